This is an optimization exercise on Yosys and OpenROAD, whose aim is small area and a short achievable clock period, not a production implementation. Where RTL was checked, it was by simulation tests only, not by an equivalence proof against the original. Order is by start time. A run may have started before the one above it ended, and the first run may already hold edits. The series may have gaps, and a smaller design here may also do less where the tests do not look. Only the layout flow was run in runs 2 to 4 and 12; the RTL was not checked for function there. Power and IR drop assume default switching activity.

==> design.v <==
package mem_instr_cargable_pkg;
    localparam logic [1:0] S_IDLE = 2'd0;
    localparam logic [1:0] S_LOAD = 2'd1;
    localparam logic [1:0] S_DONE = 2'd2;
    localparam logic [31:0] NOP_WORD      = 32'h0000_0000;
    localparam logic [31:0] HALT_WORD_DEF = 32'hFFFF_FFFF;
endpackage
module mem_instr_byte_packer #(
    parameter int NBITS     = 32,
    parameter int BYTE_BITS = 8
) (
    input  logic                 i_clk,
    input  logic                 i_reset_n,
    input  logic                 i_clr,
    input  logic                 i_byte_en,
    input  logic [BYTE_BITS-1:0] i_byte,
    output logic [NBITS-1:0]     o_word,
    output logic                 o_word_valid
);
    localparam int NB = NBITS / BYTE_BITS;
    localparam int CW = (NB > 1) ? $clog2(NB) : 1;
    localparam int SW = NBITS - BYTE_BITS;
    logic [SW-1:0] shift_q, shift_d;
    logic [CW-1:0] cnt_q, cnt_d;
    assign o_word       = {shift_q, i_byte};
    assign o_word_valid = i_byte_en && (cnt_q == CW'(NB - 1));
    always_comb begin
        shift_d = shift_q;
        cnt_d   = cnt_q;
        if (i_clr) begin
            shift_d = '0;
            cnt_d   = '0;
        end else if (i_byte_en) begin
            shift_d = o_word[SW-1:0];
            cnt_d   = o_word_valid ? '0 : cnt_q + CW'(1);
        end
    end
    always_ff @(posedge i_clk or negedge i_reset_n) begin
        if (!i_reset_n) begin
            shift_q <= '0;
            cnt_q   <= '0;
        end else begin
            shift_q <= shift_d;
            cnt_q   <= cnt_d;
        end
    end
endmodule
import mem_instr_cargable_pkg::*;
module mem_instr_cargable #(
    parameter int               NBITS     = 32,
    parameter int               CELDAS    = 64,
    parameter int               BYTE_BITS = 8,
    parameter logic [NBITS-1:0] HALT_WORD = NBITS'(HALT_WORD_DEF),
    localparam int              LCW       = $clog2(CELDAS + 1)
) (
    input  logic                 i_clk,
    input  logic                 i_reset_n,
    input  logic [NBITS-1:0]     i_PC,
    input  logic                 i_fetch_en,
    output logic [NBITS-1:0]     o_Instruction,
    output logic                 o_pc_err,
    input  logic                 i_load_start,
    input  logic                 i_load_valid,
    input  logic [BYTE_BITS-1:0] i_load_byte,
    output logic                 o_load_ready,
    output logic                 o_load_done,
    output logic [LCW-1:0]       o_load_count
);
    localparam int CW = $clog2(CELDAS + 1);
    localparam int AW = (CELDAS > 1) ? $clog2(CELDAS) : 1;
    localparam int IW = NBITS - 2;
    localparam logic HALT_EN = 1'b0;
    logic [NBITS-1:0] mem [CELDAS];
    logic [1:0]       state_q, state_d;
    logic [CW-1:0]    count_q, count_d;
    logic [NBITS-1:0] instr_q, instr_d;
    logic             err_q, err_d;
    logic             byte_en, pk_clr, word_valid, we;
    logic [NBITS-1:0] word;
    logic [IW-1:0]    idx;
    logic             unused_pc;
    assign idx       = i_PC[NBITS-1:2];
    assign unused_pc = ^i_PC[1:0];
    assign byte_en   = i_load_valid && (state_q == S_LOAD);
    assign pk_clr    = (state_q == S_IDLE) && i_load_start;
    assign we        = word_valid;
    mem_instr_byte_packer #(
        .NBITS     (NBITS),
        .BYTE_BITS (BYTE_BITS)
    ) u_packer (
        .i_clk        (i_clk),
        .i_reset_n    (i_reset_n),
        .i_clr        (pk_clr),
        .i_byte_en    (byte_en),
        .i_byte       (i_load_byte),
        .o_word       (word),
        .o_word_valid (word_valid)
    );
    always_comb begin
        state_d = state_q;
        count_d = count_q;
        unique case (1'b1)
            state_q == S_LOAD: begin
                if (word_valid) begin
                    count_d = count_q + CW'(1);
                    if (count_d == CW'(CELDAS) ||
                        (HALT_EN && word == HALT_WORD))
                        state_d = S_DONE;
                end
            end
            state_q == S_DONE: state_d = S_IDLE;
            default: begin
                if (i_load_start) begin
                    state_d = S_LOAD;
                    count_d = '0;
                end
            end
        endcase
    end
    always_comb begin
        instr_d = instr_q;
        err_d   = err_q;
        if (i_fetch_en) begin
            if (state_q != S_IDLE) begin
                instr_d = NBITS'(NOP_WORD);
                err_d   = 1'b0;
            end else if (!i_load_start) begin
                if (idx >= IW'(CELDAS)) begin
                    instr_d = NBITS'(NOP_WORD);
                    err_d   = 1'b1;
                end else begin
                    instr_d = mem[idx[AW-1:0]];
                    err_d   = 1'b0;
                end
            end
        end
    end
    always_ff @(posedge i_clk or negedge i_reset_n) begin
        if (!i_reset_n) begin
            state_q <= S_IDLE;
            count_q <= '0;
            instr_q <= '0;
            err_q   <= 1'b0;
        end else begin
            state_q <= state_d;
            count_q <= count_d;
            instr_q <= instr_d;
            err_q   <= err_d;
        end
    end
    always_ff @(posedge i_clk) begin
        if (we)
            mem[count_q[AW-1:0]] <= word;
    end
    assign o_Instruction = instr_q;
    assign o_pc_err      = err_q;
    assign o_load_ready  = (state_q == S_LOAD);
    assign o_load_done   = (state_q == S_DONE);
    assign o_load_count  = count_q;
endmodule
==> run.sh <==
#!/bin/bash
# synth_recipe.tcl (not shown) runs the flow's synth.tcl, then flattens the netlist and writes it again
# the make line also repeats each setting of config.mk as NAME=value (left out here)
make -C /OpenROAD-flow-scripts/flow DESIGN_CONFIG=/design/flow/config.mk WORK_HOME=/design/flow/orfs CLKGATE_MAP_FILE= SYNTH_SCRIPT=/design/flow/synth_recipe.tcl finish
==> config.mk <==
export PLATFORM = sky130hd
export DESIGN_NAME = mem_instr_cargable
export DESIGN_NICKNAME = mem_instr_cargable
export VERILOG_FILES = /design/flow/design.v
export SDC_FILE = /design/flow/constraint.sdc
export NUM_CORES = 4
export LEC_CHECK = 0
export CAP_MARGIN = 20
export CORE_MARGIN = 2
export CORE_UTILIZATION = 40
export SLEW_MARGIN = 20
==> constraint.sdc <==
create_clock -name core_clock -period 5.0 [get_ports {i_clk}]
set_input_delay 1.0000 -clock core_clock [delete_from_list [all_inputs] [get_ports {i_clk}]]
set_output_delay 1.0000 -clock core_clock [all_outputs]
set_load 0.01 [all_outputs]
==> results.txt, run 1 <==
CP Buf/Inv Count=1; multi-input logic area=17600 µm²; Leak=around 30 nW; layout cell share with drive strength beyond 1=0.235; EDFF count, synth=between 2000 and 2500; Hold WC Path Type=input port to asynchronous set/reset pin; DRT Pass-1 Iters=5; top cells by area, synth=edfxtp_1 75%, mux4_2 9.9%, mux2i_1 4.7%, dfrtp_1 2.1%, a22oi_1 1.6%; largest net degree at the start of global routing=slightly below 80; setup violators final=0; Die ar.=208000 µm²; clock latency (worst-skew pair)=between 0.8 and 0.9 ns; Max FO, Critical Path=25; Arr. time, crit path=around 4.2 ns; setup TNS=0 ns; Design Power=37.0 mW; CP top delay family=simple AND/OR/NAND/NOR gates; worst-path cell chain=buf_2, nand2_1, nor2_1, nand3_1, nand4_1, a221o_1; clk buf depth=3; Post-Route WL=between 200000 and 250000 µm; clock sink count=between 2000 and 2500; cts bufs inserted=between 200 and 250; DR vias/cell=between 5 and 6; complex-gate fraction of the synthesized area=0.0348; outcome=finished clean; top_reg_cell synth=edfxtp_1; DRC viols=0; Worst Setup End Kind=flop; Post-Place Cells=6581; commonest non-fill, non-tap cells in the layout=2048 x edfxtp_1, 380 x mux2i_1, 360 x mux4_2, 207 x clkbuf_16; worst r2r dst=instr_q[20]$_DFFE_PN0P_; Warnings, synthesis=2; area post-placement=approximately 87000 µm²; power per cell area=between 300 and 400 nW/µm²; WL/cell=roughly 31 µm; Reg2Reg Setup Slack=1.60 ns; FF-to-FF path depth=8; CTS clk-pin slew, worst paths=around 0.060 ns; cell count after synthesis=3821; Site Rows=roughly 170; number of global-route vias before repair=a little over 40000; sequential share of the synthesized area=0.774; CTS resizes=0; hold_ws=between 0.2 and 0.25 ns; io pins=between 80 and 90; Placer Congestion=around 0.8; worst vdd ir=roughly 0.00031 V; total congestion overflow=0; Final Non-Filler Cells=6972; CP max-delay cell=nor2_1; Slew @ Worst Pin=1.13 ns; Synth async-reset ratio=0.0321; most common cell after layout, fill and taps aside=edfxtp_1; design area=roughly 94000 µm²; Max H-tree Level=4; Root Driver=clkbuf_16; simple-gate portion of the synthesized area=0.0189; CTS Hold Bufs=0; Final nets=~4200; portion of netlist area occupied by mux cells=0.154; Final period util=0.687; Final Util=0.463; post-synth top area share=0.753; TritonCTS clock tree=done; Core ar.=around 200000 µm²; Seq cells post-synth=between 2000 and 2500; Initial Util=0.403; cell taking the most area after synthesis=edfxtp_1; Synth Area per Inst=~21 µm²; RSZ-0062 raised after global routing=no; Adder-Cell Fraction of Synth Area=0.000766; WP data required=5.77 ns; Final Skew=0.0233 ns; Layout fillers=16700; FF-to-FF Start=state_q[0]$_DFFE_PN0P_; Levels on crit path=6; initial antenna violation count=4; Vias=slightly above 40000; final-report max-slew violation count=0; normalized max-slew margin=0.245; port buffer count=84; post-CTS setup buffer count=0; Iter 0 DRT Violations=4820; Post-Syn Area=81700 µm²; Seq. cell area=between 60000 and 70000 µm²; min cycle time layout=3.44 ns; HPWL after DPL=between 100000 and 150000 µm; fmax=0.291 GHz; pre-CTS WS=between 0.8 and 0.9 ns; first-pass GRT wire length=approximately 310000 µm; XOR/XNOR share of the synthesized area=0; Chip Height=around 460 µm; slowest stage delay, CP=0.97 ns; Post-DRT Antenna Nets=0; syn_nets=just under 4000; CP Launch Type=input port; PnR worst setup slack=around 1.6 ns; Max-cap violations=0; main combinational cell family by area after synthesis=multiplexers; Final Hold Vio Count=0; Die W=about 460 µm; WS Path Type=input port to flop; Area growth syn-to-layout=14.7%; synth unique cells=61; Total Routing Usage GR=0.208
## synthesized netlist by cell type (12+ instances only)
cell type	instances
buf_2	61
nand3_1	64
mux4_2	360
mux2i_1	380
nor2_1	106
nor2b_1	14
edfxtp_1	2048
nand4_1	25
clkbuf_1	57
a22oi_1	177
a211oi_1	25
mux4_1	23
a22o_1	30
a31oi_1	12
a21oi_1	26
nand2_1	61
o21ai_0	39
buf_6	32
dfrtp_1	68
buf_4	42
## per-layer routing
layer / part of all wire / wire [µm] / global-route usage / vias to the layer above
li1: - / - / - / 16700
met1: 0.42 / 91600 / 0.292 / 22000
met2: 0.48 / 106000 / 0.337 / 1730
met3: 0.068 / 14800 / 0.0318 / 309
met4: 0.030 / 6540 / 0.0605 / 0
met5: 0 / 0 / 0 / -
## report_power, final
| group | total [mW] | internal, mW | switching [mW] |
|---|---|---|---|
| Combinational | 1.96 | 0.663 | 1.30 |
| Sequential | 20.0 | 19.8 | 0.231 |
| Clock | 15.0 | 8.37 | 6.64 |
## logic make-up after synthesis
family | count (synthesis)
DFF | 2116
muxes | 771
AOI/OAI and AO/OA | 384
and+or+nand+nor | 325
buffers and inverters | 220
adders and majority gates | 5
## layout make-up
| cell class | count | area share |
|---|---|---|
| inverter | 5 | 0.000214 |
| tap | 2672 | 0.0357 |
| multi-input combinational | 1485 | 0.188 |
| clock buffer | 272 | 0.0592 |
| timing repair buffer | 303 | 0.0321 |
| clock inverter | 112 | 0.00976 |
| antenna | 7 | 0.000187 |
| sequential | 2116 | 0.675 |
## worst register-to-register path, delay by kind of cell (launching register included)
kind / cells / cell delay (ns)
simple gates: 6 / 2.66
buf+inv: 1 / 0.07
flops: 1 / 0.35
fa+ha+maj: 1 / 0.25
## registers in the layout, summed over array words and instances (netlist names)
name and cells:
err_q 1, count_q 7, u_packer.cnt_q 2, u_packer.shift_q 24
mem 2048, state_q 2, instr_q 32
## worst max path at each step
stage	from	slack [ns]	end
after floorplan	i_load_valid	1.60	mem[61][0]$_DFFE_PP_
after global placement	i_PC[5]	0.84	instr_q[9]$_DFFE_PN0P_
after detailed placement	i_PC[5]	0.84	instr_q[9]$_DFFE_PN0P_
after CTS	state_q[1]$_DFFE_PN0P_	1.63	o_load_ready
after global routing	state_q[1]$_DFFE_PN0P_	1.54	instr_q[20]$_DFFE_PN0P_
final	i_PC[5]	1.56	instr_q[25]$_DFFE_PN0P_
==> run 2, diff against run 1 <==
==> design.v (replaced) <==
package mem_instr_cargable_pkg;
    localparam logic [1:0] S_IDLE = 2'd0;
    localparam logic [1:0] S_LOAD = 2'd1;
    localparam logic [1:0] S_DONE = 2'd2;
    localparam logic [31:0] NOP_WORD      = 32'h0000_0000;
    localparam logic [31:0] HALT_WORD_DEF = 32'hFFFF_FFFF;
endpackage
module mem_instr_byte_packer #(
    parameter int NBITS     = 32,
    parameter int BYTE_BITS = 8
) (
    input  logic                 i_clk,
    input  logic                 i_reset_n,
    input  logic                 i_clr,
    input  logic                 i_byte_en,
    input  logic [BYTE_BITS-1:0] i_byte,
    output logic [NBITS-1:0]     o_word,
    output logic                 o_word_valid
);
    localparam int NB = NBITS / BYTE_BITS;
    localparam int CW = (NB > 1) ? $clog2(NB) : 1;
    logic [NBITS-1:0] shift_q;
    logic [CW-1:0]    cnt_q;
    assign o_word       = shift_q;
    assign o_word_valid = i_byte_en && (cnt_q == CW'(NB - 1));
    always_ff @(posedge i_clk or negedge i_reset_n) begin
        if (!i_reset_n)
            cnt_q <= '0;
        else if (i_clr)
            cnt_q <= '0;
        else if (i_byte_en)
            cnt_q <= cnt_q + CW'(1);
    end
    always_ff @(posedge i_clk) begin
        if (i_byte_en)
            shift_q <= {shift_q[NBITS-BYTE_BITS-1:0], i_byte};
    end
endmodule
import mem_instr_cargable_pkg::*;
module mem_instr_cargable #(
    parameter int               NBITS     = 32,
    parameter int               CELDAS    = 64,
    parameter int               BYTE_BITS = 8,
    parameter logic [NBITS-1:0] HALT_WORD = NBITS'(HALT_WORD_DEF),
    localparam int              LCW       = $clog2(CELDAS + 1)
) (
    input  logic                 i_clk,
    input  logic                 i_reset_n,
    input  logic [NBITS-1:0]     i_PC,
    input  logic                 i_fetch_en,
    output logic [NBITS-1:0]     o_Instruction,
    output logic                 o_pc_err,
    input  logic                 i_load_start,
    input  logic                 i_load_valid,
    input  logic [BYTE_BITS-1:0] i_load_byte,
    output logic                 o_load_ready,
    output logic                 o_load_done,
    output logic [LCW-1:0]       o_load_count
);
    localparam int CW = $clog2(CELDAS + 1);
    localparam int AW = (CELDAS > 1) ? $clog2(CELDAS) : 1;
    localparam int IW = NBITS - 2;
    logic [NBITS-1:0] mem [CELDAS];
    logic [1:0]       state_q;
    logic [CW-1:0]    count_q;
    logic [NBITS-1:0] instr_q;
    logic             err_q;
    logic             byte_en, pk_clr, word_valid;
    logic [NBITS-1:0] word;
    logic [IW-1:0]    idx;
    logic             unused_pc;
    logic             wr_q;
    logic [AW-1:0]    wr_addr_q;
    assign idx       = i_PC[NBITS-1:2];
    assign unused_pc = ^i_PC[1:0];
    assign byte_en   = i_load_valid && (state_q == S_LOAD);
    assign pk_clr    = (state_q == S_IDLE) && i_load_start;
    mem_instr_byte_packer #(
        .NBITS     (NBITS),
        .BYTE_BITS (BYTE_BITS)
    ) u_packer (
        .i_clk        (i_clk),
        .i_reset_n    (i_reset_n),
        .i_clr        (pk_clr),
        .i_byte_en    (byte_en),
        .i_byte       (i_load_byte),
        .o_word       (word),
        .o_word_valid (word_valid)
    );
    always_ff @(posedge i_clk or negedge i_reset_n) begin
        if (!i_reset_n) begin
            state_q <= S_IDLE;
            count_q <= '0;
        end else begin
            unique case (state_q)
                S_LOAD: begin
                    if (word_valid) begin
                        count_q <= count_q + CW'(1);
                        if (count_q == CW'(CELDAS - 1))
                            state_q <= S_DONE;
                    end
                end
                S_DONE: state_q <= S_IDLE;
                default: begin
                    if (i_load_start) begin
                        state_q <= S_LOAD;
                        count_q <= '0;
                    end
                end
            endcase
        end
    end
    always_ff @(posedge i_clk or negedge i_reset_n) begin
        if (!i_reset_n) begin
            instr_q <= '0;
            err_q   <= 1'b0;
        end else if (i_fetch_en) begin
            if (state_q != S_IDLE) begin
                instr_q <= NBITS'(NOP_WORD);
                err_q   <= 1'b0;
            end else if (!i_load_start) begin
                if (idx >= IW'(CELDAS)) begin
                    instr_q <= NBITS'(NOP_WORD);
                    err_q   <= 1'b1;
                end else begin
                    instr_q <= mem[idx[AW-1:0]];
                    err_q   <= 1'b0;
                end
            end
        end
    end
    always_ff @(posedge i_clk) begin
        wr_q      <= word_valid;
        wr_addr_q <= count_q[AW-1:0];
    end
    always_ff @(posedge i_clk) begin
        if (wr_q)
            mem[wr_addr_q] <= word;
    end
    assign o_Instruction = instr_q;
    assign o_pc_err      = err_q;
    assign o_load_ready  = state_q[0];
    assign o_load_done   = state_q[1];
    assign o_load_count  = count_q;
endmodule
--- a/config.mk
+++ b/config.mk
@@ -7,5 +7,5 @@
 export LEC_CHECK = 0
 export CAP_MARGIN = 20
 export CORE_MARGIN = 2
-export CORE_UTILIZATION = 40
+export CORE_UTILIZATION = 55
 export SLEW_MARGIN = 20
==> run 2 against run 1 <==
Compared with the run above: power rose by 9.6%; setup slack improved by 0.036 ns; die area fell by 27%; critical endpoint is now mem[19][22]$_DFFE_PP_; highest routed layer unchanged.
==> results.txt, run 2 <==
outcome=finished clean; hold_ws=0.413 ns (+0.208 ns); Final nets=4068 (-2.3%); clock sink count=2131 (+0.71%); total congestion overflow=0 (unchanged); Area growth syn-to-layout=12.9%; CP Launch Type=flop; Seq pwr share=0.536 (-0.005); Post-Route WL=202000 µm (-7.7%); Leak=29.4 nW (-2.8%); Final Util=0.625 (+0.163); Synth async-reset ratio=0.0206 (-0.0115); worst vdd ir=0.000337 V (+9.0%); Total Routing Usage GR=0.267 (+0.0596); fmax=0.294 GHz (+1.1%); CP max-delay cell=nor2_4; Die W=390 µm (-14%); sequential share of the synthesized area=0.778 (+0.00380); Arr. time, crit path=3.88 ns (-0.33 ns); final-report max-slew violation count=0 (unchanged); Post-DRT Antenna Nets=0 (unchanged); most common cell after layout, fill and taps aside=edfxtp_1; Vias=39500 (-3.1%); Core ar.=148000 µm² (-27%); Post-Place Cells=5738 (-13%); Max H-tree Level=4 (unchanged); top cells by area, synth=edfxtp_1 76%, mux4_2 11%, mux2i_1 2.5%, dfrtp_1 1.3%, mux2_2 0.93%; WP data required=5.48 ns (-0.29 ns); Sw Share=0.232 (+0.0117); io pins=87 (unchanged); Logic pwr share=0.090 (+0.037); area post-placement=85900 µm² (-1.5%); DRC viols=0 (unchanged); port buffer count=84 (unchanged); synth unique cells=61 (unchanged); syn_nets=3802 (-1.8%); largest net degree at the start of global routing=81 (+5.2%); post-synth top area share=0.763 (+0.00949); Synth Area per Inst=21.8 µm² (+2.1%); power per cell area=439 nW/µm² (+11%); RSZ-0062 raised after global routing=no; cell taking the most area after synthesis=edfxtp_1; normalized max-slew margin=0.266 (+0.0206); FF-to-FF Start=wr_addr_q[1]$_DFF_P_; Root Driver=clkbuf_16; NetSw=9.42 mW (+15%); first-pass GRT wire length=286000 µm (-7.1%); Die ar.=152000 µm² (-27%); Final Skew=0.0237 ns (+0.000372 ns); Seq cells post-synth=2131 (+0.71%); WL/cell=33.0 µm (+5.2%); Site Rows=141 (-15%); post-CTS setup buffer count=0 (unchanged); top_reg_cell synth=edfxtp_1; Final period util=0.680 (-0.00721); Commonest cells post-synth=2080 x edfxtp_1, 415 x mux4_2, 207 x mux2i_1; Warnings, synthesis=2 (unchanged); pre-CTS WS=1.04 ns (+0.202 ns); HPWL after DPL=119000 µm (-5.3%); CTS resizes=0 (unchanged); Final Non-Filler Cells=6115 (-12%); cell count after synthesis=3752 (-1.8%); layout cell share with drive strength beyond 1=0.250 (+0.0156); slowest stage delay, CP=1.07 ns (+0.10 ns); cts bufs inserted=207 (+1.5%); Hold WC Path Type=input port to asynchronous set/reset pin; max FFs per register=2048 (unchanged); design area=92500 µm² (-1.3%); Initial Util=0.554 (+0.151); Worst Setup End Kind=flop; setup TNS=0 ns (unchanged); Max-cap violations=0 (unchanged); Post-Syn Area=81900 µm² (+0.30%); Clock power frac=0.374 (-0.032); CTS Hold Bufs=0 (unchanged); Iter 0 DRT Violations=4395 (-8.8%); commonest non-fill, non-tap cells in the layout=2080 x edfxtp_1, 415 x mux4_2, 216 x clkbuf_16, 207 x mux2i_1, 155 x buf_4; Placer Congestion=0.824 (+3.3%); Max FO, Critical Path=19 (-24%); Chip Height=390 µm (-14%); DR vias/cell=6.46 (+10%); number of global-route vias before repair=40000 (-1.6%); EDFF count, synth=2080 (+1.6%); CTS clk-pin slew, worst paths=0.06 ns (about the same); worst-path cell chain=nor2b_1, nand3_1, nor2_4, buf_4; Design Power=40.6 mW (+9.6%); min cycle time layout=3.40 ns (-0.0361 ns); WS Path Type=flop to flop; TritonCTS clock tree=done; initial antenna violation count=5 (+1); count leader, synth=edfxtp_1; Final Hold Vio Count=0 (unchanged); clk buf depth=3 (unchanged); clock latency (worst-skew pair)=0.82 ns (about the same); Slew @ Worst Pin=1.10 ns (-0.0289 ns); Critical Path Start=wr_addr_q[1]$_DFF_P_; ant diodes=0 (-7); PnR worst setup slack=1.60 ns (+0.0361 ns); Pint=31.1 mW (+8.0%); setup violators final=0 (unchanged); DRT Pass-1 Iters=5 (unchanged)
run 2: per-layer routing:
layer,part of all wire,global-route usage,up-vias
met4,0.026,0.0779,0
met2,0.49,0.431,1610
li1,-,-,16400
met1,0.42,0.387,21200
met3,0.072,0.0380,291
met5,0,0,-
run 2: cell families (layout without fill, tap and decap cells):
group | after synthesis | in the layout | share of synthesized area
adders and majority gates | 5 | 5 | 0.000764
AOI/OAI and AO/OA | 325 | 325 | 0.0313
DFF | 2131 | 2131 | 0.778
muxes | 693 | 693 | 0.149
xor gates and xnor gates | 5 | 5 | 0.000535
and+or+nand+nor | 383 | 383 | 0.0229
buffers and inverters | 210 | 643 | 0.0177
run 2: path summary, 6_finish.rpt:
kind	cells after the start	slack (ns)	to
setup reg to reg	4	1.60	mem[19][22]$_DFFE_PP_
hold / removal	2	0.41	err_q$_DFFE_PN0P_
min in group core_clock	0	0.46	u_packer.shift_q[19]$_DFFE_PP_
hold reg to reg	0	0.46	u_packer.shift_q[19]$_DFFE_PP_
max in group asynchronous	2	3.92	instr_q[22]$_DFFE_PN0P_
setup / recovery	4	1.60	mem[19][22]$_DFFE_PP_
run 2: power by group through the flow:
stage,Combinational (mW),Sequential [mW],Clock (mW)
3_5_place_dp,3.64,22.1,0
2_1_floorplan,1.23,22.8,0
5_1_grt,3.88,21.8,16.1
3_3_place_gp,3.43,22.1,0
6_report,3.63,21.8,15.2
4_1_cts,3.64,21.8,15.4
run 2: final cells by class:
type	instances	area, µm²
inverters	5	18.8
well taps	1930	2410
multi-input cells	1411	17300
flip-flops and latches	2131	63700
clock inverters	106	955
repair buffers	262	2470
clock buffers	270	5630
fillers	10000	55400
run 2: critical path, delay by kind of cell, from the launching register on:
family,cells,cell delay [ns]
and+or+nand+nor,3,1.97
buffers and inverters,1,0.45
DFF,1,0.60
==> run 3, diff against run 2 <==
--- a/config.mk
+++ b/config.mk
@@ -8,4 +8,5 @@
 export CAP_MARGIN = 20
 export CORE_MARGIN = 2
 export CORE_UTILIZATION = 55
+export SETUP_SLACK_MARGIN = 2.3
 export SLEW_MARGIN = 20
==> run 3 against run 2 <==
Compared with the run above: sequential power barely moved; routed wire length is 3.5% higher; critical path depth unchanged; final area grew 1.5%; synthesized cell count did not move; final cell count grew 2.0%; register-to-register slack improved by 0.45 ns; core utilization up 0.97 points; first-iteration DRC count increased by 5.2%; global-route usage increased by 0.98 points; area after synthesis unchanged; critical path type unchanged; critical endpoint is now mem[19][23]$_DFFE_PP_; largest cell class unchanged.
==> results.txt, run 3 <==
clk buf depth=3 (unchanged); Post-DRT Antenna Nets=0 (unchanged); setup TNS=0 ns (unchanged); Root Driver=clkbuf_16; outcome=finished clean; Area growth syn-to-layout=14.6%; Worst Setup End Kind=flop; PnR worst setup slack=2.05 ns (+0.450 ns); clock sink count=2131 (unchanged); min cycle time layout=2.95 ns (-0.450 ns); normalized max-slew margin=0.270 (+0.00434); Core ar.=148000 µm² (unchanged); cts bufs inserted=209 (+0.97%); Site Rows=141 (unchanged); total congestion overflow=0 (unchanged); final-report max-slew violation count=0 (unchanged); Seq cells post-synth=2131 (unchanged); WS Path Type=flop to flop; clock latency (worst-skew pair)=0.84 ns (+0.02 ns); count leader, synth=edfxtp_1; layout cell share with drive strength beyond 1=0.277 (+0.0267); CTS clk-pin slew, worst paths=0.06 ns (about the same); Initial Util=0.554 (unchanged); Total Routing Usage GR=0.277 (+0.00982); Final period util=0.590 (-0.0900); Leak=30.3 nW (+3.1%); top cells by area, synth=edfxtp_1 76%, mux4_2 11%, mux2i_1 2.5%, dfrtp_1 1.3%, mux2_2 0.93%; FF-to-FF path depth=4 (unchanged); worst vdd ir=0.000333 V (-1.3%); Final Skew=0.0296 ns (+0.00597 ns); Max FO, Critical Path=20 (+1); syn_nets=3802 (unchanged); Final Util=0.635 (+0.00969); setup violators final=0 (unchanged); Post-Syn Area=81900 µm² (unchanged); Placer Congestion=0.831 (+0.91%); post-synth top area share=0.763 (unchanged); HPWL after DPL=118000 µm (-0.91%); pre-CTS WS=0.910 ns (-0.134 ns); worst r2r dst=mem[19][23]$_DFFE_PP_; Warnings, synthesis=2 (unchanged); cell taking the most area after synthesis=edfxtp_1; hold_ws=0.378 ns (-0.0342 ns); multi-input logic area=17500 µm² (+1.2%); WL/cell=33.5 µm (+1.4%); Arr. time, crit path=3.40 ns (-0.48 ns); Final Hold Vio Count=0 (unchanged); max FFs per register=2048 (unchanged); io pins=87 (unchanged); synth unique cells=61 (unchanged); largest net degree at the start of global routing=94 (+16%); Vias=40500 (+2.6%); initial antenna violation count=10 (+5); Max-cap violations=0 (unchanged); commonest non-fill, non-tap cells in the layout=2080 x edfxtp_1, 415 x mux4_2, 240 x buf_4, 217 x clkbuf_16, 207 x mux2i_1; most common cell after layout, fill and taps aside=edfxtp_1; DR vias/cell=6.49 (+0.58%); WP data required=5.45 ns (-0.03 ns); Synth Area per Inst=21.8 µm² (unchanged); DRT Pass-1 Iters=5 (unchanged); number of global-route vias before repair=40800 (+1.9%); Chip Height=390 µm (unchanged); top_reg_cell synth=edfxtp_1; Hold WC Path Type=input port to asynchronous set/reset pin; Iter 0 DRT Violations=4625 (+5.2%); Die W=390 µm (unchanged); sequential share of the synthesized area=0.778 (unchanged); Seq. cell area=63700 µm² (about the same); Post-Route WL=209000 µm (+3.5%); Commonest cells post-synth=2080 x edfxtp_1, 415 x mux4_2, 207 x mux2i_1; CP Launch Type=flop; Design Power=40.7 mW (+0.36%); port buffer count=84 (unchanged); first-pass GRT wire length=296000 µm (+3.7%); TritonCTS clock tree=done; Synth async-reset ratio=0.0206 (unchanged); Die ar.=152000 µm² (unchanged); CTS Hold Bufs=0 (unchanged); FF-to-FF Start=wr_addr_q[1]$_DFF_P_; DRC viols=0 (unchanged); RSZ-0062 raised after global routing=yes; Slew @ Worst Pin=1.09 ns (-0.00704 ns); EDFF count, synth=2080 (unchanged); Max H-tree Level=4 (unchanged); cell count after synthesis=3752 (unchanged); power per cell area=434 nW/µm² (-1.2%); Final nets=4189 (+3.0%); Reg2Reg Setup Slack=2.05 ns (+0.45 ns); Layout fillers=9978 (-0.34%); fmax=0.339 GHz (+15%); Critical Path Start=wr_addr_q[1]$_DFF_P_
-- run 3: final cells by class --
type	instances	share of cell area
multi-input cells	1421	0.186
diodes	1	0.0000267
clock inverters	115	0.0107
flip-flops and latches	2131	0.679
clock buffers	265	0.0593
well taps	1930	0.0257
repair buffers	371	0.0392
inverters	5	0.000200
-- run 3: power breakdown --
part | switching [mW] | leakage [nW] | internal [mW]
logic | 2.91 | 7.80 | 0.900
clock network | 6.44 | 3.19 | 8.74
registers | 0.228 | 19.4 | 21.5
total | 9.58 | 30.3 | 31.1
-- run 3: how the worst max path moves through the flow --
| stage | endpoint |
|---|---|
| floorplan | mem[16][0]$_DFFE_PP_ |
| global placement | instr_q[5]$_DFFE_PN0P_ |
| detailed placement | instr_q[5]$_DFFE_PN0P_ |
| CTS | mem[35][22]$_DFFE_PP_ |
| global route | mem[42][14]$_DFFE_PP_ |
| finish | mem[19][23]$_DFFE_PP_ |
-- run 3: kinds of logic after synthesis --
logic type | share of synthesized area
flops | 0.778
mux | 0.149
simple gates | 0.0229
fa+ha+maj | 0.000764
compound gates | 0.0313
buf+inv | 0.0177
xor+xnor | 0.000535
-- run 3: routing by layer --
layer | vias up | GRT usage | wire length (µm)
met5 | - | 0 | 8
met4 | 2 | 0.0875 | 6540
met3 | 330 | 0.0453 | 16300
met2 | 1781 | 0.442 | 101000
met1 | 21800 | 0.398 | 84900
li1 | 16600 | - | -
-- run 3: worst max-delay path, cell delays in order, from the launching register on --
cell	delay (ns)
dfxtp_1	0.72
nor2b_1	0.27
nand3_1	0.65
nor2_4	0.43
buf_4	0.46
-- run 3: per-stage QoR --
stage	std cells	instance area, µm²
6_report	6239	93900
5_1_grt	6238	93900
4_1_cts	6216	93600
3_5_place_dp	5728	85800
3_3_place_gp	5723	85600
2_1_floorplan	3752	82000
-- run 3: what timing repair did --
action | 4_1_cts | 5_1_grt
endpoints found under the setup margin | 1581 | 820
pin swaps | 55 | 9
resized for setup | 95 | 12
cloned | 15 | 2
setup buffers | 93 | 19
==> run 4, diff against run 3 <==
--- a/design.v
+++ b/design.v
@@ -35,6 +35,65 @@
         if (i_byte_en)
             shift_q <= {shift_q[NBITS-BYTE_BITS-1:0], i_byte};
     end
+endmodule
+module mem_instr_rd_mux #(
+    parameter int NBITS  = 32,
+    parameter int CELDAS = 64,
+    localparam int AW    = (CELDAS > 1) ? $clog2(CELDAS) : 1
+) (
+    input  logic [CELDAS*NBITS-1:0] i_words,
+    input  logic [AW-1:0]           i_idx,
+    output logic [NBITS-1:0]        o_word
+);
+    localparam int G = CELDAS / 8;
+    logic [7:0]       s_lo, s_hi;
+    logic [NBITS-1:0] grp [G];
+    always_comb begin
+        for (int k = 0; k < 8; k++) begin
+            s_lo[k] = (i_idx[2:0] == 3'(k));
+            s_hi[k] = (i_idx[AW-1:3] == 3'(k));
+        end
+    end
+    for (genvar g = 0; g < G; g++) begin : g_grp
+        for (genvar b = 0; b < NBITS; b++) begin : g_bit
+            logic [7:0] d;
+            for (genvar k = 0; k < 8; k++) begin : g_k
+                assign d[k] = i_words[(g*8+k)*NBITS + b];
+            end
+            mem_instr_sel8 u_sel (
+                .i_sel (s_lo),
+                .i_d   (d),
+                .o_q   (grp[g][b])
+            );
+        end
+    end
+    for (genvar b = 0; b < NBITS; b++) begin : g_hi
+        logic [7:0] d;
+        for (genvar g = 0; g < G; g++) begin : g_g
+            assign d[g] = grp[g][b];
+        end
+        mem_instr_sel8 u_sel (
+            .i_sel (s_hi),
+            .i_d   (d),
+            .o_q   (o_word[b])
+        );
+    end
+endmodule
+module mem_instr_sel8 (
+    input  logic [7:0] i_sel,
+    input  logic [7:0] i_d,
+    output logic       o_q
+);
+    assign o_q = |(i_sel & i_d);
+endmodule
+module mem_instr_ld_hold (
+    input  logic i_ld,
+    input  logic i_hold,
+    input  logic i_d,
+    input  logic i_q,
+    output logic o_d
+);
+    assign o_d = (i_ld & i_d) | (i_hold & i_q);
 endmodule
 import mem_instr_cargable_pkg::*;
 module mem_instr_cargable #(
@@ -69,8 +128,7 @@
     logic [NBITS-1:0] word;
     logic [IW-1:0]    idx;
     logic             unused_pc;
-    logic             wr_q;
-    logic [AW-1:0]    wr_addr_q;
+    logic [7:0]       wr_hi_q, wr_lo_q;
     assign idx       = i_PC[NBITS-1:2];
     assign unused_pc = ^i_PC[1:0];
     assign byte_en   = i_load_valid && (state_q == S_LOAD);
@@ -123,20 +181,47 @@
                     instr_q <= NBITS'(NOP_WORD);
                     err_q   <= 1'b1;
                 end else begin
-                    instr_q <= mem[idx[AW-1:0]];
+                    instr_q <= rd_word;
                     err_q   <= 1'b0;
                 end
             end
         end
     end
     always_ff @(posedge i_clk) begin
-        wr_q      <= word_valid;
-        wr_addr_q <= count_q[AW-1:0];
-    end
-    always_ff @(posedge i_clk) begin
-        if (wr_q)
-            mem[wr_addr_q] <= word;
-    end
+        for (int j = 0; j < 8; j++) begin
+            wr_hi_q[j] <= word_valid && (count_q[AW-1:3] == 3'(j));
+            wr_lo_q[j] <= (count_q[2:0] == 3'(j));
+        end
+    end
+    for (genvar w = 0; w < CELDAS; w++) begin : g_word
+        logic             ld;
+        logic [NBITS-1:0] nxt;
+        assign ld = wr_hi_q[w / 8] && wr_lo_q[w % 8];
+        for (genvar b = 0; b < NBITS; b++) begin : g_bit
+            mem_instr_ld_hold u_ld (
+                .i_ld   (ld),
+                .i_hold (!ld),
+                .i_d    (word[b]),
+                .i_q    (mem[w][b]),
+                .o_d    (nxt[b])
+            );
+        end
+        always_ff @(posedge i_clk)
+            mem[w] <= nxt;
+    end
+    logic [CELDAS*NBITS-1:0] mem_flat;
+    logic [NBITS-1:0]        rd_word;
+    for (genvar w = 0; w < CELDAS; w++) begin : g_flat
+        assign mem_flat[w*NBITS +: NBITS] = mem[w];
+    end
+    mem_instr_rd_mux #(
+        .NBITS  (NBITS),
+        .CELDAS (CELDAS)
+    ) u_rd_mux (
+        .i_words (mem_flat),
+        .i_idx   (idx[AW-1:0]),
+        .o_word  (rd_word)
+    );
     assign o_Instruction = instr_q;
     assign o_pc_err      = err_q;
     assign o_load_ready  = state_q[0];
--- a/config.mk
+++ b/config.mk
@@ -7,6 +7,7 @@
 export LEC_CHECK = 0
 export CAP_MARGIN = 20
 export CORE_MARGIN = 2
-export CORE_UTILIZATION = 55
-export SETUP_SLACK_MARGIN = 2.3
+export CORE_UTILIZATION = 50
+export SETUP_SLACK_MARGIN = 2.8
 export SLEW_MARGIN = 20
+export SYNTH_HIERARCHICAL = 1
==> run 4 against run 3 <==
Compared with the run above: core utilization is 0.72 points higher; fmax grew 13%; non-clock buffer count increased by 342; highest routed layer unchanged.
==> results.txt, run 4 <==
most frequent CP cell=buf_16; Pint=30.4 mW (-2.4%); layout cell share with drive strength beyond 1=0.201 (-0.0756); CP Buf/Inv Count=5 (+4); CTS Hold Bufs=0 (unchanged); DRT Pass-1 Iters=9 (+4); pre-CTS WS=0.788 ns (-0.122 ns); CP top delay family=compound AO/OA/AOI/OAI gates; DR vias/cell=7.33 (+13%); Root Driver=clkbuf_16; Slew @ Worst Pin=1.09 ns (-0.000673 ns); max FFs per register=2048 (unchanged); Warnings, synthesis=12 (+10); WS Path Type=input port to flop; area post-placement=79700 µm² (-7.1%); largest net degree at the start of global routing=66 (-30%); min cycle time layout=2.62 ns (-0.329 ns); Sw Share=0.266 (+0.0306); Clock power frac=0.394 (+0.021); Post-DRT Antenna Nets=0 (unchanged); Worst Setup End Kind=flop; final-report max-slew violation count=0 (unchanged); Seq pwr share=0.487 (-0.047); Die W=387 µm (-0.73%); post-synth top area share=0.563 (-0.199); Area growth syn-to-layout=27.6%; Final nets=6883 (+64%); Design Power=41.4 mW (+1.7%); TritonCTS clock tree=done; Logic pwr share=0.119 (+0.025); Arr. time, crit path=3.34 ns (-0.06 ns); design area=93600 µm² (-0.30%); clock sink count=2140 (+0.42%); Core ar.=146000 µm² (-1.4%); Leak=35.8 nW (+18%); WL/cell=35.5 µm (+6.2%); initial antenna violation count=10 (unchanged); io pins=87 (unchanged); port buffer count=84 (unchanged); Initial Util=0.503 (-0.0506); Hold WC Path Type=input port to asynchronous set/reset pin; slowest stage delay, CP=0.46 ns (-0.26 ns); normalized max-slew margin=0.272 (+0.00221); Placer Congestion=0.872 (+4.9%); Site Rows=140 (-0.71%); clock latency (worst-skew pair)=0.83 ns (about the same); CTS clk-pin slew, worst paths=0.06 ns (about the same); Vias=65400 (+61%); cell taking the most area after synthesis=dfxtp_1; PnR worst setup slack=2.38 ns (+0.329 ns); cell count after synthesis=5918 (+58%); setup violators final=0 (unchanged); most common cell after layout, fill and taps aside=a22o_1; Die ar.=150000 µm² (-1.5%); CP Launch Type=input port; top_reg_cell synth=dfxtp_1; sequential share of the synthesized area=0.591 (-0.186); Synth Area per Inst=12.4 µm² (-43%); number of global-route vias before repair=61000 (+50%); Post-Syn Area=73400 µm² (-10%); Total Routing Usage GR=0.399 (+0.122); outcome=finished clean; Max H-tree Level=4 (unchanged); total congestion overflow=0 (unchanged); syn_nets=5973 (+57%); Max-cap violations=0 (unchanged); Final period util=0.524 (-0.0657); HPWL after DPL=168000 µm (+43%); Final Hold Vio Count=0 (unchanged); Chip Height=387 µm (-0.73%); synth unique cells=33 (-46%); DRC viols=0 (unchanged); first-pass GRT wire length=445000 µm (+50%); WP data required=5.71 ns (+0.26 ns); cts bufs inserted=212 (+1.4%); NetSw=11.0 mW (+15%); Final Util=0.642 (+0.00723); worst vdd ir=0.000372 V (+12%); Synth async-reset ratio=0.0206 (-0.0000868); setup TNS=0 ns (unchanged); fmax=0.381 GHz (+13%); Seq cells post-synth=2140 (+0.42%); power per cell area=442 nW/µm² (+2.0%); worst-path cell chain=buf_16, buf_8, nor3b_4, buf_12, buf_16, buf_16, a22oi_2, nand4_1, a22oi_2, nand4_1, a22o_1; commonest non-fill, non-tap cells in the layout=2080 x a22o_1, 2056 x dfxtp_1, 844 x a22oi_1, 362 x buf_4, 308 x a22oi_2; Final Skew=0.0248 ns (-0.00480 ns); RSZ-0062 raised after global routing=yes; EDFF count, synth=32 (-98%); count leader, synth=a22o_1; Max FO, Critical Path=8 (-60%); CP max-delay cell=a22oi_2; top cells by area, synth=dfxtp_1 56%, a22o_1 25%, a22oi_1 12%, nand4_1 2.5%, dfrtp_1 1.5%; Commonest cells post-synth=2080 x a22o_1, 2064 x dfxtp_1, 1152 x a22oi_1; Iter 0 DRT Violations=8252 (+78%); Post-Route WL=317000 µm (+52%); clk buf depth=3 (unchanged)
-- run 4: cell count changes after synthesis, moves of 281 or more --
cell,change
edfxtp_1,-2048
a22o_1,+2074
a22oi_1,+1107
dfxtp_1,+2057
nand4_1,+281
mux4_2,-415
-- run 4: final cells by class --
cell class | count | area, µm²
clock buffers | 325 | 6390
inverters | 70 | 364
repair buffers | 713 | 8940
flip-flops and latches | 2140 | 43400
clock inverters | 66 | 733
fillers | 11300 | 52100
well taps | 1917 | 2400
diodes | 2 | 5.00
multi-input cells | 3691 | 31400
-- run 4: per-module statistics from Yosys (local to each module, per instance), a selection --
module / flops+latches / times used / cell area [µm²] / cells
mem_instr_sel8: 0 / 288 / 36.3 / 5
mem_instr_cargable: 2106 / 1 / 43800 / 2374
mem_instr_ld_hold: 0 / 2048 / 8.76 / 1
-- run 4: kinds of logic (layout without fill, tap and decap cells) --
| logic type | Yosys count | count (layout) | synth area share |
|---|---|---|---|
| buf+inv | 94 | 1174 | 0.00525 |
| mux | 4 | 4 | 0.000546 |
| simple gates | 426 | 433 | 0.0341 |
| flops | 2140 | 2140 | 0.591 |
| xor+xnor | 4 | 4 | 0.000477 |
| fa+ha+maj | 10 | 10 | 0.00171 |
| other cells | 0 | 2 | 0 |
| compound gates | 3240 | 3240 | 0.367 |
-- run 4: stage by stage --
step	instances	hold slack, ns
5_1_grt	8922	0.343
2_1_floorplan	5918	0.440
4_1_cts	8837	0.289
3_3_place_gp	8251	0.452
6_report	8924	0.286
3_5_place_dp	8251	0.453
-- run 4: worst paths after layout --
kind,slack [ns],depth (start not counted),startpoint,end
setup / recovery,2.38,11,i_PC[4],instr_q[12]$_DFFE_PN0P_
hold / removal,0.29,2,i_reset_n,instr_q[6]$_DFFE_PN0P_
setup reg to reg,2.76,8,state_q[0]$_DFFE_PN0P_,instr_q[25]$_DFFE_PN0P_
hold reg to reg,0.47,1,mem[63][5]$_DFF_P_,mem[63][5]$_DFF_P_
max in group asynchronous,4.08,2,i_reset_n,count_q[0]$_DFFE_PN0P_
min in group core_clock,0.47,1,mem[63][5]$_DFF_P_,mem[63][5]$_DFF_P_
-- run 4: timing repair --
action,CTS,global route
pin swaps,274,177
endpoints found under the setup margin,1280,227
setup buffers,128,64
resized for setup,688,186
gates cloned,67,21
-- run 4: power groups by stage --
stage	Sequential, mW	Clock, mW	Combinational (mW)
6_report	20.1	16.3	4.92
5_1_grt	20.3	17.0	5.07
4_1_cts	20.1	16.4	4.58
3_5_place_dp	20.4	0	4.07
3_3_place_gp	20.3	0	3.96
2_1_floorplan	20.5	0	1.96
-- run 4: metal layers --
metal | vias up | global-route usage | share of wire
met4 | 8 | 0.220 | 0.067
met5 | - | 0.0191 | 0.0010
met1 | 32900 | 0.534 | 0.39
li1 | 27100 | - | -
met2 | 4507 | 0.574 | 0.41
met3 | 914 | 0.122 | 0.13
==> run 5, diff against run 4 <==
--- a/design.v
+++ b/design.v
@@ -55,45 +55,34 @@
         end
     end
     for (genvar g = 0; g < G; g++) begin : g_grp
-        for (genvar b = 0; b < NBITS; b++) begin : g_bit
-            logic [7:0] d;
-            for (genvar k = 0; k < 8; k++) begin : g_k
-                assign d[k] = i_words[(g*8+k)*NBITS + b];
-            end
-            mem_instr_sel8 u_sel (
-                .i_sel (s_lo),
-                .i_d   (d),
-                .o_q   (grp[g][b])
-            );
-        end
-    end
-    for (genvar b = 0; b < NBITS; b++) begin : g_hi
-        logic [7:0] d;
-        for (genvar g = 0; g < G; g++) begin : g_g
-            assign d[g] = grp[g][b];
-        end
-        mem_instr_sel8 u_sel (
-            .i_sel (s_hi),
-            .i_d   (d),
-            .o_q   (o_word[b])
+        mem_instr_sel8 #(.NBITS(NBITS)) u_sel (
+            .i_sel (s_lo),
+            .i_d   (i_words[g*8*NBITS +: 8*NBITS]),
+            .o_q   (grp[g])
         );
     end
-endmodule
-module mem_instr_sel8 (
-    input  logic [7:0] i_sel,
-    input  logic [7:0] i_d,
-    output logic       o_q
-);
-    assign o_q = |(i_sel & i_d);
-endmodule
-module mem_instr_ld_hold (
-    input  logic i_ld,
-    input  logic i_hold,
-    input  logic i_d,
-    input  logic i_q,
-    output logic o_d
-);
-    assign o_d = (i_ld & i_d) | (i_hold & i_q);
+    logic [G*NBITS-1:0] grp_flat;
+    for (genvar g = 0; g < G; g++) begin : g_gf
+        assign grp_flat[g*NBITS +: NBITS] = grp[g];
+    end
+    mem_instr_sel8 #(.NBITS(NBITS)) u_sel_hi (
+        .i_sel (s_hi),
+        .i_d   (grp_flat),
+        .o_q   (o_word)
+    );
+endmodule
+module mem_instr_sel8 #(
+    parameter int NBITS = 32
+) (
+    input  logic [7:0]         i_sel,
+    input  logic [8*NBITS-1:0] i_d,
+    output logic [NBITS-1:0]   o_q
+);
+    always_comb begin
+        o_q = '0;
+        for (int k = 0; k < 8; k++)
+            o_q = o_q | ({NBITS{i_sel[k]}} & i_d[k*NBITS +: NBITS]);
+    end
 endmodule
 import mem_instr_cargable_pkg::*;
 module mem_instr_cargable #(
@@ -194,20 +183,10 @@
         end
     end
     for (genvar w = 0; w < CELDAS; w++) begin : g_word
-        logic             ld;
-        logic [NBITS-1:0] nxt;
-        assign ld = wr_hi_q[w / 8] && wr_lo_q[w % 8];
-        for (genvar b = 0; b < NBITS; b++) begin : g_bit
-            mem_instr_ld_hold u_ld (
-                .i_ld   (ld),
-                .i_hold (!ld),
-                .i_d    (word[b]),
-                .i_q    (mem[w][b]),
-                .o_d    (nxt[b])
-            );
-        end
-        always_ff @(posedge i_clk)
-            mem[w] <= nxt;
+        always_ff @(posedge i_clk) begin
+            if (wr_hi_q[w / 8] && wr_lo_q[w % 8])
+                mem[w] <= word;
+        end
     end
     logic [CELDAS*NBITS-1:0] mem_flat;
     logic [NBITS-1:0]        rd_word;
--- a/config.mk
+++ b/config.mk
@@ -7,7 +7,7 @@
 export LEC_CHECK = 0
 export CAP_MARGIN = 20
 export CORE_MARGIN = 2
-export CORE_UTILIZATION = 50
+export CORE_UTILIZATION = 55
 export SETUP_SLACK_MARGIN = 2.8
 export SLEW_MARGIN = 20
 export SYNTH_HIERARCHICAL = 1
==> run 5 against run 4 <==
Compared with the run above: final cell count decreased by 25%; via count decreased by 30%; global-route usage decreased by 6.1 points; register-to-register slack improved by 0.03 ns; first-iteration DRC count decreased by 24%; sequential cell count unchanged; count of clock-buffer cells in the layout decreased by 63; routed wire length decreased by 22%.
==> results.txt, run 5 <==
outcome=finished clean; synth unique cells=44 (+33%); Post-Place Cells=6046 (-27%); DR vias/cell=6.88 (-6.1%); Arr. time, crit path=3.27 ns (-0.07 ns); Final Util=0.665 (+0.0232); largest net degree at the start of global routing=66 (unchanged); setup TNS=0 ns (unchanged); Hold WC Path Type=input port to asynchronous set/reset pin; commonest non-fill, non-tap cells in the layout=2080 x edfxtp_1, 925 x a22oi_1, 290 x nand4_1, 227 x a22oi_2, 215 x clkbuf_16; Root Driver=clkbuf_16; Pint=29.7 mW (-2.3%); Chip Height=381 µm (-1.7%); top_reg_cell synth=edfxtp_1; Final nets=4647 (-32%); power per cell area=411 nW/µm² (-6.9%); Final Non-Filler Cells=6651 (-25%); setup violators final=0 (unchanged); min cycle time layout=2.57 ns (-0.0504 ns); worst r2r dst=instr_q[2]$_DFFE_PN0P_; normalized max-slew margin=0.232 (-0.0401); Reg2Reg Setup Slack=2.79 ns (+0.03 ns); Seq cells post-synth=2140 (unchanged); initial antenna violation count=20 (+10); DRT Pass-1 Iters=6 (-3); FF-to-FF path depth=7 (-1); Iter 0 DRT Violations=6304 (-24%); HPWL after DPL=119000 µm (-29%); Commonest cells post-synth=2080 x edfxtp_1, 1143 x a22oi_1, 290 x nand4_1; max FFs per register=2048 (unchanged); Area growth syn-to-layout=20.4%; count leader, synth=edfxtp_1; Warnings, synthesis=12 (unchanged); pre-CTS WS=0.690 ns (-0.0978 ns); Final period util=0.514 (-0.0101); CTS Hold Bufs=0 (unchanged); Die W=381 µm (-1.7%); Placer Congestion=0.796 (-8.8%); Logic pwr share=0.083 (-0.036); Layout fillers=9209 (-18%); cts bufs inserted=205 (-3.3%); Post-DRT Antenna Nets=0 (unchanged); Site Rows=138 (-1.4%); Leak=29.6 nW (-17%); Post-Route WL=247000 µm (-22%); Max-cap violations=0 (unchanged); Die ar.=145000 µm² (-3.4%); CTS clk-pin slew, worst paths=0.06 ns (about the same); Max H-tree Level=4 (unchanged); CP Launch Type=input port; Initial Util=0.553 (+0.0493); PnR worst setup slack=2.43 ns (+0.0504 ns); number of global-route vias before repair=43600 (-29%); design area=93900 µm² (+0.29%); NetSw=8.94 mW (-19%); sequential share of the synthesized area=0.819 (+0.228); Post-Syn Area=78000 µm² (+6.3%); top cells by area, synth=edfxtp_1 80%, a22oi_1 11%, nand4_1 2.3%, dfrtp_1 1.4%, buf_6 1.2%; Max FO, Critical Path=10 (+2); Final Hold Vio Count=0 (unchanged); Worst Setup End Kind=flop; most common cell after layout, fill and taps aside=edfxtp_1; Vias=45800 (-30%); clk buf depth=3 (unchanged); Synth Area per Inst=19.1 µm² (+54%); first-pass GRT wire length=340000 µm (-24%); Final Skew=0.0214 ns (-0.00347 ns); Core ar.=141000 µm² (-3.2%); Clock power frac=0.381 (-0.013); Slew @ Worst Pin=1.15 ns (+0.0602 ns); worst vdd ir=0.000369 V (-0.71%); WS Path Type=input port to flop; port buffer count=84 (unchanged); fmax=0.389 GHz (+2.0%); WP data required=5.70 ns (about the same); EDFF count, synth=2080 (+6400%); DRC viols=0 (unchanged); post-synth top area share=0.801 (+0.238); io pins=87 (unchanged); clock latency (worst-skew pair)=0.83 ns (about the same); clock sink count=2140 (unchanged); TritonCTS clock tree=done; final-report max-slew violation count=0 (unchanged); cell taking the most area after synthesis=edfxtp_1; syn_nets=4132 (-31%); Seq pwr share=0.537 (+0.050); FF-to-FF Start=state_q[0]$_DFFE_PN0P_; layout cell share with drive strength beyond 1=0.238 (+0.0364); Sw Share=0.231 (-0.0343); area post-placement=82000 µm² (+2.9%); total congestion overflow=0 (unchanged); Synth async-reset ratio=0.0206 (unchanged); RSZ-0062 raised after global routing=yes; Total Routing Usage GR=0.338 (-0.0614); cell count after synthesis=4077 (-31%); WL/cell=37.1 µm (+4.5%)
==> run 5: cell types whose count changed in the layout (fill, tap and decap cells not counted), sizes merged, moves of 7 or more <==
| cell | previous run | this run |
|---|---|---|
| nor2 | 17 | 10 |
| clkinv | 48 | 92 |
| clkbuf | 343 | 265 |
| and2 | 7 | 71 |
| buf | 644 | 474 |
| o41ai | 0 | 32 |
| edfxtp | 32 | 2080 |
| a22o | 2080 | 0 |
| dfxtp | 2064 | 16 |
| clkinvlp | 28 | 1 |
| inv | 47 | 11 |
==> run 5: what timing repair did <==
action | 4_1_cts | 5_1_grt
pin swaps | 144 | 121
endpoints found under the setup margin | 88 | 81
setup buffers | 97 | 35
resized for setup | 559 | 123
cloned | 82 | 3
==> run 5: kinds of logic after synthesis <==
| family | Yosys count | synth area share |
|---|---|---|
| buf+inv | 242 | 0.0222 |
| flops | 2140 | 0.819 |
| xor+xnor | 1 | 0.000112 |
| simple gates | 481 | 0.0370 |
| mux | 6 | 0.000786 |
| fa+ha+maj | 10 | 0.00160 |
| compound gates | 1197 | 0.119 |
==> run 5: worst max-delay path by stage <==
stage,start,end,slack (ns),depth (start not counted)
floorplan,i_PC[2],instr_q[30]$_DFFE_PN0P_,1.69,8
global placement,i_PC[4],instr_q[4]$_DFFE_PN0P_,0.71,11
detailed placement,i_PC[3],instr_q[4]$_DFFE_PN0P_,0.69,11
CTS,count_q[3]$_DFFE_PN0P_,o_load_count[3],2.51,1
global route,i_PC[3],instr_q[2]$_DFFE_PN0P_,2.41,15
finish,i_PC[4],instr_q[6]$_DFFE_PN0P_,2.43,11
==> run 5: through the flow <==
step	hold slack, ns	power (mW)
after global placement	0.428	23.5
final	0.202	38.6
after global routing	0.209	39.4
after CTS	0.169	38.4
after floorplan	0.490	22.2
after detailed placement	0.442	23.6
==> run 5: final cells by class <==
type | instances | area (µm²) | share of cell area
Antenna cell | 6 | 15.0 | 0.000160
Clock buffer | 262 | 5500 | 0.0586
Clock inverter | 108 | 746 | 0.00794
Inverter | 6 | 22.5 | 0.000240
Multi-Input combinational cell | 1705 | 13900 | 0.148
Sequential cell | 2140 | 63900 | 0.681
Tap cell | 1890 | 2360 | 0.0252
Timing Repair Buffer | 534 | 7470 | 0.0796
==> run 5: power by group through the flow <==
stage | Clock (mW) | Combinational [mW] | Sequential [mW]
2_1_floorplan | 0 | 0.840 | 21.4
3_3_place_gp | 0 | 2.26 | 21.2
3_5_place_dp | 0 | 2.37 | 21.2
4_1_cts | 14.7 | 2.86 | 20.8
5_1_grt | 15.4 | 3.29 | 20.7
6_report | 14.7 | 3.20 | 20.7
==> run 5: critical path, stage by stage <==
cell and delay (ns):
buf_16 0.12, buf_12 0.13, buf_12 0.12, and3b_4 0.29, buf_4 0.23, a22oi_1 0.17
nand4_1 0.16, a22oi_2 0.32, nand4_1 0.40, nand2_1 0.21, o41ai_2 0.07
==> run 5: layer usage <==
layer | track usage | vias up | share of wire
met1 | 0.460 | 23800 | 0.37
met4 | 0.153 | 18 | 0.048
met2 | 0.517 | 2919 | 0.46
met3 | 0.0887 | 515 | 0.12
met5 | 0 | - | 0.00048
li1 | - | 18500 | -
==> run 6, diff against run 5 <==
--- a/design.v
+++ b/design.v
@@ -19,9 +19,10 @@
 );
     localparam int NB = NBITS / BYTE_BITS;
     localparam int CW = (NB > 1) ? $clog2(NB) : 1;
-    logic [NBITS-1:0] shift_q;
+    localparam int SW = NBITS - BYTE_BITS;
+    logic [SW-1:0]    shift_q;
     logic [CW-1:0]    cnt_q;
-    assign o_word       = shift_q;
+    assign o_word       = {shift_q, i_byte};
     assign o_word_valid = i_byte_en && (cnt_q == CW'(NB - 1));
     always_ff @(posedge i_clk or negedge i_reset_n) begin
         if (!i_reset_n)
@@ -33,7 +34,7 @@
     end
     always_ff @(posedge i_clk) begin
         if (i_byte_en)
-            shift_q <= {shift_q[NBITS-BYTE_BITS-1:0], i_byte};
+            shift_q <= o_word[SW-1:0];
     end
 endmodule
 module mem_instr_rd_mux #(
@@ -43,6 +44,9 @@
 ) (
     input  logic [CELDAS*NBITS-1:0] i_words,
     input  logic [AW-1:0]           i_idx,
+    input  logic                    i_take,
+    input  logic                    i_hold,
+    input  logic [NBITS-1:0]        i_q,
     output logic [NBITS-1:0]        o_word
 );
     localparam int G = CELDAS / 8;
@@ -51,38 +55,48 @@
     always_comb begin
         for (int k = 0; k < 8; k++) begin
             s_lo[k] = (i_idx[2:0] == 3'(k));
-            s_hi[k] = (i_idx[AW-1:3] == 3'(k));
+            s_hi[k] = i_take && (i_idx[AW-1:3] == 3'(k));
         end
     end
     for (genvar g = 0; g < G; g++) begin : g_grp
-        mem_instr_sel8 #(.NBITS(NBITS)) u_sel (
-            .i_sel (s_lo),
-            .i_d   (i_words[g*8*NBITS +: 8*NBITS]),
-            .o_q   (grp[g])
+        for (genvar b = 0; b < NBITS; b++) begin : g_bit
+            logic [7:0] d;
+            for (genvar k = 0; k < 8; k++) begin : g_k
+                assign d[k] = i_words[(g*8+k)*NBITS + b];
+            end
+            mem_instr_sel8 u_sel (
+                .i_sel (s_lo),
+                .i_d   (d),
+                .o_q   (grp[g][b])
+            );
+        end
+    end
+    for (genvar b = 0; b < NBITS; b++) begin : g_hi
+        logic [8:0] d;
+        for (genvar g = 0; g < G; g++) begin : g_g
+            assign d[g] = grp[g][b];
+        end
+        assign d[8] = i_q[b];
+        mem_instr_sel9 u_sel (
+            .i_sel ({i_hold, s_hi}),
+            .i_d   (d),
+            .o_q   (o_word[b])
         );
     end
-    logic [G*NBITS-1:0] grp_flat;
-    for (genvar g = 0; g < G; g++) begin : g_gf
-        assign grp_flat[g*NBITS +: NBITS] = grp[g];
-    end
-    mem_instr_sel8 #(.NBITS(NBITS)) u_sel_hi (
-        .i_sel (s_hi),
-        .i_d   (grp_flat),
-        .o_q   (o_word)
-    );
-endmodule
-module mem_instr_sel8 #(
-    parameter int NBITS = 32
-) (
-    input  logic [7:0]         i_sel,
-    input  logic [8*NBITS-1:0] i_d,
-    output logic [NBITS-1:0]   o_q
-);
-    always_comb begin
-        o_q = '0;
-        for (int k = 0; k < 8; k++)
-            o_q = o_q | ({NBITS{i_sel[k]}} & i_d[k*NBITS +: NBITS]);
-    end
+endmodule
+module mem_instr_sel8 (
+    input  logic [7:0] i_sel,
+    input  logic [7:0] i_d,
+    output logic       o_q
+);
+    assign o_q = |(i_sel & i_d);
+endmodule
+module mem_instr_sel9 (
+    input  logic [8:0] i_sel,
+    input  logic [8:0] i_d,
+    output logic       o_q
+);
+    assign o_q = |(i_sel & i_d);
 endmodule
 import mem_instr_cargable_pkg::*;
 module mem_instr_cargable #(
@@ -117,7 +131,6 @@
     logic [NBITS-1:0] word;
     logic [IW-1:0]    idx;
     logic             unused_pc;
-    logic [7:0]       wr_hi_q, wr_lo_q;
     assign idx       = i_PC[NBITS-1:2];
     assign unused_pc = ^i_PC[1:0];
     assign byte_en   = i_load_valid && (state_q == S_LOAD);
@@ -157,39 +170,41 @@
             endcase
         end
     end
+    logic fetch_hold, fetch_take;
+    assign fetch_hold = !i_fetch_en || ((state_q == S_IDLE) && i_load_start);
+    assign fetch_take = i_fetch_en && (state_q == S_IDLE) && !i_load_start &&
+                        (idx < IW'(CELDAS));
+    always_ff @(posedge i_clk or negedge i_reset_n) begin
+        if (!i_reset_n)
+            instr_q <= '0;
+        else
+            instr_q <= instr_d;
+    end
     always_ff @(posedge i_clk or negedge i_reset_n) begin
         if (!i_reset_n) begin
-            instr_q <= '0;
-            err_q   <= 1'b0;
+            err_q <= 1'b0;
         end else if (i_fetch_en) begin
-            if (state_q != S_IDLE) begin
-                instr_q <= NBITS'(NOP_WORD);
-                err_q   <= 1'b0;
-            end else if (!i_load_start) begin
-                if (idx >= IW'(CELDAS)) begin
-                    instr_q <= NBITS'(NOP_WORD);
-                    err_q   <= 1'b1;
-                end else begin
-                    instr_q <= rd_word;
-                    err_q   <= 1'b0;
-                end
-            end
-        end
-    end
-    always_ff @(posedge i_clk) begin
+            if (state_q != S_IDLE)
+                err_q <= 1'b0;
+            else if (!i_load_start)
+                err_q <= (idx >= IW'(CELDAS));
+        end
+    end
+    logic [7:0] wr_hi, wr_lo;
+    always_comb begin
         for (int j = 0; j < 8; j++) begin
-            wr_hi_q[j] <= word_valid && (count_q[AW-1:3] == 3'(j));
-            wr_lo_q[j] <= (count_q[2:0] == 3'(j));
+            wr_hi[j] = word_valid && (count_q[AW-1:3] == 3'(j));
+            wr_lo[j] = (count_q[2:0] == 3'(j));
         end
     end
     for (genvar w = 0; w < CELDAS; w++) begin : g_word
         always_ff @(posedge i_clk) begin
-            if (wr_hi_q[w / 8] && wr_lo_q[w % 8])
+            if (wr_hi[w / 8] && wr_lo[w % 8])
                 mem[w] <= word;
         end
     end
     logic [CELDAS*NBITS-1:0] mem_flat;
-    logic [NBITS-1:0]        rd_word;
+    logic [NBITS-1:0]        instr_d;
     for (genvar w = 0; w < CELDAS; w++) begin : g_flat
         assign mem_flat[w*NBITS +: NBITS] = mem[w];
     end
@@ -199,7 +214,10 @@
     ) u_rd_mux (
         .i_words (mem_flat),
         .i_idx   (idx[AW-1:0]),
-        .o_word  (rd_word)
+        .i_take  (fetch_take),
+        .i_hold  (fetch_hold),
+        .i_q     (instr_q),
+        .o_word  (instr_d)
     );
     assign o_Instruction = instr_q;
     assign o_pc_err      = err_q;
--- a/config.mk
+++ b/config.mk
@@ -8,6 +8,6 @@
 export CAP_MARGIN = 20
 export CORE_MARGIN = 2
 export CORE_UTILIZATION = 55
-export SETUP_SLACK_MARGIN = 2.8
+export SETUP_SLACK_MARGIN = 2.55
 export SLEW_MARGIN = 20
 export SYNTH_HIERARCHICAL = 1
==> run 6 against run 5 <==
Compared with the run above: still clean on timing, DRC and antenna; core utilization up 0.40 points; clock skew grew 0.0075 ns; power shrank 2.9%; global-route usage decreased by 2.7 points; setup slack got worse by 0.10 ns; first-iteration DRC count down 5.0%; hold slack worse by 0.053 ns; final cell count shrank 4.4%; largest cell class unchanged.
==> results.txt, run 6 <==
pre-CTS WS=0.757 ns (+0.0675 ns); HPWL after DPL=110000 µm (-7.6%); final-report max-slew violation count=0 (unchanged); Chip Height=374 µm (-1.8%); EDFF count, synth=2072 (-0.38%); FF-to-FF path depth=12 (+5); count leader, synth=edfxtp_1; multi-input logic area=12700 µm² (-8.3%); post-synth top area share=0.828 (+0.0265); power per cell area=413 nW/µm² (+0.36%); Max-cap violations=0 (unchanged); setup TNS=0 ns (unchanged); worst-path cell chain=dlygate4sd2_1, nor4_2, nand4_1, buf_4, buf_4, buf_4, buf_4, buf_4, buf_4, buf_4, buf_4, buf_4, buf_4, buf_4, o221a_2; worst vdd ir=0.000357 V (-3.3%); largest net degree at the start of global routing=82 (+24%); most common cell after layout, fill and taps aside=edfxtp_1; RSZ-0062 raised after global routing=yes; Placer Congestion=0.785 (-1.3%); Core ar.=136000 µm² (-3.9%); Vias=43800 (-4.2%); WP data required=5.70 ns (about the same); Seq. cell area=63300 µm² (-0.85%); Max FO, Critical Path=2 (-8); clock sink count=2116 (-1.1%); synth unique cells=46 (+4.5%); cell count after synthesis=3740 (-8.3%); Iter 0 DRT Violations=5988 (-5.0%); Final Skew=0.0289 ns (+0.00754 ns); Synth async-reset ratio=0.0208 (+0.000233); Slew @ Worst Pin=1.00 ns (-0.150 ns); WS Path Type=input port to flop; worst r2r dst=instr_q[28]$_DFF_PN0_; min cycle time layout=2.67 ns (+0.0995 ns); port buffer count=84 (unchanged); PnR worst setup slack=2.33 ns (-0.0995 ns); slowest stage delay, CP=0.32 ns (-0.08 ns); CP max-delay cell=nor4_2; Post-DRT Antenna Nets=0 (unchanged); Hold WC Path Type=input port to asynchronous set/reset pin; syn_nets=3795 (-8.2%); number of global-route vias before repair=41700 (-4.4%); DRC viols=0 (unchanged); Final period util=0.534 (+0.0199); Post-Route WL=225000 µm (-9.0%); Worst Setup End Kind=flop; Final nets=4457 (-4.1%); sequential share of the synthesized area=0.842 (+0.0229); Die W=374 µm (-1.8%); most frequent CP cell=buf_4; clk buf depth=3 (unchanged); Reg2Reg Setup Slack=2.38 ns (-0.41 ns); clock latency (worst-skew pair)=0.83 ns (about the same); top cells by area, synth=edfxtp_1 83%, a22oi_1 11%, nand4_1 2.1%, dfrtp_1 1.5%, a221oi_2 0.64%; DRT Pass-1 Iters=6 (unchanged); Max H-tree Level=4 (unchanged); Leak=28.5 nW (-4.0%); top_reg_cell synth=edfxtp_1; Arr. time, crit path=3.37 ns (+0.10 ns); Initial Util=0.554 (+0.00158); Root Driver=clkbuf_16; Seq cells post-synth=2116 (-1.1%); initial antenna violation count=3 (-85%); total congestion overflow=0 (unchanged); Warnings, synthesis=11 (-1); first-pass GRT wire length=308000 µm (-9.3%); Final Util=0.669 (+0.00400); outcome=finished clean; cell taking the most area after synthesis=edfxtp_1; CP Launch Type=input port; commonest non-fill, non-tap cells in the layout=2072 x edfxtp_1, 1056 x a22oi_1, 258 x nand4_1, 228 x clkbuf_16, 194 x buf_4; Die ar.=140000 µm² (-3.5%); Commonest cells post-synth=2072 x edfxtp_1, 1056 x a22oi_1, 258 x nand4_1; Post-Syn Area=75200 µm² (-3.6%); max FFs per register=2048 (unchanged); Area growth syn-to-layout=20.8%; Synth Area per Inst=20.1 µm² (+5.1%); Design Power=37.5 mW (-2.9%); FF-to-FF Start=state_q[1]$_DFFE_PN0P_; Site Rows=135 (-2.2%); Layout fillers=8872 (-3.7%); WL/cell=35.4 µm (-4.8%); setup violators final=0 (unchanged); layout cell share with drive strength beyond 1=0.196 (-0.0421); CP Buf/Inv Count=12 (+8); normalized max-slew margin=0.332 (+0.0998); Total Routing Usage GR=0.311 (-0.0274); CP top delay family=buffers and inverters; DR vias/cell=6.90 (+0.17%); Final Hold Vio Count=0 (unchanged); io pins=87 (unchanged); cts bufs inserted=205 (unchanged); TritonCTS clock tree=done; CTS clk-pin slew, worst paths=0.06 ns (about the same); fmax=0.374 GHz (-3.7%)
## run 6: stage by stage
| stage | cells | cell area (µm²) | hold slack [ns] |
|---|---|---|---|
| detailed placement | 5794 | 81300 | 0.442 |
| finish | 6358 | 90800 | 0.149 |
| CTS | 6302 | 89600 | 0.0934 |
| floorplan | 3740 | 75500 | 0.490 |
| global route | 6357 | 90800 | 0.144 |
| global placement | 5794 | 81300 | 0.433 |
## run 6: worst max path at each step
stage / start / endpoint / cells past startpoint
floorplan: i_PC[3] / instr_q[0]$_DFF_PN0_ / 6
global placement: i_PC[3] / instr_q[16]$_DFF_PN0_ / 8
detailed placement: i_PC[2] / instr_q[22]$_DFF_PN0_ / 8
CTS: state_q[1]$_DFFE_PN0P_ / instr_q[24]$_DFF_PN0_ / 12
global route: i_PC[30] / err_q$_DFFE_PN0P_ / 15
finish: i_PC[18] / err_q$_DFFE_PN0P_ / 15
## run 6: logic make-up (layout without fill, tap and decap cells)
| family | count (synthesis) | in the layout | synth area share |
|---|---|---|---|
| flops | 2116 | 2116 | 0.842 |
| compound gates | 1168 | 1168 | 0.121 |
| simple gates | 418 | 423 | 0.0324 |
| buf+inv | 23 | 854 | 0.00171 |
| fa+ha+maj | 10 | 10 | 0.00166 |
| mux | 4 | 4 | 0.000549 |
| xor+xnor | 1 | 1 | 0.000117 |
| other cells | 0 | 1 | 0 |
## run 6: power by group
part | total, mW | switching [mW] | internal [mW] | leakage [nW]
sequential | 20.1 | 0.0431 | 20.1 | 19.2
clock | 15.1 | 6.49 | 8.61 | 3.21
combinational | 2.26 | 1.73 | 0.524 | 6.06
## run 6: what timing repair did
| action | 4_1_cts | 5_1_grt |
|---|---|---|
| cloned | 15 | 23 |
| setup endpoints to repair | 2082 | 693 |
| setup buffers | 112 | 32 |
| resized for setup | 353 | 65 |
| pin swaps | 56 | 42 |
| hold buffers | 0 | 0 |
## run 6: modules after synthesis (local to each module, per instance), excerpt
module	times used	area, µm²	cells inside
mem_instr_sel8	256	36.3	5
mem_instr_cargable	1	63400	2244
mem_instr_sel9	32	46.3	5
## run 6: layout make-up
type / instances / area share
tap: 1781 / 0.0245
clock buffer: 247 / 0.0601
inverter: 9 / 0.000441
timing repair buffer: 464 / 0.0654
clock inverter: 134 / 0.0119
sequential: 2116 / 0.698
multi-input combinational: 1606 / 0.140
antenna: 1 / 0.0000276
## run 6: metal layers
metal,GRT usage,share of wire,up-vias
met2,0.491,0.48,2416
met3,0.0491,0.098,368
met1,0.451,0.40,23100
met4,0.0958,0.030,4
li1,-,-,18000
met5,0,0.00012,-
==> run 7, diff against run 6 <==
--- a/design.v
+++ b/design.v
@@ -55,7 +55,7 @@
     always_comb begin
         for (int k = 0; k < 8; k++) begin
             s_lo[k] = (i_idx[2:0] == 3'(k));
-            s_hi[k] = i_take && (i_idx[AW-1:3] == 3'(k));
+            s_hi[k] = (i_idx[AW-1:3] == 3'(k));
         end
     end
     for (genvar g = 0; g < G; g++) begin : g_grp
@@ -72,15 +72,22 @@
         end
     end
     for (genvar b = 0; b < NBITS; b++) begin : g_hi
-        logic [8:0] d;
+        logic [7:0] d;
+        logic       rd;
         for (genvar g = 0; g < G; g++) begin : g_g
             assign d[g] = grp[g][b];
         end
-        assign d[8] = i_q[b];
-        mem_instr_sel9 u_sel (
-            .i_sel ({i_hold, s_hi}),
+        mem_instr_sel8 u_sel (
+            .i_sel (s_hi),
             .i_d   (d),
-            .o_q   (o_word[b])
+            .o_q   (rd)
+        );
+        mem_instr_ao22 u_out (
+            .i_a0 (i_take),
+            .i_a1 (rd),
+            .i_b0 (i_hold),
+            .i_b1 (i_q[b]),
+            .o_q  (o_word[b])
         );
     end
 endmodule
@@ -91,12 +98,14 @@
 );
     assign o_q = |(i_sel & i_d);
 endmodule
-module mem_instr_sel9 (
-    input  logic [8:0] i_sel,
-    input  logic [8:0] i_d,
-    output logic       o_q
-);
-    assign o_q = |(i_sel & i_d);
+module mem_instr_ao22 (
+    input  logic i_a0,
+    input  logic i_a1,
+    input  logic i_b0,
+    input  logic i_b1,
+    output logic o_q
+);
+    assign o_q = (i_a0 & i_a1) | (i_b0 & i_b1);
 endmodule
 import mem_instr_cargable_pkg::*;
 module mem_instr_cargable #(
==> run 7 against run 6 <==
Compared with the run above: final cell count up 0.14%; non-clock buffer count down 26; sequential share of layout area up 0.33 points; global-route usage up 1.1 points; via count up 0.50%; clock skew down 0.0014 ns; clock power about the same; highest routed layer unchanged.
==> results.txt, run 7 <==
Final Hold Vio Count=0 (unchanged); fmax=0.393 GHz (+5.0%); Root Driver=clkbuf_16; power per cell area=416 nW/µm² (+0.78%); Die W=374 µm (about the same); Max FO, Critical Path=26 (+24); cell taking the most area after synthesis=edfxtp_1; total congestion overflow=0 (unchanged); sequential share of the synthesized area=0.843 (about the same); max FFs per register=2048 (unchanged); DRC viols=0 (unchanged); cts bufs inserted=203 (-0.98%); outcome=finished clean; number of global-route vias before repair=42200 (+1.2%); syn_nets=3827 (+0.84%); Final nets=4465 (+0.18%); area post-placement=81400 µm² (+0.20%); DRT Pass-1 Iters=6 (unchanged); initial antenna violation count=11 (+8); largest net degree at the start of global routing=99 (+21%); Chip Height=374 µm (about the same); clock latency (worst-skew pair)=0.83 ns (about the same); Slew @ Worst Pin=1.14 ns (+0.136 ns); FF-to-FF path depth=5 (-7); RSZ-0062 raised after global routing=yes; first-pass GRT wire length=316000 µm (+2.5%); Post-Route WL=230000 µm (+2.3%); EDFF count, synth=2072 (unchanged); count leader, synth=edfxtp_1; min cycle time layout=2.54 ns (-0.126 ns); pre-CTS WS=0.441 ns (-0.316 ns); most common cell after layout, fill and taps aside=edfxtp_1; Post-Syn Area=75100 µm² (about the same); synth unique cells=40 (-13%); Commonest cells post-synth=2072 x edfxtp_1, 1152 x a22oi_1, 290 x nand4_1; worst vdd ir=0.000385 V (+7.9%); Total Routing Usage GR=0.321 (+0.0105); Final Non-Filler Cells=6367 (+0.14%); CTS clk-pin slew, worst paths=0.06 ns (about the same); Synth async-reset ratio=0.0208 (unchanged); Core ar.=135000 µm² (-0.12%); Leak=28.0 nW (-1.4%); DR vias/cell=6.92 (+0.36%); post-synth top area share=0.828 (about the same); io pins=87 (unchanged); clk buf depth=3 (unchanged); Post-DRT Antenna Nets=0 (unchanged); PnR worst setup slack=2.46 ns (+0.126 ns); Arr. time, crit path=3.29 ns (-0.08 ns); cell count after synthesis=3772 (+0.86%); CP Launch Type=input port; WS Path Type=input port to flop; top cells by area, synth=edfxtp_1 83%, a22oi_1 12%, nand4_1 2.4%, dfrtp_1 1.5%, a22o_1 0.37%; Warnings, synthesis=11 (unchanged); WL/cell=36.1 µm (+2.1%); Post-Place Cells=5845 (+0.88%); layout cell share with drive strength beyond 1=0.198 (+0.00241); final-report max-slew violation count=0 (unchanged); commonest non-fill, non-tap cells in the layout=2072 x edfxtp_1, 1057 x a22oi_1, 290 x nand4_1, 228 x clkbuf_16, 183 x buf_4; Placer Congestion=0.785 (about the same); design area=90400 µm² (-0.48%); Layout fillers=8969 (+1.1%); Die ar.=140000 µm² (about the same); Iter 0 DRT Violations=6171 (+3.1%); Max H-tree Level=4 (unchanged); Worst Setup End Kind=flop; Vias=44100 (+0.50%); clock sink count=2116 (unchanged); Area growth syn-to-layout=20.3%; top_reg_cell synth=edfxtp_1; Final Skew=0.0275 ns (-0.00139 ns); Seq cells post-synth=2116 (unchanged); Synth Area per Inst=19.9 µm² (-0.94%); Design Power=37.6 mW (+0.29%); WP data required=5.75 ns (+0.05 ns); HPWL after DPL=114000 µm (+3.6%); Site Rows=135 (unchanged); port buffer count=84 (unchanged); Hold WC Path Type=input port to asynchronous set/reset pin; TritonCTS clock tree=done; Final period util=0.509 (-0.0252); Initial Util=0.555 (about the same); Max-cap violations=0 (unchanged); setup violators final=0 (unchanged); normalized max-slew margin=0.241 (-0.0906)
==> run 7: path summary, 6_finish.rpt <==
check	end	slack [ns]	start
max	instr_q[23]$_DFF_PN0_	2.46	i_PC[7]
min in group core_clock	u_packer.shift_q[11]$_DFFE_PP_	0.48	u_packer.shift_q[3]$_DFFE_PP_
max reg2reg	mem[33][14]$_DFFE_PP_	2.58	count_q[4]$_DFFE_PN0P_
max in group asynchronous	instr_q[3]$_DFF_PN0_	3.90	i_reset_n
min	count_q[1]$_DFFE_PN0P_	0.19	i_reset_n
min reg2reg	u_packer.shift_q[11]$_DFFE_PP_	0.48	u_packer.shift_q[3]$_DFFE_PP_
==> run 7: repair_timing <==
action	CTS	global route
setup buffers	66	36
gates cloned	14	21
pin swaps	18	50
hold buffers	0	0
resized for setup	353	87
endpoints found under the setup margin	2123	954
==> run 7: cell type report <==
| class | count | area (µm²) | share of cell area |
|---|---|---|---|
| Timing Repair Buffer | 438 | 5390 | 0.0596 |
| Sequential cell | 2116 | 63300 | 0.701 |
| Tap cell | 1781 | 2230 | 0.0247 |
| Clock inverter | 116 | 895 | 0.00990 |
| Antenna cell | 5 | 12.5 | 0.000138 |
| Multi-Input combinational cell | 1642 | 12900 | 0.143 |
| Inverter | 9 | 41.3 | 0.000457 |
| Clock buffer | 260 | 5540 | 0.0613 |
==> run 7: layer usage <==
layer	up-vias	track usage	wire, µm
met5	-	0	52
met2	2638	0.498	108000
met3	386	0.0656	24400
met1	23000	0.458	89600
li1	18000	-	-
met4	10	0.113	8000
==> run 7: metrics by stage <==
step	util	hold slack, ns	setup TNS [ns]
CTS	0.658	0.156	0
floorplan	-	0.490	-57.36
finish	0.667	0.187	0
detailed placement	0.601	0.449	0
global route	0.667	0.193	0
global placement	0.601	0.433	0
==> run 7: kinds of logic after synthesis <==
family / after synthesis / synth area share
AO/OA/AOI/OAI: 1200 / 0.120
XOR/XNOR: 1 / 0.000117
adder cells (fa/ha/maj): 10 / 0.00167
buffers and inverters: 23 / 0.00172
flip-flops: 2116 / 0.843
multiplexers: 4 / 0.000550
AND/OR/NAND/NOR: 418 / 0.0326
==> run 7: critical path: stages <==
cell,delay [ns]
clkdlybuf4s15_2,0.62
and3_4,0.77
a22oi_2,0.26
nand4_1,0.32
a22o_1,0.19
==> run 7: power by group <==
group	internal [mW]	switching (mW)	total, mW
Sequential	20.1	0.121	20.2
Combinational	0.639	1.87	2.51
Clock	8.44	6.43	14.9
==> run 7: modules after synthesis (local to each module, per instance), a selection <==
module              flip-flops and latches  copies in the design  cells inside
mem_instr_ao22                           0                    32             1
mem_instr_sel8                           0                   288             5
mem_instr_cargable                    2090                     1          2244
==> run 8, diff against run 7 <==
--- a/config.mk
+++ b/config.mk
@@ -8,6 +8,8 @@
 export CAP_MARGIN = 20
 export CORE_MARGIN = 2
 export CORE_UTILIZATION = 55
+export CTS_CLUSTER_DIAMETER = 80
+export CTS_CLUSTER_SIZE = 25
 export SETUP_SLACK_MARGIN = 2.55
 export SLEW_MARGIN = 20
 export SYNTH_HIERARCHICAL = 1
==> run 8 against run 7 <==
Compared with the run above: sequential cell count unchanged; critical path depth increased by 5; combinational power grew 5%; still clean on timing, DRC and antenna; largest cell class unchanged; first-iteration DRC count rose by 1.2%; critical path type unchanged; fmax fell by 3.1%; synthesized cell count unchanged; register-to-register slack hardly changed; count of clock-buffer cells in the layout shrank 123; hold slack improved by 0.063 ns; global-route usage up 0.59 points.
==> results.txt, run 8 <==
main combinational cell family by area after synthesis=compound AO/OA/AOI/OAI gates; FF-to-FF Start=state_q[1]$_DFFE_PN0P_; most common cell after layout, fill and taps aside=edfxtp_1; Final nets=4422 (-0.96%); Synth Area per Inst=19.9 µm² (unchanged); Chip Height=374 µm (unchanged); Placer Congestion=0.785 (unchanged); Root Driver=clkbuf_16; WL/cell=37.7 µm (+4.4%); Hold WC Path Type=input port to asynchronous set/reset pin; Post-Place Cells=5845 (unchanged); clock latency (worst-skew pair)=0.78 ns (-0.05 ns); normalized max-slew margin=0.265 (+0.0236); Die ar.=140000 µm² (unchanged); setup violators final=0 (unchanged); CTS clk-pin slew, worst paths=0.10 ns (+0.04 ns); TritonCTS clock tree=done; Final Util=0.652 (-0.0153); PnR worst setup slack=2.37 ns (-0.0820 ns); Die W=374 µm (unchanged); sequential share of the synthesized area=0.843 (unchanged); Reg2Reg Setup Slack=2.59 ns (about the same); power per cell area=366 nW/µm² (-12%); FF-to-FF path depth=12 (+7); fmax=0.381 GHz (-3.1%); Max H-tree Level=3 (-1); Initial Util=0.555 (unchanged); EDFF count, synth=2072 (unchanged); largest net degree at the start of global routing=99 (unchanged); Final Hold Vio Count=0 (unchanged); synth unique cells=40 (unchanged); Seq cells post-synth=2116 (unchanged); Worst setup endpoint=instr_q[19]$_DFF_PN0_; initial antenna violation count=9 (-2); count leader, synth=edfxtp_1; gr busiest metal=met2; setup TNS=0 ns (unchanged); min cycle time layout=2.63 ns (+0.0820 ns); Final Non-Filler Cells=6207 (-2.5%); Slew @ Worst Pin=1.10 ns (-0.0353 ns); cell count after synthesis=3772 (unchanged); post-synth top area share=0.828 (unchanged); HPWL after DPL=114000 µm (unchanged); Total Routing Usage GR=0.327 (+0.00593); top cells by area, synth=edfxtp_1 83%, a22oi_1 12%, nand4_1 2.4%, dfrtp_1 1.5%, a22o_1 0.37%; Vias=43800 (-0.54%); M1 GR Usage=0.470 (+0.0122); total congestion overflow=0 (unchanged); cell taking the most area after synthesis=edfxtp_1; CP Launch Type=input port; worst r2r dst=mem[31][13]$_DFFE_PP_; Leak=26.9 nW (-4.1%); clk buf depth=3 (unchanged); port buffer count=84 (unchanged); Layout fillers=9128 (+1.8%); final-report max-slew violation count=0 (unchanged); RSZ-0062 raised after global routing=yes; first-pass GRT wire length=321000 µm (+1.5%); Site Rows=135 (unchanged); outcome=finished clean; Adder-Cell Fraction of Synth Area=0.00167 (unchanged); Core ar.=135000 µm² (unchanged); simple-gate portion of the synthesized area=0.0326 (unchanged); GR Util met2=0.511 (+0.0125); Final period util=0.525 (+0.0164); Warnings, synthesis=11 (unchanged); Worst Setup End Kind=flop; commonest non-fill, non-tap cells in the layout=2072 x edfxtp_1, 1012 x a22oi_1, 290 x nand4_1, 211 x buf_4, 140 x a22oi_2; syn_nets=3827 (unchanged); DRC viols=0 (unchanged); GR Util met3=0.0616 (-0.00396); worst vdd ir=0.000362 V (-6.1%); io pins=87 (unchanged); Synth async-reset ratio=0.0208 (unchanged); top_reg_cell synth=edfxtp_1; Iter 0 DRT Violations=6247 (+1.2%); Critical Path Start=i_PC[2]; cts bufs inserted=99 (-51%); WS Path Type=input port to flop; DR vias/cell=7.06 (+2.0%); Post-Route WL=234000 µm (+1.8%); Max FO, Critical Path=16 (-38%); DRT Pass-1 Iters=6 (unchanged); clock sink count=2116 (unchanged); portion of netlist area occupied by mux cells=0.000550 (unchanged); number of global-route vias before repair=41500 (-1.5%); Arr. time, crit path=3.27 ns (-0.02 ns); complex-gate fraction of the synthesized area=0.120 (unchanged); layout cell share with drive strength beyond 1=0.193 (-0.00495); max FFs per register=2048 (unchanged); Final Skew=0.0410 ns (+0.0135 ns); WP data required=5.65 ns (-0.10 ns); Commonest cells post-synth=2072 x edfxtp_1, 1152 x a22oi_1, 290 x nand4_1; Post-Syn Area=75100 µm² (unchanged); Max-cap violations=0 (unchanged); Post-DRT Antenna Nets=0 (unchanged); pre-CTS WS=0.441 ns (unchanged); XOR/XNOR share of the synthesized area=0.000117 (unchanged); Area growth syn-to-layout=17.6%
run 8: cell counts after synthesis:
No cell type changed its count.
run 8: critical path, cell delays in order:
cell	delay, ns
clkbuf_16	0.14
and3b_4	0.30
buf_4	0.19
buf_12	0.16
buf_4	0.18
a22oi_1	0.20
nand4_1	0.17
a22oi_2	0.34
nand4_1	0.27
a22o_1	0.29
run 8: logic make-up after synthesis:
family,count (synthesis)
compound gates,1200
xor+xnor,1
fa+ha+maj,10
buf+inv,23
flops,2116
mux,4
simple gates,418
run 8: worst min path at each step:
stage | startpoint | end | slack, ns
final | i_reset_n | count_q[1]$_DFFE_PN0P_ | 0.25
after global routing | i_reset_n | state_q[0]$_DFFE_PN0P_ | 0.28
after CTS | i_reset_n | state_q[0]$_DFFE_PN0P_ | 0.23
after detailed placement | u_packer.shift_q[3]$_DFFE_PP_ | u_packer.shift_q[11]$_DFFE_PP_ | 0.45
after global placement | u_packer.shift_q[3]$_DFFE_PP_ | u_packer.shift_q[11]$_DFFE_PP_ | 0.43
after floorplan | u_packer.cnt_q[1]$_DFFE_PN0P_ | u_packer.cnt_q[1]$_DFFE_PN0P_ | 0.49
run 8: repair_timing:
action / CTS / global route
setup buffers: 104 / 42
hold buffers: 0 / 0
pin swaps: 63 / 92
setup endpoints to repair: 2123 / 1008
cloned: 36 / 16
gates resized for setup: 369 / 114
run 8: per-module statistics from Yosys, one instance, submodules excluded, a selection:
module              flip-flops and latches  area (µm²)  cells  times used
mem_instr_cargable                    2090       63400   2244           1
mem_instr_ao22                           0        8.76      1          32
mem_instr_sel8                           0        36.3      5         288
run 8: layer usage:
| layer | vias up | part of all wire | wire [µm] |
|---|---|---|---|
| met5 | - | 0.00028 | 66 |
| met1 | 23000 | 0.38 | 90100 |
| met4 | 10 | 0.034 | 8050 |
| li1 | 17800 | - | - |
| met2 | 2681 | 0.47 | 110000 |
| met3 | 360 | 0.11 | 25800 |
run 8: through the flow:
step | cell area, µm² | hold slack, ns | power (mW)
finish | 88300 | 0.250 | 32.3
global route | 88300 | 0.276 | 33.1
CTS | 87000 | 0.230 | 32.2
detailed placement | 81400 | 0.449 | 22.8
global placement | 81400 | 0.433 | 22.8
floorplan | 75400 | 0.490 | 21.7
run 8: cell type report:
cell class | count | area [µm²] | area share
flip-flops and latches | 2116 | 63300 | 0.717
multi-input cells | 1643 | 13200 | 0.149
well taps | 1781 | 2230 | 0.0252
repair buffers | 498 | 6500 | 0.0736
clock buffers | 137 | 2770 | 0.0313
clock inverters | 21 | 251 | 0.00285
diodes | 2 | 5.00 | 0.0000567
inverters | 9 | 41.3 | 0.000468
run 8: report_power, final:
group | total [mW] | leakage, nW | switching (mW) | internal [mW]
Sequential | 20.2 | 19.2 | 0.118 | 20.1
Clock | 9.47 | 1.46 | 5.42 | 4.05
Combinational | 2.64 | 6.23 | 1.92 | 0.721
Total | 32.3 | 26.9 | 7.46 | 24.8
==> run 9, diff against run 8 <==
--- a/config.mk
+++ b/config.mk
@@ -8,8 +8,8 @@
 export CAP_MARGIN = 20
 export CORE_MARGIN = 2
 export CORE_UTILIZATION = 55
-export CTS_CLUSTER_DIAMETER = 80
-export CTS_CLUSTER_SIZE = 25
+export CTS_CLUSTER_DIAMETER = 60
+export CTS_CLUSTER_SIZE = 16
 export SETUP_SLACK_MARGIN = 2.55
 export SLEW_MARGIN = 20
 export SYNTH_HIERARCHICAL = 1
==> run 9 against run 8 <==
Compared with the run above: still clean on timing, DRC and antenna; critical path depth is 1 lower; fmax is 1.2% higher; final cell count hardly changed; core utilization hardly changed; count of clock-buffer cells in the layout is 66 higher; area after synthesis stayed put; critical path type unchanged.
==> results.txt, run 9 <==
outcome=finished clean; Leak=27.0 nW (+0.39%); cts bufs inserted=155 (+57%); EDFF count, synth=2072 (unchanged); max FFs per register=2048 (unchanged); Root Driver=clkbuf_16; Warnings, synthesis=11 (unchanged); clk buf depth=3 (unchanged); worst vdd ir=0.000335 V (-7.4%); fmax=0.385 GHz (+1.2%); most common cell after layout, fill and taps aside=edfxtp_1; multi-input logic area=13000 µm² (-1.7%); cell count after synthesis=3772 (unchanged); Clock power frac=0.341 (+0.048); TritonCTS clock tree=done; HPWL after DPL=114000 µm (unchanged); Site Rows=135 (unchanged); syn_nets=3827 (unchanged); WL/cell=36.8 µm (-2.5%); Synth async-reset ratio=0.0208 (unchanged); Synth Area per Inst=19.9 µm² (unchanged); Hold WC Path Type=input port to asynchronous set/reset pin; Layout fillers=9152 (+0.26%); Max H-tree Level=4 (+1); Logic pwr share=0.073 (-0.009); Die ar.=140000 µm² (unchanged); Initial Util=0.555 (unchanged); Seq cells post-synth=2116 (unchanged); clock latency (worst-skew pair)=0.80 ns (+0.02 ns); layout cell share with drive strength beyond 1=0.182 (-0.0106); largest net degree at the start of global routing=99 (unchanged); number of global-route vias before repair=41700 (+0.47%); Final Hold Vio Count=0 (unchanged); CTS clk-pin slew, worst paths=0.07 ns (-0.03 ns); Max FO, Critical Path=18 (+2); design area=88200 µm² (about the same); area post-placement=81400 µm² (unchanged); Chip Height=374 µm (unchanged); io pins=87 (unchanged); Vias=43400 (-1.1%); top_reg_cell synth=edfxtp_1; Post-Route WL=228000 µm (-2.5%); Total Routing Usage GR=0.320 (-0.00689); Pint=26.7 mW (+7.6%); WP data required=5.69 ns (+0.04 ns); Seq pwr share=0.586 (-0.039); WS Path Type=input port to flop; DRC viols=0 (unchanged); Post-DRT Antenna Nets=0 (unchanged); DRT Pass-1 Iters=6 (unchanged); min cycle time layout=2.60 ns (-0.0307 ns); DR vias/cell=6.99 (-1.0%); Placer Congestion=0.785 (unchanged); PnR worst setup slack=2.40 ns (+0.0307 ns); Die W=374 µm (unchanged); Arr. time, crit path=3.28 ns (about the same); pre-CTS WS=0.441 ns (unchanged); top cells by area, synth=edfxtp_1 83%, a22oi_1 12%, nand4_1 2.4%, dfrtp_1 1.5%, a22o_1 0.37%; Iter 0 DRT Violations=6068 (-2.9%); sequential share of the synthesized area=0.843 (unchanged); final-report max-slew violation count=0 (unchanged); Final Skew=0.0255 ns (-0.0155 ns); Sw Share=0.225 (-0.00628); commonest non-fill, non-tap cells in the layout=2072 x edfxtp_1, 1050 x a22oi_1, 290 x nand4_1, 181 x buf_4, 171 x clkbuf_16; Final period util=0.519 (-0.00615); Seq. cell area=63300 µm² (unchanged); cell taking the most area after synthesis=edfxtp_1; Final nets=4407 (-0.34%); worst-path cell chain=buf_16, and3b_4, buf_12, buf_12, a22oi_1, nand4_1, a22oi_2, nand4_1, a22o_1; clock sink count=2116 (unchanged); count leader, synth=edfxtp_1; post-synth top area share=0.828 (unchanged); Area growth syn-to-layout=17.5% (about the same); Core ar.=135000 µm² (unchanged); power per cell area=391 nW/µm² (+6.8%); Post-Syn Area=75100 µm² (unchanged); setup violators final=0 (unchanged); initial antenna violation count=9 (unchanged); RSZ-0062 raised after global routing=yes; Commonest cells post-synth=2072 x edfxtp_1, 1152 x a22oi_1, 290 x nand4_1; Worst Setup End Kind=flop; Slew @ Worst Pin=1.12 ns (+0.0200 ns); slowest stage delay, CP=0.50 ns (+0.16 ns); FF-to-FF path depth=11 (-1); CP max-delay cell=a22oi_2; total congestion overflow=0 (unchanged); NetSw=7.74 mW (+3.9%); synth unique cells=40 (unchanged); Max-cap violations=0 (unchanged); first-pass GRT wire length=314000 µm (-1.9%); CP Launch Type=input port; normalized max-slew margin=0.252 (-0.0133); port buffer count=84 (unchanged); setup TNS=0 ns (unchanged)
==> run 9: cells by family after synthesis <==
group | synth area share
muxes | 0.000550
DFF | 0.843
adders and majority gates | 0.00167
xor gates and xnor gates | 0.000117
buffers and inverters | 0.00172
and+or+nand+nor | 0.0326
AOI/OAI and AO/OA | 0.120
==> run 9: layout make-up <==
type                    count  area share
well taps                1781      0.0253
inverters                   9    0.000425
clock buffers             203      0.0472
multi-input cells        1641       0.147
repair buffers            429      0.0600
clock inverters            21     0.00254
diodes                      4    0.000113
flip-flops and latches   2116       0.718
==> run 9: power groups by stage <==
stage	Sequential, mW	Combinational (mW)	Clock, mW
global placement	20.6	2.15	0
CTS	20.2	2.33	11.9
detailed placement	20.6	2.20	0
global route	20.2	2.64	12.5
finish	20.2	2.51	11.8
floorplan	20.9	0.823	0
==> run 9: path summary, 6_finish.rpt <==
kind / from / endpoint / slack (ns)
max: i_PC[2] / instr_q[5]$_DFF_PN0_ / 2.40
min: i_reset_n / state_q[0]$_DFFE_PN0P_ / 0.21
max reg2reg: state_q[1]$_DFFE_PN0P_ / mem[26][13]$_DFFE_PP_ / 2.59
min reg2reg: u_packer.shift_q[3]$_DFFE_PP_ / u_packer.shift_q[11]$_DFFE_PP_ / 0.48
max in group asynchronous: i_reset_n / instr_q[2]$_DFF_PN0_ / 3.87
min in group core_clock: u_packer.shift_q[3]$_DFFE_PP_ / u_packer.shift_q[11]$_DFFE_PP_ / 0.48
==> run 9: modules after synthesis (local to each module, per instance), excerpt <==
module / times used / cells / flip-flops and latches / area (µm²)
mem_instr_cargable: 1 / 2244 / 2090 / 63400
mem_instr_sel8: 288 / 5 / 0 / 36.3
mem_instr_ao22: 32 / 1 / 0 / 8.76
==> run 9: critical path: cells and delay by family <==
family	cells	cell delay [ns]
compound gates	3	0.99
buf+inv	3	0.52
simple gates	3	0.72
==> run 9: metrics by stage <==
step                      power, mW  utilization  std cells  hold slack [ns]
final                          34.5        0.651       6204            0.211
after global routing           35.3        0.651       6200            0.224
after floorplan                21.7            -       3772            0.490
after CTS                      34.4        0.645       6164            0.187
after global placement         22.8        0.601       5843            0.433
after detailed placement       22.8        0.601       5845            0.449
==> run 9: repair_timing <==
| action | 4_1_cts | 5_1_grt |
|---|---|---|
| setup buffers | 82 | 16 |
| hold buffers | 0 | 0 |
| pin swaps | 22 | 46 |
| cloned | 13 | 16 |
| endpoints found under the setup margin | 2123 | 917 |
| resized for setup | 365 | 86 |
==> run 9: per-layer routing <==
| layer | GRT usage | part of all wire | vias to the layer above |
|---|---|---|---|
| met4 | 0.110 | 0.034 | 10 |
| met1 | 0.461 | 0.39 | 22600 |
| met2 | 0.496 | 0.47 | 2584 |
| li1 | - | - | 17800 |
| met5 | 0 | 0.00024 | - |
| met3 | 0.0626 | 0.11 | 381 |
==> run 10, diff against run 9 <==
--- a/config.mk
+++ b/config.mk
@@ -7,9 +7,10 @@
 export LEC_CHECK = 0
 export CAP_MARGIN = 20
 export CORE_MARGIN = 2
-export CORE_UTILIZATION = 55
-export CTS_CLUSTER_DIAMETER = 60
-export CTS_CLUSTER_SIZE = 16
-export SETUP_SLACK_MARGIN = 2.55
+export CORE_UTILIZATION = 65
+export CTS_CLUSTER_DIAMETER = 80
+export CTS_CLUSTER_SIZE = 25
+export PLACE_DENSITY = 0.72
+export SETUP_SLACK_MARGIN = 2.3
 export SLEW_MARGIN = 20
 export SYNTH_HIERARCHICAL = 1
==> run 10 against run 9 <==
Compared with the run above: power shrank 9.6%; via count shrank 0.69%; register-to-register slack lost 0.26 ns; core utilization grew 8.7 points; clock power shrank 27%; still clean; largest power group unchanged; final area shrank 4.3%; global-route usage grew 3.0 points; sequential share of layout area grew 3.2 points; clock skew grew 0.0030 ns.
==> results.txt, run 10 <==
outcome=finished clean; Vias=43100 (-0.69%); Chip Height=344 µm (-7.9%); Pint=24.2 mW (-9.5%); Clock power frac=0.278 (-0.063); synth unique cells=40 (unchanged); Area growth syn-to-layout=12.5%; Max FO, Critical Path=32 (+14); initial antenna violation count=10 (+1); multi-input logic area=12600 µm² (-2.6%); post-synth top area share=0.828 (unchanged); Worst Setup End Kind=flop; CTS clk-pin slew, worst paths=0.09 ns (+0.02 ns); clk buf depth=3 (unchanged); WS Path Type=input port to flop; Arr. time, crit path=3.53 ns (+0.25 ns); CTS Hold Bufs=0 (unchanged); count leader, synth=edfxtp_1; Die ar.=118000 µm² (-15%); Seq. cell area=63300 µm² (about the same); DR vias/cell=7.47 (+6.8%); DRC viols=0 (unchanged); Placer Congestion=0.866 (+10%); pre-CTS WS=0.707 ns (+0.265 ns); clock latency (worst-skew pair)=0.73 ns (-0.07 ns); Site Rows=124 (-8.1%); Seq pwr share=0.647 (+0.061); normalized max-slew margin=0.200 (-0.0516); Reg2Reg Setup Slack=2.33 ns (-0.26 ns); most common cell after layout, fill and taps aside=edfxtp_1; port buffer count=84 (unchanged); Post-Syn Area=75100 µm² (unchanged); WP data required=5.65 ns (-0.04 ns); Max H-tree Level=3 (-1); cell taking the most area after synthesis=edfxtp_1; fmax=0.347 GHz (-9.9%); Post-Route WL=208000 µm (-8.7%); Final nets=4269 (-3.1%); max FFs per register=2048 (unchanged); NetSw=6.99 mW (-9.7%); worst vdd ir=0.000417 V (+25%); Logic pwr share=0.075 (+0.002); setup violators final=0 (unchanged); syn_nets=3827 (unchanged); Root Driver=clkbuf_16; largest net degree at the start of global routing=77 (-22%); Final period util=0.576 (+0.0572); power per cell area=369 nW/µm² (-5.6%); Post-DRT Antenna Nets=0 (unchanged); Seq cells post-synth=2116 (unchanged); Sw Share=0.224 (-0.000310); Commonest cells post-synth=2072 x edfxtp_1, 1152 x a22oi_1, 290 x nand4_1; Critical Path Start=i_PC[7]; Die W=344 µm (-7.9%); number of global-route vias before repair=41100 (-1.5%); Synth async-reset ratio=0.0208 (unchanged); top_reg_cell synth=edfxtp_1; TritonCTS clock tree=done; total congestion overflow=0 (unchanged); EDFF count, synth=2072 (unchanged); commonest non-fill, non-tap cells in the layout=2072 x edfxtp_1, 1104 x a22oi_1, 290 x nand4_1, 170 x buf_4, 104 x clkbuf_16; min cycle time layout=2.88 ns (+0.286 ns); sequential share of the synthesized area=0.843 (unchanged); Layout fillers=6528 (-29%); CP Launch Type=input port; WL/cell=36.1 µm (-1.8%); top cells by area, synth=edfxtp_1 83%, a22oi_1 12%, nand4_1 2.4%, dfrtp_1 1.5%, a22o_1 0.37%; io pins=87 (unchanged); HPWL after DPL=110000 µm (-3.4%); Iter 0 DRT Violations=6430 (+6.0%); clock sink count=2116 (unchanged); Slew @ Worst Pin=1.20 ns (+0.0774 ns); Synth Area per Inst=19.9 µm² (unchanged); PnR worst setup slack=2.12 ns (-0.286 ns); Warnings, synthesis=11 (unchanged); Core ar.=115000 µm² (-15%); layout cell share with drive strength beyond 1=0.131 (-0.0512); Leak=25.5 nW (-5.7%); cts bufs inserted=94 (-39%); Max-cap violations=0 (unchanged); FF-to-FF Start=state_q[1]$_DFFE_PN0P_; Design Power=31.2 mW (-9.6%); final-report max-slew violation count=0 (unchanged); Total Routing Usage GR=0.351 (+0.0303); cell count after synthesis=3772 (unchanged); RSZ-0062 raised after global routing=yes; Final Skew=0.0284 ns (+0.00296 ns); Final Util=0.738 (+0.0865); Final Hold Vio Count=0 (unchanged); DRT Pass-1 Iters=6 (unchanged); Hold WC Path Type=input port to asynchronous set/reset pin; first-pass GRT wire length=293000 µm (-6.8%); Initial Util=0.656 (+0.102)
run 10: cell counts after synthesis:
No cell type changed its count.
run 10: layout make-up:
type                    count  share of cell area
clock buffers             134              0.0304
multi-input cells        1637               0.149
diodes                      2           0.0000592
flip-flops and latches   2116               0.750
well taps                1512              0.0224
clock inverters             2            0.000163
inverters                   9            0.000400
repair buffers            356              0.0476
run 10: cells by family after synthesis:
logic type      Yosys count  synth area share
simple gates            418            0.0326
mux                       4          0.000550
fa+ha+maj                10           0.00167
compound gates         1200             0.120
flops                  2116             0.843
xor+xnor                  1          0.000117
buf+inv                  23           0.00172
run 10: repair_timing:
item	CTS	global route
setup buffers	62	3
endpoints found under the setup margin	1911	1007
gates resized for setup	184	51
pin swaps	25	9
cloned	5	7
run 10: path summary, 6_finish.rpt:
kind,cells past startpoint,endpoint
min in group core_clock,0,u_packer.shift_q[9]$_DFFE_PP_
max,5,instr_q[6]$_DFF_PN0_
max in group asynchronous,2,instr_q[9]$_DFF_PN0_
min,2,instr_q[15]$_DFF_PN0_
max reg2reg,10,mem[24][30]$_DFFE_PP_
min reg2reg,0,u_packer.shift_q[9]$_DFFE_PP_
run 10: per-module statistics from Yosys, one instance, submodules excluded, excerpt:
module / area, µm² / cells inside / copies in the design / flops+latches
mem_instr_ao22: 8.76 / 1 / 32 / 0
mem_instr_cargable: 63400 / 2244 / 1 / 2090
mem_instr_sel8: 36.3 / 5 / 288 / 0
run 10: critical path: stages:
cell and delay, ns:
clkdlybuf4s50_1 0.60, and3b_4 0.99, a22oi_1 0.37, nand4_1 0.32, a22o_1 0.19
run 10: per-stage QoR:
stage                     std cells  TNS, ns  area [µm²]  hold WS, ns
after detailed placement       5553        0       80300        0.436
after CTS                      5756        0       84100        0.426
after global placement         5553        0       80300        0.431
after global routing           5766        0       84500        0.489
final                          5768        0       84500        0.445
after floorplan                3772   -57.36       75400        0.490
run 10: per-layer routing:
layer  part of all wire  vias to the layer above  track usage
met2               0.47                     3139        0.535
met1               0.36                    22100        0.503
met5            0.00049                        -            0
met4              0.041                       16        0.144
li1                   -                    17400            -
met3               0.13                      418       0.0759
run 10: power groups by stage:
stage / clock network (mW) / logic (mW) / registers [mW]
after floorplan: 0 / 0.823 / 20.9
after global placement: 0 / 2.13 / 20.6
after detailed placement: 0 / 2.20 / 20.6
after CTS: 8.68 / 2.26 / 20.2
after global routing: 9.24 / 2.46 / 20.2
final: 8.67 / 2.35 / 20.2
==> run 11, diff against run 10 <==
--- a/config.mk
+++ b/config.mk
@@ -11,6 +11,6 @@
 export CTS_CLUSTER_DIAMETER = 80
 export CTS_CLUSTER_SIZE = 25
 export PLACE_DENSITY = 0.72
-export SETUP_SLACK_MARGIN = 2.3
+export SETUP_SLACK_MARGIN = 2.7
 export SLEW_MARGIN = 20
 export SYNTH_HIERARCHICAL = 1
==> run 11 against run 10 <==
Compared with the run above: critical path depth unchanged; final cell count up 4.9%; sequential share of layout area down 5.9 points; global-route usage up 4.3 points; non-clock buffer count up 280; core utilization up 6.3 points; count of clock-buffer cells in the layout unchanged; largest cell class unchanged.
==> results.txt, run 11 <==
Max FO, Critical Path=16 (-50%); WS Path Type=input port to flop; max FFs per register=2048 (unchanged); initial antenna violation count=13 (+3); total congestion overflow=0 (unchanged); first-pass GRT wire length=322000 µm (+10%); RSZ-0062 raised after global routing=yes; M1 GR Usage=0.554 (+0.0510); cell count after synthesis=3772 (unchanged); gr busiest metal=met2; TritonCTS clock tree=done; cell taking the most area after synthesis=edfxtp_1; Post-Syn Area=75100 µm² (unchanged); number of global-route vias before repair=42800 (+4.2%); worst vdd ir=0.000418 V (+0.30%); Leak=28.2 nW (+11%); HPWL after DPL=110000 µm (unchanged); Post-Route WL=260000 µm (+25%); WP data required=5.63 ns (-0.02 ns); Total Routing Usage GR=0.394 (+0.0434); CTS clk-pin slew, worst paths=0.10 ns (about the same); CP max-delay cell=clkdlybuf4s15_2; sequential share of the synthesized area=0.843 (unchanged); port buffer count=84 (unchanged); Final period util=0.553 (-0.0237); DR vias/cell=7.96 (+6.6%); final-report max-slew violation count=0 (unchanged); cts bufs inserted=94 (unchanged); WL/cell=43.0 µm (+19%); Sw Share=0.235 (+0.0108); normalized max-slew margin=0.129 (-0.0708); PnR worst setup slack=2.24 ns (+0.118 ns); top cells by area, synth=edfxtp_1 83%, a22oi_1 12%, nand4_1 2.4%, dfrtp_1 1.5%, a22o_1 0.37%; top_reg_cell synth=edfxtp_1; Final Skew=0.0422 ns (+0.0138 ns); pre-CTS WS=0.707 ns (unchanged); Warnings, synthesis=11 (unchanged); Post-DRT Antenna Nets=0 (unchanged); synth unique cells=40 (unchanged); Hold WC Path Type=input port to asynchronous set/reset pin; Clock power frac=0.276 (-0.002); Root Driver=clkbuf_16; Iter 0 DRT Violations=8956 (+39%); worst r2r dst=mem[6][22]$_DFFE_PP_; Chip Height=344 µm (unchanged); Seq cells post-synth=2116 (unchanged); clock latency (worst-skew pair)=0.76 ns (+0.03 ns); CP Launch Type=input port; Final nets=4552 (+6.6%); power per cell area=349 nW/µm² (-5.4%); Die ar.=118000 µm² (unchanged); worst-path cell chain=clkdlybuf4s15_2, and3b_4, a22oi_2, nand4_1, a22o_1; Max H-tree Level=3 (unchanged); CTS Hold Bufs=0 (unchanged); Commonest cells post-synth=2072 x edfxtp_1, 1152 x a22oi_1, 290 x nand4_1; post-synth top area share=0.828 (unchanged); slowest stage delay, CP=0.71 ns (-0.28 ns); GR Util met2=0.582 (+0.0472); Arr. time, crit path=3.39 ns (-0.14 ns); io pins=87 (unchanged); Area growth syn-to-layout=22.1%; Slew @ Worst Pin=1.31 ns (+0.106 ns); Vias=48100 (+12%); Placer Congestion=0.866 (unchanged); DRT Pass-1 Iters=8 (+2); Reg2Reg Setup Slack=2.38 ns (+0.05 ns); Synth async-reset ratio=0.0208 (unchanged); count leader, synth=edfxtp_1; clock sink count=2116 (unchanged); fmax=0.362 GHz (+4.3%); setup violators final=0 (unchanged); Final Hold Vio Count=0 (unchanged); NetSw=7.52 mW (+7.6%); Die W=344 µm (unchanged); Max-cap violations=0 (unchanged); Site Rows=124 (unchanged); Seq pwr share=0.630 (-0.017); syn_nets=3827 (unchanged); Design Power=32.0 mW (+2.6%); largest net degree at the start of global routing=66 (-14%); clk buf depth=3 (unchanged); Initial Util=0.656 (unchanged); Core ar.=115000 µm² (unchanged); most common cell after layout, fill and taps aside=edfxtp_1; Synth Area per Inst=19.9 µm² (unchanged); commonest non-fill, non-tap cells in the layout=2072 x edfxtp_1, 919 x a22oi_1, 290 x nand4_1, 233 x a22oi_2, 172 x buf_4; Worst Setup End Kind=flop; EDFF count, synth=2072 (unchanged); Pint=24.5 mW (+1.2%); GR Util met3=0.108 (+0.0324); FF-to-FF path depth=12 (+2); Logic pwr share=0.094 (+0.019); outcome=finished clean; min cycle time layout=2.76 ns (-0.118 ns); layout cell share with drive strength beyond 1=0.238 (+0.106); DRC viols=0 (unchanged); FF-to-FF Start=state_q[1]$_DFFE_PN0P_
-- run 11: changes by cell type in the layout (fill, tap and decap cells not counted), moves of 5 or more --
| cell | change |
|---|---|
| a22oi_1 | -185 |
| a22oi_2 | +185 |
| buf_12 | +108 |
| buf_16 | +69 |
| buf_6 | +64 |
| clkbuf_16 | +51 |
| dlygate4sd2_1 | -27 |
| buf_2 | +18 |
| clkdlybuf4s50_1 | -15 |
| bufbuf_16 | +11 |
| buf_8 | +6 |
| clkbuf_8 | -5 |
-- run 11: critical path, delay by kind of cell --
family	cells	cell delay, ns
AO/OA/AOI/OAI	2	0.78
buffers and inverters	1	0.71
AND/OR/NAND/NOR	2	0.85
-- run 11: worst max path at each step --
stage,startpoint,to,slack (ns),cells after the start
6_report,i_PC[7],instr_q[14]$_DFF_PN0_,2.24,5
5_1_grt,i_PC[3],instr_q[8]$_DFF_PN0_,2.25,11
4_1_cts,i_PC[2],instr_q[14]$_DFF_PN0_,2.54,11
3_5_place_dp,i_load_valid,mem[53][5]$_DFFE_PP_,0.71,6
3_3_place_gp,i_load_valid,mem[53][12]$_DFFE_PP_,0.74,6
2_1_floorplan,i_PC[3],instr_q[0]$_DFF_PN0_,-1.79,6
-- run 11: metrics by stage --
step / std cells / hold slack (ns) / instance area (µm²) / utilization / setup TNS, ns
after global routing: 6049 / 0.488 / 91700 / 0.801 / 0
final: 6051 / 0.439 / 91700 / 0.801 / 0
after floorplan: 3772 / 0.490 / 75400 / - / -57.36
after global placement: 5553 / 0.431 / 80300 / 0.702 / 0
after CTS: 5902 / 0.426 / 88200 / 0.770 / 0
after detailed placement: 5553 / 0.436 / 80300 / 0.702 / 0
-- run 11: kinds of logic after synthesis --
| logic type | Yosys count | synth area share |
|---|---|---|
| AOI/OAI and AO/OA | 1200 | 0.120 |
| and+or+nand+nor | 418 | 0.0326 |
| xor gates and xnor gates | 1 | 0.000117 |
| DFF | 2116 | 0.843 |
| muxes | 4 | 0.000550 |
| adders and majority gates | 10 | 0.00167 |
| buffers and inverters | 23 | 0.00172 |
-- run 11: per-module statistics from Yosys, one instance, submodules excluded, excerpt --
module              cell area, µm²  cells  flip-flops and latches  times used
mem_instr_cargable           63400   2244                    2090           1
mem_instr_ao22                8.76      1                       0          32
mem_instr_sel8                36.3      5                       0         288
-- run 11: repair_timing --
| action | in CTS | in global routing |
|---|---|---|
| endpoints found under the setup margin | 2113 | 1874 |
| cloned | 70 | 80 |
| pin swaps | 195 | 146 |
| setup buffers | 143 | 67 |
| resized for setup | 710 | 243 |
-- run 11: power groups by stage --
stage / clock network (mW) / logic, mW / registers [mW]
floorplan: 0 / 0.823 / 20.9
global placement: 0 / 2.13 / 20.6
detailed placement: 0 / 2.20 / 20.6
CTS: 8.68 / 2.67 / 20.2
global route: 9.30 / 3.03 / 20.2
finish: 8.83 / 3.00 / 20.2
-- run 11: layout make-up --
class / count / area [µm²]
clock inverter: 2 / 13.8
antenna: 2 / 5.00
timing repair buffer: 636 / 10200
multi-input combinational: 1640 / 13700
clock buffer: 134 / 2570
fill: 5290 / 22800
sequential: 2116 / 63300
tap: 1512 / 1890
inverter: 9 / 41.3
-- run 11: routing by layer --
layer	routed length (µm)	part of all wire	up-vias
met3	48100	0.18	1073
met4	18800	0.072	30
li1	-	-	18100
met1	81100	0.31	23800
met5	207	0.00080	-
met2	112000	0.43	5130
==> run 12, diff against run 11 <==
--- a/design.v
+++ b/design.v
@@ -106,6 +106,15 @@
     output logic o_q
 );
     assign o_q = (i_a0 & i_a1) | (i_b0 & i_b1);
+endmodule
+module mem_instr_ld_hold (
+    input  logic i_ld,
+    input  logic i_hold,
+    input  logic i_d,
+    input  logic i_q,
+    output logic o_d
+);
+    assign o_d = (i_ld & i_d) | (i_hold & i_q);
 endmodule
 import mem_instr_cargable_pkg::*;
 module mem_instr_cargable #(
@@ -207,10 +216,20 @@
         end
     end
     for (genvar w = 0; w < CELDAS; w++) begin : g_word
-        always_ff @(posedge i_clk) begin
-            if (wr_hi[w / 8] && wr_lo[w % 8])
-                mem[w] <= word;
-        end
+        logic             ld;
+        logic [NBITS-1:0] nxt;
+        assign ld = wr_hi[w / 8] && wr_lo[w % 8];
+        for (genvar b = 0; b < NBITS; b++) begin : g_bit
+            mem_instr_ld_hold u_ld (
+                .i_ld   (ld),
+                .i_hold (!ld),
+                .i_d    (word[b]),
+                .i_q    (mem[w][b]),
+                .o_d    (nxt[b])
+            );
+        end
+        always_ff @(posedge i_clk)
+            mem[w] <= nxt;
     end
     logic [CELDAS*NBITS-1:0] mem_flat;
     logic [NBITS-1:0]        instr_d;
--- a/config.mk
+++ b/config.mk
@@ -11,6 +11,6 @@
 export CTS_CLUSTER_DIAMETER = 80
 export CTS_CLUSTER_SIZE = 25
 export PLACE_DENSITY = 0.72
-export SETUP_SLACK_MARGIN = 2.7
+export SETUP_SLACK_MARGIN = 2.55
 export SLEW_MARGIN = 20
 export SYNTH_HIERARCHICAL = 1
==> run 12 against run 11 <==
Compared with the run above: still clean on timing, DRC and antenna; first-iteration DRC count rose by 32%; critical path depth rose by 5; power rose by 4.8%; global-route usage rose by 9.8 points; final cell count rose by 37%; sequential share of layout area fell by 20 points; sequential power fell by 2%; clock power rose by 1%; count of clock-buffer cells in the layout fell by 18; largest cell class unchanged.
==> results.txt, run 12 <==
Pint=24.2 mW (-1.3%); Post-Syn Area=72800 µm² (-3.1%); cell count after synthesis=5889 (+56%); EDFF count, synth=24 (-99%); Critical Path Start=i_PC[3]; CP Launch Type=input port; design area=87600 µm² (-4.5%); area post-placement=79000 µm² (-1.7%); Seq cells post-synth=2116 (unchanged); count leader, synth=a22o_1; Seq pwr share=0.592 (-0.038); commonest non-fill, non-tap cells in the layout=2080 x a22o_1, 2048 x dfxtp_1, 964 x a22oi_1, 429 x buf_4, 289 x nand4_1; worst vdd ir=0.000369 V (-12%); HPWL after DPL=158000 µm (+44%); final-report max-slew violation count=0 (unchanged); Post-DRT Antenna Nets=0 (unchanged); WL/cell=36.8 µm (-14%); RSZ-0062 raised after global routing=yes; min cycle time layout=2.79 ns (+0.0246 ns); post-synth top area share=0.563 (-0.265); initial antenna violation count=15 (+2); Warnings, synthesis=12 (+1); layout cell share with drive strength beyond 1=0.167 (-0.0710); Worst Setup End Kind=flop; Synth Area per Inst=12.4 µm² (-38%); NetSw=9.37 mW (+25%); Arr. time, crit path=3.42 ns (+0.03 ns); number of global-route vias before repair=63300 (+48%); synth unique cells=36 (-10%); Iter 0 DRT Violations=11800 (+32%); TritonCTS clock tree=done; CTS Hold Bufs=0 (unchanged); Design Power=33.5 mW (+4.8%); Initial Util=0.657 (+0.000845); worst r2r dst=mem[13][25]$_DFF_P_; Placer Congestion=0.914 (+5.5%); power per cell area=383 nW/µm² (+9.7%); Max FO, Critical Path=7 (-9); cell taking the most area after synthesis=dfxtp_1; Final period util=0.558 (+0.00491); io pins=87 (unchanged); outcome=finished clean; CTS clk-pin slew, worst paths=0.10 ns (about the same); total congestion overflow=0 (unchanged); Root Driver=clkbuf_16; top cells by area, synth=dfxtp_1 56%, a22o_1 25%, a22oi_1 12%, nand4_1 2.5%, dfrtp_1 1.5%; Final Hold Vio Count=0 (unchanged); Max H-tree Level=3 (unchanged); Final Skew=0.0312 ns (-0.0110 ns); Site Rows=122 (-1.6%); clk buf depth=3 (unchanged); Die ar.=115000 µm² (-3.1%); clock latency (worst-skew pair)=0.75 ns (about the same); normalized max-slew margin=0.181 (+0.0521); Area growth syn-to-layout=20.3%; setup violators final=0 (unchanged); Logic pwr share=0.142 (+0.048); Chip Height=339 µm (-1.5%); top_reg_cell synth=dfxtp_1; WP data required=5.63 ns (about the same); Reg2Reg Setup Slack=2.55 ns (+0.17 ns); Layout fillers=6949 (+31%); Max-cap violations=0 (unchanged); Synth async-reset ratio=0.0208 (unchanged); Die W=339 µm (-1.5%); syn_nets=5944 (+55%); largest net degree at the start of global routing=65 (-1.5%); Leak=33.5 nW (+19%); FF-to-FF path depth=11 (-1); WS Path Type=input port to flop; Sw Share=0.279 (+0.0443); DR vias/cell=8.14 (+2.3%); Commonest cells post-synth=2080 x a22o_1, 2048 x dfxtp_1, 1152 x a22oi_1; cts bufs inserted=95 (+1.1%); FF-to-FF Start=state_q[1]$_DFFE_PN0P_; Slew @ Worst Pin=1.23 ns (-0.0781 ns); Hold WC Path Type=input port to asynchronous set/reset pin; Post-Route WL=305000 µm (+17%); setup TNS=0 ns (unchanged); max FFs per register=2048 (unchanged); first-pass GRT wire length=425000 µm (+32%); most common cell after layout, fill and taps aside=a22o_1; clock sink count=2116 (unchanged); port buffer count=84 (unchanged); Clock power frac=0.266 (-0.010); Vias=67400 (+40%); fmax=0.359 GHz (-0.88%); hold_ws=0.376 ns (-0.0623 ns); Total Routing Usage GR=0.491 (+0.0975); DRC viols=0 (unchanged); Final nets=6813 (+50%); sequential share of the synthesized area=0.588 (-0.255); Core ar.=111000 µm² (-3.2%); DRT Pass-1 Iters=14 (+6)
[run 12: power by group through the flow]
| stage | logic, mW | registers [mW] | clock network, mW |
|---|---|---|---|
| floorplan | 2.03 | 20.1 | 0 |
| global placement | 3.68 | 20.1 | 0 |
| detailed placement | 3.84 | 20.1 | 0 |
| CTS | 4.23 | 19.8 | 8.78 |
| global route | 4.81 | 20.0 | 9.39 |
| finish | 4.74 | 19.8 | 8.93 |
[run 12: worst max path at each step]
stage | to | slack, ns
final | instr_q[28]$_DFF_PN0_ | 2.21
after global routing | instr_q[11]$_DFF_PN0_ | 2.36
after CTS | mem[18][2]$_DFF_P_ | 2.46
after detailed placement | instr_q[3]$_DFF_PN0_ | 0.64
after global placement | instr_q[23]$_DFF_PN0_ | 0.68
after floorplan | instr_q[0]$_DFF_PN0_ | -1.79
[run 12: what timing repair did]
action                                   CTS  global route
resized for setup                        444           195
pin swaps                                119           139
setup buffers                            181            71
endpoints found under the hold margin      0             0
endpoints found under the setup margin  2122          1365
cloned                                    63            23
[run 12: final cells by class]
class / count / area [µm²] / area share
tap: 1488 / 1860 / 0.0213
multi-input combinational: 3712 / 31400 / 0.359
sequential: 2116 / 42800 / 0.489
clock buffer: 116 / 2500 / 0.0285
inverter: 70 / 344 / 0.00393
antenna: 11 / 27.5 / 0.000314
clock inverter: 4 / 43.8 / 0.000500
timing repair inverter: 15 / 113 / 0.00129
timing repair buffer: 748 / 8440 / 0.0964
[run 12: critical path, stage by stage]
cell and delay [ns]:
buf_16 0.12, and3b_4 0.33, buf_12 0.20, buf_12 0.15, buf_4 0.16, a22oi_2 0.19, nand4_1 0.27, a22oi_2 0.54
nand4_1 0.18, a22o_1 0.25
[run 12: Yosys stat by module, one instance, submodules excluded, a selection]
module | cell area, µm² | flops+latches | cells inside
mem_instr_ld_hold | 8.76 | 0 | 1
mem_instr_sel8 | 36.3 | 0 | 5
mem_instr_ao22 | 8.76 | 0 | 1
mem_instr_cargable | 43100 | 2090 | 2313
[run 12: metal layers]
layer / GRT usage / part of all wire
met4: 0.364 / 0.096
met5: 0.00333 / 0.0016
met3: 0.185 / 0.16
met1: 0.616 / 0.35
met2: 0.689 / 0.40
[run 12: cell families after synthesis]
kind of cell             Yosys count  synth area share
flip-flops                      2116             0.588
adder cells (fa/ha/maj)           10           0.00172
AND/OR/NAND/NOR                  427            0.0344
XOR/XNOR                           4          0.000481
AO/OA/AOI/OAI                   3241             0.370
multiplexers                       3          0.000464
buffers and inverters             88           0.00502
[run 12: metrics by stage]
| step | util | std cells | setup slack (ns) |
|---|---|---|---|
| after floorplan | - | 5889 | -1.79 |
| after detailed placement | 0.713 | 7808 | 0.644 |
| after CTS | 0.774 | 8172 | 2.46 |
| after global placement | 0.712 | 7807 | 0.676 |
| after global routing | 0.790 | 8272 | 2.36 |
| final | 0.790 | 8280 | 2.21 |
==> run 13, diff against run 12 <==
--- a/design.v
+++ b/design.v
@@ -106,15 +106,6 @@
     output logic o_q
 );
     assign o_q = (i_a0 & i_a1) | (i_b0 & i_b1);
-endmodule
-module mem_instr_ld_hold (
-    input  logic i_ld,
-    input  logic i_hold,
-    input  logic i_d,
-    input  logic i_q,
-    output logic o_d
-);
-    assign o_d = (i_ld & i_d) | (i_hold & i_q);
 endmodule
 import mem_instr_cargable_pkg::*;
 module mem_instr_cargable #(
@@ -216,20 +207,10 @@
         end
     end
     for (genvar w = 0; w < CELDAS; w++) begin : g_word
-        logic             ld;
-        logic [NBITS-1:0] nxt;
-        assign ld = wr_hi[w / 8] && wr_lo[w % 8];
-        for (genvar b = 0; b < NBITS; b++) begin : g_bit
-            mem_instr_ld_hold u_ld (
-                .i_ld   (ld),
-                .i_hold (!ld),
-                .i_d    (word[b]),
-                .i_q    (mem[w][b]),
-                .o_d    (nxt[b])
-            );
-        end
-        always_ff @(posedge i_clk)
-            mem[w] <= nxt;
+        always_ff @(posedge i_clk) begin
+            if (wr_hi[w / 8] && wr_lo[w % 8])
+                mem[w] <= word;
+        end
     end
     logic [CELDAS*NBITS-1:0] mem_flat;
     logic [NBITS-1:0]        instr_d;
--- a/config.mk
+++ b/config.mk
@@ -11,6 +11,6 @@
 export CTS_CLUSTER_DIAMETER = 80
 export CTS_CLUSTER_SIZE = 25
 export PLACE_DENSITY = 0.72
-export SETUP_SLACK_MARGIN = 2.55
+export SETUP_SLACK_MARGIN = 2.45
 export SLEW_MARGIN = 20
 export SYNTH_HIERARCHICAL = 1
==> run 13 against run 12 <==
Compared with the run above: global-route usage down 14 points; routed wire length down 28%; register-to-register slack worse by 0.08 ns; via count down 35%; non-clock buffer count down 361.
==> results.txt, run 13 <==
outcome=finished clean; syn_nets=3827 (-36%); power per cell area=367 nW/µm² (-4.2%); final-report max-slew violation count=0 (unchanged); Final Non-Filler Cells=5804 (-30%); M1 GR Usage=0.510 (-0.106); worst-path cell chain=buf_6, clkbuf_16, and3b_4, buf_12, buf_12, a22oi_1, nand4_1, a22oi_2, nand4_1, a22o_1; io pins=87 (unchanged); Seq pwr share=0.643 (+0.051); top_reg_cell synth=edfxtp_1; worst vdd ir=0.000419 V (+14%); RSZ-0062 raised after global routing=yes; post-synth top area share=0.828 (+0.265); Arr. time, crit path=3.28 ns (-0.14 ns); Post-Place Cells=5553 (-29%); number of global-route vias before repair=41300 (-35%); Vias=44100 (-35%); Layout fillers=6373 (-8.3%); multi-input logic area=12900 µm² (-59%); Synth async-reset ratio=0.0208 (unchanged); min cycle time layout=2.67 ns (-0.116 ns); normalized max-slew margin=0.215 (+0.0338); largest net degree at the start of global routing=66 (+1.5%); FF-to-FF Start=state_q[0]$_DFFE_PN0P_; GR Util met2=0.544 (-0.145); worst r2r dst=instr_q[25]$_DFF_PN0_; Clock power frac=0.277 (+0.011); Initial Util=0.656 (-0.000845); Max-cap violations=0 (unchanged); most common cell after layout, fill and taps aside=edfxtp_1; Core ar.=115000 µm² (+3.3%); cell count after synthesis=3772 (-36%); pre-CTS WS=0.707 ns (+0.0623 ns); hold_ws=0.446 ns (+0.0693 ns); Die W=344 µm (+1.6%); clock sink count=2116 (unchanged); Sw Share=0.226 (-0.0529); Leak=25.9 nW (-23%); cts bufs inserted=94 (-1.1%); FF-to-FF path depth=5 (-6); CTS clk-pin slew, worst paths=0.10 ns (about the same); max FFs per register=2048 (unchanged); Pint=24.3 mW (+0.42%); Seq. cell area=63300 µm² (+48%); Reg2Reg Setup Slack=2.47 ns (-0.08 ns); WP data required=5.60 ns (-0.03 ns); Max H-tree Level=3 (unchanged); synth unique cells=40 (+11%); port buffer count=84 (unchanged); Warnings, synthesis=11 (-1); PnR worst setup slack=2.33 ns (+0.116 ns); gr busiest metal=met2; commonest non-fill, non-tap cells in the layout=2072 x edfxtp_1, 1069 x a22oi_1, 290 x nand4_1, 173 x buf_4, 115 x clkbuf_16; sequential share of the synthesized area=0.843 (+0.255); Placer Congestion=0.866 (-5.2%); WS Path Type=input port to flop; setup violators final=0 (unchanged); cell taking the most area after synthesis=edfxtp_1; Site Rows=124 (+1.6%); layout cell share with drive strength beyond 1=0.149 (-0.0181); CP max-delay cell=a22oi_2; Die ar.=118000 µm² (+3.1%); first-pass GRT wire length=296000 µm (-30%); Post-DRT Antenna Nets=0 (unchanged); Final Util=0.747 (-0.0435); Final nets=4304 (-37%); TritonCTS clock tree=done; fmax=0.374 GHz (+4.3%); GR Util met3=0.0703 (-0.114); count leader, synth=edfxtp_1; Post-Syn Area=75100 µm² (+3.2%); clk buf depth=3 (unchanged); DRT Pass-1 Iters=6 (-8); Final Skew=0.0249 ns (-0.00630 ns); NetSw=7.10 mW (-24%); Final period util=0.534 (-0.0232); Commonest cells post-synth=2072 x edfxtp_1, 1152 x a22oi_1, 290 x nand4_1; Design Power=31.4 mW (-6.4%); Post-Route WL=218000 µm (-28%); top cells by area, synth=edfxtp_1 83%, a22oi_1 12%, nand4_1 2.4%, dfrtp_1 1.5%, a22o_1 0.37%; Hold WC Path Type=input port to asynchronous set/reset pin; Area growth syn-to-layout=13.8%; DRC viols=0 (unchanged); total congestion overflow=0 (unchanged); slowest stage delay, CP=0.33 ns (-0.21 ns); WL/cell=37.6 µm (+2.1%); clock latency (worst-skew pair)=0.72 ns (-0.03 ns); HPWL after DPL=110000 µm (-30%); Seq cells post-synth=2116 (unchanged); EDFF count, synth=2072 (+8500%); CTS Hold Bufs=0 (unchanged); initial antenna violation count=9 (-6); Iter 0 DRT Violations=7080 (-40%); Chip Height=344 µm (+1.6%); Max FO, Critical Path=30 (+23); CP Launch Type=input port; Root Driver=clkbuf_16; Worst Setup End Kind=flop; Logic pwr share=0.080 (-0.062); Synth Area per Inst=19.9 µm² (+61%); Final Hold Vio Count=0 (unchanged); DR vias/cell=7.59 (-6.7%); Total Routing Usage GR=0.355 (-0.136); Slew @ Worst Pin=1.18 ns (-0.0507 ns)
## run 13: cell count changes in the layout (fill, tap and decap cells not counted), moves of 55 or more
cell and change:
a22o_1 -2048, dfxtp_1 -2048, edfxtp_1 +2048, buf_4 -256, a22oi_1 +105, a22oi_2 -105, nor2_4 +59, buf_6 -55
## run 13: logic make-up (layout without fill, tap and decap cells)
kind of cell               after synthesis  after routing  synth area share
adders and majority gates               10             10           0.00167
DFF                                   2116           2116             0.843
other                                    0              3                 0
muxes                                    4              4          0.000550
AOI/OAI and AO/OA                     1200           1200             0.120
xor gates and xnor gates                 1              1          0.000117
and+or+nand+nor                        418            426            0.0326
buffers and inverters                   23            532           0.00172
## run 13: worst max-delay path by stage
stage / startpoint / endpoint / slack, ns / cells after the start
6_report: i_PC[3] / instr_q[19]$_DFF_PN0_ / 2.33 / 10
4_1_cts: i_PC[7] / instr_q[31]$_DFF_PN0_ / 2.38 / 5
3_5_place_dp: i_load_valid / mem[53][5]$_DFFE_PP_ / 0.71 / 6
2_1_floorplan: i_PC[3] / instr_q[0]$_DFF_PN0_ / -1.79 / 6
5_1_grt: i_PC[3] / instr_q[19]$_DFF_PN0_ / 2.37 / 10
3_3_place_gp: i_load_valid / mem[53][12]$_DFFE_PP_ / 0.74 / 6
## run 13: Yosys stat by module, one instance, submodules excluded, a selection
module	cell area, µm²	flip-flops and latches
mem_instr_sel8	36.3	0
mem_instr_cargable	63400	2090
mem_instr_ao22	8.76	0
## run 13: routing by layer
layer	up-vias	share of wire
met5	-	0.00042
met4	14	0.050
met3	494	0.14
met2	3516	0.46
met1	22500	0.35
li1	17500	-
## run 13: timing repair
item	in CTS	in global routing
setup endpoints to repair	2106	1391
setup buffers	68	12
pin swaps	29	32
cloned	11	21
gates resized for setup	251	110
## run 13: final cells by class
class                      instances  area share
sequential                      2116       0.741
clock buffer                     134      0.0300
tap                             1512      0.0221
timing repair buffer             387      0.0558
inverter                           9    0.000395
multi-input combinational       1641       0.150
clock inverter                     2    0.000161
antenna                            3   0.0000878
## run 13: power by group through the flow
| stage | clock network [mW] | logic, mW | registers [mW] |
|---|---|---|---|
| final | 8.69 | 2.51 | 20.2 |
| after CTS | 8.68 | 2.31 | 20.2 |
| after floorplan | 0 | 0.823 | 20.9 |
| after detailed placement | 0 | 2.20 | 20.6 |
| after global placement | 0 | 2.13 | 20.6 |
| after global routing | 9.24 | 2.60 | 20.2 |
## run 13: worst max-delay path, delay by kind of cell
kind	cells	cell delay, ns
AO/OA/AOI/OAI	3	0.87
buffers and inverters	4	0.67
AND/OR/NAND/NOR	3	0.71
## run 13: metrics by stage
| step | area [µm²] | setup TNS (ns) |
|---|---|---|
| after global routing | 85500 | 0 |
| after global placement | 80300 | 0 |
| after floorplan | 75400 | -57.36 |
| after CTS | 84500 | 0 |
| after detailed placement | 80300 | 0 |
| final | 85500 | 0 |
==> run 14, diff against run 13 <==
--- a/config.mk
+++ b/config.mk
@@ -11,6 +11,6 @@
 export CTS_CLUSTER_DIAMETER = 80
 export CTS_CLUSTER_SIZE = 25
 export PLACE_DENSITY = 0.72
-export SETUP_SLACK_MARGIN = 2.45
+export SETUP_SLACK_MARGIN = 2.55
 export SLEW_MARGIN = 20
 export SYNTH_HIERARCHICAL = 1
==> run 14 against run 13 <==
Compared with the run above: power grew 0.88%; fmax up 2.2%; sequential power about the same; highest routed layer unchanged.
==> results.txt, run 14 <==
CP Launch Type=input port; Levels on crit path=11 (+1); CTS clk-pin slew, worst paths=0.10 ns (about the same); TritonCTS clock tree=done; top cells by area, synth=edfxtp_1 83%, a22oi_1 12%, nand4_1 2.4%, dfrtp_1 1.5%, a22o_1 0.37%; sequential share of the synthesized area=0.843 (unchanged); most common cell after layout, fill and taps aside=edfxtp_1; WL/cell=39.3 µm (+4.7%); Post-Route WL=231000 µm (+6.2%); Vias=45200 (+2.6%); Max FO, Critical Path=8 (-73%); CP Buf/Inv Count=5 (+1); Leak=26.7 nW (+3.1%); Die W=344 µm (unchanged); Site Rows=124 (unchanged); FF-to-FF path depth=7 (+2); synth unique cells=40 (unchanged); top_reg_cell synth=edfxtp_1; most frequent CP cell=buf_12; max FFs per register=2048 (unchanged); worst r2r dst=mem[55][28]$_DFFE_PP_; normalized max-slew margin=0.197 (-0.0178); Design Power=31.6 mW (+0.88%); cts bufs inserted=94 (unchanged); Final Skew=0.0264 ns (+0.00147 ns); Hold WC Path Type=input port to asynchronous set/reset pin; CP top delay family=compound AO/OA/AOI/OAI gates; Final period util=0.523 (-0.0113); Reg2Reg Setup Slack=2.53 ns (+0.06 ns); Die ar.=118000 µm² (unchanged); clock latency (worst-skew pair)=0.73 ns (about the same); CTS Hold Bufs=0 (unchanged); worst vdd ir=0.000416 V (-0.53%); layout cell share with drive strength beyond 1=0.195 (+0.0462); DRC viols=0 (unchanged); setup violators final=0 (unchanged); Root Driver=clkbuf_16; clock sink count=2116 (unchanged); min cycle time layout=2.62 ns (-0.0563 ns); WP data required=5.62 ns (+0.02 ns); cell taking the most area after synthesis=edfxtp_1; Iter 0 DRT Violations=7743 (+9.4%); first-pass GRT wire length=315000 µm (+6.4%); HPWL after DPL=110000 µm (unchanged); clk buf depth=3 (unchanged); Post-Syn Area=75100 µm² (unchanged); Max-cap violations=0 (unchanged); Area growth syn-to-layout=17.0%; syn_nets=3827 (unchanged); outcome=finished clean; count leader, synth=edfxtp_1; cell count after synthesis=3772 (unchanged); Final Util=0.768 (+0.0209); final-report max-slew violation count=0 (unchanged); Placer Congestion=0.866 (unchanged); Seq cells post-synth=2116 (unchanged); io pins=87 (unchanged); worst-path cell chain=buf_12, buf_12, and3b_4, buf_12, buf_12, buf_16, a22oi_2, nand4_1, a22oi_2, nand4_1, a22o_1; total congestion overflow=0 (unchanged); DRT Pass-1 Iters=6 (unchanged); Warnings, synthesis=11 (unchanged); FF-to-FF Start=count_q[1]$_DFFE_PN0P_; DR vias/cell=7.69 (+1.2%); Max H-tree Level=3 (unchanged); Post-DRT Antenna Nets=0 (unchanged); fmax=0.382 GHz (+2.2%); slowest stage delay, CP=0.39 ns (+0.06 ns); Final nets=4386 (+1.9%); Final Hold Vio Count=0 (unchanged); largest net degree at the start of global routing=66 (unchanged); WS Path Type=input port to flop; commonest non-fill, non-tap cells in the layout=2072 x edfxtp_1, 955 x a22oi_1, 290 x nand4_1, 197 x a22oi_2, 181 x buf_4; initial antenna violation count=16 (+7); port buffer count=84 (unchanged); Total Routing Usage GR=0.382 (+0.0273); Arr. time, crit path=3.24 ns (-0.04 ns); Core ar.=115000 µm² (unchanged); Synth async-reset ratio=0.0208 (unchanged); CP max-delay cell=a22oi_2; Initial Util=0.656 (unchanged); RSZ-0062 raised after global routing=yes; setup TNS=0 ns (unchanged); Synth Area per Inst=19.9 µm² (unchanged); power per cell area=360 nW/µm² (-1.9%); post-synth top area share=0.828 (unchanged); Commonest cells post-synth=2072 x edfxtp_1, 1152 x a22oi_1, 290 x nand4_1; Slew @ Worst Pin=1.20 ns (+0.0266 ns); Layout fillers=5970 (-6.3%); number of global-route vias before repair=42700 (+3.3%); Chip Height=344 µm (unchanged); Worst Setup End Kind=flop; Worst setup endpoint=instr_q[11]$_DFF_PN0_; Critical Path Start=i_PC[2]; EDFF count, synth=2072 (unchanged)
run 14: cell types whose count changed in the layout (fill, tap and decap cells not counted), moves of 3 or more:
cell / before / now
buf_6: 19 / 22
dlygate4sd2_1: 33 / 11
buf_16: 19 / 46
bufbuf_16: 2 / 13
clkdlybuf4s15_1: 2 / 10
clkbuf_2: 4 / 1
buf_2: 3 / 17
buf_8: 18 / 22
buf_12: 63 / 95
a22oi_1: 1069 / 955
a22oi_2: 83 / 197
buf_4: 173 / 181
run 14: worst reg2reg max path, stage by stage, from the launching register on:
cell	delay (ns)
dfrtp_2	0.44
buf_4	0.15
ha_1	0.26
ha_1	0.21
inv_1	0.69
nor2_4	0.06
buf_12	0.19
buf_4	0.20
run 14: report_power, final:
group	switching, mW	internal, mW	total (mW)	leakage, nW
logic	2.03	0.732	2.76	6.24
clock network	5.13	3.58	8.72	1.25
registers	0.0891	20.1	20.2	19.2
total	7.25	24.4	31.6	26.7
run 14: layout make-up:
| class | count | area (µm²) | share of cell area |
|---|---|---|---|
| antenna | 2 | 5.00 | 0.0000569 |
| clock buffer | 134 | 2570 | 0.0292 |
| clock inverter | 2 | 13.8 | 0.000157 |
| inverter | 9 | 33.8 | 0.000384 |
| multi-input combinational | 1640 | 13400 | 0.153 |
| sequential | 2116 | 63300 | 0.721 |
| tap | 1512 | 1890 | 0.0215 |
| timing repair buffer | 470 | 6590 | 0.0750 |
run 14: how the worst min path moves through the flow:
| stage | endpoint | slack [ns] | depth (start not counted) |
|---|---|---|---|
| 2_1_floorplan | u_packer.cnt_q[1]$_DFFE_PN0P_ | 0.49 | 2 |
| 3_3_place_gp | u_packer.shift_q[9]$_DFFE_PP_ | 0.43 | 0 |
| 3_5_place_dp | u_packer.shift_q[9]$_DFFE_PP_ | 0.44 | 0 |
| 4_1_cts | instr_q[8]$_DFF_PN0_ | 0.43 | 2 |
| 5_1_grt | instr_q[11]$_DFF_PN0_ | 0.46 | 2 |
| 6_report | instr_q[15]$_DFF_PN0_ | 0.40 | 2 |
run 14: what timing repair did:
action	CTS	global route
resized for setup	456	178
endpoints found under the setup margin	2107	1452
gates cloned	47	17
pin swaps	86	130
setup buffers	106	24
run 14: kinds of logic (layout without fill, tap and decap cells):
group,count (synthesis),in the layout,share of synthesized area
AOI/OAI and AO/OA,1200,1200,0.120
xor gates and xnor gates,1,1,0.000117
adders and majority gates,10,10,0.00167
buffers and inverters,23,615,0.00172
DFF,2116,2116,0.843
muxes,4,4,0.000550
other,0,2,0
and+or+nand+nor,418,425,0.0326
run 14: per-module statistics from Yosys, one instance, submodules excluded, excerpt:
module              cells  area [µm²]
mem_instr_cargable   2244       63400
mem_instr_sel8          5        36.3
mem_instr_ao22          1        8.76
run 14: routing by layer:
metal  track usage  up-vias  wire (µm)
met5             0        -        181
met4         0.181       26      12700
met1         0.543    23000      78600
met2         0.574     3878     105000
met3        0.0893      607      34900
li1              -    17700          -
run 14: per-stage QoR:
| stage | instance area (µm²) | std cells | hold WS [ns] | setup WS, ns |
|---|---|---|---|---|
| floorplan | 75400 | 3772 | 0.490 | -1.79 |
| global placement | 80300 | 5553 | 0.431 | 0.736 |
| detailed placement | 80300 | 5553 | 0.436 | 0.707 |
| CTS | 86500 | 5842 | 0.426 | 2.45 |
| global route | 87900 | 5883 | 0.459 | 2.43 |
| finish | 87900 | 5885 | 0.405 | 2.38 |
==> run 15, diff against run 14 <==
--- a/config.mk
+++ b/config.mk
@@ -8,8 +8,8 @@
 export CAP_MARGIN = 20
 export CORE_MARGIN = 2
 export CORE_UTILIZATION = 65
-export CTS_CLUSTER_DIAMETER = 80
-export CTS_CLUSTER_SIZE = 25
+export CTS_CLUSTER_DIAMETER = 70
+export CTS_CLUSTER_SIZE = 20
 export PLACE_DENSITY = 0.72
 export SETUP_SLACK_MARGIN = 2.55
 export SLEW_MARGIN = 20
==> run 15 against run 14 <==
Compared with the run above: count of clock-buffer cells in the layout is 34 higher; via count grew 0.60%; power increased by 3.6%; clock power grew 14%; sequential power about the same; hold slack better by 0.024 ns; routed wire length rose by 0.70%; die area unchanged; sequential share of layout area decreased by 0.32 points; fmax down 1.7%.
==> results.txt, run 15 <==
outcome=finished clean; Seq cells post-synth=2116 (unchanged); design area=88300 µm² (+0.44%); first-pass GRT wire length=306000 µm (-2.8%); Placer Congestion=0.866 (unchanged); Post-Place Cells=5553 (unchanged); hold_ws=0.428 ns (+0.0236 ns); CP Launch Type=input port; most common cell after layout, fill and taps aside=edfxtp_1; Site Rows=124 (unchanged); Die ar.=118000 µm² (unchanged); Vias=45500 (+0.60%); Slew @ Worst Pin=1.16 ns (-0.0424 ns); Max H-tree Level=3 (unchanged); power per cell area=371 nW/µm² (+3.1%); initial antenna violation count=14 (-2); Leak=27.0 nW (+1.1%); fmax=0.376 GHz (-1.7%); XOR/XNOR share of the synthesized area=0.000117 (unchanged); TritonCTS clock tree=done; DR vias/cell=7.67 (-0.16%); FF-to-FF path depth=9 (+2); Warnings, synthesis=11 (unchanged); cell count after synthesis=3772 (unchanged); Seq. cell area=63300 µm² (unchanged); count leader, synth=edfxtp_1; Pint=25.3 mW (+3.8%); normalized max-slew margin=0.226 (+0.0283); Layout fillers=5888 (-1.4%); NetSw=7.46 mW (+2.8%); Iter 0 DRT Violations=7973 (+3.0%); min cycle time layout=2.66 ns (+0.0443 ns); Logic pwr share=0.083 (-0.004); top_reg_cell synth=edfxtp_1; max FFs per register=2048 (unchanged); WL/cell=39.3 µm (about the same); port buffer count=84 (unchanged); main combinational cell family by area after synthesis=compound AO/OA/AOI/OAI gates; DRT Pass-1 Iters=6 (unchanged); Post-Route WL=233000 µm (+0.70%); Clock power frac=0.302 (+0.026); post-synth top area share=0.828 (unchanged); largest net degree at the start of global routing=66 (unchanged); synth unique cells=40 (unchanged); Post-Syn Area=75100 µm² (unchanged); Area growth syn-to-layout=17.5%; number of global-route vias before repair=42400 (-0.75%); layout cell share with drive strength beyond 1=0.188 (-0.00682); Final Skew=0.0225 ns (-0.00391 ns); cts bufs inserted=117 (+24%); WP data required=5.62 ns (about the same); Initial Util=0.656 (unchanged); ant diodes=0 (-2); portion of netlist area occupied by mux cells=0.000550 (unchanged); Chip Height=344 µm (unchanged); Synth async-reset ratio=0.0208 (unchanged); setup violators final=0 (unchanged); total congestion overflow=0 (unchanged); Max FO, Critical Path=13 (+5); FF-to-FF Start=state_q[1]$_DFFE_PN0P_; Final Non-Filler Cells=5930 (+0.76%); RSZ-0062 raised after global routing=yes; clk buf depth=3 (unchanged); final-report max-slew violation count=0 (unchanged); Adder-Cell Fraction of Synth Area=0.00167 (unchanged); HPWL after DPL=110000 µm (unchanged); clock sink count=2116 (unchanged); EDFF count, synth=2072 (unchanged); simple-gate portion of the synthesized area=0.0326 (unchanged); setup TNS=0 ns (unchanged); Reg2Reg Setup Slack=2.53 ns (about the same); Post-DRT Antenna Nets=0 (unchanged); Root Driver=clkbuf_16; Die W=344 µm (unchanged); worst r2r dst=mem[34][28]$_DFFE_PP_; io pins=87 (unchanged); cell taking the most area after synthesis=edfxtp_1; Max-cap violations=0 (unchanged); complex-gate fraction of the synthesized area=0.120 (unchanged); WS Path Type=input port to flop; commonest non-fill, non-tap cells in the layout=2072 x edfxtp_1, 1015 x a22oi_1, 290 x nand4_1, 183 x buf_4, 153 x clkbuf_16; DRC viols=0 (unchanged); Design Power=32.8 mW (+3.6%); Final period util=0.532 (+0.00885); clock latency (worst-skew pair)=0.73 ns (about the same); Arr. time, crit path=3.28 ns (+0.04 ns); Synth Area per Inst=19.9 µm² (unchanged); Hold WC Path Type=input port to asynchronous set/reset pin; area post-placement=80300 µm² (unchanged); Commonest cells post-synth=2072 x edfxtp_1, 1152 x a22oi_1, 290 x nand4_1; multi-input logic area=13100 µm² (-2.1%); worst vdd ir=0.000359 V (-14%); CTS clk-pin slew, worst paths=0.08 ns (-0.02 ns); Final nets=4415 (+0.66%); syn_nets=3827 (unchanged); Final Hold Vio Count=0 (unchanged); CTS Hold Bufs=0 (unchanged); sequential share of the synthesized area=0.843 (unchanged); Total Routing Usage GR=0.369 (-0.0138); Core ar.=115000 µm² (unchanged); top cells by area, synth=edfxtp_1 83%, a22oi_1 12%, nand4_1 2.4%, dfrtp_1 1.5%, a22o_1 0.37%; Sw Share=0.228 (-0.00165); Seq pwr share=0.615 (-0.022); Worst Setup End Kind=flop
run 15: cell counts after synthesis:
No cell type changed its count.
run 15: per-module statistics from Yosys, one instance, submodules excluded, a selection:
module	flip-flops and latches	cell area (µm²)
mem_instr_sel8	0	36.3
mem_instr_ao22	0	8.76
mem_instr_cargable	2090	63400
run 15: power groups by stage:
stage	logic [mW]	registers, mW	clock network [mW]
finish	2.71	20.2	9.90
global route	2.77	20.2	10.5
CTS	2.43	20.2	9.87
detailed placement	2.20	20.6	0
global placement	2.13	20.6	0
floorplan	0.823	20.9	0
run 15: area by class of cell:
type                            count  share of cell area
Clock inverter                      9             0.00119
Timing Repair Buffer              475              0.0740
Sequential cell                  2116               0.718
Multi-Input combinational cell   1641               0.149
Clock buffer                      168              0.0364
Tap cell                         1512              0.0214
Inverter                            9            0.000383
run 15: what timing repair did:
item,in CTS,in global routing
setup endpoints to repair,2107,1614
gates resized for setup,421,155
setup buffers,85,45
pin swaps,74,91
gates cloned,31,38
run 15: how the worst max path moves through the flow:
stage                             from                    end  slack [ns]  cells past startpoint
final                          i_PC[3]   instr_q[3]$_DFF_PN0_        2.34                     11
after global routing           i_PC[3]   instr_q[6]$_DFF_PN0_        2.34                     11
after CTS                      i_PC[7]   instr_q[6]$_DFF_PN0_        2.45                      6
after detailed placement  i_load_valid   mem[53][5]$_DFFE_PP_        0.71                      6
after global placement    i_load_valid  mem[53][12]$_DFFE_PP_        0.74                      6
after floorplan                i_PC[3]   instr_q[0]$_DFF_PN0_       -1.79                      6
run 15: layer usage:
layer / up-vias / part of all wire / global-route usage / wire length, µm
met5: - / 0.00091 / 0 / 212
met4: 30 / 0.058 / 0.174 / 13400
met3: 689 / 0.16 / 0.0849 / 36700
met2: 4206 / 0.45 / 0.558 / 105000
met1: 22800 / 0.33 / 0.520 / 77800
li1: 17800 / - / - / -
run 15: logic make-up (layout without fill, tap and decap cells):
group / after synthesis / in the layout
flops: 2116 / 2116
compound gates: 1200 / 1200
simple gates: 418 / 426
buf+inv: 23 / 661
fa+ha+maj: 10 / 10
mux: 4 / 4
xor+xnor: 1 / 1
run 15: stage by stage:
step / setup slack (ns) / utilization
2_1_floorplan: -1.79 / -
5_1_grt: 2.34 / 0.771
3_5_place_dp: 0.707 / 0.702
6_report: 2.34 / 0.771
4_1_cts: 2.45 / 0.754
3_3_place_gp: 0.736 / 0.702
run 15: worst max-delay path, stage by stage:
cell     delay (ns)
buf_12         0.10
buf_12         0.14
buf_12         0.13
and3b_4        0.26
buf_4          0.19
buf_16         0.16
a22oi_1        0.19
nand4_1        0.15
a22oi_2        0.46
nand4_1        0.21
a22o_1         0.26

[port drivers added, routing unchanged]
How much do the figures lean on ideal ports? The routed layouts below were timed once more, with nothing changed but the port constraints.
Step 1 assumes that a clkbuf_16 drives the clock port and a buf_2 every other input.
Step 2, shift: input delay + t, output delay - t, t = (earliest + latest rising clock arrival at the registers) / 2. This alone moves slack from input paths to output paths.
a / b / c = ideal ports / drivers / drivers and shift; a / b = the first two.
run	shift t [ns]	setup WS [ns]	hold WS [ns]	clock arrival spread, ns	slew at the worst register clock pin (ns)
run 1	0.909	1.564 / 1.588 / 0.679	0.205 / 0.142 / 0.481	0.030 / 0.030	0.07 / 0.07
run 2	0.885	1.600 / 1.600 / 1.046	0.413 / 0.355 / 0.462	0.030 / 0.030	0.06 / 0.06
run 3	0.899	2.050 / 2.050 / 1.319	0.378 / 0.327 / 0.449	0.039 / 0.038	0.07 / 0.07
run 4	0.903	2.378 / 2.273 / 1.369	0.286 / 0.222 / 0.468	0.031 / 0.031	0.07 / 0.07
run 5	0.911	2.429 / 2.386 / 1.475	0.202 / 0.136 / 0.467	0.023 / 0.023	0.07 / 0.07
run 6	0.899	2.329 / 2.376 / 1.484	0.149 / 0.091 / 0.467	0.032 / 0.032	0.07 / 0.07
run 7	0.902	2.456 / 2.353 / 1.451	0.187 / 0.125 / 0.475	0.032 / 0.032	0.06 / 0.06
run 8	0.843	2.374 / 2.249 / 1.406	0.250 / 0.186 / 0.470	0.048 / 0.047	0.10 / 0.10
run 9	0.873	2.404 / 2.276 / 1.403	0.211 / 0.149 / 0.480	0.028 / 0.028	0.07 / 0.07
run 10	0.792	2.118 / 2.174 / 1.383	0.445 / 0.397 / 0.469	0.032 / 0.031	0.10 / 0.10
run 11	0.818	2.237 / 2.251 / 1.433	0.439 / 0.393 / 0.482	0.050 / 0.049	0.12 / 0.12
run 12	0.821	2.212 / 2.065 / 1.244	0.376 / 0.320 / 0.468	0.036 / 0.036	0.11 / 0.11
run 13	0.792	2.328 / 2.363 / 1.571	0.446 / 0.402 / 0.468	0.028 / 0.028	0.10 / 0.10
run 14	0.792	2.384 / 2.383 / 1.590	0.405 / 0.365 / 0.490	0.031 / 0.031	0.11 / 0.11
run 15	0.800	2.340 / 2.356 / 1.556	0.428 / 0.381 / 0.459	0.025 / 0.026	0.09 / 0.09
After both steps setup and hold are still met in every run listed. The setup slack of run 4, which loses most, moves by -0.105 ns with the drivers and by -1.009 ns with both steps.
